From an optimization exercise on the open Yosys and OpenROAD flow, aimed at a short achievable clock period and few clock cycles; shortcuts taken in it are not production practice. In this exercise RTL edits were held to simulation tests only and were not proved equivalent to the original. The runs stand in the order in which they began. Some may have run side by side, so a run need not build on the results above it, and the first need not be the original design. The series may have gaps, and a smaller design here may also do less where the tests do not look. Power and IR drop assume default switching activity.

[design/flow/design.v]
`timescale 1ns/1ps
`default_nettype none
package isa_pkg;
    localparam int xlen = 32;
    typedef logic [4:0]      reg_idx_t;
    typedef logic [xlen-1:0] word_t;
    typedef logic [4:0]      shamt_t;
    typedef enum logic [4:0] {
        op_rtype = 5'b00000,
        op_j     = 5'b00001,
        op_bne   = 5'b00010,
        op_addi  = 5'b00101,
        op_blt   = 5'b00110,
        op_sw    = 5'b00111,
        op_lw    = 5'b01000
    } opcode_t;
    typedef enum logic [4:0] {
        alu_add = 5'b00000,
        alu_sub = 5'b00001,
        alu_and = 5'b00010,
        alu_or  = 5'b00011,
        alu_sll = 5'b00100,
        alu_sra = 5'b00101
    } alu_op_t;
    localparam int op_hi    = 31;
    localparam int op_lo    = 27;
    localparam int rd_hi    = 26;
    localparam int rd_lo    = 22;
    localparam int rs_hi    = 21;
    localparam int rs_lo    = 17;
    localparam int rt_hi    = 16;
    localparam int rt_lo    = 12;
    localparam int shamt_hi = 11;
    localparam int shamt_lo = 7;
    localparam int aluop_hi = 6;
    localparam int aluop_lo = 2;
    localparam int imm_hi   = 16;
    localparam int imm_lo   = 0;
    localparam int imm_w    = 17;
    localparam int jt_w     = 27;    
endpackage
`default_nettype wire
`timescale 1ns/1ps
`default_nettype none
package pipe_pkg;
    typedef struct packed {
        logic    reg_write;
        logic    mem_read;
        logic    mem_write;
        logic    use_imm;        
        logic    is_branch_ne;
        logic    is_branch_lt;
        logic    is_jump;
        logic [4:0] alu_op;
    } ctrl_t;
    typedef struct packed {
        logic [31:0]insn;
        logic [31:0]pc_plus1;
    } fd_t;
    typedef struct packed {
        ctrl_t            ctrl;
        logic [4:0]        rd;
        logic [4:0]        rs;
        logic [4:0]        rt;            
        logic [4:0]          shamt;
        logic [31:0]           imm;
        logic [26:0]  jump_target;
        logic [31:0]           pc_plus1;
        logic [31:0]           op_a;
        logic [31:0]           op_b;
    } dx_t;
    typedef struct packed {
        ctrl_t    ctrl;
        logic [4:0]rd;
        logic [31:0]   alu_result;
        logic [31:0]   store_data;
    } xm_t;
    typedef struct packed {
        logic     reg_write;
        logic     mem_read;
        logic [4:0]rd;
        logic [31:0]   alu_result;
        logic [31:0]   load_data;
    } mw_t;
    typedef enum logic [1:0] {
        fwd_none = 2'b00,
        fwd_xm   = 2'b01,
        fwd_mw   = 2'b10
    } fwd_sel_t;
endpackage
`default_nettype wire
`timescale 1ns/1ps
`default_nettype none
module pc_counter #(
    parameter logic [31:0] reset_pc = '0
) (
    input  wire   clock,
    input  wire   rst,
    input  wire   stall,
    input  wire   redirect,
    input  isa_pkg::word_t redirect_pc,
    output isa_pkg::word_t pc,
    output isa_pkg::word_t pc_next_seq
);
    assign pc_next_seq = pc + isa_pkg::word_t'(1);    
    always_ff @(posedge clock) begin
        if (rst) begin
            pc <= reset_pc;
        end else if (redirect) begin
            pc <= redirect_pc;       
        end else if (!stall) begin
            pc <= pc_next_seq;
        end
    end
endmodule
`default_nettype wire
`timescale 1ns/1ps
`default_nettype none
module pipe_reg #(
    parameter int width = 1
) (
    input  wire      clock,
    input  wire      rst,
    input  wire      hold,
    input  wire      bubble,
    input  wire [width-1:0] d,
    output logic [width-1:0] q
);
    always_ff @(posedge clock) begin
        if (rst || bubble) begin
            q <= '0;
        end else if (!hold) begin
            q <= d;
        end
    end
endmodule
`default_nettype wire
`timescale 1ns/1ps
`default_nettype none
module decode_stage (
    input  pipe_pkg::fd_t      fd,
    output isa_pkg::reg_idx_t ctrl_read_reg_a,
    output isa_pkg::reg_idx_t ctrl_read_reg_b,
    input  isa_pkg::word_t    data_read_reg_a,
    input  isa_pkg::word_t    data_read_reg_b,
    output pipe_pkg::dx_t      dx
);
    isa_pkg::opcode_t opcode;
    pipe_pkg::ctrl_t   ctrl;
    logic    reads_rd;
    assign opcode   = isa_pkg::opcode_t'(fd.insn[isa_pkg::op_hi:isa_pkg::op_lo]);
    assign reads_rd = (opcode == isa_pkg::op_sw) || (opcode == isa_pkg::op_bne) || (opcode == isa_pkg::op_blt);
    assign ctrl_read_reg_a = fd.insn[isa_pkg::rs_hi:isa_pkg::rs_lo];
    assign ctrl_read_reg_b = reads_rd ? fd.insn[isa_pkg::rd_hi:isa_pkg::rd_lo] : fd.insn[isa_pkg::rt_hi:isa_pkg::rt_lo];
    always_comb begin
        ctrl = '0;
        case (opcode)
            isa_pkg::op_rtype: begin
                ctrl.reg_write = 1'b1;
                ctrl.alu_op    = isa_pkg::alu_op_t'(fd.insn[isa_pkg::aluop_hi:isa_pkg::aluop_lo]);
            end
            isa_pkg::op_addi: begin
                ctrl.reg_write = 1'b1;
                ctrl.use_imm   = 1'b1;
            end
            isa_pkg::op_lw: begin
                ctrl.reg_write = 1'b1;
                ctrl.mem_read  = 1'b1;
                ctrl.use_imm   = 1'b1;
            end
            isa_pkg::op_sw: begin
                ctrl.mem_write = 1'b1;
                ctrl.use_imm   = 1'b1;   
            end
            isa_pkg::op_bne:  ctrl.is_branch_ne = 1'b1;
            isa_pkg::op_blt:  ctrl.is_branch_lt = 1'b1;
            isa_pkg::op_j:    ctrl.is_jump      = 1'b1;
            default: ctrl = '0;          
        endcase
    end
    always_comb begin
        dx             = '0;
        dx.ctrl        = ctrl;
        dx.rd          = fd.insn[isa_pkg::rd_hi:isa_pkg::rd_lo];
        dx.rs          = ctrl_read_reg_a;
        dx.rt          = ctrl_read_reg_b;
        dx.shamt       = fd.insn[isa_pkg::shamt_hi:isa_pkg::shamt_lo];
        dx.imm         = {{(isa_pkg::xlen-isa_pkg::imm_w){fd.insn[isa_pkg::imm_hi]}}, fd.insn[isa_pkg::imm_hi:isa_pkg::imm_lo]};
        dx.jump_target = fd.insn[isa_pkg::jt_w-1:0];
        dx.pc_plus1    = fd.pc_plus1;
        dx.op_a        = data_read_reg_a;
        dx.op_b        = data_read_reg_b;
    end
endmodule
`default_nettype wire
`timescale 1ns/1ps
`default_nettype none
module alu (
    input  isa_pkg::alu_op_t op,
    input  isa_pkg::word_t   a,
    input  isa_pkg::word_t   b,
    input  isa_pkg::shamt_t  shamt,
    output isa_pkg::word_t   result,
    output logic    not_equal,
    output logic    less_than
);
    always_comb begin
        case (op)
            isa_pkg::alu_add: result = a + b;
            isa_pkg::alu_sub: result = a - b;
            isa_pkg::alu_and: result = a & b;
            isa_pkg::alu_or:  result = a | b;
            isa_pkg::alu_sll: result = a << shamt;
            isa_pkg::alu_sra: result = isa_pkg::word_t'($signed(a) >>> shamt);
            default: result = '0;
        endcase
    end
    assign not_equal = (a != b);
    assign less_than = ($signed(a) < $signed(b));
endmodule
`default_nettype wire
`timescale 1ns/1ps
`default_nettype none
module execute_stage (
    input  pipe_pkg::dx_t      dx,
    input  pipe_pkg::fwd_sel_t fwd_a,
    input  pipe_pkg::fwd_sel_t fwd_b,
    input  isa_pkg::word_t    xm_result,
    input  isa_pkg::word_t    mw_result,
    output pipe_pkg::xm_t      xm,
    output logic     redirect,
    output isa_pkg::word_t    redirect_pc
);
    isa_pkg::word_t src_a;
    isa_pkg::word_t src_b;
    isa_pkg::word_t alu_a;
    isa_pkg::word_t alu_b;
    isa_pkg::word_t alu_result;
    logic  is_branch;
    logic  not_equal;
    logic  less_than;
    logic  branch_taken;
    function automatic isa_pkg::word_t fwd_mux(input pipe_pkg::fwd_sel_t sel, input isa_pkg::word_t reg_val,
                                      input isa_pkg::word_t xm_val, input isa_pkg::word_t mw_val);
        case (sel)
            pipe_pkg::fwd_xm:  fwd_mux = xm_val;
            pipe_pkg::fwd_mw:  fwd_mux = mw_val;
            default: fwd_mux = reg_val;
        endcase
    endfunction
    assign src_a = fwd_mux(fwd_a, dx.op_a, xm_result, mw_result);    
    assign src_b = fwd_mux(fwd_b, dx.op_b, xm_result, mw_result);    
    assign is_branch = dx.ctrl.is_branch_ne || dx.ctrl.is_branch_lt;
    always_comb begin
        if (is_branch) begin
            alu_a = src_b;
            alu_b = src_a;
        end else begin
            alu_a = src_a;
            alu_b = dx.ctrl.use_imm ? dx.imm : src_b;
        end
    end
    alu u_alu (
        .op        (dx.ctrl.alu_op),
        .a         (alu_a),
        .b         (alu_b),
        .shamt     (dx.shamt),
        .result    (alu_result),
        .not_equal (not_equal),
        .less_than (less_than)
    );
    assign branch_taken = (dx.ctrl.is_branch_ne && not_equal) ||
                          (dx.ctrl.is_branch_lt && less_than);
    assign redirect     = branch_taken || dx.ctrl.is_jump;
    always_comb begin
        if (dx.ctrl.is_jump) begin
            redirect_pc = {{(isa_pkg::xlen-isa_pkg::jt_w){1'b0}}, dx.jump_target};
        end else begin
            redirect_pc = dx.pc_plus1 + dx.imm;      
        end
    end
    always_comb begin
        xm            = '0;
        xm.ctrl       = dx.ctrl;
        xm.rd         = dx.rd;
        xm.alu_result = alu_result;
        xm.store_data = src_b;       
    end
endmodule
`default_nettype wire
`timescale 1ns/1ps
`default_nettype none
module hazard_unit (
    input  isa_pkg::word_t    fd_insn,
    input  pipe_pkg::dx_t      dx,
    input  pipe_pkg::xm_t      xm,
    input  pipe_pkg::mw_t      mw,
    input  wire      redirect,
    output pipe_pkg::fwd_sel_t fwd_a,
    output pipe_pkg::fwd_sel_t fwd_b,
    output logic     stall,
    output logic     flush
);
    isa_pkg::opcode_t  fd_op;
    isa_pkg::reg_idx_t fd_rs;
    isa_pkg::reg_idx_t fd_src_b;
    logic     fd_uses_rs;
    logic     fd_uses_b;
    logic     fd_reads_rd;
    logic     xm_writes;
    logic     mw_writes;
    assign xm_writes = xm.ctrl.reg_write && !xm.ctrl.mem_read && (xm.rd != '0);
    assign mw_writes = mw.reg_write && (mw.rd != '0);
    always_comb begin
        if (xm_writes && (xm.rd == dx.rs)) begin
            fwd_a = pipe_pkg::fwd_xm;
        end else if (mw_writes && (mw.rd == dx.rs)) begin
            fwd_a = pipe_pkg::fwd_mw;
        end else begin
            fwd_a = pipe_pkg::fwd_none;
        end
    end
    always_comb begin
        if (xm_writes && (xm.rd == dx.rt)) begin
            fwd_b = pipe_pkg::fwd_xm;
        end else if (mw_writes && (mw.rd == dx.rt)) begin
            fwd_b = pipe_pkg::fwd_mw;
        end else begin
            fwd_b = pipe_pkg::fwd_none;
        end
    end
    assign fd_op       = isa_pkg::opcode_t'(fd_insn[isa_pkg::op_hi:isa_pkg::op_lo]);
    assign fd_rs       = fd_insn[isa_pkg::rs_hi:isa_pkg::rs_lo];
    assign fd_reads_rd = (fd_op == isa_pkg::op_sw) || (fd_op == isa_pkg::op_bne) || (fd_op == isa_pkg::op_blt);
    assign fd_src_b    = fd_reads_rd ? fd_insn[isa_pkg::rd_hi:isa_pkg::rd_lo] : fd_insn[isa_pkg::rt_hi:isa_pkg::rt_lo];
    assign fd_uses_rs  = (fd_op != isa_pkg::op_j);
    assign fd_uses_b   = fd_reads_rd || (fd_op == isa_pkg::op_rtype);
    assign stall = dx.ctrl.mem_read && (dx.rd != '0) &&
                   ((fd_uses_rs && (fd_rs == dx.rd)) ||
                    (fd_uses_b && (fd_src_b == dx.rd)));
    assign flush = redirect;
endmodule
`default_nettype wire
`timescale 1ns/1ps
`default_nettype none
module processor #(
    parameter logic [31:0] reset_pc = '0
) (
    input  wire      clock,
    input  wire      rst,
    output isa_pkg::word_t    address_imem,
    input  isa_pkg::word_t    q_imem,
    output isa_pkg::word_t    address_dmem,
    output isa_pkg::word_t    data,
    output logic     wren,
    input  isa_pkg::word_t    q_dmem,
    output logic     ctrl_write_enable,
    output isa_pkg::reg_idx_t ctrl_write_reg,
    output isa_pkg::reg_idx_t ctrl_read_reg_a,
    output isa_pkg::reg_idx_t ctrl_read_reg_b,
    output isa_pkg::word_t    data_write_reg,
    input  isa_pkg::word_t    data_read_reg_a,
    input  isa_pkg::word_t    data_read_reg_b
);
    isa_pkg::word_t    pc_next_seq;
    isa_pkg::word_t    redirect_pc;
    isa_pkg::word_t    mw_result;
    logic     redirect;
    logic     stall;
    logic     flush;
    pipe_pkg::fwd_sel_t fwd_a;
    pipe_pkg::fwd_sel_t fwd_b;
    pipe_pkg::fd_t      fd_d;
    pipe_pkg::fd_t      fd_q;
    pipe_pkg::dx_t      dx_d;
    pipe_pkg::dx_t      dx_q;
    pipe_pkg::xm_t      xm_d;
    pipe_pkg::xm_t      xm_q;
    pipe_pkg::mw_t      mw_d;
    pipe_pkg::mw_t      mw_q;
    pc_counter #(.reset_pc(reset_pc)) u_pc (
        .clock       (clock),
        .rst         (rst),
        .stall       (stall),
        .redirect    (redirect),
        .redirect_pc (redirect_pc),
        .pc          (address_imem),
        .pc_next_seq (pc_next_seq)
    );
    assign fd_d.insn     = q_imem;
    assign fd_d.pc_plus1 = pc_next_seq;
    pipe_reg #(.width(64)) u_fd (
        .clock (clock), .rst (rst), .hold (stall), .bubble (flush), .d (fd_d), .q (fd_q)
    );
    decode_stage u_decode (
        .fd              (fd_q),
        .ctrl_read_reg_a (ctrl_read_reg_a),
        .ctrl_read_reg_b (ctrl_read_reg_b),
        .data_read_reg_a (data_read_reg_a),
        .data_read_reg_b (data_read_reg_b),
        .dx              (dx_d)
    );
    pipe_reg #(.width(187)) u_dx (
        .clock (clock), .rst (rst), .hold (1'b0), .bubble (stall || flush), .d (dx_d), .q (dx_q)
    );
    execute_stage u_execute (
        .dx          (dx_q),
        .fwd_a       (fwd_a),
        .fwd_b       (fwd_b),
        .xm_result   (xm_q.alu_result),
        .mw_result   (mw_result),
        .xm          (xm_d),
        .redirect    (redirect),
        .redirect_pc (redirect_pc)
    );
    pipe_reg #(.width(81)) u_xm (
        .clock (clock), .rst (rst), .hold (1'b0), .bubble (1'b0), .d (xm_d), .q (xm_q)
    );
    assign address_dmem = xm_q.alu_result;
    assign data         = xm_q.store_data;
    assign wren         = xm_q.ctrl.mem_write;
    assign mw_d.reg_write  = xm_q.ctrl.reg_write;
    assign mw_d.mem_read   = xm_q.ctrl.mem_read;
    assign mw_d.rd         = xm_q.rd;
    assign mw_d.alu_result = xm_q.alu_result;
    assign mw_d.load_data  = q_dmem;
    pipe_reg #(.width(71)) u_mw (
        .clock (clock), .rst (rst), .hold (1'b0), .bubble (1'b0), .d (mw_d), .q (mw_q)
    );
    assign mw_result         = mw_q.mem_read ? mw_q.load_data : mw_q.alu_result;
    assign data_write_reg    = mw_result;
    assign ctrl_write_reg    = mw_q.rd;
    assign ctrl_write_enable = mw_q.reg_write && (mw_q.rd != '0);
    hazard_unit u_hazard (
        .fd_insn  (fd_q.insn),
        .dx       (dx_q),
        .xm       (xm_q),
        .mw       (mw_q),
        .redirect (redirect),
        .fwd_a    (fwd_a),
        .fwd_b    (fwd_b),
        .stall    (stall),
        .flush    (flush)
    );
endmodule
`default_nettype wire
[design/flow/run.sh]
#!/bin/bash
# synth_recipe.tcl (not shown) runs the flow's synth.tcl, then flattens the netlist and writes it again
# the make line also repeats each setting of config.mk as NAME=value (left out here)
make -C /OpenROAD-flow-scripts/flow DESIGN_CONFIG=/design/flow/config.mk WORK_HOME=/design/flow/orfs CLKGATE_MAP_FILE= SYNTH_SCRIPT=/design/flow/synth_recipe.tcl finish
[design/flow/config.mk]
export PLATFORM = sky130hd
export DESIGN_NAME = processor
export DESIGN_NICKNAME = processor
export VERILOG_FILES = /design/flow/design.v
export SDC_FILE = /design/flow/constraint.sdc
export NUM_CORES = 4
export LEC_CHECK = 0
export CAP_MARGIN = 20
export CORE_MARGIN = 2
export CORE_UTILIZATION = 40
export PLACE_DENSITY = 0.6
export SETUP_SLACK_MARGIN = 1.2
export SLEW_MARGIN = 20
[design/flow/constraint.sdc]
create_clock -name core_clock -period 5.8 [get_ports {clock}]
set_input_delay 1.1600 -clock core_clock [delete_from_list [all_inputs] [get_ports {clock}]]
set_output_delay 1.1600 -clock core_clock [all_outputs]
set_load 0.01 [all_outputs]
==> summary.md, run 1 <==
| Metric | Value |
|---|---|
| DR WL/cell | 26.4 um |
| Core ar. | between 0.06 and 0.07 mm^2 |
| Area Overhead vs Synth | 36.3% |
| Antenna viol nets, final | 0 |
| CTS tree | built |
| Synth unique cells | 106 |
| Max clock buf depth | 3 |
| Largest net degree at the start of global routing | 76 |
| Worst-margin pin slew | 1150 ps |
| Top-area cell type share of the netlist area | 29.1% |
| Seq/Total Area, Yosys | 29.1% |
| Crit path kind | reg2reg |
| Final period utilization | between 90 and 100% |
| Syn Inst Count | 3193 |
| Number of port buffers | 274 |
| Fin nets | just under 4000 |
| Clk Latency, worst-skew pair | 600 ps |
| Hold Slack | 451 ps |
| Worst relative slew slack | 22.7% |
| R2r endpoint | u_fd.q[24] |
| Post-synthesis adder-cell area fraction | roughly 6.4% |
| Mapped Nets | between 3000 and 4000 |
| Most area-hungry cell type in the Yosys netlist | dfxtp_1 |
| Largest family of logic cells by synthesized area | compound AO/OA/AOI/OAI gates |
| Async SR Flop Fraction | 0% |
| Multiplexer share of the synthesized area | 9.92% |
| Synth Register Bits | 379 |
| Simple-gate share of the synthesized area | 20.7% |
| Final HPWL DP | 86.9 mm |
| Initial antenna violation count | 5 |
| Die height | approximately 260 um |
| Routability cong. | 1.02 |
| Most used DFF post-synth | dfxtp_1 |
| Row count | 93 |
| First-pass GRT wire length | roughly 170 mm |
| Clock period minus worst slack | between 5000 and 6000 ps |
| Full die area | approximately 0.067 mm^2 |
| Worst path top cell family by delay | simple AND/OR/NAND/NOR gates |
| Commonest cells after routing, fill and taps aside | dfxtp_1 (370), nand2_1 (342), clkdlybuf4s50_1 (273) |
| Max Cap Viol | 0 |
| CP Launch Type | register |
| Slowest-stage cell, CP | or4_4 |
| Root Buffer | clkbuf_16 |
| Worst r2r src | u_mw.q[66] |
| Worst path cell trace | or4_4, o211ai_4, nor2_4, buf_6, buf_4, o21ai_4, o21ai_2, mux2i_1, o21ai_1, ha_1, or4_4, nand2b_4, or4_4, buf_6, o41ai_4, o2111ai_2, buf_4, buf_6, a21oi_4, buf_12, nand2b_4, clkbuf_16, a211oi_2 |
| DRT iter0 DRCs | ~2900 |
| Layout filler cell count | 5819 |
| Status | complete, no violations |
| Post-synthesis compound-gate area fraction | between 20% and 30% |
| Worst hold path type | reg2reg |
| Via count | approximately 27000 |
| Clock-pin slew on the worst setup and hold paths | 60 ps |
| P_leak | 13.8 nW |
| PD cells | 258 mW/mm^2 |
| Unrepaired setup endpoints after global routing | true |
| Starting Density | 40.5% |
| Layout cell share with drive strength beyond 1 | 25.4% |
| Fmax | roughly 180 MHz |
| Vias in the first global route | 26419 |
| Mapped cell area | 0.0261 mm^2 |
| H-tree lvl count | 2 |
| Die W | 259 um |
| Sinks on Clock Net | 379 |
| Mapped Avg Cell Area | about 8.2 um^2 |
| Crit path largest cell delay | 590 ps |
| Xor/xnor share of the synthesized area | slightly below 5% |
| Final setup viols | 0 |
| Clock skew | about 40 ps |
| Hold Fails Final Rpt | 0 |
| Crit Path Max Fanout | 13 |
| Reg2Reg Depth | 23 |
| Reg2reg setup slack | about 380 ps |
| Most common cell after layout, fill and taps aside | dfxtp_1 |
| Via density per instance | 6.04 |
| CP arrival | 5930 ps |
| Bufs and invs on worst path | 7 |
| Critical Path Sink Type | register |
| Sink of the worst hold path | u_dx.q[86] |
| Number of synthesized flops with an enable pin | 0 |
| Setup ws final | 383 ps |
| Ports | 275 |
| Largest cells by area after synthesis | dfxtp_1 (29%), ha_1 (6.1%), nand2_1 (5.0%) |
| Worst IR drop on VDD | 0.000222 V |
| Final core utilization | a little under three fifths |
| DRT Pass-1 Iters | 6 |
| Place WS | -43.2 ps |
| Yosys Warn Count | 9 |
| Overflow after GRT | 0 |
| Total Wirelength | ~120 mm |
| CTS buffer count | 44 |
| Tot GR Track Use | approximately a third |
| Worst path required time | 6310 ps |
| Hold Path Stages | 1 |
| Max-slew violations | 0 |
| Hold path startpoint | u_fd.q[22] |
| Detailed-route DRC error count | 0 |
-- layout make-up --
class / count / area, um^2 / area share, %
Sequential cell: 379 / 7600 / 21.4
Clock buffer: 58 / 1240 / 3.50
Clock inverter: 21 / 219 / 0.616
Timing Repair Buffer: 629 / 6340 / 17.8
Inverter: 123 / 463 / 1.30
Tap cell: 855 / 1070 / 3.01
Multi-Input combinational cell: 2404 / 18600 / 52.4
Antenna cell: 2 / 5.00 / 0.0141
-- worst max path at each step --
stage	start	to	slack, ps	depth (start not counted)
floorplan	u_mw.q[68]	u_dx.q[69]	900	20
global placement	u_mw.q[68]	u_xm.q[62]	40	20
detailed placement	u_mw.q[67]	u_xm.q[62]	-40	20
CTS	u_mw.q[67]	u_xm.q[63]	540	20
global route	u_mw.q[66]	u_dx.q[184]	260	22
finish	u_mw.q[66]	u_fd.q[24]	380	23
-- registers in the layout (all words and copies together) (netlist names) --
name and count:
u_xm.q 72, u_mw.q 71, u_pc.pc 32, u_fd.q 64
u_dx.q 140
-- cell families after synthesis --
logic type | Yosys count
AO/OA/AOI/OAI | 831
XOR/XNOR | 141
adder cells (fa/ha/maj) | 131
buffers and inverters | 413
flip-flops | 379
multiplexers | 196
AND/OR/NAND/NOR | 1102
-- what timing repair did --
action,in CTS,in global routing
setup buffers,88,40
hold buffers,0,0
hold endpoints to repair,0,0
cloned,9,16
pin swaps,78,96
endpoints found under the setup margin,265,264
gates resized for setup,209,228
-- routing by layer --
| layer | up-vias | routed length (um) | GRT usage, % |
|---|---|---|---|
| met5 | - | 13 | 0 |
| li1 | 12076 | - | - |
| met2 | 1470 | 56300 | 56.8 |
| met3 | 393 | 9290 | 5.07 |
| met4 | 2 | 8250 | 19.1 |
| met1 | 13047 | 44300 | 39.4 |
-- power breakdown --
| group | internal (W) | switching (W) |
|---|---|---|
| combinational | 0.00148 | 0.00181 |
| clock | 0.00162 | 0.00121 |
| sequential | 0.00279 | 0.000262 |
-- cells in the mapped netlist, drive strengths merged, types with 19 or more instances --
| library cell | instances |
|---|---|
| dfxtp | 379 |
| nand2 | 350 |
| nor2 | 231 |
| a21oi | 193 |
| o21ai | 192 |
| clkbuf | 165 |
| and2 | 136 |
| nor2b | 130 |
| ha | 128 |
| buf | 125 |
| inv | 123 |
| mux2i | 107 |
| a211oi | 89 |
| xnor2 | 79 |
| nor3 | 74 |
| xor2 | 62 |
| nand3 | 57 |
| mux2 | 47 |
| o211ai | 47 |
| a31oi | 42 |
| mux4 | 42 |
| o22ai | 33 |
| a21o | 31 |
| a221oi | 31 |
| and3 | 24 |
| a2111oi | 21 |
| o21a | 19 |
-- metrics by stage --
stage / setup TNS (ps) / instance area (um^2) / instances / power, W
after global placement: 0 / 30600 / 4237 / 0.00578
after CTS: 0 / 33800 / 4413 / 0.00886
after floorplan: 0 / 26700 / 3193 / 0.00460
after detailed placement: -43.2 / 30600 / 4237 / 0.00579
final: 0 / 35600 / 4471 / 0.00917
after global routing: 0 / 35600 / 4469 / 0.00949
Testbench counts, summed over its fixed seeds: cycles 211,920.
==> run 2, diff against run 1 <==
--- a/design/flow/design.v
+++ b/design/flow/design.v
@@ -200,9 +200,7 @@
     input  isa_pkg::word_t   a,
     input  isa_pkg::word_t   b,
     input  isa_pkg::shamt_t  shamt,
-    output isa_pkg::word_t   result,
-    output logic    not_equal,
-    output logic    less_than
+    output isa_pkg::word_t   result
 );
     always_comb begin
         case (op)
@@ -215,8 +213,6 @@
             default: result = '0;
         endcase
     end
-    assign not_equal = (a != b);
-    assign less_than = ($signed(a) < $signed(b));
 endmodule
 `default_nettype wire
 `timescale 1ns/1ps
@@ -362,85 +358,132 @@
     input  isa_pkg::word_t    data_read_reg_a,
     input  isa_pkg::word_t    data_read_reg_b
 );
-    isa_pkg::word_t    pc_next_seq;
-    isa_pkg::word_t    redirect_pc;
-    isa_pkg::word_t    mw_result;
-    logic     redirect;
-    logic     stall;
-    logic     flush;
-    pipe_pkg::fwd_sel_t fwd_a;
-    pipe_pkg::fwd_sel_t fwd_b;
-    pipe_pkg::fd_t      fd_d;
-    pipe_pkg::fd_t      fd_q;
-    pipe_pkg::dx_t      dx_d;
-    pipe_pkg::dx_t      dx_q;
-    pipe_pkg::xm_t      xm_d;
-    pipe_pkg::xm_t      xm_q;
-    pipe_pkg::mw_t      mw_d;
-    pipe_pkg::mw_t      mw_q;
-    pc_counter #(.reset_pc(reset_pc)) u_pc (
-        .clock       (clock),
-        .rst         (rst),
-        .stall       (stall),
-        .redirect    (redirect),
-        .redirect_pc (redirect_pc),
-        .pc          (address_imem),
-        .pc_next_seq (pc_next_seq)
-    );
-    assign fd_d.insn     = q_imem;
-    assign fd_d.pc_plus1 = pc_next_seq;
-    pipe_reg #(.width(64)) u_fd (
-        .clock (clock), .rst (rst), .hold (stall), .bubble (flush), .d (fd_d), .q (fd_q)
-    );
-    decode_stage u_decode (
-        .fd              (fd_q),
-        .ctrl_read_reg_a (ctrl_read_reg_a),
-        .ctrl_read_reg_b (ctrl_read_reg_b),
-        .data_read_reg_a (data_read_reg_a),
-        .data_read_reg_b (data_read_reg_b),
-        .dx              (dx_d)
-    );
-    pipe_reg #(.width(187)) u_dx (
-        .clock (clock), .rst (rst), .hold (1'b0), .bubble (stall || flush), .d (dx_d), .q (dx_q)
-    );
-    execute_stage u_execute (
-        .dx          (dx_q),
-        .fwd_a       (fwd_a),
-        .fwd_b       (fwd_b),
-        .xm_result   (xm_q.alu_result),
-        .mw_result   (mw_result),
-        .xm          (xm_d),
-        .redirect    (redirect),
-        .redirect_pc (redirect_pc)
-    );
-    pipe_reg #(.width(81)) u_xm (
-        .clock (clock), .rst (rst), .hold (1'b0), .bubble (1'b0), .d (xm_d), .q (xm_q)
-    );
-    assign address_dmem = xm_q.alu_result;
-    assign data         = xm_q.store_data;
-    assign wren         = xm_q.ctrl.mem_write;
-    assign mw_d.reg_write  = xm_q.ctrl.reg_write;
-    assign mw_d.mem_read   = xm_q.ctrl.mem_read;
-    assign mw_d.rd         = xm_q.rd;
-    assign mw_d.alu_result = xm_q.alu_result;
-    assign mw_d.load_data  = q_dmem;
-    pipe_reg #(.width(71)) u_mw (
-        .clock (clock), .rst (rst), .hold (1'b0), .bubble (1'b0), .d (mw_d), .q (mw_q)
-    );
-    assign mw_result         = mw_q.mem_read ? mw_q.load_data : mw_q.alu_result;
-    assign data_write_reg    = mw_result;
-    assign ctrl_write_reg    = mw_q.rd;
-    assign ctrl_write_enable = mw_q.reg_write && (mw_q.rd != '0);
-    hazard_unit u_hazard (
-        .fd_insn  (fd_q.insn),
-        .dx       (dx_q),
-        .xm       (xm_q),
-        .mw       (mw_q),
-        .redirect (redirect),
-        .fwd_a    (fwd_a),
-        .fwd_b    (fwd_b),
-        .stall    (stall),
-        .flush    (flush)
+    logic [31:0] pc;
+    logic [31:0] pc_plus1;
+    logic [4:0]  f_op;
+    logic        f_is_jump;
+    logic        f_is_branch;
+    logic [17:0] f_tgt_lo;
+    logic [14:0] f_tgt_hi;
+    logic [31:0] f_target;
+    logic [31:0] f_next;
+    assign address_imem = pc;
+    assign pc_plus1     = pc + 32'd1;
+    assign f_op        = q_imem[31:27];
+    assign f_is_jump   = (f_op == isa_pkg::op_j);
+    assign f_is_branch = (f_op == isa_pkg::op_bne) || (f_op == isa_pkg::op_blt);
+    assign f_tgt_lo = {1'b0, pc_plus1[16:0]} + {1'b0, q_imem[16:0]};
+    always_comb begin
+        case ({q_imem[16], f_tgt_lo[17]})
+            2'b01:   f_tgt_hi = pc_plus1[31:17] + 15'd1;
+            2'b10:   f_tgt_hi = pc_plus1[31:17] - 15'd1;
+            default: f_tgt_hi = pc_plus1[31:17];
+        endcase
+    end
+    assign f_target = {f_tgt_hi, f_tgt_lo[16:0]};
+    always_comb begin
+        if (f_is_jump)        f_next = {5'b0, q_imem[26:0]};
+        else if (f_is_branch) f_next = f_target;       
+        else                  f_next = pc_plus1;
+    end
+    logic        x_valid;
+    logic [31:0] x_insn;
+    logic [31:0] x_pc1;
+    logic [4:0]  x_op;
+    logic [4:0]  x_rd;
+    logic [4:0]  x_rs;
+    logic [4:0]  x_rt;
+    logic        x_is_r, x_is_addi, x_is_lw, x_is_sw, x_is_bne, x_is_blt;
+    logic        x_reads_rd;
+    logic [31:0] x_imm;
+    assign x_op  = x_insn[31:27];
+    assign x_rd  = x_insn[26:22];
+    assign x_rs  = x_insn[21:17];
+    assign x_rt  = x_insn[16:12];
+    assign x_imm = {{15{x_insn[16]}}, x_insn[16:0]};
+    assign x_is_r    = x_valid && (x_op == isa_pkg::op_rtype);
+    assign x_is_addi = x_valid && (x_op == isa_pkg::op_addi);
+    assign x_is_lw   = x_valid && (x_op == isa_pkg::op_lw);
+    assign x_is_sw   = x_valid && (x_op == isa_pkg::op_sw);
+    assign x_is_bne  = x_valid && (x_op == isa_pkg::op_bne);
+    assign x_is_blt  = x_valid && (x_op == isa_pkg::op_blt);
+    assign x_reads_rd = (x_op == isa_pkg::op_sw) || (x_op == isa_pkg::op_bne) || (x_op == isa_pkg::op_blt);
+    assign ctrl_read_reg_a = x_rs;
+    assign ctrl_read_reg_b = x_reads_rd ? x_rd : x_rt;
+    logic        m_we;
+    logic        m_load;
+    logic        m_store;
+    logic [4:0]  m_rd;
+    logic [31:0] m_result;
+    logic [31:0] m_data;
+    logic        w_we;
+    logic [4:0]  w_rd;
+    logic [31:0] w_val;
+    logic        fwd_a_m, fwd_b_m;
+    logic [31:0] m_fwd_val;
+    logic [31:0] src_a, src_b;
+    assign fwd_a_m   = m_we && (m_rd == ctrl_read_reg_a);
+    assign fwd_b_m   = m_we && (m_rd == ctrl_read_reg_b);
+    assign m_fwd_val = m_load ? q_dmem : m_result;
+    assign src_a     = fwd_a_m ? m_fwd_val : data_read_reg_a;
+    assign src_b     = fwd_b_m ? m_fwd_val : data_read_reg_b;
+    logic [31:0] alu_result;
+    logic [31:0] x_result;
+    alu u_alu (
+        .op     (isa_pkg::alu_op_t'(x_insn[6:2])),
+        .a      (src_a),
+        .b      (src_b),
+        .shamt  (x_insn[11:7]),
+        .result (alu_result)
     );
+    assign x_result = x_is_r ? alu_result : (src_a + x_imm);
+    logic x_ne, x_lt, x_mispredict;
+    assign x_ne = (src_b != src_a);
+    assign x_lt = ($signed(src_b) < $signed(src_a));
+    assign x_mispredict = (x_is_bne && !x_ne) || (x_is_blt && !x_lt);
+    logic x_we;
+    assign x_we = (x_is_r || x_is_addi || x_is_lw) && (x_rd != 5'd0);
+    always_ff @(posedge clock) begin
+        if (rst) begin
+            pc      <= reset_pc;
+            x_valid <= 1'b0;
+        end else if (x_mispredict) begin
+            pc      <= x_pc1;
+            x_valid <= 1'b0;
+        end else begin
+            pc      <= f_next;
+            x_valid <= 1'b1;
+        end
+    end
+    always_ff @(posedge clock) begin
+        x_insn <= q_imem;
+        x_pc1  <= pc_plus1;
+    end
+    always_ff @(posedge clock) begin
+        if (rst) begin
+            m_we    <= 1'b0;
+            m_load  <= 1'b0;
+            m_store <= 1'b0;
+            w_we    <= 1'b0;
+        end else begin
+            m_we    <= x_we;
+            m_load  <= x_is_lw;
+            m_store <= x_is_sw;
+            w_we    <= m_we;
+        end
+    end
+    always_ff @(posedge clock) begin
+        m_rd     <= x_rd;
+        m_result <= x_result;
+        m_data   <= src_b;
+        w_rd     <= m_rd;
+        w_val    <= m_fwd_val;
+    end
+    assign address_dmem      = m_result;
+    assign data              = m_data;
+    assign wren              = m_store;
+    assign ctrl_write_enable = w_we;
+    assign ctrl_write_reg    = w_rd;
+    assign data_write_reg    = w_val;
 endmodule
 `default_nettype wire
==> summary.md, run 2 <==
| Metric | Value |
|---|---|
| Status | complete, no violations |
| Overflow after GRT | 0 |
| Critical Path Sink Type | register |
| P_leak | roughly 11 nW |
| CP arrival | 5620 ps |
| Unrepaired setup endpoints after global routing | true |
| Number of synthesized flops with an enable pin | 0 |
| Most frequent cell after synthesis | dfxtp_1 |
| Crit path kind | reg2reg |
| Row count | 80 |
| Sw Share | a little over a third |
| N_diodes | 0 |
| Syn Inst Count | 2286 |
| Clock share of power | 31.2% |
| Max clock buf depth | 3 |
| Hold buffers post-CTS | 0 |
| PD cells | 211 mW/mm^2 |
| Worst-margin pin slew | 1320 ps |
| Worst IR drop on VDD | 0.000213 V |
| Final core utilization | 55.9% |
| Pint | 0.00363 W |
| Combinational group share of total power | about two fifths |
| Die W | approximately 220 um |
| Final HPWL DP | 66.9 mm |
| Largest net degree at the start of global routing | 46 |
| Initial antenna violation count | 2 |
| Hold Fails Final Rpt | 0 |
| Core ar. | 0.0476 mm^2 |
| Synth Register Bits | between 200 and 250 |
| Clk Latency, worst-skew pair | 590 ps |
| Antenna viol nets, final | 0 |
| Sw power | slightly below 0.002 W |
| Full die area | roughly 0.05 mm^2 |
| Most area-hungry cell type in the Yosys netlist | dfxtp_1 |
| Synth cell count leaders | dfxtp_1 (207), nor2_1 (195), ha_1 (191), nand2_1 (153), mux2i_1 (152) |
| Worst hold path type | reg2reg |
| Worst path required time | 6240 ps |
| Mapped Avg Cell Area | 8.44 um^2 |
| Top Usage Layer GRT | met2 |
| Clock skew | ~16 ps |
| Synth unique cells | 80 |
| Starting Density | 40.5% |
| DRT Pass-1 Iters | 7 |
| CTS tree | built |
| Via density per instance | 6.11 |
| Fmax | approximately 190 MHz |
| Die height | 224 um |
| Largest cells by area after synthesis | dfxtp_1 (21%), ha_1 (12%), mux2i_1 (7.9%) |
| DR WL/cell | 25.6 um |
| Sequential share of power | around 30% |
| Detailed-route DRC error count | 0 |
| Yosys Warn Count | 2 |
| Met2 usage | 52.8% |
| Mapped cell area | 0.0193 mm^2 |
| Max-slew violations | 0 |
| Most used DFF post-synth | dfxtp_1 |
| Total Wirelength | 86.4 mm |
| Fin nets | 3067 |
| Worst relative slew slack | 9.38% |
| Clock period minus worst slack | 5170 ps |
| Ports | 275 |
| Fin area | 0.0266 mm^2 |
| Tot GR Track Use | 33.3% |
| Seq/Total Area, Yosys | a little over a fifth |
| Via count | roughly 21000 |
| Mapped Nets | approximately 2600 |
| Layout cell share with drive strength beyond 1 | between 20% and 30% |
| CTS buffer count | 26 |
| GR Util met1 | 44.7% |
| Most common cell after layout, fill and taps aside | clkdlybuf4s50_1 |
| Final period utilization | 89.2% |
| Root Buffer | clkbuf_16 |
| First-pass GRT wire length | 127 mm |
| Async SR Flop Fraction | 0% |
| Top-area cell type share of the netlist area | 21.5% |
| H-tree lvl count | 1 |
| Final setup viols | 0 |
| Max Cap Viol | 0 |
| Commonest cells after routing, fill and taps aside | clkdlybuf4s50_1 (254), buf_4 (249), nor2_1 (190) |
| CP Launch Type | register |
| Routability cong. | 1.05 |
| Layout filler cell count | 4319 |
| DRT iter0 DRCs | 2202 |
| Clock-pin slew on the worst setup and hold paths | around 60 ps |
| Crit Path Max Fanout | 8 |
| GR Util met3 | 7.23% |
| Sinks on Clock Net | 207 |
| Placed cell area | about 0.024 mm^2 |
| Vias in the first global route | 19864 |
| Area Overhead vs Synth | 38.0% |
| Number of port buffers | 274 |
## run 2: area by class of cell
class                           instances  area [um^2]  area share [%]
Multi-Input combinational cell       1813        15200            57.3
Clock buffer                           37          752            2.82
Sequential cell                       207         4200            15.8
Timing Repair Buffer                  545         4930            18.5
Tap cell                              615          769            2.89
Clock inverter                         11          166           0.625
Inverter                              149          562            2.11
## run 2: routing by layer
| layer | share of wire, % | routed length [um] |
|---|---|---|
| met1 | 42 | 36200 |
| met2 | 44 | 38400 |
| met3 | 9.6 | 8330 |
| met4 | 4.1 | 3520 |
| met5 | 0.017 | 15 |
## run 2: worst paths after layout
path | startpoint | cells past startpoint | endpoint | slack [ps]
hold / removal | x_insn[24] | 0 | m_rd[2] | 380
hold reg to reg | x_insn[24] | 0 | m_rd[2] | 380
setup reg to reg | x_insn[30] | 22 | m_result[31] | 630
setup / recovery | x_insn[30] | 22 | m_result[31] | 630
## run 2: logic make-up after synthesis
group	Yosys count	share of synthesized area, %
buffers and inverters	266	5.48
AOI/OAI and AO/OA	589	20.0
DFF	207	21.5
xor gates and xnor gates	145	6.62
muxes	271	18.6
adders and majority gates	195	12.8
and+or+nand+nor	613	15.0
## run 2: per-stage QoR
| stage | instances | hold WS [ps] | setup TNS (ps) | setup slack, ps | power, W |
|---|---|---|---|---|---|
| finish | 3377 | 379 | 0 | 627 | 0.00561 |
| global route | 3377 | 387 | 0 | 441 | 0.00584 |
| CTS | 3351 | 378 | 0 | 719 | 0.00552 |
| detailed placement | 3273 | 369 | -2810 | -373 | 0.00370 |
| global placement | 3273 | 364 | -2280 | -355 | 0.00368 |
| floorplan | 2286 | 351 | 0 | 485 | 0.00276 |
## run 2: worst max-delay path, cell delays in order (launching register included)
cell and delay, ps:
dfxtp_4 370, or3b_4 400, o21ai_4 190, a21o_1 170, o2111ai_4 170, buf_12 200
mux2_2 300, o211ai_1 220, o21ai_1 120, buf_4 170, xnor2_2 130, ha_1 300
a211o_1 280, a211o_1 240, or4_1 400, o211ai_1 100, buf_4 170, o211a_4 200
o31ai_4 110, buf_6 170, a311oi_4 280, xor2_1 180, o2111ai_1 120
## run 2: power groups by stage
stage                     Sequential [W]  Clock, W  Combinational (W)
after global placement           0.00170         0            0.00198
after CTS                        0.00168   0.00178            0.00206
after floorplan                  0.00173         0            0.00103
final                            0.00168   0.00175            0.00218
after detailed placement         0.00171         0            0.00199
after global routing             0.00169   0.00184            0.00231
## run 2: repair_timing
item                                    4_1_cts  5_1_grt
setup buffers                                29       25
pin swaps                                    73       75
endpoints found under the setup margin       57       58
cloned                                        1        0
resized for setup                           137       95
Testbench counts for the RTL of run 2, summed over its fixed seeds: cycles 162,081.
==> run 3, diff against run 2 <==
--- a/design/flow/design.v
+++ b/design/flow/design.v
@@ -195,24 +195,62 @@
 `default_nettype wire
 `timescale 1ns/1ps
 `default_nettype none
-module alu (
-    input  isa_pkg::alu_op_t op,
-    input  isa_pkg::word_t   a,
-    input  isa_pkg::word_t   b,
-    input  isa_pkg::shamt_t  shamt,
-    output isa_pkg::word_t   result
+module ks_add #(
+    parameter int W = 32
+) (
+    input  wire [W-1:0] a,
+    input  wire [W-1:0] b,
+    input  wire         cin,
+    output wire [W-1:0] sum,
+    output wire         cout
 );
+    localparam int L = 5;       
+    logic [W-1:0] g [0:L];
+    logic [W-1:0] p [0:L];
+    logic [W-1:0] hp;
+    assign hp = a ^ b;
     always_comb begin
-        case (op)
-            isa_pkg::alu_add: result = a + b;
-            isa_pkg::alu_sub: result = a - b;
-            isa_pkg::alu_and: result = a & b;
-            isa_pkg::alu_or:  result = a | b;
-            isa_pkg::alu_sll: result = a << shamt;
-            isa_pkg::alu_sra: result = isa_pkg::word_t'($signed(a) >>> shamt);
-            default: result = '0;
-        endcase
+        g[0] = a & b;
+        p[0] = hp;
+        g[0][0] = (a[0] & b[0]) | (hp[0] & cin);
+        for (int l = 0; l < L; l++) begin
+            for (int i = 0; i < W; i++) begin
+                if (i >= (1 << l)) begin
+                    g[l+1][i] = g[l][i] | (p[l][i] & g[l][i - (1 << l)]);
+                    p[l+1][i] = p[l][i] & p[l][i - (1 << l)];
+                end else begin
+                    g[l+1][i] = g[l][i];
+                    p[l+1][i] = p[l][i];
+                end
+            end
+        end
+    end
+    assign sum  = hp ^ {g[L][W-2:0], cin};
+    assign cout = g[L][W-1];
+endmodule
+module slt32 (
+    input  wire [31:0] a,
+    input  wire [31:0] b,
+    output wire        lt
+);
+    logic [31:0] l [0:5];
+    logic [31:0] e [0:5];
+    always_comb begin
+        l[0] = ~a & b;
+        l[0][31] = a[31] & ~b[31];
+        e[0] = ~(a ^ b);
+        for (int k = 0; k < 5; k++) begin
+            for (int i = 0; i < 32; i++) begin
+                l[k+1][i] = 1'b0;
+                e[k+1][i] = 1'b0;
+            end
+            for (int i = 0; i < (32 >> (k + 1)); i++) begin
+                l[k+1][i] = l[k][2*i+1] | (e[k][2*i+1] & l[k][2*i]);
+                e[k+1][i] = e[k][2*i+1] & e[k][2*i];
+            end
+        end
     end
+    assign lt = l[5][0];
 endmodule
 `default_nettype wire
 `timescale 1ns/1ps
@@ -361,18 +399,37 @@
     logic [31:0] pc;
     logic [31:0] pc_plus1;
     logic [4:0]  f_op;
-    logic        f_is_jump;
+    logic [4:0]  f_rd, f_rs, f_rt, f_aop;
+    logic        f_is_r, f_is_addi, f_is_lw, f_is_sw, f_is_bne, f_is_blt, f_is_jump;
     logic        f_is_branch;
+    logic        f_reads_rd;
+    logic [4:0]  f_rb;
+    logic        f_we;
     logic [17:0] f_tgt_lo;
     logic [14:0] f_tgt_hi;
     logic [31:0] f_target;
     logic [31:0] f_next;
     assign address_imem = pc;
     assign pc_plus1     = pc + 32'd1;
-    assign f_op        = q_imem[31:27];
+    assign f_op  = q_imem[31:27];
+    assign f_rd  = q_imem[26:22];
+    assign f_rs  = q_imem[21:17];
+    assign f_rt  = q_imem[16:12];
+    assign f_aop = q_imem[6:2];
+    assign f_is_r      = (f_op == isa_pkg::op_rtype);
+    assign f_is_addi   = (f_op == isa_pkg::op_addi);
+    assign f_is_lw     = (f_op == isa_pkg::op_lw);
+    assign f_is_sw     = (f_op == isa_pkg::op_sw);
+    assign f_is_bne    = (f_op == isa_pkg::op_bne);
+    assign f_is_blt    = (f_op == isa_pkg::op_blt);
     assign f_is_jump   = (f_op == isa_pkg::op_j);
-    assign f_is_branch = (f_op == isa_pkg::op_bne) || (f_op == isa_pkg::op_blt);
-    assign f_tgt_lo = {1'b0, pc_plus1[16:0]} + {1'b0, q_imem[16:0]};
+    assign f_is_branch = f_is_bne || f_is_blt;
+    assign f_reads_rd  = f_is_sw || f_is_branch;
+    assign f_rb        = f_reads_rd ? f_rd : f_rt;
+    assign f_we        = (f_is_r || f_is_addi || f_is_lw) && (f_rd != 5'd0);
+    ks_add #(.W(17)) u_tgt (
+        .a (pc_plus1[16:0]), .b (q_imem[16:0]), .cin (1'b0), .sum (f_tgt_lo[16:0]), .cout (f_tgt_lo[17])
+    );
     always_comb begin
         case ({q_imem[16], f_tgt_lo[17]})
             2'b01:   f_tgt_hi = pc_plus1[31:17] + 15'd1;
@@ -387,29 +444,20 @@
         else                  f_next = pc_plus1;
     end
     logic        x_valid;
-    logic [31:0] x_insn;
-    logic [31:0] x_pc1;
-    logic [4:0]  x_op;
     logic [4:0]  x_rd;
     logic [4:0]  x_rs;
-    logic [4:0]  x_rt;
-    logic        x_is_r, x_is_addi, x_is_lw, x_is_sw, x_is_bne, x_is_blt;
-    logic        x_reads_rd;
+    logic [4:0]  x_rb;
+    logic [4:0]  x_shamt;
     logic [31:0] x_imm;
-    assign x_op  = x_insn[31:27];
-    assign x_rd  = x_insn[26:22];
-    assign x_rs  = x_insn[21:17];
-    assign x_rt  = x_insn[16:12];
-    assign x_imm = {{15{x_insn[16]}}, x_insn[16:0]};
-    assign x_is_r    = x_valid && (x_op == isa_pkg::op_rtype);
-    assign x_is_addi = x_valid && (x_op == isa_pkg::op_addi);
-    assign x_is_lw   = x_valid && (x_op == isa_pkg::op_lw);
-    assign x_is_sw   = x_valid && (x_op == isa_pkg::op_sw);
-    assign x_is_bne  = x_valid && (x_op == isa_pkg::op_bne);
-    assign x_is_blt  = x_valid && (x_op == isa_pkg::op_blt);
-    assign x_reads_rd = (x_op == isa_pkg::op_sw) || (x_op == isa_pkg::op_bne) || (x_op == isa_pkg::op_blt);
+    logic [31:0] x_pc1;
+    logic        x_we_d;         
+    logic        x_use_imm;      
+    logic        x_sub;
+    logic        x_sel_sum, x_sel_and, x_sel_or, x_sel_sll, x_sel_sra;
+    logic        x_lw_d, x_sw_d, x_bne_d, x_blt_d;
+    logic        x_fa_alu, x_fa_ld, x_fb_alu, x_fb_ld;
     assign ctrl_read_reg_a = x_rs;
-    assign ctrl_read_reg_b = x_reads_rd ? x_rd : x_rt;
+    assign ctrl_read_reg_b = x_rb;
     logic        m_we;
     logic        m_load;
     logic        m_store;
@@ -419,30 +467,26 @@
     logic        w_we;
     logic [4:0]  w_rd;
     logic [31:0] w_val;
-    logic        fwd_a_m, fwd_b_m;
-    logic [31:0] m_fwd_val;
     logic [31:0] src_a, src_b;
-    assign fwd_a_m   = m_we && (m_rd == ctrl_read_reg_a);
-    assign fwd_b_m   = m_we && (m_rd == ctrl_read_reg_b);
-    assign m_fwd_val = m_load ? q_dmem : m_result;
-    assign src_a     = fwd_a_m ? m_fwd_val : data_read_reg_a;
-    assign src_b     = fwd_b_m ? m_fwd_val : data_read_reg_b;
-    logic [31:0] alu_result;
-    logic [31:0] x_result;
-    alu u_alu (
-        .op     (isa_pkg::alu_op_t'(x_insn[6:2])),
-        .a      (src_a),
-        .b      (src_b),
-        .shamt  (x_insn[11:7]),
-        .result (alu_result)
+    logic [31:0] addend, sum, shl, sra, x_result;
+    assign src_a = x_fa_alu ? m_result : x_fa_ld ? q_dmem : data_read_reg_a;
+    assign src_b = x_fb_alu ? m_result : x_fb_ld ? q_dmem : data_read_reg_b;
+    assign addend = x_use_imm ? x_imm : (src_b ^ {32{x_sub}});
+    ks_add #(.W(32)) u_add (
+        .a (src_a), .b (addend), .cin (x_sub), .sum (sum), .cout ()
     );
-    assign x_result = x_is_r ? alu_result : (src_a + x_imm);
-    logic x_ne, x_lt, x_mispredict;
+    assign shl    = src_a << x_shamt;
+    assign sra    = isa_pkg::word_t'($signed(src_a) >>> x_shamt);
+    assign x_result = ({32{x_sel_sum}} & sum) |
+                      ({32{x_sel_and}} & (src_a & src_b)) |
+                      ({32{x_sel_or}}  & (src_a | src_b)) |
+                      ({32{x_sel_sll}} & shl) |
+                      ({32{x_sel_sra}} & sra);
+    logic x_ne, x_lt, x_mispredict, x_we;
     assign x_ne = (src_b != src_a);
-    assign x_lt = ($signed(src_b) < $signed(src_a));
-    assign x_mispredict = (x_is_bne && !x_ne) || (x_is_blt && !x_lt);
-    logic x_we;
-    assign x_we = (x_is_r || x_is_addi || x_is_lw) && (x_rd != 5'd0);
+    slt32 u_lt (.a (src_b), .b (src_a), .lt (x_lt));
+    assign x_mispredict = x_valid && ((x_bne_d && !x_ne) || (x_blt_d && !x_lt));
+    assign x_we = x_valid && x_we_d;
     always_ff @(posedge clock) begin
         if (rst) begin
             pc      <= reset_pc;
@@ -456,8 +500,29 @@
         end
     end
     always_ff @(posedge clock) begin
-        x_insn <= q_imem;
-        x_pc1  <= pc_plus1;
+        x_rd      <= f_rd;
+        x_rs      <= f_rs;
+        x_rb      <= f_rb;
+        x_shamt   <= q_imem[11:7];
+        x_imm     <= {{15{q_imem[16]}}, q_imem[16:0]};
+        x_pc1     <= pc_plus1;
+        x_we_d    <= f_we;
+        x_use_imm <= f_is_addi || f_is_lw || f_is_sw;
+        x_sub     <= f_is_r && (f_aop == isa_pkg::alu_sub);
+        x_sel_sum <= f_is_addi || f_is_lw || f_is_sw ||
+                     (f_is_r && ((f_aop == isa_pkg::alu_add) || (f_aop == isa_pkg::alu_sub)));
+        x_sel_and <= f_is_r && (f_aop == isa_pkg::alu_and);
+        x_sel_or  <= f_is_r && (f_aop == isa_pkg::alu_or);
+        x_sel_sll <= f_is_r && (f_aop == isa_pkg::alu_sll);
+        x_sel_sra <= f_is_r && (f_aop == isa_pkg::alu_sra);
+        x_lw_d    <= f_is_lw;
+        x_sw_d    <= f_is_sw;
+        x_bne_d   <= f_is_bne;
+        x_blt_d   <= f_is_blt;
+        x_fa_alu  <= x_we && !x_lw_d && (x_rd == f_rs);
+        x_fa_ld   <= x_we &&  x_lw_d && (x_rd == f_rs);
+        x_fb_alu  <= x_we && !x_lw_d && (x_rd == f_rb);
+        x_fb_ld   <= x_we &&  x_lw_d && (x_rd == f_rb);
     end
     always_ff @(posedge clock) begin
         if (rst) begin
@@ -467,8 +532,8 @@
             w_we    <= 1'b0;
         end else begin
             m_we    <= x_we;
-            m_load  <= x_is_lw;
-            m_store <= x_is_sw;
+            m_load  <= x_valid && x_lw_d;
+            m_store <= x_valid && x_sw_d;
             w_we    <= m_we;
         end
     end
@@ -477,7 +542,7 @@
         m_result <= x_result;
         m_data   <= src_b;
         w_rd     <= m_rd;
-        w_val    <= m_fwd_val;
+        w_val    <= m_load ? q_dmem : m_result;
     end
     assign address_dmem      = m_result;
     assign data              = m_data;
==> summary.md, run 3 <==
| Metric | Value |
|---|---|
| Status | complete, no violations |
| Vias in the first global route | 17641 |
| Unrepaired setup endpoints after global routing | true |
| Clock share of power | 36.5% |
| Most frequent cell after synthesis | dfxtp_1 |
| Yosys Warn Count | 10 |
| Number of port buffers | 274 |
| Sw power | 0.00154 W |
| Final period utilization | a little over four fifths |
| Via count | 17691 |
| Layout cell share with drive strength beyond 1 | 17.8% |
| Overflow after GRT | 0 |
| Crit path kind | reg2reg |
| Clock-pin slew on the worst setup and hold paths | 60 ps |
| Largest net degree at the start of global routing | 58 |
| PD cells | around 210 mW/mm^2 |
| Fin nets | 2784 |
| Mapped cell area | 0.0173 mm^2 |
| Sw Share | 31.8% |
| Combinational group share of total power | 29.0% |
| Sinks on Clock Net | approximately 220 |
| Hold Fails Final Rpt | 0 |
| Seq/Total Area, Yosys | 25.8% |
| Final HPWL DP | 55.4 mm |
| Synth Register Bits | 223 |
| N_diodes | 0 |
| Hold buffers post-CTS | 0 |
| Ports | 275 |
| Slowest-stage cell, CP | dfxtp_4 |
| Row count | 76 |
| First-pass GRT wire length | about 110 mm |
| Full die area | 0.0450 mm^2 |
| Synth unique cells | 92 |
| CP Launch Type | register |
| Area Overhead vs Synth | 35.3% |
| Crit path largest cell delay | roughly 380 ps |
| Antenna viol nets, final | 0 |
| Worst path required time | around 6300 ps |
| Crit Path Max Fanout | 4 |
| Total Wirelength | a little over 70 mm |
| Pint | 0.00330 W |
| Most used DFF post-synth | dfxtp_1 |
| CTS buffer count | 28 |
| Root Buffer | clkbuf_16 |
| DRT iter0 DRCs | 1345 |
| Most common cell after layout, fill and taps aside | clkdlybuf4s50_1 |
| Critical Path Most Common Cell | a21oi_2 |
| Tot GR Track Use | 30.8% |
| DR WL/cell | 23.0 um |
| Max clock buf depth | 3 |
| CP arrival | 5390 ps |
| Via density per instance | 5.70 |
| Critical Path Sink Type | register |
| Clk Latency, worst-skew pair | 570 ps |
| Placed cell area | about 0.021 mm^2 |
| CTS tree | built |
| Clock skew | 14.0 ps |
| Max-slew violations | 0 |
| Syn Inst Count | 2128 |
| Clock period minus worst slack | ~5000 ps |
| Number of synthesized flops with an enable pin | 0 |
| Die height | 212 um |
| Worst-margin pin slew | 1100 ps |
| DRT Pass-1 Iters | 7 |
| Worst relative slew slack | 26.7% |
| Max Cap Viol | 0 |
| Worst IR drop on VDD | 0.000179 V |
| Routability cong. | 0.999 |
| Fin area | 0.0234 mm^2 |
| Fmax | 203 MHz |
| Top-area cell type share of the netlist area | around a quarter |
| Initial antenna violation count | 0 |
| P_leak | 9.79 nW |
| Largest cells by area after synthesis | dfxtp_1 (26%), mux2i_1 (11%), ha_1 (11%) |
| Most area-hungry cell type in the Yosys netlist | dfxtp_1 |
| Sequential share of power | between 30% and 40% |
| Final setup viols | 0 |
| H-tree lvl count | 1 |
| Synth cell count leaders | dfxtp_1 (223), a21oi_1 (212), mux2i_1 (193), nand2_1 (183), nor2_1 (172) |
| Core ar. | ~0.043 mm^2 |
| Mapped Nets | approximately 2400 |
| Async SR Flop Fraction | 0% |
| Die W | 212 um |
| Worst hold path type | reg2reg |
| Hold Slack | 317 ps |
| Commonest cells after routing, fill and taps aside | clkdlybuf4s50_1 (257), dfxtp_1 (205), mux2i_1 (186) |
| Starting Density | between 40% and 50% |
| Mapped Avg Cell Area | ~8 um^2 |
| Detailed-route DRC error count | 0 |
run 3: cell count changes after synthesis, sizes merged, moves of 28 or more:
cell   before  now
ha        191  150
nand2     153  183
nand3      61   28
o22ai      33    5
a21oi     142  212
o21ai     114  149
mux4       65    2
mux2i     152  193
inv       149  102
run 3: critical path: cells and delay by family, from the launching register on:
| kind | cells | cell delay (ps) |
|---|---|---|
| buffers and inverters | 3 | 390 |
| muxes | 1 | 130 |
| and+or+nand+nor | 6 | 710 |
| adders and majority gates | 4 | 1000 |
| AOI/OAI and AO/OA | 9 | 1540 |
| xor gates and xnor gates | 4 | 680 |
| DFF | 1 | 380 |
run 3: layout make-up:
cell class	instances	area, um^2
fillers	4055	19400
flip-flops and latches	223	4510
inverters	105	399
clock buffers	39	803
repair buffers	465	4230
clock inverters	10	106
well taps	585	732
multi-input cells	1678	12700
run 3: repair_timing:
item / in CTS / in global routing
setup buffers: 30 / 21
pin swaps: 37 / 55
setup endpoints to repair: 38 / 41
resized for setup: 108 / 94
run 3: per-stage QoR:
step	total power (W)	std cells	setup TNS, ps	worst slack (ps)	utilization (%)
after detailed placement	0.00298	3005	-1180	-228	50.0
after floorplan	0.00242	2128	0	508	-
after CTS	0.00480	3084	0	871	53.4
after global routing	0.00505	3105	0	668	54.6
final	0.00484	3105	0	871	54.6
after global placement	0.00297	3005	-690	-194	50.0
run 3: worst paths after layout:
path,startpoint,to,slack (ps),cells past startpoint
worst max-delay path,pc[0],pc[25],870,27
worst min register to register,m_rd[0],w_rd[0],320,0
worst max register to register,pc[0],pc[25],870,27
worst min-delay path,m_rd[0],w_rd[0],320,0
run 3: logic make-up after synthesis:
group / share of synthesized area (%)
adder cells (fa/ha/maj): 11.2
buffers and inverters: 5.08
flip-flops: 25.8
XOR/XNOR: 6.26
multiplexers: 14.5
AO/OA/AOI/OAI: 21.4
AND/OR/NAND/NOR: 15.7
run 3: power groups by stage:
| stage | clock network, W | registers, W | logic (W) |
|---|---|---|---|
| 5_1_grt | 0.00186 | 0.00168 | 0.00151 |
| 2_1_floorplan | 0 | 0.00170 | 0.000715 |
| 4_1_cts | 0.00179 | 0.00167 | 0.00134 |
| 3_3_place_gp | 0 | 0.00170 | 0.00127 |
| 6_report | 0.00177 | 0.00167 | 0.00141 |
| 3_5_place_dp | 0 | 0.00170 | 0.00128 |
run 3: metal layers:
metal	GRT usage (%)	wire (um)
met3	4.82	4200
met2	52.4	33600
met1	36.6	29100
met5	0	0
met4	18.2	4380
Testbench counts for the RTL of run 3, summed over its fixed seeds: cycles 162,081.
==> run 4, diff against run 3 <==
--- a/design/flow/config.mk
+++ b/design/flow/config.mk
@@ -9,5 +9,6 @@
 export CORE_MARGIN = 2
 export CORE_UTILIZATION = 40
 export PLACE_DENSITY = 0.6
-export SETUP_SLACK_MARGIN = 1.2
+export SETUP_SLACK_MARGIN = 4.0
 export SLEW_MARGIN = 20
+export TNS_END_PERCENT = 100
==> summary.md, run 4 <==
| Metric | Value |
|---|---|
| CP arrival | 5390 ps |
| Worst path required time | 6270 ps |
| Worst hold path type | reg2reg |
| Overflow after GRT | 0 |
| Number of synthesized flops with an enable pin | 0 |
| Clock period minus worst slack | 4920 ps |
| Initial antenna violation count | 1 |
| Synth unique cells | 92 |
| Layout cell share with drive strength beyond 1 | 43.0% |
| Status | complete, no violations |
| Worst-margin pin slew | 976 ps |
| Via count | 19126 |
| Most area-hungry cell type in the Yosys netlist | dfxtp_1 |
| Full die area | 0.0450 mm^2 |
| Mapped cell area | roughly 0.017 mm^2 |
| Synth Register Bits | 223 |
| Ports | 275 |
| H-tree lvl count | 1 |
| P_leak | 12.0 nW |
| Finished Layout Cells | 3348 |
| Simple-gate share of the synthesized area | ~16% |
| Syn Inst Count | between 2000 and 2500 |
| Placed cell count | 2971 |
| Slowest-stage cell, CP | dfxtp_4 |
| Crit path kind | reg2reg |
| CTS buffer count | 28 |
| Final core utilization | 64.6% |
| Detailed-route DRC error count | 0 |
| Number of port buffers | approximately 270 |
| PD cells | 196 mW/mm^2 |
| Place WS | -225 ps |
| Seq/Total Area, Yosys | 25.8% |
| Die W | 212 um |
| Top-area cell type share of the netlist area | 25.8% |
| DR WL/cell | 22.9 um |
| Clock-pin slew on the worst setup and hold paths | 60 ps |
| Yosys Warn Count | 10 |
| Die height | about 210 um |
| Largest family of logic cells by synthesized area | compound AO/OA/AOI/OAI gates |
| Mapped Nets | 2411 |
| Multiplexer share of the synthesized area | between 10% and 20% |
| Sinks on Clock Net | 223 |
| Core ar. | about 0.043 mm^2 |
| Fin nets | 3023 |
| Layout filler cell count | 3554 |
| Max clock buf depth | 3 |
| Starting Density | 40.4% |
| Antenna viol nets, final | 0 |
| Async SR Flop Fraction | 0% |
| Most used DFF post-synth | dfxtp_1 |
| Worst path top cell family by delay | compound AO/OA/AOI/OAI gates |
| Hold Fails Final Rpt | 0 |
| CP Launch Type | register |
| CTS tree | built |
| Row count | 76 |
| First-pass GRT wire length | 112 mm |
| Xor/xnor share of the synthesized area | 6.26% |
| Setup ws final | 882 ps |
| Tot GR Track Use | 32.2% |
| Synth cell count leaders | dfxtp_1 (223), a21oi_1 (212), mux2i_1 (193), nand2_1 (183), nor2_1 (172) |
| Commonest cells after routing, fill and taps aside | buf_4 (265), buf_6 (248), mux2i_1 (177) |
| Most frequent cell after synthesis | dfxtp_1 |
| Largest cells by area after synthesis | dfxtp_1 (26%), mux2i_1 (11%), ha_1 (11%) |
| Vias in the first global route | between 15000 and 20000 |
| Max-slew violations | 0 |
| Bufs and invs on worst path | 3 |
| Final HPWL DP | ~53 mm |
| Post-synthesis compound-gate area fraction | 21.4% |
| Fmax | 203 MHz |
| Routability cong. | 0.960 |
| Largest net degree at the start of global routing | 72 |
| Total Wirelength | 76.6 mm |
| Area Overhead vs Synth | 59.9% |
| Hold buffers post-CTS | 0 |
| Post-synthesis adder-cell area fraction | 11.2% |
| Final setup viols | 0 |
| Fin area | 0.0277 mm^2 |
| Worst relative slew slack | 34.6% |
| Final period utilization | 84.8% |
| Placed cell area | 0.0217 mm^2 |
| Mapped Avg Cell Area | 8.14 um^2 |
| Critical Path Sink Type | register |
| Crit path largest cell delay | 390 ps |
| Clock skew | 18.5 ps |
| Root Buffer | clkbuf_16 |
| Clk Latency, worst-skew pair | 580 ps |
| Unrepaired setup endpoints after global routing | true |
| Via density per instance | 5.71 |
| Most common cell after layout, fill and taps aside | buf_4 |
| Max Cap Viol | 0 |
| Crit Path Max Fanout | 3 |
| DRT Pass-1 Iters | 6 |
| Critical Path Most Common Cell | a21oi_2 |
| DRT iter0 DRCs | 1506 |
| Worst IR drop on VDD | about 0.00023 V |
-- run 4: cell counts after synthesis --
Identical to the previous run, type by type.
-- run 4: path summary, 6_finish.rpt --
check	start	endpoint	slack, ps	cells after the start
worst max-delay path	pc[1]	pc[25]	880	28
worst min register to register	m_rd[2]	w_rd[2]	330	0
worst min-delay path	m_rd[2]	w_rd[2]	330	0
worst max register to register	pc[1]	pc[25]	880	28
-- run 4: routing by layer --
layer  vias to the layer above  wire length, um  GRT usage [%]
met3                       199             4650           3.78
li1                       8849                -              -
met1                      9279            31200           40.3
met2                       799            37600           56.9
met4                         0             3150           11.6
met5                         -                0              0
-- run 4: cells by family after synthesis --
logic type	after synthesis
DFF	223
buffers and inverters	227
adders and majority gates	153
AOI/OAI and AO/OA	594
muxes	243
xor gates and xnor gates	120
and+or+nand+nor	568
-- run 4: what timing repair did --
| action | CTS | global route |
|---|---|---|
| gates resized for setup | 1236 | 260 |
| endpoints found under the hold margin | 0 | 0 |
| setup buffers | 253 | 69 |
| endpoints found under the setup margin | 264 | 247 |
| pin swaps | 182 | 162 |
| cloned | 2 | 0 |
-- run 4: area by class of cell --
type	count	area [um^2]	share of cell area, %
clock buffer	31	753	2.72
sequential	223	4730	17.1
multi-input combinational	1678	14300	51.7
inverter	105	418	1.51
tap	585	732	2.64
antenna	1	2.50	0.00904
clock inverter	21	260	0.940
timing repair buffer	704	6490	23.4
-- run 4: where the power goes --
group          internal (W)  switching [W]  total, W
Combinational      0.000903       0.000934   0.00184
Clock               0.00116       0.000775   0.00194
Sequential          0.00160      0.0000642   0.00166
-- run 4: through the flow --
| step | TNS (ps) | power, W | hold WS (ps) |
|---|---|---|---|
| after floorplan | 0 | 0.00246 | 310 |
| after global placement | -428 | 0.00296 | 314 |
| after detailed placement | -1080 | 0.00297 | 315 |
| after CTS | 0 | 0.00524 | 328 |
| after global routing | 0 | 0.00563 | 335 |
| final | 0 | 0.00544 | 327 |
-- run 4: worst register-to-register path, delay by kind of cell (launching register included) --
family	cells	cell delay, ps
compound gates	12	2110
fa+ha+maj	4	820
xor+xnor	4	510
simple gates	4	490
flops	1	390
buf+inv	3	360
mux	1	140
==> run 5, diff against run 4 <==
--- a/design/flow/design.v
+++ b/design/flow/design.v
@@ -410,7 +410,25 @@
     logic [31:0] f_target;
     logic [31:0] f_next;
     assign address_imem = pc;
-    assign pc_plus1     = pc + 32'd1;
+    function automatic logic [31:0] inc32(input logic [31:0] v);
+        logic [31:0] c;
+        c[0] = 1'b1;
+        for (int i = 1; i < 32; i++) c[i] = c[i-1] & v[i-1];
+        inc32 = v ^ c;
+    endfunction
+    function automatic logic [14:0] inc15(input logic [14:0] v);
+        logic [14:0] c;
+        c[0] = 1'b1;
+        for (int i = 1; i < 15; i++) c[i] = c[i-1] & v[i-1];
+        inc15 = v ^ c;
+    endfunction
+    function automatic logic [14:0] dec15(input logic [14:0] v);
+        logic [14:0] c;
+        c[0] = 1'b1;
+        for (int i = 1; i < 15; i++) c[i] = c[i-1] & ~v[i-1];
+        dec15 = v ^ c;
+    endfunction
+    assign pc_plus1 = inc32(pc);
     assign f_op  = q_imem[31:27];
     assign f_rd  = q_imem[26:22];
     assign f_rs  = q_imem[21:17];
@@ -427,14 +445,17 @@
     assign f_reads_rd  = f_is_sw || f_is_branch;
     assign f_rb        = f_reads_rd ? f_rd : f_rt;
     assign f_we        = (f_is_r || f_is_addi || f_is_lw) && (f_rd != 5'd0);
+    logic [14:0] pc_hi_inc, pc_hi_dec;
+    assign pc_hi_inc = inc15(pc[31:17]);
+    assign pc_hi_dec = dec15(pc[31:17]);
     ks_add #(.W(17)) u_tgt (
-        .a (pc_plus1[16:0]), .b (q_imem[16:0]), .cin (1'b0), .sum (f_tgt_lo[16:0]), .cout (f_tgt_lo[17])
+        .a (pc[16:0]), .b (q_imem[16:0]), .cin (1'b1), .sum (f_tgt_lo[16:0]), .cout (f_tgt_lo[17])
     );
     always_comb begin
         case ({q_imem[16], f_tgt_lo[17]})
-            2'b01:   f_tgt_hi = pc_plus1[31:17] + 15'd1;
-            2'b10:   f_tgt_hi = pc_plus1[31:17] - 15'd1;
-            default: f_tgt_hi = pc_plus1[31:17];
+            2'b01:   f_tgt_hi = pc_hi_inc;
+            2'b10:   f_tgt_hi = pc_hi_dec;
+            default: f_tgt_hi = pc[31:17];
         endcase
     end
     assign f_target = {f_tgt_hi, f_tgt_lo[16:0]};
==> summary.md, run 5 <==
| Metric | Value |
|---|---|
| N_diodes | 0 |
| Fin Setup TNS | 0 ps |
| Synth cell count leaders | dfxtp_1 (223), nand2_1 (192), nor2_1 (181), ha_1 (173), a21oi_1 (157) |
| Largest net degree at the start of global routing | 65 |
| Final period utilization | between 90% and 100% |
| Hold buffers post-CTS | 0 |
| CP Launch Type | register |
| Commonest cells after routing, fill and taps aside | nand2_1 (183), buf_4 (182), buf_6 (180) |
| Area Overhead vs Synth | 53.9% |
| Worst-margin pin slew | 1130 ps |
| CTS tree | built |
| Hold Fails Final Rpt | 0 |
| Starting Density | 40.3% |
| DRT met1 WL | 31.8 mm |
| Die W | 212 um |
| Synth unique cells | 84 |
| Reg2reg setup slack | approximately 180 ps |
| Syn Inst Count | between 2000 and 2500 |
| Crit Path Max Fanout | 2 |
| DR WL/cell | 24.2 um |
| Worst r2r src | pc[1] |
| Crit path largest cell delay | approximately 350 ps |
| Detailed-route DRC error count | 0 |
| Critical Path Sink Type | register |
| Place WS | between 100 and 150 ps |
| Number of port buffers | 274 |
| Most frequent cell after synthesis | dfxtp_1 |
| Max clock buf depth | 3 |
| Most common cell after layout, fill and taps aside | nand2_1 |
| Placed cell count | 2886 |
| Hold path startpoint | m_rd[1] |
| Via count | 18686 |
| Worst IR drop on VDD | 0.000220 V |
| Layout filler cell count | about 3600 |
| Number of synthesized flops with an enable pin | 0 |
| Mapped Avg Cell Area | 8.22 um^2 |
| Total chip power | 0.00528 W |
| Most used DFF post-synth | dfxtp_1 |
| Wire length on met3 | 6.59 mm |
| Core ar. | 0.0429 mm^2 |
| Initial antenna violation count | 0 |
| Worst hold path type | reg2reg |
| CP arrival | 6110 ps |
| Row count | 76 |
| Routability cong. | slightly above 1 |
| P_leak | 11.1 nW |
| Synth Register Bits | about 220 |
| Fin nets | 2876 |
| Sinks on Clock Net | 223 |
| Finished Layout Cells | 3175 |
| Clock-pin slew on the worst setup and hold paths | 60 ps |
| Max Cap Viol | 0 |
| Worst path required time | 6290 ps |
| Root Buffer | clkbuf_16 |
| Crit path kind | reg2reg |
| Layout cell share with drive strength beyond 1 | 40.5% |
| CP Launch Point | pc[1] |
| Critical Path Most Common Cell | ha_4 |
| Seq/Total Area, Yosys | 25.8% |
| Full die area | 0.0449 mm^2 |
| DRT Pass-1 Iters | 6 |
| Worst relative slew slack | roughly 24% |
| H-tree lvl count | 1 |
| Clock skew | 25.6 ps |
| Async SR Flop Fraction | 0% |
| Vias in the first global route | 18147 |
| Final setup viols | 0 |
| Fmax | 178 MHz |
| CTS buffer count | 27 |
| Total Wirelength | 76.9 mm |
| Top-area cell type share of the netlist area | 25.8% |
| DRT iter0 DRCs | 1545 |
| Via density per instance | 5.89 |
| Slowest-stage cell, CP | dfxtp_4 |
| Mapped cell area | 0.0173 mm^2 |
| Metal2 WL | 34.8 mm |
| Max-slew violations | 0 |
| Unrepaired setup endpoints after global routing | true |
| Most area-hungry cell type in the Yosys netlist | dfxtp_1 |
| Clock period minus worst slack | 5620 ps |
| Largest cells by area after synthesis | dfxtp_1 (26%), ha_1 (13%), mux2i_1 (6.8%) |
| Top sig layer | met4 |
| PD cells | 198 mW/mm^2 |
| First-pass GRT wire length | 112 mm |
| Clk Latency, worst-skew pair | slightly below 600 ps |
| Mapped Nets | between 2000 and 2500 |
| Setup ws final | 179 ps |
| Overflow after GRT | 0 |
| Status | complete, no violations |
| Antenna viol nets, final | 0 |
| Final HPWL DP | between 50 and 60 mm |
| Die height | 212 um |
| Tot GR Track Use | between 30% and 40% |
| Ports | 275 |
| Yosys Warn Count | 10 |
==> run 5: cell types whose count changed in the layout (fill, tap and decap cells not counted), sizes merged, moves of 17 or more <==
cell / before / now
mux2i: 193 / 121
nor2b: 36 / 19
xor2: 36 / 17
nand3: 28 / 45
a21oi: 212 / 157
xnor2: 83 / 64
buf: 582 / 450
o211ai: 23 / 44
ha: 150 / 173
mux2: 48 / 91
==> run 5: layout make-up <==
| type | instances | area, um^2 | area share (%) |
|---|---|---|---|
| Multi-Input combinational cell | 1644 | 14300 | 53.9 |
| Timing Repair Buffer | 571 | 5390 | 20.3 |
| Sequential cell | 223 | 4740 | 17.8 |
| Tap cell | 585 | 732 | 2.75 |
| Clock buffer | 30 | 707 | 2.66 |
| Inverter | 103 | 409 | 1.54 |
| Clock inverter | 19 | 277 | 1.04 |
==> run 5: worst paths after layout <==
path | end | depth (start not counted)
min reg2reg | w_rd[1] | 0
max reg2reg | pc[30] | 34
max | pc[30] | 34
min | w_rd[1] | 0
==> run 5: worst max-delay path: cells and delay by family (launching register included) <==
family | cells | cell delay, ps
compound gates | 3 | 400
fa+ha+maj | 30 | 4730
flops | 1 | 350
simple gates | 1 | 50
==> run 5: what timing repair did <==
item,CTS,global route
setup buffers,183,50
cloned,5,2
pin swaps,134,100
gates resized for setup,1204,184
endpoints found under the hold margin,0,0
endpoints found under the setup margin,283,260
==> run 5: kinds of logic after synthesis <==
family / count (synthesis) / share of synthesized area (%)
AO/OA/AOI/OAI: 577 / 21.4
XOR/XNOR: 81 / 4.11
adder cells (fa/ha/maj): 176 / 12.9
buffers and inverters: 235 / 5.29
flip-flops: 223 / 25.8
multiplexers: 227 / 15.0
AND/OR/NAND/NOR: 582 / 15.5
==> run 5: routing by layer <==
metal	global-route usage (%)	vias up
li1	-	8532
met1	43.6	8983
met2	52.9	977
met3	5.49	194
met4	13.9	0
met5	0	-
==> run 5: power breakdown <==
| group | internal [W] | switching, W |
|---|---|---|
| Sequential | 0.00160 | 0.0000595 |
| Clock | 0.00115 | 0.000741 |
| Combinational | 0.000797 | 0.000926 |
==> run 5: metrics by stage <==
step | hold slack [ps] | instance area (um^2) | utilization, %
finish | 325 | 26600 | 62.0
floorplan | 310 | 18200 | -
global placement | 313 | 21500 | 50.2
detailed placement | 312 | 21500 | 50.2
CTS | 326 | 25400 | 59.2
global route | 334 | 26600 | 62.0
Testbench counts for the RTL of run 5, summed over its fixed seeds: cycles 162,081.
==> run 6, diff against run 5 <==
==> design/flow/flow/run.sh (new file) <==
#!/bin/bash
# Standard layout with two changes to synthesis: no adder-cell mapping step
# (ADDER_MAP_FILE empty), and ABC maps with flow/speed.abc, a depth-oriented
# script, so that the prefix adders in the RTL keep their short depth.
set -euo pipefail
HERE=$(pwd)
cat flow/abc_override.tcl synth_recipe.tcl > my_synth.tcl
sed "s#SYNTH_SCRIPT=[^ ]*#SYNTH_SCRIPT=$HERE/my_synth.tcl#" standard.sh > my_standard.sh
export MY_ABC_SCRIPT=$HERE/flow/speed.abc
export ADDER_MAP_FILE=
bash my_standard.sh > orfs_make.log 2>&1
==> design/flow/flow/abc_override.tcl (new file) <==
# Technology mapping with our own ABC script (flow/speed.abc) instead of the
# platform's; everything else in synthesis is the standard script's.
proc abc {args} {
  set i [lsearch -exact $args -script]
  if { $i >= 0 } { lset args [expr { $i + 1 }] $::env(MY_ABC_SCRIPT) }
  puts "abc with our script: $args"
  yosys abc {*}$args
}
==> design/flow/flow/speed.abc (new file) <==
strash
&get -n
&st
&b -d
&dch -f
&nf -p {D}
&put
buffer -c
upsize -c {D}
dnsize -c {D}
stime -p
==> design/flow/standard.sh (new file) <==
#!/bin/bash
# synth_recipe.tcl (not shown) runs the flow's synth.tcl, then flattens the netlist and writes it again
# the make line also repeats each setting of config.mk as NAME=value (left out here)
make -C /OpenROAD-flow-scripts/flow DESIGN_CONFIG=/design/flow/config.mk WORK_HOME=/design/flow/orfs CLKGATE_MAP_FILE= SYNTH_SCRIPT=/design/flow/synth_recipe.tcl "${@:-finish}"
removed: design/flow/run.sh
==> summary.md, run 6 <==
| Metric | Value |
|---|---|
| Clock skew | 30.3 ps |
| H-tree lvl count | 1 |
| Most common cell after layout, fill and taps aside | buf_4 |
| Most used DFF post-synth | dfxtp_1 |
| Number of synthesized flops with an enable pin | 0 |
| Clock period minus worst slack | approximately 3500 ps |
| Most area-hungry cell type in the Yosys netlist | dfxtp_1 |
| Via density per instance | roughly 6.4 |
| Hold buffers post-CTS | 0 |
| Sw power | 0.00204 W |
| Worst IR drop on VDD | roughly 0.00022 V |
| Final HPWL DP | approximately 63 mm |
| Max-slew violations | 0 |
| Yosys Warn Count | 10 |
| Fmax | ~280 MHz |
| Area Overhead vs Synth | 72.3% |
| Tot GR Track Use | 41.5% |
| Largest cells by area after synthesis | dfxtp_1 (26%), mux2i_1 (6.7%), a21oi_1 (5.4%) |
| Worst relative slew slack | 23.7% |
| Worst path required time | about 6300 ps |
| Most frequent cell after synthesis | nand2_1 |
| Crit path kind | reg2reg |
| Worst-margin pin slew | 1140 ps |
| Antenna viol nets, final | 0 |
| Vias in the first global route | 21462 |
| P_leak | 11.8 nW |
| PD cells | 196 mW/mm^2 |
| Seq/Total Area, Yosys | 26.0% |
| Place WS | ~660 ps |
| Worst hold path type | reg2reg |
| Max clock buf depth | 3 |
| Clock share of power | around 35% |
| DRT iter0 DRCs | 2251 |
| Core ar. | 0.0421 mm^2 |
| Die height | 211 um |
| Status | complete, no violations |
| Final core utilization | 70.2% |
| Row count | 75 |
| Syn Inst Count | 2256 |
| Starting Density | about two fifths |
| Fin area | 0.0296 mm^2 |
| Synth cell count leaders | nand2_1 (243), dfxtp_1 (223), nor2_1 (215), a21oi_1 (184), o21ai_0 (163) |
| Async SR Flop Fraction | 0% |
| Routability cong. | 1.00 |
| Synth unique cells | 85 |
| Initial antenna violation count | 3 |
| Critical Path Sink Type | register |
| Die W | 211 um |
| Layout cell share with drive strength beyond 1 | 49.5% |
| DRT Pass-1 Iters | 6 |
| Full die area | about 0.045 mm^2 |
| Clock-pin slew on the worst setup and hold paths | 60 ps |
| Mapped Nets | 2386 |
| DR WL/cell | 28.0 um |
| Sinks on Clock Net | between 200 and 250 |
| Hold Fails Final Rpt | 0 |
| First-pass GRT wire length | 138 mm |
| Detailed-route DRC error count | 0 |
| Ports | 275 |
| Reg2reg setup slack | 2270 ps |
| Hold Path Stages | 0 |
| Sequential share of power | 29.1% |
| Reg2Reg Depth | 15 |
| Final period utilization | about three fifths |
| Total chip power | 0.00579 W |
| CP Launch Type | register |
| Clk Latency, worst-skew pair | approximately 620 ps |
| CP arrival | 4030 ps |
| Sw Share | a little over a third |
| Final setup viols | 0 |
| Top-area cell type share of the netlist area | approximately 26% |
| Via count | 22117 |
| Overflow after GRT | 0 |
| Mapped Avg Cell Area | 7.61 um^2 |
| Fin nets | 3014 |
| Placed cell area | 0.0211 mm^2 |
| Setup ws final | 2270 ps |
| Number of port buffers | 274 |
| Commonest cells after routing, fill and taps aside | buf_4 (355), nand2_1 (222), buf_6 (190) |
| Synth Register Bits | 223 |
| Root Buffer | clkbuf_16 |
| Unrepaired setup endpoints after global routing | true |
| Pint | between 0.003 and 0.004 W |
| Mapped cell area | 0.0172 mm^2 |
| Largest net degree at the start of global routing | 76 |
| Crit Path Max Fanout | 10 |
| CTS tree | built |
| Combinational group share of total power | 36.3% |
| Fin Setup TNS | 0 ps |
| CTS buffer count | 29 |
| Total Wirelength | 96.6 mm |
| Max Cap Viol | 0 |
==> run 6: cell types whose count changed in the layout (fill, tap and decap cells not counted), sizes merged, moves of 33 or more <==
cell           change
a31oi             +49
buf              +197
clkdlybuf4s50     -45
ha               -173
inv               -80
nand2             +52
nor2              +33
o21ai             +53
xnor2             +41
xor2              +39
==> run 6: what timing repair did <==
item | 4_1_cts | 5_1_grt
gates resized for setup | 1587 | 265
pin swaps | 265 | 124
gates cloned | 8 | 2
setup endpoints to repair | 287 | 242
setup buffers | 338 | 86
==> run 6: through the flow <==
step,instances,hold WS (ps)
6_report,3448,324
5_1_grt,3447,331
4_1_cts,3358,326
3_5_place_dp,2958,312
3_3_place_gp,2958,314
2_1_floorplan,2256,310
==> run 6: final timing paths <==
check / startpoint / endpoint
setup / recovery: x_fb_ld / pc[31]
hold / removal: m_rd[0] / w_rd[0]
setup reg to reg: x_fb_ld / pc[31]
hold reg to reg: m_rd[0] / w_rd[0]
==> run 6: critical path, cell delays in order, from the launching register on <==
cell and delay (ps):
dfxtp_4 410, buf_12 160, buf_4 130, mux2i_4 550, o21ai_4 140, xnor2_2 150, nand4_1 170, nor3_4 220
o2111ai_4 210, buf_6 170, a41oi_4 210, o21a_4 210, o211ai_4 100, buf_8 170, buf_16 150, a311oi_2 240
==> run 6: metal layers <==
metal	wire length, um	global-route usage, %	up-vias	part of all wire, %
li1	-	-	9600	-
met1	33000	43.9	10524	34
met2	45100	69.5	1454	47
met3	7930	9.23	539	8.2
met4	10600	37.1	0	11
met5	0	0	-	0
==> run 6: area by class of cell <==
cell class / instances / area [um^2]
Inverter: 22 / 82.6
Timing Repair Buffer: 764 / 7160
Sequential cell: 223 / 4770
Antenna cell: 2 / 5.00
Clock inverter: 17 / 224
Fill cell: 3288 / 12500
Multi-Input combinational cell: 1844 / 15900
Tap cell: 539 / 674
Clock buffer: 37 / 816
==> run 6: power groups by stage <==
stage | clock (W) | combinational [W] | sequential, W
2_1_floorplan | 0 | 0.000843 | 0.00172
3_3_place_gp | 0 | 0.00139 | 0.00174
3_5_place_dp | 0 | 0.00139 | 0.00174
4_1_cts | 0.00201 | 0.00190 | 0.00168
5_1_grt | 0.00207 | 0.00219 | 0.00169
6_report | 0.00200 | 0.00210 | 0.00169
==> run 6: cell families (layout without fill, tap and decap cells) <==
kind of cell	count (synthesis)	count (layout)	share of synthesized area, %
AO/OA/AOI/OAI	784	784	29.7
AND/OR/NAND/NOR	694	696	18.4
flip-flops	223	223	26.0
buffers and inverters	191	840	5.03
multiplexers	187	187	11.7
XOR/XNOR	161	161	8.21
adder cells (fa/ha/maj)	16	16	0.933
other	0	2	0
==> run 7, diff against run 6 <==
==> design/flow/flow/speed.abc (replaced) <==
strash
balance
&get -n
&dch -f
&nf {D}
&put
buffer -c
upsize -c {D}
dnsize -c {D}
stime -p
==> summary.md, run 7 <==
| Metric | Value |
|---|---|
| Status | complete, no violations |
| Top sig layer | met5 |
| Max-slew violations | 0 |
| Crit path kind | reg2reg |
| Multiplexer share of the synthesized area | between 10 and 15% |
| Tot GR Track Use | slightly below 40% |
| Initial antenna violation count | 4 |
| Core ar. | 0.0431 mm^2 |
| Fin Setup TNS | 0 ps |
| Seq/Total Area, Yosys | 25.6% |
| Hold buffers post-CTS | 0 |
| Detailed-route DRC error count | 0 |
| Ports | 275 |
| Critical Path Sink Type | register |
| Worst relative slew slack | 23.4% |
| Syn Inst Count | 2266 |
| Number of port buffers | about 270 |
| Final setup viols | 0 |
| Number of synthesized flops with an enable pin | 0 |
| CTS tree | built |
| Hold Slack | between 300 and 400 ps |
| Worst-margin pin slew | 1150 ps |
| Full die area | 0.0453 mm^2 |
| Via count | approximately 22000 |
| Async SR Flop Fraction | 0% |
| Top-area cell type share of the netlist area | approximately a quarter |
| DRT Pass-1 Iters | 5 |
| Clock-pin slew on the worst setup and hold paths | 70 ps |
| Xor/xnor share of the synthesized area | approximately 7.1% |
| N_diodes | 0 |
| Worst IR drop on VDD | 0.000249 V |
| Placed cell count | 3015 |
| Place WS | 848 ps |
| Sinks on Clock Net | 223 |
| Via density per instance | 6.22 |
| Max Cap Viol | 0 |
| Mapped cell area | 0.0175 mm^2 |
| Fmax | 287 MHz |
| Unrepaired setup endpoints after global routing | true |
| Die W | 213 um |
| Root Buffer | clkbuf_16 |
| Area Overhead vs Synth | 75.9% |
| Row count | 76 |
| Largest net degree at the start of global routing | between 70 and 80 |
| Die height | 213 um |
| Routability cong. | roughly 1.0 |
| Hold Fails Final Rpt | 0 |
| Synth Register Bits | 223 |
| Wire length on met3 | 8.20 mm |
| DRT met1 WL | 33.2 mm |
| Post-synthesis adder-cell area fraction | 0.752% |
| Antenna viol nets, final | 0 |
| Final period utilization | 60.1% |
| Starting Density | 40.5% |
| First-pass GRT wire length | 133 mm |
| Clock period minus worst slack | 3490 ps |
| Largest family of logic cells by synthesized area | compound AO/OA/AOI/OAI gates |
| Worst hold path type | reg2reg |
| CTS buffer count | 28 |
| Largest cells by area after synthesis | dfxtp_1 (26%), mux2i_1 (6.9%), a21oi_1 (6.5%) |
| Max clock buf depth | 3 |
| CP Launch Type | register |
| Total chip power | 0.00584 W |
| Final HPWL DP | between 50 and 60 mm |
| Metal2 WL | 45.1 mm |
| H-tree lvl count | 1 |
| Setup ws final | 2310 ps |
| Simple-gate share of the synthesized area | 18.9% |
| Worst path required time | 6280 ps |
| Most area-hungry cell type in the Yosys netlist | dfxtp_1 |
| DR WL/cell | 27.1 um |
| Overflow after GRT | 0 |
| Clk Latency, worst-skew pair | 600 ps |
| Synth cell count leaders | nand2_1 (276), a21oi_1 (228), dfxtp_1 (223), nor2_1 (187), o21ai_0 (178) |
| Mapped Nets | 2396 |
| Clock skew | 25.9 ps |
| Most used DFF post-synth | dfxtp_1 |
| P_leak | 12.5 nW |
| Crit Path Max Fanout | 32 |
| Layout cell share with drive strength beyond 1 | 54.0% |
| CP arrival | 3970 ps |
| Most frequent cell after synthesis | nand2_1 |
| Vias in the first global route | 20909 |
| Post-synthesis compound-gate area fraction | 28.9% |
| PD cells | 190 mW/mm^2 |
| Commonest cells after routing, fill and taps aside | buf_4 (292), buf_6 (246), nand2_1 (229) |
| Finished Layout Cells | 3525 |
| Synth unique cells | 105 |
| Yosys Warn Count | 10 |
| Mapped Avg Cell Area | roughly 7.7 um^2 |
| Total Wirelength | about 96 mm |
| Most common cell after layout, fill and taps aside | buf_4 |
| DRT iter0 DRCs | 2203 |
| Fin nets | 3048 |
-- run 7: path summary, 6_finish.rpt --
check / depth (start not counted) / slack, ps / startpoint / endpoint
setup reg to reg: 11 / 2310 / x_use_imm / m_result[28]
hold / removal: 0 / 330 / m_rd[2] / w_rd[2]
setup / recovery: 11 / 2310 / x_use_imm / m_result[28]
hold reg to reg: 0 / 330 / m_rd[2] / w_rd[2]
-- run 7: cell families after synthesis --
| kind of cell | count (synthesis) |
|---|---|
| buffers and inverters | 185 |
| AO/OA/AOI/OAI | 778 |
| flip-flops | 223 |
| multiplexers | 220 |
| XOR/XNOR | 140 |
| adder cells (fa/ha/maj) | 13 |
| AND/OR/NAND/NOR | 707 |
-- run 7: final cells by class --
| class | count | area, um^2 |
|---|---|---|
| Clock buffer | 33 | 749 |
| Clock inverter | 19 | 274 |
| Fill cell | 3203 | 12400 |
| Inverter | 37 | 208 |
| Multi-Input combinational cell | 1864 | 16500 |
| Sequential cell | 223 | 4790 |
| Tap cell | 585 | 732 |
| Timing Repair Buffer | 761 | 7430 |
| Timing Repair inverter | 3 | 26.3 |
-- run 7: critical path, cell delays in order, from the launching register on --
cell and delay [ps]:
dfxtp_1 520, inv_1 190, buf_12 260, nor2_1 640, a31oi_4 100, xor2_4 290
nand2_4 150, o311ai_4 400, nand2_4 150, a21oi_4 230, o21ai_1 100, a211o_1 320
-- run 7: through the flow --
| step | area (um^2) | utilization (%) |
|---|---|---|
| 6_report | 30700 | 71.3 |
| 5_1_grt | 30700 | 71.3 |
| 4_1_cts | 28300 | 65.8 |
| 3_5_place_dp | 21100 | 48.9 |
| 3_3_place_gp | 21100 | 48.9 |
| 2_1_floorplan | 18100 | - |
-- run 7: power breakdown --
group	internal, W	switching [W]	total, W
Clock	0.00116	0.000819	0.00198
Combinational	0.00103	0.00114	0.00217
Sequential	0.00160	0.0000900	0.00169
-- run 7: per-layer routing --
layer / GRT usage [%] / vias to the layer above
li1: - / 9571
met5: 0 / -
met2: 65.9 / 1326
met3: 7.12 / 484
met1: 43.2 / 10521
met4: 30.4 / 6
-- run 7: repair_timing --
action / 4_1_cts / 5_1_grt
setup endpoints to repair: 273 / 237
setup buffers: 323 / 118
gates resized for setup: 1736 / 423
pin swaps: 314 / 189
cloned: 13 / 4
==> run 8, diff against run 7 <==
--- a/design/flow/design.v
+++ b/design/flow/design.v
@@ -459,10 +459,17 @@
         endcase
     end
     assign f_target = {f_tgt_hi, f_tgt_lo[16:0]};
+    localparam int BHT_BITS = 6;
+    logic [1:0]          bht [0:(1 << BHT_BITS) - 1];
+    logic [BHT_BITS-1:0] f_bidx;
+    logic                f_early_ok;     
+    logic                f_early_ne;     
+    logic                f_pred_taken;
+    assign f_bidx = pc[BHT_BITS-1:0];
     always_comb begin
-        if (f_is_jump)        f_next = {5'b0, q_imem[26:0]};
-        else if (f_is_branch) f_next = f_target;       
-        else                  f_next = pc_plus1;
+        if (f_is_jump)         f_next = {5'b0, q_imem[26:0]};
+        else if (f_pred_taken) f_next = f_target;
+        else                   f_next = pc_plus1;
     end
     logic        x_valid;
     logic [4:0]  x_rd;
@@ -470,12 +477,17 @@
     logic [4:0]  x_rb;
     logic [4:0]  x_shamt;
     logic [31:0] x_imm;
-    logic [31:0] x_pc1;
     logic        x_we_d;         
     logic        x_use_imm;      
     logic        x_sub;
     logic        x_sel_sum, x_sel_and, x_sel_or, x_sel_sll, x_sel_sra;
     logic        x_lw_d, x_sw_d, x_bne_d, x_blt_d;
+    logic        x_addi_we;      
+    logic [31:0] x_negimm;       
+    logic        x_pred;         
+    logic [31:0] x_alt;          
+    logic [BHT_BITS-1:0] x_bidx;
+    logic        x_bne_pt, x_bne_pn, x_blt_pt, x_blt_pn;    
     logic        x_fa_alu, x_fa_ld, x_fb_alu, x_fb_ld;
     assign ctrl_read_reg_a = x_rs;
     assign ctrl_read_reg_b = x_rb;
@@ -506,14 +518,21 @@
     logic x_ne, x_lt, x_mispredict, x_we;
     assign x_ne = (src_b != src_a);
     slt32 u_lt (.a (src_b), .b (src_a), .lt (x_lt));
-    assign x_mispredict = x_valid && ((x_bne_d && !x_ne) || (x_blt_d && !x_lt));
+    logic x_taken;
+    assign x_taken      = (x_bne_d && x_ne) || (x_blt_d && x_lt);
+    assign x_mispredict = x_valid && ((x_bne_pt && !x_ne) || (x_bne_pn && x_ne) ||
+                                      (x_blt_pt && !x_lt) || (x_blt_pn && x_lt));
+    assign f_early_ok = f_is_bne && x_valid && x_addi_we &&
+                        (((f_rd == x_rd) && (f_rs == 5'd0)) || ((f_rs == x_rd) && (f_rd == 5'd0)));
+    assign f_early_ne = (src_a != x_negimm);
+    assign f_pred_taken = f_is_branch && (f_early_ok ? f_early_ne : bht[f_bidx][1]);
     assign x_we = x_valid && x_we_d;
     always_ff @(posedge clock) begin
         if (rst) begin
             pc      <= reset_pc;
             x_valid <= 1'b0;
         end else if (x_mispredict) begin
-            pc      <= x_pc1;
+            pc      <= x_alt;
             x_valid <= 1'b0;
         end else begin
             pc      <= f_next;
@@ -526,7 +545,15 @@
         x_rb      <= f_rb;
         x_shamt   <= q_imem[11:7];
         x_imm     <= {{15{q_imem[16]}}, q_imem[16:0]};
-        x_pc1     <= pc_plus1;
+        x_addi_we <= f_is_addi && (f_rd != 5'd0);
+        x_negimm  <= inc32(~{{15{q_imem[16]}}, q_imem[16:0]});
+        x_pred    <= f_pred_taken;
+        x_alt     <= f_pred_taken ? pc_plus1 : f_target;
+        x_bidx    <= f_bidx;
+        x_bne_pt  <= f_is_bne &&  f_pred_taken;
+        x_bne_pn  <= f_is_bne && !f_pred_taken;
+        x_blt_pt  <= f_is_blt &&  f_pred_taken;
+        x_blt_pn  <= f_is_blt && !f_pred_taken;
         x_we_d    <= f_we;
         x_use_imm <= f_is_addi || f_is_lw || f_is_sw;
         x_sub     <= f_is_r && (f_aop == isa_pkg::alu_sub);
@@ -545,6 +572,23 @@
         x_fb_alu  <= x_we && !x_lw_d && (x_rd == f_rb);
         x_fb_ld   <= x_we &&  x_lw_d && (x_rd == f_rb);
     end
+    logic                m_bvalid;
+    logic                m_btaken;
+    logic [BHT_BITS-1:0] m_bidx;
+    always_ff @(posedge clock) begin
+        if (rst) m_bvalid <= 1'b0;
+        else     m_bvalid <= x_valid && (x_bne_d || x_blt_d);
+        m_btaken <= x_taken;
+        m_bidx   <= x_bidx;
+    end
+    always_ff @(posedge clock) begin
+        if (rst) begin
+            for (int i = 0; i < (1 << BHT_BITS); i++) bht[i] <= 2'b10;
+        end else if (m_bvalid) begin
+            if (m_btaken && (bht[m_bidx] != 2'b11))       bht[m_bidx] <= bht[m_bidx] + 2'd1;
+            else if (!m_btaken && (bht[m_bidx] != 2'b00)) bht[m_bidx] <= bht[m_bidx] - 2'd1;
+        end
+    end
     always_ff @(posedge clock) begin
         if (rst) begin
             m_we    <= 1'b0;
==> summary.md, run 8 <==
| Metric | Value |
|---|---|
| Root Buffer | clkbuf_16 |
| Antenna viol nets, final | 0 |
| Finished Layout Cells | 4580 |
| Largest cells by area after synthesis | dfxtp_1 (20%), edfxtp_1 (15%), mux2i_1 (6.5%) |
| Final HPWL DP | 81.5 mm |
| Reg2reg setup slack | approximately 1700 ps |
| Vias in the first global route | around 28000 |
| DRT Pass-1 Iters | 8 |
| Synth unique cells | 91 |
| Max Cap Viol | 0 |
| Final setup viols | 0 |
| Unrepaired setup endpoints after global routing | true |
| Worst path cell trace | buf_4, buf_6, mux2_4, mux2_4, xnor2_2, nand4_1, a21oi_2, nand4_1, o311a_4, nand2b_4, and3_1, or3_1, a21oi_1 |
| Starting Density | between 40% and 50% |
| Worst IR drop on VDD | 0.000214 V |
| Hold buffers post-CTS | 0 |
| First-pass GRT wire length | 184 mm |
| Crit path largest cell delay | 510 ps |
| Die W | around 260 um |
| Mapped cell area | 0.0255 mm^2 |
| DRT iter0 DRCs | 3173 |
| Crit Path Max Fanout | 6 |
| Full die area | 0.0657 mm^2 |
| Hold Fails Final Rpt | 0 |
| Detailed-route DRC error count | 0 |
| Slowest-stage cell, CP | o311a_4 |
| Yosys Warn Count | 10 |
| Overflow after GRT | 0 |
| DR WL/cell | about 29 um |
| CTS tree | built |
| Via density per instance | roughly 6.2 |
| Routability cong. | 1.01 |
| Fin Setup TNS | 0 ps |
| Sinks on Clock Net | 387 |
| CTS buffer count | 47 |
| Synth cell count leaders | nand2_1 (291), nor2_1 (267), dfxtp_1 (259), a21oi_1 (226), clkbuf_1 (169) |
| Via count | 28544 |
| Core ar. | between 0.06 and 0.07 mm^2 |
| Top-area cell type share of the netlist area | 20.4% |
| Worst path top cell family by delay | simple AND/OR/NAND/NOR gates |
| Number of port buffers | 274 |
| Total Wirelength | roughly 130 mm |
| Mapped Nets | 3113 |
| Critical Path Sink Type | register |
| CP arrival | 4680 ps |
| Row count | 92 |
| Most frequent cell after synthesis | nand2_1 |
| CP Launch Type | register |
| Syn Inst Count | slightly below 3000 |
| Bufs and invs on worst path | 2 |
| Largest register by flop count | bht |
| Layout cell share with drive strength beyond 1 | 46.2% |
| Seq/Total Area, Yosys | between 30% and 40% |
| Synth Register Bits | 387 |
| PD cells | 233 mW/mm^2 |
| Clock skew | 38.4 ps |
| Status | complete, no violations |
| Most area-hungry cell type in the Yosys netlist | dfxtp_1 |
| Worst hold path type | reg2reg |
| Crit path kind | reg2reg |
| Fmax | 241 MHz |
| Die height | 256 um |
| Worst path required time | about 6300 ps |
| Number of synthesized flops with an enable pin | 128 |
| Placed cell count | 3956 |
| Worst relative slew slack | 22.9% |
| Async SR Flop Fraction | 0% |
| Final period utilization | 71.5% |
| Worst-margin pin slew | 1160 ps |
| H-tree lvl count | 2 |
| Largest register FFs | 128 |
| Clock-pin slew on the worst setup and hold paths | 60 ps |
| Max-slew violations | 0 |
| Most used DFF post-synth | dfxtp_1 |
| Clock period minus worst slack | around 4100 ps |
| Area Overhead vs Synth | 61.0% |
| Total chip power | 0.00954 W |
| Initial antenna violation count | 3 |
| Tot GR Track Use | between 30 and 40% |
| Fin nets | between 3000 and 4000 |
| Most common cell after layout, fill and taps aside | buf_4 |
| P_leak | 15.9 nW |
| Commonest cells after routing, fill and taps aside | buf_4 (340), buf_6 (292), nand2_1 (253) |
| Max clock buf depth | 3 |
| Largest net degree at the start of global routing | 97 |
| Mapped Avg Cell Area | 8.54 um^2 |
| Ports | 275 |
| Clk Latency, worst-skew pair | 630 ps |
-- run 8: changes by cell type after synthesis, sizes merged, moves of 21 or more --
cell | before | now
a21o | 21 | 50
a22oi | 6 | 30
xnor2 | 95 | 139
clkbuf | 91 | 170
a221oi | 12 | 33
nor2 | 189 | 268
nand2b | 20 | 62
dfxtp | 223 | 259
o21ai | 218 | 190
nand3 | 26 | 82
mux4 | 3 | 30
edfxtp | 0 | 128
mux2i | 129 | 169
nor3 | 29 | 82
-- run 8: what timing repair did --
item / CTS / global route
pin swaps: 222 / 140
gates cloned: 27 / 2
endpoints found under the setup margin: 564 / 530
setup buffers: 382 / 122
gates resized for setup: 1565 / 347
-- run 8: layer usage --
layer  routed length, um  track usage [%]  vias to the layer above
li1                    -                -                    12332
met1               47600             43.2                    13909
met2               61000             61.7                     1738
met3               10600             6.89                      563
met4               12300             25.9                        2
met5                  16                0                        -
-- run 8: stage by stage --
| stage | cell area [um^2] | utilization (%) | hold WS [ps] | worst slack [ps] |
|---|---|---|---|---|
| floorplan | 27300 | - | 310 | 2230 |
| global placement | 30300 | 48.2 | 310 | 560 |
| global route | 41000 | 65.1 | 333 | 1720 |
| detailed placement | 30300 | 48.2 | 312 | 532 |
| finish | 41000 | 65.1 | 328 | 1650 |
| CTS | 38600 | 61.4 | 324 | 1860 |
-- run 8: where the power goes --
group | total [W] | internal [W] | switching [W]
logic | 0.00324 | 0.00146 | 0.00178
registers | 0.00306 | 0.00294 | 0.000122
clock network | 0.00324 | 0.00190 | 0.00134
total | 0.00954 | 0.00630 | 0.00324
-- run 8: final timing paths --
| check | depth (start not counted) | startpoint | endpoint |
|---|---|---|---|
| setup / recovery | 13 | x_fa_ld | pc[0] |
| hold / removal | 0 | x_bidx[5] | m_bidx[5] |
| setup reg to reg | 13 | x_fa_ld | pc[0] |
| hold reg to reg | 0 | x_bidx[5] | m_bidx[5] |
-- run 8: kinds of logic (layout without fill, tap and decap cells) --
logic type | after synthesis | in the layout | synth area share [%]
adder cells (fa/ha/maj) | 8 | 8 | 0.314
XOR/XNOR | 196 | 196 | 6.77
AO/OA/AOI/OAI | 812 | 812 | 20.8
AND/OR/NAND/NOR | 1001 | 1006 | 18.6
buffers and inverters | 291 | 1034 | 4.75
other | 0 | 3 | 0
multiplexers | 288 | 288 | 13.3
flip-flops | 387 | 387 | 35.4
-- run 8: final cells by class --
type,instances,area (um^2)
clock buffer,65,1310
inverter,52,211
tap,846,1060
fill,4928,21900
sequential,387,9340
clock inverter,23,343
antenna,3,7.51
timing repair buffer,894,9200
multi-input combinational,2310,19600
Testbench counts for the RTL of run 8, summed over its fixed seeds: cycles 155,958.
==> run 9, diff against run 8 <==
--- a/design/flow/design.v
+++ b/design/flow/design.v
@@ -405,8 +405,8 @@
     logic        f_reads_rd;
     logic [4:0]  f_rb;
     logic        f_we;
-    logic [17:0] f_tgt_lo;
-    logic [14:0] f_tgt_hi;
+    logic [9:0]  f_tgt_lo;
+    logic [22:0] f_tgt_hi;
     logic [31:0] f_target;
     logic [31:0] f_next;
     assign address_imem = pc;
@@ -416,17 +416,17 @@
         for (int i = 1; i < 32; i++) c[i] = c[i-1] & v[i-1];
         inc32 = v ^ c;
     endfunction
-    function automatic logic [14:0] inc15(input logic [14:0] v);
-        logic [14:0] c;
+    function automatic logic [22:0] inc23(input logic [22:0] v);
+        logic [22:0] c;
         c[0] = 1'b1;
-        for (int i = 1; i < 15; i++) c[i] = c[i-1] & v[i-1];
-        inc15 = v ^ c;
+        for (int i = 1; i < 23; i++) c[i] = c[i-1] & v[i-1];
+        inc23 = v ^ c;
     endfunction
-    function automatic logic [14:0] dec15(input logic [14:0] v);
-        logic [14:0] c;
+    function automatic logic [22:0] dec23(input logic [22:0] v);
+        logic [22:0] c;
         c[0] = 1'b1;
-        for (int i = 1; i < 15; i++) c[i] = c[i-1] & ~v[i-1];
-        dec15 = v ^ c;
+        for (int i = 1; i < 23; i++) c[i] = c[i-1] & ~v[i-1];
+        dec23 = v ^ c;
     endfunction
     assign pc_plus1 = inc32(pc);
     assign f_op  = q_imem[31:27];
@@ -445,20 +445,22 @@
     assign f_reads_rd  = f_is_sw || f_is_branch;
     assign f_rb        = f_reads_rd ? f_rd : f_rt;
     assign f_we        = (f_is_r || f_is_addi || f_is_lw) && (f_rd != 5'd0);
-    logic [14:0] pc_hi_inc, pc_hi_dec;
-    assign pc_hi_inc = inc15(pc[31:17]);
-    assign pc_hi_dec = dec15(pc[31:17]);
-    ks_add #(.W(17)) u_tgt (
-        .a (pc[16:0]), .b (q_imem[16:0]), .cin (1'b1), .sum (f_tgt_lo[16:0]), .cout (f_tgt_lo[17])
+    logic        f_short;
+    logic [22:0] pc_hi_inc, pc_hi_dec;
+    assign f_short   = (q_imem[16:8] == {9{q_imem[8]}});
+    assign pc_hi_inc = inc23(pc[31:9]);
+    assign pc_hi_dec = dec23(pc[31:9]);
+    ks_add #(.W(9)) u_tgt (
+        .a (pc[8:0]), .b (q_imem[8:0]), .cin (1'b1), .sum (f_tgt_lo[8:0]), .cout (f_tgt_lo[9])
     );
     always_comb begin
-        case ({q_imem[16], f_tgt_lo[17]})
+        case ({q_imem[8], f_tgt_lo[9]})
             2'b01:   f_tgt_hi = pc_hi_inc;
             2'b10:   f_tgt_hi = pc_hi_dec;
-            default: f_tgt_hi = pc[31:17];
+            default: f_tgt_hi = pc[31:9];
         endcase
     end
-    assign f_target = {f_tgt_hi, f_tgt_lo[16:0]};
+    assign f_target = {f_tgt_hi, f_tgt_lo[8:0]};
     localparam int BHT_BITS = 6;
     logic [1:0]          bht [0:(1 << BHT_BITS) - 1];
     logic [BHT_BITS-1:0] f_bidx;
@@ -478,17 +480,19 @@
     logic [4:0]  x_shamt;
     logic [31:0] x_imm;
     logic        x_we_d;         
-    logic        x_use_imm;      
     logic        x_sub;
     logic        x_sel_sum, x_sel_and, x_sel_or, x_sel_sll, x_sel_sra;
     logic        x_lw_d, x_sw_d, x_bne_d, x_blt_d;
     logic        x_addi_we;      
     logic [31:0] x_negimm;       
     logic        x_pred;         
-    logic [31:0] x_alt;          
+    logic [31:0] x_pc1;          
+    logic [31:0] x_target;       
     logic [BHT_BITS-1:0] x_bidx;
     logic        x_bne_pt, x_bne_pn, x_blt_pt, x_blt_pn;    
-    logic        x_fa_alu, x_fa_ld, x_fb_alu, x_fb_ld;
+    logic        x_fa_rf, x_fa_alu, x_fa_ld, x_fb_rf, x_fb_alu, x_fb_ld;
+    logic        x_b_pos, x_b_neg;
+    logic [31:0] x_imm_b;
     assign ctrl_read_reg_a = x_rs;
     assign ctrl_read_reg_b = x_rb;
     logic        m_we;
@@ -502,9 +506,9 @@
     logic [31:0] w_val;
     logic [31:0] src_a, src_b;
     logic [31:0] addend, sum, shl, sra, x_result;
-    assign src_a = x_fa_alu ? m_result : x_fa_ld ? q_dmem : data_read_reg_a;
-    assign src_b = x_fb_alu ? m_result : x_fb_ld ? q_dmem : data_read_reg_b;
-    assign addend = x_use_imm ? x_imm : (src_b ^ {32{x_sub}});
+    assign src_a = ({32{x_fa_rf}} & data_read_reg_a) | ({32{x_fa_alu}} & m_result) | ({32{x_fa_ld}} & q_dmem);
+    assign src_b = ({32{x_fb_rf}} & data_read_reg_b) | ({32{x_fb_alu}} & m_result) | ({32{x_fb_ld}} & q_dmem);
+    assign addend = ({32{x_b_pos}} & src_b) | ({32{x_b_neg}} & ~src_b) | x_imm_b;
     ks_add #(.W(32)) u_add (
         .a (src_a), .b (addend), .cin (x_sub), .sum (sum), .cout ()
     );
@@ -522,17 +526,20 @@
     assign x_taken      = (x_bne_d && x_ne) || (x_blt_d && x_lt);
     assign x_mispredict = x_valid && ((x_bne_pt && !x_ne) || (x_bne_pn && x_ne) ||
                                       (x_blt_pt && !x_lt) || (x_blt_pn && x_lt));
-    assign f_early_ok = f_is_bne && x_valid && x_addi_we &&
+    assign f_early_ok = f_is_bne && x_valid && x_addi_we && x_fa_rf &&
                         (((f_rd == x_rd) && (f_rs == 5'd0)) || ((f_rs == x_rd) && (f_rd == 5'd0)));
-    assign f_early_ne = (src_a != x_negimm);
-    assign f_pred_taken = f_is_branch && (f_early_ok ? f_early_ne : bht[f_bidx][1]);
+    assign f_early_ne = (data_read_reg_a != x_negimm);     
+    assign f_pred_taken = f_is_branch && f_short && (f_early_ok ? f_early_ne : bht[f_bidx][1]);
+    ks_add #(.W(32)) u_xtgt (
+        .a (x_pc1), .b (x_imm), .cin (1'b0), .sum (x_target), .cout ()
+    );
     assign x_we = x_valid && x_we_d;
     always_ff @(posedge clock) begin
         if (rst) begin
             pc      <= reset_pc;
             x_valid <= 1'b0;
         end else if (x_mispredict) begin
-            pc      <= x_alt;
+            pc      <= x_pred ? x_pc1 : x_target;
             x_valid <= 1'b0;
         end else begin
             pc      <= f_next;
@@ -548,14 +555,16 @@
         x_addi_we <= f_is_addi && (f_rd != 5'd0);
         x_negimm  <= inc32(~{{15{q_imem[16]}}, q_imem[16:0]});
         x_pred    <= f_pred_taken;
-        x_alt     <= f_pred_taken ? pc_plus1 : f_target;
+        x_pc1     <= pc_plus1;
+        x_b_pos   <= !(f_is_addi || f_is_lw || f_is_sw) && !(f_is_r && (f_aop == isa_pkg::alu_sub));
+        x_b_neg   <= f_is_r && (f_aop == isa_pkg::alu_sub);
+        x_imm_b   <= (f_is_addi || f_is_lw || f_is_sw) ? {{15{q_imem[16]}}, q_imem[16:0]} : 32'd0;
         x_bidx    <= f_bidx;
         x_bne_pt  <= f_is_bne &&  f_pred_taken;
         x_bne_pn  <= f_is_bne && !f_pred_taken;
         x_blt_pt  <= f_is_blt &&  f_pred_taken;
         x_blt_pn  <= f_is_blt && !f_pred_taken;
         x_we_d    <= f_we;
-        x_use_imm <= f_is_addi || f_is_lw || f_is_sw;
         x_sub     <= f_is_r && (f_aop == isa_pkg::alu_sub);
         x_sel_sum <= f_is_addi || f_is_lw || f_is_sw ||
                      (f_is_r && ((f_aop == isa_pkg::alu_add) || (f_aop == isa_pkg::alu_sub)));
@@ -567,26 +576,32 @@
         x_sw_d    <= f_is_sw;
         x_bne_d   <= f_is_bne;
         x_blt_d   <= f_is_blt;
+        x_fa_rf   <= !(x_we && (x_rd == f_rs));
+        x_fb_rf   <= !(x_we && (x_rd == f_rb));
         x_fa_alu  <= x_we && !x_lw_d && (x_rd == f_rs);
         x_fa_ld   <= x_we &&  x_lw_d && (x_rd == f_rs);
         x_fb_alu  <= x_we && !x_lw_d && (x_rd == f_rb);
         x_fb_ld   <= x_we &&  x_lw_d && (x_rd == f_rb);
     end
+    logic [1:0]          x_bctr;
     logic                m_bvalid;
+    logic [1:0]          m_bctr_inc, m_bctr_dec;
     logic                m_btaken;
     logic [BHT_BITS-1:0] m_bidx;
+    assign x_bctr = bht[x_bidx];
     always_ff @(posedge clock) begin
         if (rst) m_bvalid <= 1'b0;
         else     m_bvalid <= x_valid && (x_bne_d || x_blt_d);
-        m_btaken <= x_taken;
-        m_bidx   <= x_bidx;
+        m_btaken   <= x_taken;
+        m_bidx     <= x_bidx;
+        m_bctr_inc <= (x_bctr == 2'b11) ? 2'b11 : x_bctr + 2'd1;
+        m_bctr_dec <= (x_bctr == 2'b00) ? 2'b00 : x_bctr - 2'd1;
     end
     always_ff @(posedge clock) begin
         if (rst) begin
             for (int i = 0; i < (1 << BHT_BITS); i++) bht[i] <= 2'b10;
         end else if (m_bvalid) begin
-            if (m_btaken && (bht[m_bidx] != 2'b11))       bht[m_bidx] <= bht[m_bidx] + 2'd1;
-            else if (!m_btaken && (bht[m_bidx] != 2'b00)) bht[m_bidx] <= bht[m_bidx] - 2'd1;
+            bht[m_bidx] <= m_btaken ? m_bctr_inc : m_bctr_dec;
         end
     end
     always_ff @(posedge clock) begin
==> summary.md, run 9 <==
| Metric | Value |
|---|---|
| Unrepaired setup endpoints after global routing | true |
| Final period utilization | 75.4% |
| Mapped cell area | 0.0265 mm^2 |
| Multiplexer share of the synthesized area | between 10% and 20% |
| Via count | 28986 |
| Worst relative slew slack | 20.2% |
| Full die area | between 0.06 and 0.07 mm^2 |
| Post-synthesis adder-cell area fraction | 0.264% |
| Slowest-stage cell, CP | or4_4 |
| Die W | 261 um |
| Clock-pin slew on the worst setup and hold paths | 60 ps |
| Synth cell count leaders | nand2_1 (372), dfxtp_1 (283), o21ai_0 (270), nor2_1 (266), a21oi_1 (212) |
| Worst-margin pin slew | 1190 ps |
| Xor/xnor share of the synthesized area | about 7.2% |
| Worst IR drop on VDD | 0.000193 V |
| Yosys Warn Count | 10 |
| Async SR Flop Fraction | 0% |
| Most frequent cell after synthesis | nand2_1 |
| Mapped Avg Cell Area | 8.39 um^2 |
| Synth unique cells | 80 |
| Routability cong. | 1.02 |
| First-pass GRT wire length | about 170 mm |
| H-tree lvl count | 2 |
| Fmax | 229 MHz |
| Synth Register Bits | 411 |
| Vias in the first global route | 27456 |
| CTS tree | built |
| Clock period minus worst slack | 4370 ps |
| Max-slew violations | 0 |
| Critical Path Most Common Cell | buf_4 |
| DRT iter0 DRCs | 3477 |
| Via density per instance | 6.20 |
| Max Cap Viol | 0 |
| Mapped Nets | around 3300 |
| DRT Pass-1 Iters | 9 |
| Final setup viols | 0 |
| Worst path top cell family by delay | simple AND/OR/NAND/NOR gates |
| Most common cell after layout, fill and taps aside | buf_4 |
| Clock skew | about 25 ps |
| Root Buffer | clkbuf_16 |
| Row count | 94 |
| Final HPWL DP | 78.7 mm |
| CP Launch Type | primary input |
| Fin Setup TNS | 0 ps |
| Total Wirelength | 124 mm |
| CTS buffer count | between 40 and 50 |
| Sinks on Clock Net | 411 |
| Status | complete, no violations |
| Crit Path Max Fanout | 6 |
| Max clock buf depth | 3 |
| CP arrival | 4890 ps |
| Worst path cell trace | buf_6, a222oi_1, buf_4, xor2_1, or4_4, nand4bb_4, nor4_4, buf_4, and4b_1, mux2_4, a211o_4, and2_4, or3_4, a31oi_1 |
| Detailed-route DRC error count | 0 |
| Largest cells by area after synthesis | dfxtp_1 (21%), edfxtp_1 (15%), nand2_1 (5.3%) |
| Largest register FFs | 128 |
| Area Overhead vs Synth | 53.1% |
| Ports | 275 |
| PD cells | 213 mW/mm^2 |
| Tot GR Track Use | 33.3% |
| Worst path required time | approximately 6300 ps |
| Most area-hungry cell type in the Yosys netlist | dfxtp_1 |
| Seq/Total Area, Yosys | a little over a third |
| Initial antenna violation count | 6 |
| Crit path kind | in2reg |
| P_leak | approximately 16 nW |
| Critical Path Sink Type | register |
| Number of synthesized flops with an enable pin | 128 |
| Core ar. | 0.0656 mm^2 |
| Fin nets | a little under 4000 |
| Hold Fails Final Rpt | 0 |
| Layout filler cell count | 5237 |
| Post-synthesis compound-gate area fraction | 21.1% |
| Overflow after GRT | 0 |
| Number of port buffers | between 200 and 300 |
| Largest family of logic cells by synthesized area | compound AO/OA/AOI/OAI gates |
| Crit path largest cell delay | 500 ps |
| Layout cell share with drive strength beyond 1 | 43.7% |
| Worst hold path type | reg2reg |
| Antenna viol nets, final | 0 |
| Largest net degree at the start of global routing | 65 |
| Largest register by flop count | bht |
| Top-area cell type share of the netlist area | 21.4% |
| Simple-gate share of the synthesized area | 18.3% |
| Most used DFF post-synth | dfxtp_1 |
| DR WL/cell | 26.4 um |
| Commonest cells after routing, fill and taps aside | buf_4 (354), nand2_1 (301), buf_6 (236) |
| Die height | 261 um |
| Clk Latency, worst-skew pair | 610 ps |
| Syn Inst Count | 3159 |
| Bufs and invs on worst path | 3 |
| Starting Density | 40.4% |
| Total chip power | 0.00866 W |
-- run 9: cell types whose count changed after synthesis, sizes merged, moves of 31 or more --
| cell | before | now |
|---|---|---|
| mux2 | 89 | 57 |
| o41ai | 0 | 31 |
| mux2i | 169 | 119 |
| a222oi | 4 | 63 |
| o21ai | 190 | 271 |
| clkbuf | 170 | 211 |
| inv | 49 | 95 |
| nand2 | 291 | 372 |
-- run 9: worst paths after layout --
path	startpoint	endpoint	slack, ps	cells past startpoint
max	data_read_reg_a[29]	pc[11]	1430	14
min	m_rd[1]	w_rd[1]	330	0
max reg2reg	x_fa_rf	pc[11]	1600	13
min reg2reg	m_rd[1]	w_rd[1]	330	0
-- run 9: metal layers --
layer	track usage, %	up-vias	wire, um
li1	-	12826	-
met1	41.4	13935	46400
met2	55.1	1760	57600
met3	4.99	465	10800
met4	19.5	0	8820
met5	0	-	0
-- run 9: kinds of logic (layout without fill, tap and decap cells) --
logic type      after synthesis  after routing
flops                       411            411
mux                         231            232
other cells                   0              6
simple gates               1051           1062
compound gates              872            872
xor+xnor                    217            217
buf+inv                     370           1007
fa+ha+maj                     7              7
-- run 9: what timing repair did --
| action | in CTS | in global routing |
|---|---|---|
| endpoints found under the setup margin | 580 | 533 |
| pin swaps | 152 | 176 |
| hold buffers | 0 | 0 |
| setup buffers | 284 | 140 |
| resized for setup | 1354 | 530 |
| gates cloned | 16 | 6 |
-- run 9: report_power, final --
group / switching [W] / leakage, nW / total, W / internal, W
clock network: 0.00131 / 0.775 / 0.00308 / 0.00177
registers: 0.000139 / 3.48 / 0.00320 / 0.00306
logic: 0.00137 / 11.3 / 0.00238 / 0.00101
total: 0.00281 / 15.6 / 0.00866 / 0.00585
-- run 9: cell type report --
type                    count  area, um^2  area share (%)
multi-input cells        2390       19800            48.8
flip-flops and latches    411        9810            24.2
repair buffers            819        7820            19.3
clock buffers              70        1400            3.45
well taps                 864        1080            2.66
inverters                  99         409            1.01
clock inverters            16         181           0.447
repair inverters            3        62.6           0.154
diodes                      6        15.0          0.0370
-- run 9: through the flow --
| step | setup slack, ps | cell area [um^2] | util, % | hold WS, ps | cells |
|---|---|---|---|---|---|
| 6_report | 1430 | 40600 | 61.8 | 329 | 4678 |
| 4_1_cts | 1590 | 37300 | 56.8 | 332 | 4525 |
| 5_1_grt | 1370 | 40600 | 61.8 | 335 | 4676 |
| 2_1_floorplan | 1020 | 28400 | - | 310 | 3159 |
| 3_3_place_gp | 319 | 31400 | 47.9 | 314 | 4139 |
| 3_5_place_dp | 246 | 31400 | 47.9 | 317 | 4139 |
Testbench counts for the RTL of run 9, summed over its fixed seeds: cycles 155,958.
==> run 10, diff against run 9 <==
--- a/design/flow/design.v
+++ b/design/flow/design.v
@@ -464,8 +464,6 @@
     localparam int BHT_BITS = 6;
     logic [1:0]          bht [0:(1 << BHT_BITS) - 1];
     logic [BHT_BITS-1:0] f_bidx;
-    logic                f_early_ok;     
-    logic                f_early_ne;     
     logic                f_pred_taken;
     assign f_bidx = pc[BHT_BITS-1:0];
     always_comb begin
@@ -483,8 +481,6 @@
     logic        x_sub;
     logic        x_sel_sum, x_sel_and, x_sel_or, x_sel_sll, x_sel_sra;
     logic        x_lw_d, x_sw_d, x_bne_d, x_blt_d;
-    logic        x_addi_we;      
-    logic [31:0] x_negimm;       
     logic        x_pred;         
     logic [31:0] x_pc1;          
     logic [31:0] x_target;       
@@ -526,10 +522,7 @@
     assign x_taken      = (x_bne_d && x_ne) || (x_blt_d && x_lt);
     assign x_mispredict = x_valid && ((x_bne_pt && !x_ne) || (x_bne_pn && x_ne) ||
                                       (x_blt_pt && !x_lt) || (x_blt_pn && x_lt));
-    assign f_early_ok = f_is_bne && x_valid && x_addi_we && x_fa_rf &&
-                        (((f_rd == x_rd) && (f_rs == 5'd0)) || ((f_rs == x_rd) && (f_rd == 5'd0)));
-    assign f_early_ne = (data_read_reg_a != x_negimm);     
-    assign f_pred_taken = f_is_branch && f_short && (f_early_ok ? f_early_ne : bht[f_bidx][1]);
+    assign f_pred_taken = f_is_branch && f_short && bht[f_bidx][1];
     ks_add #(.W(32)) u_xtgt (
         .a (x_pc1), .b (x_imm), .cin (1'b0), .sum (x_target), .cout ()
     );
@@ -552,8 +545,6 @@
         x_rb      <= f_rb;
         x_shamt   <= q_imem[11:7];
         x_imm     <= {{15{q_imem[16]}}, q_imem[16:0]};
-        x_addi_we <= f_is_addi && (f_rd != 5'd0);
-        x_negimm  <= inc32(~{{15{q_imem[16]}}, q_imem[16:0]});
         x_pred    <= f_pred_taken;
         x_pc1     <= pc_plus1;
         x_b_pos   <= !(f_is_addi || f_is_lw || f_is_sw) && !(f_is_r && (f_aop == isa_pkg::alu_sub));
==> summary.md, run 10 <==
| Metric | Value |
|---|---|
| Status | complete, no violations |
| Die W | 257 um |
| Worst hold path type | reg2reg |
| Footprint of the multi-input gates | about 0.019 mm^2 |
| Via density per instance | 6.28 |
| CP Launch Point | data_read_reg_a[8] |
| Mapped cell area | approximately 0.026 mm^2 |
| Root Buffer | clkbuf_16 |
| Largest register FFs | 128 |
| Commonest cells after routing, fill and taps aside | buf_4 (381), nand2_1 (323), buf_6 (238) |
| Largest register by flop count | bht |
| Fin Setup TNS | 0 ps |
| Critical Path Most Common Cell | o211ai_1 |
| CP arrival | 4660 ps |
| Max-slew violations | 0 |
| Top-area cell type share of the netlist area | 20.7% |
| Worst path cell trace | buf_6, a222oi_1, buf_4, xor2_1, or4b_4, nor4_4, mux2_4, a41o_4, o21a_4, buf_12, buf_16, o211ai_1, o211ai_1, a21oi_1 |
| Area Overhead vs Synth | 56.8% |
| Mapped Avg Cell Area | around 8.4 um^2 |
| Clock skew | 44.6 ps |
| Ports | 275 |
| Hold Fails Final Rpt | 0 |
| Total Wirelength | 129 mm |
| First-pass GRT wire length | 180 mm |
| Setup ws final | roughly 1600 ps |
| Syn Inst Count | 3053 |
| Detailed-route DRC error count | 0 |
| DR WL/cell | 27.8 um |
| Hold buffers post-CTS | 0 |
| Layout cell share with drive strength beyond 1 | 43.8% |
| Core ar. | 0.0632 mm^2 |
| Unrepaired setup endpoints after global routing | true |
| Final period utilization | 71.6% |
| Routability cong. | 1.03 |
| Most area-hungry cell type in the Yosys netlist | dfxtp_1 |
| Antenna viol nets, final | 0 |
| Crit path largest cell delay | 600 ps |
| Largest net degree at the start of global routing | 83 |
| Mapped Nets | 3183 |
| Number of synthesized flops with an enable pin | 128 |
| Max clock buf depth | 3 |
| FF+latch area | about 0.0095 mm^2 |
| PD cells | 215 mW/mm^2 |
| CTS buffer count | 45 |
| Worst-margin pin slew | 1130 ps |
| Largest cells by area after synthesis | dfxtp_1 (21%), edfxtp_1 (15%), nand2_1 (5.3%) |
| Critical Path Sink Type | register |
| Most frequent cell after synthesis | nand2_1 |
| Max Cap Viol | 0 |
| Worst path required time | 6310 ps |
| Clk Latency, worst-skew pair | 620 ps |
| Overflow after GRT | 0 |
| Async SR Flop Fraction | 0% |
| Slowest-stage cell, CP | a222oi_1 |
| Most used DFF post-synth | dfxtp_1 |
| Full die area | approximately 0.066 mm^2 |
| Row count | 92 |
| Sinks on Clock Net | 393 |
| Final setup viols | 0 |
| Synth unique cells | 99 |
| Yosys Warn Count | 10 |
| Fin nets | a little under 4000 |
| Clock-pin slew on the worst setup and hold paths | 60 ps |
| Tot GR Track Use | 36.1% |
| Final HPWL DP | between 80 and 90 mm |
| Worst relative slew slack | about a quarter |
| Initial antenna violation count | 5 |
| P_leak | 15.7 nW |
| Crit path kind | in2reg |
| Hold path startpoint | m_rd[2] |
| DRT Pass-1 Iters | 8 |
| Vias in the first global route | 27600 |
| Clock period minus worst slack | 4150 ps |
| Synth Register Bits | 393 |
| Synth cell count leaders | nand2_1 (362), nor2_1 (292), dfxtp_1 (265), a21oi_1 (242), o21ai_0 (199) |
| Layout filler cell count | 5004 |
| Worst IR drop on VDD | 0.000234 V |
| Number of port buffers | 274 |
| CP Launch Type | primary input |
| Crit Path Max Fanout | 11 |
| Seq/Total Area, Yosys | about 36% |
| Place WS | 147 ps |
| Most common cell after layout, fill and taps aside | buf_4 |
| Fmax | ~240 MHz |
| DRT iter0 DRCs | 3643 |
| Die height | 257 um |
| Bufs and invs on worst path | 4 |
| Via count | 29045 |
| CTS tree | built |
| Worst path top cell family by delay | compound AO/OA/AOI/OAI gates |
| Starting Density | 40.5% |
| Worst r2r src | x_fb_rf |
| H-tree lvl count | 2 |
## run 10: final cells by class
cell class,instances,share of cell area (%)
clock inverter,27,0.967
timing repair buffer,869,21.4
tap,846,2.64
multi-input combinational,2341,47.4
sequential,393,23.6
antenna,1,0.00624
inverter,91,0.905
clock buffer,56,3.04
## run 10: report_power, final
part / internal (W) / switching [W]
registers: 0.00293 / 0.000120
clock network: 0.00183 / 0.00130
logic: 0.00104 / 0.00140
total: 0.00580 / 0.00283
## run 10: path summary, 6_finish.rpt
| check | end | slack [ps] | depth (start not counted) |
|---|---|---|---|
| max reg2reg | pc[12] | 1650 | 16 |
| max | pc[12] | 1650 | 14 |
| min reg2reg | w_rd[2] | 300 | 0 |
| min | w_rd[2] | 300 | 0 |
## run 10: logic make-up (layout without fill, tap and decap cells)
| group | Yosys count | count (layout) | synth area share [%] |
|---|---|---|---|
| AO/OA/AOI/OAI | 848 | 848 | 21.6 |
| XOR/XNOR | 175 | 175 | 5.99 |
| adder cells (fa/ha/maj) | 3 | 3 | 0.122 |
| buffers and inverters | 323 | 1043 | 5.18 |
| flip-flops | 393 | 393 | 35.8 |
| multiplexers | 202 | 202 | 10.8 |
| other | 0 | 1 | 0 |
| AND/OR/NAND/NOR | 1109 | 1113 | 20.5 |
## run 10: routing by layer
| layer | up-vias | GRT usage [%] | part of all wire, % |
|---|---|---|---|
| li1 | 12547 | - | - |
| met1 | 14029 | 46.0 | 37 |
| met2 | 1984 | 56.1 | 45 |
| met3 | 479 | 6.85 | 10 |
| met4 | 6 | 23.1 | 7.7 |
| met5 | - | 0 | 0.028 |
## run 10: repair_timing
item                                    4_1_cts  5_1_grt
pin swaps                                   248      152
setup buffers                               350      101
gates cloned                                 17        7
endpoints found under the setup margin      565      468
gates resized for setup                    1529      345
## run 10: through the flow
stage | power (W) | util (%) | cells | hold WS [ps] | area (um^2)
global placement | 0.00488 | 48.2 | 4063 | 311 | 30500
CTS | 0.00839 | 59.6 | 4513 | 297 | 37700
global route | 0.00886 | 63.5 | 4623 | 299 | 40100
finish | 0.00863 | 63.5 | 4624 | 302 | 40100
floorplan | 0.00419 | - | 3053 | 310 | 27000
detailed placement | 0.00489 | 48.2 | 4063 | 316 | 30500
Testbench counts for the RTL of run 10, summed over its fixed seeds: cycles 158,861.
==> run 11, diff against run 10 <==
--- a/design/flow/design.v
+++ b/design/flow/design.v
@@ -405,8 +405,8 @@
     logic        f_reads_rd;
     logic [4:0]  f_rb;
     logic        f_we;
-    logic [9:0]  f_tgt_lo;
-    logic [22:0] f_tgt_hi;
+    logic [17:0] f_tgt_lo;
+    logic [14:0] f_tgt_hi;
     logic [31:0] f_target;
     logic [31:0] f_next;
     assign address_imem = pc;
@@ -416,17 +416,17 @@
         for (int i = 1; i < 32; i++) c[i] = c[i-1] & v[i-1];
         inc32 = v ^ c;
     endfunction
-    function automatic logic [22:0] inc23(input logic [22:0] v);
-        logic [22:0] c;
+    function automatic logic [14:0] inc15(input logic [14:0] v);
+        logic [14:0] c;
         c[0] = 1'b1;
-        for (int i = 1; i < 23; i++) c[i] = c[i-1] & v[i-1];
-        inc23 = v ^ c;
+        for (int i = 1; i < 15; i++) c[i] = c[i-1] & v[i-1];
+        inc15 = v ^ c;
     endfunction
-    function automatic logic [22:0] dec23(input logic [22:0] v);
-        logic [22:0] c;
+    function automatic logic [14:0] dec15(input logic [14:0] v);
+        logic [14:0] c;
         c[0] = 1'b1;
-        for (int i = 1; i < 23; i++) c[i] = c[i-1] & ~v[i-1];
-        dec23 = v ^ c;
+        for (int i = 1; i < 15; i++) c[i] = c[i-1] & ~v[i-1];
+        dec15 = v ^ c;
     endfunction
     assign pc_plus1 = inc32(pc);
     assign f_op  = q_imem[31:27];
@@ -445,25 +445,25 @@
     assign f_reads_rd  = f_is_sw || f_is_branch;
     assign f_rb        = f_reads_rd ? f_rd : f_rt;
     assign f_we        = (f_is_r || f_is_addi || f_is_lw) && (f_rd != 5'd0);
-    logic        f_short;
-    logic [22:0] pc_hi_inc, pc_hi_dec;
-    assign f_short   = (q_imem[16:8] == {9{q_imem[8]}});
-    assign pc_hi_inc = inc23(pc[31:9]);
-    assign pc_hi_dec = dec23(pc[31:9]);
-    ks_add #(.W(9)) u_tgt (
-        .a (pc[8:0]), .b (q_imem[8:0]), .cin (1'b1), .sum (f_tgt_lo[8:0]), .cout (f_tgt_lo[9])
+    logic [14:0] pc_hi_inc, pc_hi_dec;
+    assign pc_hi_inc = inc15(pc[31:17]);
+    assign pc_hi_dec = dec15(pc[31:17]);
+    ks_add #(.W(17)) u_tgt (
+        .a (pc[16:0]), .b (q_imem[16:0]), .cin (1'b1), .sum (f_tgt_lo[16:0]), .cout (f_tgt_lo[17])
     );
     always_comb begin
-        case ({q_imem[8], f_tgt_lo[9]})
+        case ({q_imem[16], f_tgt_lo[17]})
             2'b01:   f_tgt_hi = pc_hi_inc;
             2'b10:   f_tgt_hi = pc_hi_dec;
-            default: f_tgt_hi = pc[31:9];
+            default: f_tgt_hi = pc[31:17];
         endcase
     end
-    assign f_target = {f_tgt_hi, f_tgt_lo[8:0]};
-    localparam int BHT_BITS = 6;
+    assign f_target = {f_tgt_hi, f_tgt_lo[16:0]};
+    localparam int BHT_BITS = 4;
     logic [1:0]          bht [0:(1 << BHT_BITS) - 1];
     logic [BHT_BITS-1:0] f_bidx;
+    logic                f_early_ok;     
+    logic                f_early_ne;     
     logic                f_pred_taken;
     assign f_bidx = pc[BHT_BITS-1:0];
     always_comb begin
@@ -478,17 +478,17 @@
     logic [4:0]  x_shamt;
     logic [31:0] x_imm;
     logic        x_we_d;         
+    logic        x_use_imm;      
     logic        x_sub;
     logic        x_sel_sum, x_sel_and, x_sel_or, x_sel_sll, x_sel_sra;
     logic        x_lw_d, x_sw_d, x_bne_d, x_blt_d;
+    logic        x_addi_we;      
+    logic [31:0] x_negimm;       
     logic        x_pred;         
-    logic [31:0] x_pc1;          
-    logic [31:0] x_target;       
+    logic [31:0] x_alt;          
     logic [BHT_BITS-1:0] x_bidx;
     logic        x_bne_pt, x_bne_pn, x_blt_pt, x_blt_pn;    
-    logic        x_fa_rf, x_fa_alu, x_fa_ld, x_fb_rf, x_fb_alu, x_fb_ld;
-    logic        x_b_pos, x_b_neg;
-    logic [31:0] x_imm_b;
+    logic        x_fa_alu, x_fa_ld, x_fb_alu, x_fb_ld;
     assign ctrl_read_reg_a = x_rs;
     assign ctrl_read_reg_b = x_rb;
     logic        m_we;
@@ -502,9 +502,9 @@
     logic [31:0] w_val;
     logic [31:0] src_a, src_b;
     logic [31:0] addend, sum, shl, sra, x_result;
-    assign src_a = ({32{x_fa_rf}} & data_read_reg_a) | ({32{x_fa_alu}} & m_result) | ({32{x_fa_ld}} & q_dmem);
-    assign src_b = ({32{x_fb_rf}} & data_read_reg_b) | ({32{x_fb_alu}} & m_result) | ({32{x_fb_ld}} & q_dmem);
-    assign addend = ({32{x_b_pos}} & src_b) | ({32{x_b_neg}} & ~src_b) | x_imm_b;
+    assign src_a = x_fa_alu ? m_result : x_fa_ld ? q_dmem : data_read_reg_a;
+    assign src_b = x_fb_alu ? m_result : x_fb_ld ? q_dmem : data_read_reg_b;
+    assign addend = x_use_imm ? x_imm : (src_b ^ {32{x_sub}});
     ks_add #(.W(32)) u_add (
         .a (src_a), .b (addend), .cin (x_sub), .sum (sum), .cout ()
     );
@@ -522,17 +522,17 @@
     assign x_taken      = (x_bne_d && x_ne) || (x_blt_d && x_lt);
     assign x_mispredict = x_valid && ((x_bne_pt && !x_ne) || (x_bne_pn && x_ne) ||
                                       (x_blt_pt && !x_lt) || (x_blt_pn && x_lt));
-    assign f_pred_taken = f_is_branch && f_short && bht[f_bidx][1];
-    ks_add #(.W(32)) u_xtgt (
-        .a (x_pc1), .b (x_imm), .cin (1'b0), .sum (x_target), .cout ()
-    );
+    assign f_early_ok = f_is_bne && x_valid && x_addi_we && !x_fa_alu && !x_fa_ld &&
+                        (((f_rd == x_rd) && (f_rs == 5'd0)) || ((f_rs == x_rd) && (f_rd == 5'd0)));
+    assign f_early_ne = (data_read_reg_a != x_negimm);     
+    assign f_pred_taken = f_is_branch && (f_early_ok ? f_early_ne : bht[f_bidx][1]);
     assign x_we = x_valid && x_we_d;
     always_ff @(posedge clock) begin
         if (rst) begin
             pc      <= reset_pc;
             x_valid <= 1'b0;
         end else if (x_mispredict) begin
-            pc      <= x_pred ? x_pc1 : x_target;
+            pc      <= x_alt;
             x_valid <= 1'b0;
         end else begin
             pc      <= f_next;
@@ -545,17 +545,17 @@
         x_rb      <= f_rb;
         x_shamt   <= q_imem[11:7];
         x_imm     <= {{15{q_imem[16]}}, q_imem[16:0]};
+        x_addi_we <= f_is_addi && (f_rd != 5'd0);
+        x_negimm  <= inc32(~{{15{q_imem[16]}}, q_imem[16:0]});
         x_pred    <= f_pred_taken;
-        x_pc1     <= pc_plus1;
-        x_b_pos   <= !(f_is_addi || f_is_lw || f_is_sw) && !(f_is_r && (f_aop == isa_pkg::alu_sub));
-        x_b_neg   <= f_is_r && (f_aop == isa_pkg::alu_sub);
-        x_imm_b   <= (f_is_addi || f_is_lw || f_is_sw) ? {{15{q_imem[16]}}, q_imem[16:0]} : 32'd0;
+        x_alt     <= f_pred_taken ? pc_plus1 : f_target;
         x_bidx    <= f_bidx;
         x_bne_pt  <= f_is_bne &&  f_pred_taken;
         x_bne_pn  <= f_is_bne && !f_pred_taken;
         x_blt_pt  <= f_is_blt &&  f_pred_taken;
         x_blt_pn  <= f_is_blt && !f_pred_taken;
         x_we_d    <= f_we;
+        x_use_imm <= f_is_addi || f_is_lw || f_is_sw;
         x_sub     <= f_is_r && (f_aop == isa_pkg::alu_sub);
         x_sel_sum <= f_is_addi || f_is_lw || f_is_sw ||
                      (f_is_r && ((f_aop == isa_pkg::alu_add) || (f_aop == isa_pkg::alu_sub)));
@@ -567,8 +567,6 @@
         x_sw_d    <= f_is_sw;
         x_bne_d   <= f_is_bne;
         x_blt_d   <= f_is_blt;
-        x_fa_rf   <= !(x_we && (x_rd == f_rs));
-        x_fb_rf   <= !(x_we && (x_rd == f_rb));
         x_fa_alu  <= x_we && !x_lw_d && (x_rd == f_rs);
         x_fa_ld   <= x_we &&  x_lw_d && (x_rd == f_rs);
         x_fb_alu  <= x_we && !x_lw_d && (x_rd == f_rb);
==> summary.md, run 11 <==
| Metric | Value |
|---|---|
| Max Cap Viol | 0 |
| Layout cell share with drive strength beyond 1 | 49.0% |
| Critical Path Sink Type | register |
| CP Launch Type | primary input |
| DR WL/cell | 26.7 um |
| Mapped Avg Cell Area | 8.02 um^2 |
| Worst r2r src | x_fa_ld |
| R2r endpoint | pc[3] |
| First-pass GRT wire length | around 150 mm |
| CTS tree | built |
| Initial antenna violation count | 7 |
| Starting Density | 40.7% |
| CP Launch Point | data_read_reg_a[15] |
| Clk Latency, worst-skew pair | 590 ps |
| Core ar. | 0.0516 mm^2 |
| FF+latch area | 0.00646 mm^2 |
| Root Buffer | clkbuf_16 |
| Worst relative slew slack | 25.5% |
| Tot GR Track Use | 37.5% |
| Yosys Warn Count | 10 |
| Layout filler cell count | 3907 |
| Full die area | 0.0544 mm^2 |
| Syn Inst Count | approximately 2600 |
| Largest net degree at the start of global routing | 65 |
| Reg2reg setup slack | between 2000 and 2500 ps |
| Total Wirelength | 107 mm |
| Sinks on Clock Net | 291 |
| Most common cell after layout, fill and taps aside | buf_4 |
| Ports | 275 |
| Worst path required time | 6280 ps |
| Worst-margin pin slew | 1110 ps |
| Final HPWL DP | around 70 mm |
| Max clock buf depth | 3 |
| Crit Path Max Fanout | 6 |
| Top-area cell type share of the netlist area | 24.7% |
| PD cells | 204 mW/mm^2 |
| Final period utilization | 65.3% |
| Most used DFF post-synth | dfxtp_1 |
| Clock-pin slew on the worst setup and hold paths | 60 ps |
| Place WS | 697 ps |
| Largest cells by area after synthesis | dfxtp_1 (25%), mux2i_1 (8.4%), a21oi_1 (5.8%) |
| CTS buffer count | 36 |
| CP arrival | 4270 ps |
| Routability cong. | 1.03 |
| Mapped cell area | about 0.021 mm^2 |
| Number of synthesized flops with an enable pin | 32 |
| Footprint of the multi-input gates | 0.0179 mm^2 |
| Reg2Reg Depth | 15 |
| Via count | 24746 |
| Unrepaired setup endpoints after global routing | true |
| Overflow after GRT | 0 |
| Hold Slack | 329 ps |
| Worst setup path endpoint | pc[3] |
| Most frequent cell after synthesis | nand2_1 |
| Clock skew | between 20 and 30 ps |
| Crit path kind | in2reg |
| Clock period minus worst slack | 3790 ps |
| Mapped Nets | ~2800 |
| P_leak | 14.0 nW |
| Via density per instance | 6.16 |
| Area Overhead vs Synth | 66.3% |
| Antenna viol nets, final | 0 |
| Setup ws final | 2010 ps |
| Commonest cells after routing, fill and taps aside | buf_4 (335), buf_6 (268), nand2_1 (264) |
| DRT iter0 DRCs | 2292 |
| Detailed-route DRC error count | 0 |
| Final setup viols | 0 |
| Max-slew violations | 0 |
| Fin Setup TNS | 0 ps |
| DRT Pass-1 Iters | 6 |
| Hold Fails Final Rpt | 0 |
| Synth unique cells | 92 |
| Async SR Flop Fraction | 0% |
| Most area-hungry cell type in the Yosys netlist | dfxtp_1 |
| Fmax | 264 MHz |
| Hold buffers post-CTS | 0 |
| H-tree lvl count | 2 |
| Die height | around 230 um |
| Synth Register Bits | 291 |
| Row count | 83 |
| Die W | roughly 230 um |
| Fin nets | 3433 |
| Status | complete, no violations |
| Worst IR drop on VDD | 0.000200 V |
| Synth cell count leaders | nand2_1 (293), dfxtp_1 (259), nor2_1 (250), a21oi_1 (244), mux2i_1 (176) |
| Vias in the first global route | 24172 |
| Seq/Total Area, Yosys | 29.3% |
| Number of port buffers | between 200 and 300 |
| Worst hold path type | reg2reg |
==> run 11: cell types whose count changed after synthesis, sizes merged, moves of 34 or more <==
cell / before / now
a222oi: 61 / 1
nor2: 293 / 256
nand2: 362 / 293
nand3: 91 / 44
or2: 45 / 11
o21ai: 210 / 172
mux2: 50 / 87
mux4: 53 / 13
inv: 91 / 47
mux2i: 99 / 184
edfxtp: 128 / 32
clkbuf: 167 / 113
==> run 11: worst min-delay path by stage <==
stage / start / endpoint / cells past startpoint / slack, ps
floorplan: m_rd[0] / w_rd[0] / 0 / 310
global placement: m_rd[4] / w_rd[4] / 0 / 310
detailed placement: m_rd[4] / w_rd[4] / 0 / 320
CTS: m_rd[4] / w_rd[4] / 0 / 330
global route: m_rd[3] / w_rd[3] / 0 / 330
finish: m_rd[3] / w_rd[3] / 0 / 330
==> run 11: through the flow <==
step / instance area, um^2 / power, W / utilization [%] / std cells
5_1_grt: 34900 / 0.00736 / 67.7 / 4012
6_report: 34900 / 0.00714 / 67.7 / 4015
2_1_floorplan: 22100 / 0.00331 / - / 2620
3_5_place_dp: 25200 / 0.00391 / 48.8 / 3462
4_1_cts: 32800 / 0.00685 / 63.5 / 3898
3_3_place_gp: 25200 / 0.00390 / 48.8 / 3462
==> run 11: layer usage <==
| layer | vias to the layer above | GRT usage (%) | share of wire, % | wire length (um) |
|---|---|---|---|---|
| met5 | - | 0 | 0.056 | 60 |
| met4 | 4 | 30.7 | 10 | 11000 |
| met3 | 554 | 7.60 | 8.2 | 8770 |
| met2 | 1467 | 63.7 | 47 | 50500 |
| met1 | 11880 | 40.3 | 34 | 36900 |
| li1 | 10841 | - | - | - |
==> run 11: area by class of cell <==
class	instances	area share [%]
inverter	47	0.573
clock inverter	21	0.709
timing repair inverter	1	0.0215
antenna	5	0.0358
multi-input combinational	2102	51.2
clock buffer	44	2.93
tap	680	2.44
sequential	291	18.5
timing repair buffer	824	23.6
==> run 11: what timing repair did <==
item,in CTS,in global routing
gates cloned,19,4
setup buffers,352,108
setup endpoints to repair,376,316
gates resized for setup,1834,368
pin swaps,279,178
==> run 11: power breakdown <==
group / internal, W / switching, W / leakage (nW)
clock network: 0.00141 / 0.00103 / 0.618
logic: 0.00112 / 0.00129 / 10.9
registers: 0.00216 / 0.000128 / 2.48
total: 0.00469 / 0.00245 / 14.0
==> run 11: critical path, cell delays in order <==
cell	delay (ps)
buf_2	120
mux2_4	310
mux2i_4	300
xnor2_2	150
nor4_4	320
nand4b_1	290
nor2_2	280
nand3_2	170
mux2i_2	300
a31o_4	230
buf_6	100
buf_8	120
buf_12	140
nor2_2	50
a311oi_2	230
==> run 11: logic make-up (layout without fill, tap and decap cells) <==
family | after synthesis | in the layout | synth area share [%]
fa+ha+maj | 9 | 9 | 0.429
mux | 284 | 284 | 15.1
buf+inv | 228 | 937 | 4.86
compound gates | 759 | 759 | 23.4
simple gates | 859 | 860 | 19.0
flops | 291 | 291 | 29.3
other cells | 0 | 5 | 0
xor+xnor | 190 | 190 | 7.99
Testbench counts for the RTL of run 11, summed over its fixed seeds: cycles 156,123.
==> run 12, diff against run 11 <==
--- a/design/flow/design.v
+++ b/design/flow/design.v
@@ -472,6 +472,9 @@
         else                   f_next = pc_plus1;
     end
     logic        x_valid;
+    logic        x_live;         
+    logic        r_redirect;     
+    logic [31:0] r_alt;          
     logic [4:0]  x_rd;
     logic [4:0]  x_rs;
     logic [4:0]  x_rb;
@@ -520,19 +523,20 @@
     slt32 u_lt (.a (src_b), .b (src_a), .lt (x_lt));
     logic x_taken;
     assign x_taken      = (x_bne_d && x_ne) || (x_blt_d && x_lt);
-    assign x_mispredict = x_valid && ((x_bne_pt && !x_ne) || (x_bne_pn && x_ne) ||
+    assign x_mispredict = x_live && ((x_bne_pt && !x_ne) || (x_bne_pn && x_ne) ||
                                       (x_blt_pt && !x_lt) || (x_blt_pn && x_lt));
-    assign f_early_ok = f_is_bne && x_valid && x_addi_we && !x_fa_alu && !x_fa_ld &&
+    assign f_early_ok = f_is_bne && x_live && x_addi_we && !x_fa_alu && !x_fa_ld &&
                         (((f_rd == x_rd) && (f_rs == 5'd0)) || ((f_rs == x_rd) && (f_rd == 5'd0)));
     assign f_early_ne = (data_read_reg_a != x_negimm);     
     assign f_pred_taken = f_is_branch && (f_early_ok ? f_early_ne : bht[f_bidx][1]);
-    assign x_we = x_valid && x_we_d;
+    assign x_we   = x_live && x_we_d;
+    assign x_live = x_valid && !r_redirect;
     always_ff @(posedge clock) begin
         if (rst) begin
             pc      <= reset_pc;
             x_valid <= 1'b0;
-        end else if (x_mispredict) begin
-            pc      <= x_alt;
+        end else if (r_redirect) begin
+            pc      <= r_alt;
             x_valid <= 1'b0;
         end else begin
             pc      <= f_next;
@@ -580,7 +584,7 @@
     assign x_bctr = bht[x_bidx];
     always_ff @(posedge clock) begin
         if (rst) m_bvalid <= 1'b0;
-        else     m_bvalid <= x_valid && (x_bne_d || x_blt_d);
+        else     m_bvalid <= x_live && (x_bne_d || x_blt_d);
         m_btaken   <= x_taken;
         m_bidx     <= x_bidx;
         m_bctr_inc <= (x_bctr == 2'b11) ? 2'b11 : x_bctr + 2'd1;
@@ -594,6 +598,11 @@
         end
     end
     always_ff @(posedge clock) begin
+        if (rst) r_redirect <= 1'b0;
+        else     r_redirect <= x_mispredict;
+        r_alt <= x_alt;
+    end
+    always_ff @(posedge clock) begin
         if (rst) begin
             m_we    <= 1'b0;
             m_load  <= 1'b0;
@@ -601,8 +610,8 @@
             w_we    <= 1'b0;
         end else begin
             m_we    <= x_we;
-            m_load  <= x_valid && x_lw_d;
-            m_store <= x_valid && x_sw_d;
+            m_load  <= x_live && x_lw_d;
+            m_store <= x_live && x_sw_d;
             w_we    <= m_we;
         end
     end
==> summary.md, run 12 <==
| Metric | Value |
|---|---|
| Worst IR drop on VDD | 0.000234 V |
| DR WL/cell | 26.9 um |
| Total Wirelength | 109 mm |
| Mapped Avg Cell Area | 8.13 um^2 |
| First-pass GRT wire length | 153 mm |
| Initial antenna violation count | 10 |
| Bufs and invs on worst path | 1 |
| Status | complete, no violations |
| Layout cell share with drive strength beyond 1 | 51.6% |
| Area Overhead vs Synth | 65.9% |
| Largest net degree at the start of global routing | between 60 and 70 |
| Crit path largest cell delay | 400 ps |
| Worst path cell trace | dlygate4sd2_1, mux2i_1, o21ai_2, xnor2_2, a21o_1, maj3_2, o31ai_4, nand4_1, o211ai_4, a211o_1, nand2_1, o211ai_1 |
| Clock-pin slew on the worst setup and hold paths | 60 ps |
| Seq/Total Area, Yosys | 31.9% |
| P_leak | approximately 14 nW |
| Top-area cell type share of the netlist area | a little over a quarter |
| Crit path kind | in2reg |
| Largest cells by area after synthesis | dfxtp_1 (27%), mux2i_1 (6.3%), a21oi_1 (6.3%) |
| Layout filler cell count | 3872 |
| CTS tree | built |
| Slowest-stage cell, CP | o211ai_1 |
| Die height | 235 um |
| Full die area | about 0.055 mm^2 |
| Number of port buffers | about 270 |
| Clock skew | 23.9 ps |
| Fmax | 286 MHz |
| Most frequent cell after synthesis | dfxtp_1 |
| Max Cap Viol | 0 |
| Synth cell count leaders | dfxtp_1 (292), nand2_1 (284), a21oi_1 (267), nor2_1 (250), o21ai_0 (159) |
| Vias in the first global route | 24594 |
| Synth Register Bits | 324 |
| Max-slew violations | 0 |
| DRT iter0 DRCs | 3032 |
| Hold Fails Final Rpt | 0 |
| Most area-hungry cell type in the Yosys netlist | dfxtp_1 |
| Die W | 235 um |
| DRT Pass-1 Iters | 8 |
| Mapped Nets | 2754 |
| CP arrival | between 3000 and 4000 ps |
| Clock period minus worst slack | 3500 ps |
| Hold buffers post-CTS | 0 |
| Worst-margin pin slew | between 1000 and 1500 ps |
| Final HPWL DP | 65.9 mm |
| Final setup viols | 0 |
| Number of synthesized flops with an enable pin | 32 |
| Routability cong. | 1.01 |
| Syn Inst Count | between 2000 and 3000 |
| Mapped cell area | 0.0213 mm^2 |
| CTS buffer count | 38 |
| Final period utilization | 60.3% |
| Placed cell count | 3461 |
| Most common cell after layout, fill and taps aside | buf_4 |
| H-tree lvl count | 2 |
| Overflow after GRT | 0 |
| Detailed-route DRC error count | 0 |
| Async SR Flop Fraction | 0% |
| Reg2reg setup slack | 2340 ps |
| Worst path required time | 6200 ps |
| Unrepaired setup endpoints after global routing | true |
| Fin nets | around 3500 |
| Worst relative slew slack | 28.0% |
| Synth unique cells | 98 |
| Starting Density | 40.5% |
| Critical Path Sink Type | register |
| Via density per instance | 6.24 |
| CP Launch Type | primary input |
| Worst path top cell family by delay | compound AO/OA/AOI/OAI gates |
| Ports | 275 |
| Root Buffer | clkbuf_16 |
| Antenna viol nets, final | 0 |
| Row count | 84 |
| Via count | between 20000 and 30000 |
| Max clock buf depth | 3 |
| Fin Setup TNS | 0 ps |
| Core ar. | around 0.053 mm^2 |
| Crit Path Max Fanout | 5 |
| Sinks on Clock Net | between 300 and 400 |
| Tot GR Track Use | 35.7% |
| PD cells | 212 mW/mm^2 |
| Clk Latency, worst-skew pair | 570 ps |
| Commonest cells after routing, fill and taps aside | buf_4 (362), buf_6 (244), nand2_1 (227) |
| Total chip power | 0.00750 W |
| Worst hold path type | reg2reg |
| Yosys Warn Count | 10 |
| Most used DFF post-synth | dfxtp_1 |
| Finished Layout Cells | 4044 |
-- run 12: changes by cell type after synthesis, moves of 10 or more --
cell	change
mux2i_1	-41
nor2b_1	+13
dfxtp_1	+33
xor2_1	-12
a21oi_1	+23
o221a_2	+14
a211oi_2	-14
nor3_1	+10
a21boi_0	-12
-- run 12: power breakdown --
part	switching [W]	total, W	internal, W
clock	0.00104	0.00246	0.00141
sequential	0.000139	0.00257	0.00243
combinational	0.00132	0.00247	0.00115
-- run 12: timing repair --
action                      CTS  global route
setup buffers               358           127
setup endpoints to repair   385           286
pin swaps                   334           195
cloned                       20             2
gates resized for setup    1947           358
-- run 12: final cells by class --
class	count	area, um^2	area share [%]
antenna	8	20.0	0.0566
timing repair inverter	2	16.3	0.0460
multi-input combinational	2080	18000	50.8
clock buffer	52	1050	2.98
timing repair buffer	826	7950	22.5
sequential	324	7130	20.2
inverter	48	209	0.591
tap	688	861	2.43
clock inverter	16	180	0.509
-- run 12: final timing paths --
kind / start / to / depth (start not counted)
min: m_rd[0] / w_rd[0] / 0
max reg2reg: x_fb_ld / m_result[24] / 13
max: q_dmem[1] / m_result[24] / 12
min reg2reg: m_rd[0] / w_rd[0] / 0
-- run 12: per-stage QoR --
stage	utilization, %	instance area, um^2	worst slack (ps)	hold slack, ps
after CTS	62.6	33000	2460	325
after global routing	67.2	35400	2250	328
after detailed placement	48.0	25300	966	312
after floorplan	-	22200	2290	310
final	67.2	35400	2300	326
after global placement	48.0	25300	984	310
-- run 12: logic make-up (layout without fill, tap and decap cells) --
logic type	Yosys count	count (layout)	share of synthesized area (%)
compound gates	770	773	23.2
flops	324	324	31.9
buf+inv	225	944	4.61
simple gates	866	868	18.9
fa+ha+maj	12	12	0.581
mux	255	255	13.6
other cells	0	8	0
xor+xnor	172	172	7.17
-- run 12: layer usage --
| layer | wire length (um) | GRT usage, % |
|---|---|---|
| met5 | 12 | 0 |
| met4 | 8110 | 18.3 |
| met3 | 10600 | 8.08 |
| met2 | 50200 | 59.3 |
| met1 | 39900 | 43.3 |
Testbench counts for the RTL of run 12, summed over its fixed seeds: cycles 158,071.
==> run 13, diff against run 12 <==
==> design/flow/design.v: back to that of run 5 <==
--- a/design/flow/config.mk
+++ b/design/flow/config.mk
@@ -7,8 +7,8 @@
 export LEC_CHECK = 0
 export CAP_MARGIN = 20
 export CORE_MARGIN = 2
-export CORE_UTILIZATION = 40
-export PLACE_DENSITY = 0.6
+export CORE_UTILIZATION = 60
+export PLACE_DENSITY = 0.75
 export SETUP_SLACK_MARGIN = 4.0
 export SLEW_MARGIN = 20
 export TNS_END_PERCENT = 100
==> summary.md, run 13 <==
| Metric | Value |
|---|---|
| Die W | 175 um |
| Synth Register Bits | approximately 220 |
| Fail Step | global routing |
| CTS buffer count | 25 |
| Most area-hungry cell type in the Yosys netlist | dfxtp_1 |
| Synth unique cells | about 110 |
| Starting Density | 60.8% |
| Number of synthesized flops with an enable pin | 0 |
| Async SR Flop Fraction | 0% |
| Root Buffer | clkbuf_16 |
| Mapped Nets | 2396 |
| Overflow after GRT | between 900 and 1000 |
| Sinks on Clock Net | 223 |
| Row count | 62 |
| Seq/Total Area, Yosys | between 20% and 30% |
| Top-area cell type share of the netlist area | 25.6% |
| H-tree lvl count | 1 |
| Die height | 175 um |
| Vias in the first global route | approximately 30000 |
| Mapped Avg Cell Area | 7.71 um^2 |
| Syn Inst Count | 2266 |
| Most frequent cell after synthesis | nand2_1 |
| Largest net degree at the start of global routing | 74 |
| Tool error | [ERROR GRT-0116] Global routing finished with congestion. Check the congestion regions in the DRC Viewer. |
| Synth cell count leaders | nand2_1 (276), a21oi_1 (228), dfxtp_1 (223), nor2_1 (187), o21ai_0 (178) |
| Largest cells by area after synthesis | dfxtp_1 (26%), mux2i_1 (6.9%), a21oi_1 (6.5%) |
| Yosys Warn Count | 10 |
| Hold buffers post-CTS | 0 |
| Max clock buf depth | 3 |
| Number of port buffers | 274 |
| Most used DFF post-synth | dfxtp_1 |
| Tot GR Track Use | between 80% and 90% |
| Ports | 275 |
| Status | aborted with a tool error |
| Final HPWL DP | 52.0 mm |
| First-pass GRT wire length | 206 mm |
| Mapped cell area | 0.0175 mm^2 |
| Routability cong. | 1.08 |
run 13: cells by family after synthesis:
logic type,after synthesis,synth area share (%)
xor+xnor,140,7.11
compound gates,778,28.9
simple gates,707,18.9
fa+ha+maj,13,0.752
flops,223,25.6
mux,220,14.0
buf+inv,185,4.83
run 13: worst max-delay path by stage:
| stage | startpoint | end | slack [ps] | depth (start not counted) |
|---|---|---|---|---|
| after floorplan | data_read_reg_b[2] | m_result[18] | 2210 | 11 |
| after global placement | q_imem[14] | pc[18] | 1150 | 11 |
| after detailed placement | q_dmem[17] | pc[19] | 950 | 12 |
| after CTS | q_imem[13] | pc[27] | 2220 | 14 |
run 13: per-stage QoR:
step	std cells	total power [W]	worst slack, ps	instance area (um^2)
4_1_cts	3204	0.00537	2220	27700
3_5_place_dp	2806	0.00302	950	20700
3_3_place_gp	2806	0.00300	1150	20700
2_1_floorplan	2266	0.00254	2210	18100
run 13: power groups by stage:
| stage | logic (W) | registers (W) | clock network [W] |
|---|---|---|---|
| after CTS | 0.00184 | 0.00169 | 0.00184 |
| after detailed placement | 0.00129 | 0.00173 | 0 |
| after global placement | 0.00127 | 0.00173 | 0 |
| after floorplan | 0.000816 | 0.00172 | 0 |
run 13: metal layers:
metal	overflow	global-route usage, %
met4	356	94.7
met1	15	83.2
met2	573	107
met3	26	70.3
met5	9	38.1
run 13: timing repair:
item | 4_1_cts
pin swaps | 228
setup endpoints to repair | 275
gates cloned | 15
setup buffers | 340
gates resized for setup | 1778
Testbench counts for the RTL of run 13, summed over its fixed seeds: cycles 162,081.
==> run 14, diff against run 13 <==
--- a/design/flow/config.mk
+++ b/design/flow/config.mk
@@ -7,8 +7,8 @@
 export LEC_CHECK = 0
 export CAP_MARGIN = 20
 export CORE_MARGIN = 2
-export CORE_UTILIZATION = 60
-export PLACE_DENSITY = 0.75
+export CORE_UTILIZATION = 25
+export PLACE_DENSITY = 0.45
 export SETUP_SLACK_MARGIN = 4.0
 export SLEW_MARGIN = 20
 export TNS_END_PERCENT = 100
==> summary.md, run 14 <==
| Metric | Value |
|---|---|
| Multiplexer share of the synthesized area | around 14% |
| Final setup viols | 0 |
| Final period utilization | 58.9% |
| Fmax | 293 MHz |
| Detailed-route DRC error count | 0 |
| Largest cells by area after synthesis | dfxtp_1 (26%), mux2i_1 (6.9%), a21oi_1 (6.5%) |
| Most used DFF post-synth | dfxtp_1 |
| Worst setup path endpoint | m_result[31] |
| Core ar. | 0.0688 mm^2 |
| P_leak | 12.2 nW |
| Worst hold path type | reg2reg |
| DRT iter0 DRCs | 1772 |
| CTS tree | built |
| Routability cong. | between 1 and 1.5 |
| DRT Pass-1 Iters | 5 |
| Most frequent cell after synthesis | nand2_1 |
| Synth Register Bits | 223 |
| Commonest cells after routing, fill and taps aside | buf_4 (300), buf_6 (242), nand2_1 (234) |
| CP arrival | 3900 ps |
| Clk Latency, worst-skew pair | 590 ps |
| Root Buffer | clkbuf_16 |
| N_diodes | 0 |
| CTS buffer count | 29 |
| Crit path kind | reg2reg |
| Sinks on Clock Net | 223 |
| Top-area cell type share of the netlist area | roughly 26% |
| Final HPWL DP | 65.5 mm |
| PD cells | 188 mW/mm^2 |
| Worst-margin pin slew | 1260 ps |
| Async SR Flop Fraction | 0% |
| Worst path required time | 6280 ps |
| Worst r2r src | x_fb_ld |
| Area Overhead vs Synth | 74.2% |
| Full die area | 0.0720 mm^2 |
| Layout cell share with drive strength beyond 1 | 51.2% |
| Reg2Reg Depth | 13 |
| Die height | 268 um |
| First-pass GRT wire length | about 140 mm |
| Antenna viol nets, final | 0 |
| Unrepaired setup endpoints after global routing | true |
| Synth unique cells | 105 |
| Row count | 96 |
| Worst IR drop on VDD | 0.000224 V |
| Ports | 275 |
| Via count | approximately 21000 |
| Status | complete, no violations |
| Total Wirelength | 98.0 mm |
| CP Launch Type | register |
| Place WS | 841 ps |
| Worst relative slew slack | 15.9% |
| Via density per instance | between 5 and 6 |
| Reg2reg setup slack | 2390 ps |
| Critical Path Sink Type | register |
| Tot GR Track Use | 26.2% |
| Number of synthesized flops with an enable pin | 0 |
| Clock period minus worst slack | 3410 ps |
| Post-synthesis compound-gate area fraction | around 29% |
| Number of port buffers | 274 |
| Vias in the first global route | 21040 |
| Setup ws final | between 2000 and 2500 ps |
| Initial antenna violation count | 1 |
| Mapped cell area | ~0.017 mm^2 |
| Starting Density | roughly a quarter |
| Max Cap Viol | 0 |
| CP Launch Point | x_fb_ld |
| Clock-pin slew on the worst setup and hold paths | 70 ps |
| Clock skew | 16.2 ps |
| Hold Fails Final Rpt | 0 |
| Most area-hungry cell type in the Yosys netlist | dfxtp_1 |
| Simple-gate share of the synthesized area | roughly a fifth |
| Largest net degree at the start of global routing | 78 |
| Yosys Warn Count | 10 |
| Xor/xnor share of the synthesized area | 7.11% |
| R2r endpoint | m_result[31] |
| Mapped Nets | approximately 2400 |
| Die W | 268 um |
| Max-slew violations | 0 |
| Crit Path Max Fanout | 7 |
| Syn Inst Count | 2266 |
| Fin Setup TNS | 0 ps |
| Max clock buf depth | 3 |
| Fin nets | 3031 |
| Largest family of logic cells by synthesized area | compound AO/OA/AOI/OAI gates |
| H-tree lvl count | 1 |
| Post-synthesis adder-cell area fraction | less than 1% |
| Overflow after GRT | 0 |
| DR WL/cell | 25.4 um |
| Seq/Total Area, Yosys | between 20% and 30% |
| Most common cell after layout, fill and taps aside | buf_4 |
| Mapped Avg Cell Area | 7.71 um^2 |
| Synth cell count leaders | nand2_1 (276), a21oi_1 (228), dfxtp_1 (223), nor2_1 (187), o21ai_0 (178) |
| Hold buffers post-CTS | 0 |
[run 14: cell counts after synthesis]
Identical to the previous run, type by type.
[run 14: worst min path at each step]
stage / startpoint / end / slack (ps) / cells past startpoint
2_1_floorplan: m_rd[0] / w_rd[0] / 310 / 0
3_3_place_gp: m_rd[1] / w_rd[1] / 310 / 0
3_5_place_dp: m_rd[3] / w_rd[3] / 310 / 0
4_1_cts: m_rd[3] / w_rd[3] / 330 / 0
5_1_grt: m_rd[3] / w_rd[3] / 330 / 0
6_report: m_rd[3] / w_rd[3] / 330 / 0
[run 14: repair_timing]
| item | 4_1_cts | 5_1_grt |
|---|---|---|
| pin swaps | 297 | 182 |
| resized for setup | 1715 | 310 |
| setup buffers | 321 | 91 |
| endpoints found under the hold margin | 0 | 0 |
| endpoints found under the setup margin | 272 | 234 |
| gates cloned | 16 | 1 |
[run 14: critical path: stages (launching register included)]
cell	delay, ps
dfxtp_4	430
buf_6	120
buf_12	140
mux2i_4	320
a211o_1	210
a21oi_4	80
or3_4	390
maj3_2	370
o31ai_4	300
a31oi_4	80
o21ai_4	260
nand4_1	160
a21o_1	210
a31o_1	220
[run 14: power breakdown]
group	internal, W	total (W)	switching (W)
Sequential	0.00160	0.00169	0.0000893
Clock	0.00114	0.00194	0.000805
Combinational	0.000986	0.00210	0.00111
Total	0.00373	0.00573	0.00201
[run 14: final cells by class]
type / count / area [um^2]
timing repair buffer: 743 / 7150
tap: 931 / 1160
multi-input combinational: 1865 / 16100
sequential: 223 / 4810
inverter: 37 / 175
clock buffer: 38 / 820
fill: 6661 / 38400
timing repair inverter: 2 / 16.3
clock inverter: 16 / 190
[run 14: kinds of logic after synthesis]
kind of cell	after synthesis
AOI/OAI and AO/OA	778
and+or+nand+nor	707
DFF	223
muxes	220
buffers and inverters	185
xor gates and xnor gates	140
adders and majority gates	13
[run 14: per-stage QoR]
stage	util, %	hold WS, ps	power (W)	instance area [um^2]	instances
6_report	44.2	326	0.00573	30400	3855
5_1_grt	44.2	329	0.00595	30400	3855
4_1_cts	41.6	327	0.00555	28600	3763
3_5_place_dp	31.4	314	0.00310	21600	3372
3_3_place_gp	31.4	313	0.00311	21600	3372
2_1_floorplan	-	310	0.00254	18100	2266
[run 14: layer usage]
metal / wire (um) / GRT usage [%] / vias up
met1: 37900 / 31.0 / 10237
met2: 47400 / 46.3 / 1031
met3: 6340 / 3.41 / 288
li1: - / - / 9526
met5: 16 / 0 / -
met4: 6360 / 13.6 / 2
==> run 15, diff against run 14 <==
==> design/flow/design.v: back to that of run 12 <==
==> design/flow/flow/run.sh (replaced) <==
#!/bin/bash
# Standard layout with two changes to synthesis: no adder-cell mapping step
# (ADDER_MAP_FILE empty), and ABC maps with flow/speed.abc, a depth-oriented
# script, so that the prefix adders in the RTL keep their short depth.
# Ports are buffered with buf_4 cells (the placer's default pick was a delay
# buffer, which the footprint-matched resizing could not replace).
set -euo pipefail
HERE=$(pwd)
cat flow/abc_override.tcl synth_recipe.tcl > my_synth.tcl
sed "s#SYNTH_SCRIPT=[^ ]*#SYNTH_SCRIPT=$HERE/my_synth.tcl#" standard.sh > my_standard.sh
export MY_ABC_SCRIPT=$HERE/flow/speed.abc
export ADDER_MAP_FILE=
export BUFFER_PORTS_ARGS="-buffer_cell sky130_fd_sc_hd__buf_4"
bash my_standard.sh > orfs_make.log 2>&1
--- a/design/flow/config.mk
+++ b/design/flow/config.mk
@@ -7,8 +7,8 @@
 export LEC_CHECK = 0
 export CAP_MARGIN = 20
 export CORE_MARGIN = 2
-export CORE_UTILIZATION = 25
-export PLACE_DENSITY = 0.45
+export CORE_UTILIZATION = 40
+export PLACE_DENSITY = 0.6
 export SETUP_SLACK_MARGIN = 4.0
 export SLEW_MARGIN = 20
 export TNS_END_PERCENT = 100
==> summary.md, run 15 <==
| Metric | Value |
|---|---|
| Commonest cells after routing, fill and taps aside | buf_4 (337), nand2_1 (254), nor2_1 (221) |
| Max Cap Viol | 0 |
| CP Launch Type | primary input |
| Layout cell share with drive strength beyond 1 | 45.3% |
| Met2 usage | between 50% and 60% |
| Synth unique cells | 98 |
| Reg2Reg Depth | 13 |
| Number of port buffers | around 270 |
| Synth Register Bits | ~320 |
| Initial antenna violation count | 3 |
| P_leak | between 10 and 15 nW |
| Clock-pin slew on the worst setup and hold paths | 60 ps |
| Worst relative slew slack | 30.9% |
| Placed cell count | 3441 |
| Most common cell after layout, fill and taps aside | buf_4 |
| Post-synthesis adder-cell area fraction | 0.581% |
| Critical Path Sink Type | register |
| Via density per instance | 6.14 |
| Yosys Warn Count | 10 |
| Detailed-route DRC error count | 0 |
| Layout filler cell count | roughly 4400 |
| Tot GR Track Use | between 30% and 40% |
| CTS tree | built |
| Crit Path Max Fanout | 5 |
| Largest cells by area after synthesis | dfxtp_1 (27%), mux2i_1 (6.3%), a21oi_1 (6.3%) |
| Root Buffer | clkbuf_16 |
| CP Launch Point | q_imem[13] |
| Final HPWL DP | 64.7 mm |
| Top Usage Layer GRT | met2 |
| Syn Inst Count | 2624 |
| Clock skew | 19.7 ps |
| DRT Pass-1 Iters | 8 |
| Async SR Flop Fraction | 0% |
| PD cells | roughly 230 mW/mm^2 |
| Mapped Nets | 2754 |
| Final period utilization | about 58% |
| Die height | between 200 and 250 um |
| Finished Layout Cells | 3765 |
| Final setup viols | 0 |
| Sinks on Clock Net | between 300 and 400 |
| Routability cong. | between 0.9 and 1 |
| GR Util met3 | 5.25% |
| Footprint of the multi-input gates | 0.0169 mm^2 |
| Total Wirelength | just under 100 mm |
| Largest net degree at the start of global routing | 83 |
| Xor/xnor share of the synthesized area | 7.17% |
| Number of synthesized flops with an enable pin | 32 |
| Core ar. | 0.0527 mm^2 |
| Seq/Total Area, Yosys | roughly a third |
| Mapped Avg Cell Area | 8.13 um^2 |
| Fmax | 296 MHz |
| Worst hold path type | reg2reg |
| R2r endpoint | m_result[30] |
| Max clock buf depth | 3 |
| CP arrival | 3840 ps |
| Most used DFF post-synth | dfxtp_1 |
| DRT iter0 DRCs | around 2600 |
| Top-area cell type share of the netlist area | 27.4% |
| Overflow after GRT | 0 |
| Crit path kind | in2reg |
| Die W | 235 um |
| Vias in the first global route | 22260 |
| Status | complete, no violations |
| Hold Fails Final Rpt | 0 |
| H-tree lvl count | 2 |
| Worst r2r src | x_fb_ld |
| Unrepaired setup endpoints after global routing | true |
| Most area-hungry cell type in the Yosys netlist | dfxtp_1 |
| Worst IR drop on VDD | ~0.00021 V |
| FF+latch area | 0.00716 mm^2 |
| GR Util met1 | 42.8% |
| Synth cell count leaders | dfxtp_1 (292), nand2_1 (284), a21oi_1 (267), nor2_1 (250), o21ai_0 (159) |
| Antenna viol nets, final | 0 |
| Fin nets | 3174 |
| Fin Setup TNS | 0 ps |
| Most frequent cell after synthesis | dfxtp_1 |
| Ports | 275 |
| Worst-margin pin slew | around 1000 ps |
| Post-synthesis compound-gate area fraction | a little under a quarter |
| CTS buffer count | 39 |
| Simple-gate share of the synthesized area | 18.9% |
| Largest family of logic cells by synthesized area | compound AO/OA/AOI/OAI gates |
| Mapped cell area | 0.0213 mm^2 |
| Starting Density | ~40% |
| Hold Slack | between 300 and 400 ps |
| Worst path required time | 6260 ps |
| Multiplexer share of the synthesized area | 13.6% |
| Worst setup path endpoint | pc[23] |
| First-pass GRT wire length | 140 mm |
| Row count | 84 |
| Max-slew violations | 0 |
| DR WL/cell | 25.8 um |
| Clk Latency, worst-skew pair | 570 ps |
| Full die area | ~0.055 mm^2 |
| Clock period minus worst slack | 3380 ps |
| Area Overhead vs Synth | 50.4% |
| Reg2reg setup slack | between 2000 and 3000 ps |
| Hold buffers post-CTS | 0 |
| Via count | 23125 |
## run 15: changes by cell type after synthesis, moves of 23 or more
cell and delta:
a21oi_1 +39, clkbuf_1 +23, dfxtp_1 +69, edfxtp_1 +32
nor2_1 +63, nor2b_1 +29, nor3_1 +24
## run 15: worst min path at each step
| stage | depth (start not counted) | startpoint | to |
|---|---|---|---|
| 2_1_floorplan | 0 | x_alt[0] | r_alt[0] |
| 3_3_place_gp | 0 | x_alt[22] | r_alt[22] |
| 3_5_place_dp | 0 | x_alt[0] | r_alt[0] |
| 4_1_cts | 0 | m_rd[0] | w_rd[0] |
| 5_1_grt | 0 | m_rd[2] | w_rd[2] |
| 6_report | 0 | x_alt[2] | r_alt[2] |
## run 15: cells by family (layout without fill, tap and decap cells)
family,Yosys count,in the layout
buf+inv,225,671
flops,324,324
compound gates,770,773
other cells,0,2
simple gates,866,868
mux,255,255
xor+xnor,172,172
fa+ha+maj,12,12
## run 15: final cells by class
class	instances	area share, %
well taps	688	2.68
inverters	48	0.667
diodes	2	0.0156
repair inverters	2	0.0507
flip-flops and latches	324	22.3
clock inverters	17	0.585
multi-input cells	2080	52.6
repair buffers	549	17.4
clock buffers	55	3.68
## run 15: what timing repair did
action | in CTS | in global routing
endpoints found under the setup margin | 334 | 279
resized for setup | 710 | 267
hold endpoints to repair | 0 | 0
pin swaps | 128 | 134
cloned | 21 | 4
setup buffers | 150 | 75
## run 15: report_power, final
part	switching (W)	total, W	internal, W	leakage, nW
sequential	0.000148	0.00258	0.00243	2.76
clock	0.00106	0.00262	0.00156	0.676
combinational	0.00112	0.00205	0.000926	9.24
total	0.00233	0.00725	0.00492	12.7
## run 15: stage by stage
stage / instance area, um^2 / setup WS [ps] / total power, W / utilization [%]
after global placement: 24500 / 1520 / 0.00407 / 46.4
final: 32100 / 2420 / 0.00725 / 60.9
after floorplan: 22200 / 2290 / 0.00355 / -
after detailed placement: 24500 / 1550 / 0.00409 / 46.4
after global routing: 32100 / 2400 / 0.00749 / 60.9
after CTS: 30200 / 2520 / 0.00700 / 57.3
## run 15: routing by layer
| layer | vias up | share of wire, % |
|---|---|---|
| met5 | - | 0.013 |
| met4 | 2 | 4.2 |
| met3 | 297 | 8.8 |
| met2 | 1248 | 48 |
| met1 | 11260 | 39 |
| li1 | 10318 | - |
## run 15: critical path, cell delays in order
cell,delay [ps]
buf_12,110
and2_4,150
maj3_2,340
a221oi_4,290
o21ai_2,120
buf_4,150
buf_6,110
buf_6,120
a2111o_1,490
nand2_1,120
o32a_1,220
xnor2_2,170
o221ai_2,120
and2_1,170
Testbench counts for the RTL of run 15, summed over its fixed seeds: cycles 158,071.
==> run 16, diff against run 15 <==
--- a/design/flow/design.v
+++ b/design/flow/design.v
@@ -405,8 +405,8 @@
     logic        f_reads_rd;
     logic [4:0]  f_rb;
     logic        f_we;
-    logic [17:0] f_tgt_lo;
-    logic [14:0] f_tgt_hi;
+    logic [9:0]  f_tgt_lo;
+    logic [22:0] f_tgt_hi;
     logic [31:0] f_target;
     logic [31:0] f_next;
     assign address_imem = pc;
@@ -416,17 +416,17 @@
         for (int i = 1; i < 32; i++) c[i] = c[i-1] & v[i-1];
         inc32 = v ^ c;
     endfunction
-    function automatic logic [14:0] inc15(input logic [14:0] v);
-        logic [14:0] c;
+    function automatic logic [22:0] inc23(input logic [22:0] v);
+        logic [22:0] c;
         c[0] = 1'b1;
-        for (int i = 1; i < 15; i++) c[i] = c[i-1] & v[i-1];
-        inc15 = v ^ c;
+        for (int i = 1; i < 23; i++) c[i] = c[i-1] & v[i-1];
+        inc23 = v ^ c;
     endfunction
-    function automatic logic [14:0] dec15(input logic [14:0] v);
-        logic [14:0] c;
+    function automatic logic [22:0] dec23(input logic [22:0] v);
+        logic [22:0] c;
         c[0] = 1'b1;
-        for (int i = 1; i < 15; i++) c[i] = c[i-1] & ~v[i-1];
-        dec15 = v ^ c;
+        for (int i = 1; i < 23; i++) c[i] = c[i-1] & ~v[i-1];
+        dec23 = v ^ c;
     endfunction
     assign pc_plus1 = inc32(pc);
     assign f_op  = q_imem[31:27];
@@ -445,20 +445,22 @@
     assign f_reads_rd  = f_is_sw || f_is_branch;
     assign f_rb        = f_reads_rd ? f_rd : f_rt;
     assign f_we        = (f_is_r || f_is_addi || f_is_lw) && (f_rd != 5'd0);
-    logic [14:0] pc_hi_inc, pc_hi_dec;
-    assign pc_hi_inc = inc15(pc[31:17]);
-    assign pc_hi_dec = dec15(pc[31:17]);
-    ks_add #(.W(17)) u_tgt (
-        .a (pc[16:0]), .b (q_imem[16:0]), .cin (1'b1), .sum (f_tgt_lo[16:0]), .cout (f_tgt_lo[17])
+    logic        f_short;
+    logic [22:0] pc_hi_inc, pc_hi_dec;
+    assign f_short   = (q_imem[16:8] == {9{q_imem[8]}});
+    assign pc_hi_inc = inc23(pc[31:9]);
+    assign pc_hi_dec = dec23(pc[31:9]);
+    ks_add #(.W(9)) u_tgt (
+        .a (pc[8:0]), .b (q_imem[8:0]), .cin (1'b1), .sum (f_tgt_lo[8:0]), .cout (f_tgt_lo[9])
     );
     always_comb begin
-        case ({q_imem[16], f_tgt_lo[17]})
+        case ({q_imem[8], f_tgt_lo[9]})
             2'b01:   f_tgt_hi = pc_hi_inc;
             2'b10:   f_tgt_hi = pc_hi_dec;
-            default: f_tgt_hi = pc[31:17];
+            default: f_tgt_hi = pc[31:9];
         endcase
     end
-    assign f_target = {f_tgt_hi, f_tgt_lo[16:0]};
+    assign f_target = {f_tgt_hi, f_tgt_lo[8:0]};
     localparam int BHT_BITS = 4;
     logic [1:0]          bht [0:(1 << BHT_BITS) - 1];
     logic [BHT_BITS-1:0] f_bidx;
@@ -488,7 +490,8 @@
     logic        x_addi_we;      
     logic [31:0] x_negimm;       
     logic        x_pred;         
-    logic [31:0] x_alt;          
+    logic [31:0] x_pc1;          
+    logic [31:0] x_target;       
     logic [BHT_BITS-1:0] x_bidx;
     logic        x_bne_pt, x_bne_pn, x_blt_pt, x_blt_pn;    
     logic        x_fa_alu, x_fa_ld, x_fb_alu, x_fb_ld;
@@ -528,7 +531,10 @@
     assign f_early_ok = f_is_bne && x_live && x_addi_we && !x_fa_alu && !x_fa_ld &&
                         (((f_rd == x_rd) && (f_rs == 5'd0)) || ((f_rs == x_rd) && (f_rd == 5'd0)));
     assign f_early_ne = (data_read_reg_a != x_negimm);     
-    assign f_pred_taken = f_is_branch && (f_early_ok ? f_early_ne : bht[f_bidx][1]);
+    assign f_pred_taken = f_is_branch && f_short && (f_early_ok ? f_early_ne : bht[f_bidx][1]);
+    ks_add #(.W(32)) u_xtgt (
+        .a (x_pc1), .b (x_imm), .cin (1'b0), .sum (x_target), .cout ()
+    );
     assign x_we   = x_live && x_we_d;
     assign x_live = x_valid && !r_redirect;
     always_ff @(posedge clock) begin
@@ -552,7 +558,7 @@
         x_addi_we <= f_is_addi && (f_rd != 5'd0);
         x_negimm  <= inc32(~{{15{q_imem[16]}}, q_imem[16:0]});
         x_pred    <= f_pred_taken;
-        x_alt     <= f_pred_taken ? pc_plus1 : f_target;
+        x_pc1     <= pc_plus1;
         x_bidx    <= f_bidx;
         x_bne_pt  <= f_is_bne &&  f_pred_taken;
         x_bne_pn  <= f_is_bne && !f_pred_taken;
@@ -600,7 +606,7 @@
     always_ff @(posedge clock) begin
         if (rst) r_redirect <= 1'b0;
         else     r_redirect <= x_mispredict;
-        r_alt <= x_alt;
+        r_alt <= x_pred ? x_pc1 : x_target;
     end
     always_ff @(posedge clock) begin
         if (rst) begin
==> summary.md, run 16 <==
| Metric | Value |
|---|---|
| Unrepaired setup endpoints after global routing | true |
| Mapped Nets | 2971 |
| Die height | about 240 um |
| Largest net degree at the start of global routing | 63 |
| CP Launch Type | register |
| Synth unique cells | 81 |
| Row count | 86 |
| Layout cell share with drive strength beyond 1 | 46.8% |
| Clock skew | 25.4 ps |
| Critical Path Sink Type | register |
| Mapped Avg Cell Area | 7.91 um^2 |
| Routability cong. | 1.03 |
| Number of synthesized flops with an enable pin | 32 |
| Fin nets | approximately 3500 |
| Number of port buffers | about 270 |
| Via density per instance | between 6 and 7 |
| Hold Fails Final Rpt | 0 |
| H-tree lvl count | 2 |
| Full die area | between 0.05 and 0.06 mm^2 |
| FF+latch area | around 0.0072 mm^2 |
| Async SR Flop Fraction | 0% |
| Antenna viol nets, final | 0 |
| Most common cell after layout, fill and taps aside | buf_4 |
| Mapped cell area | 0.0225 mm^2 |
| Worst hold path type | reg2reg |
| Finished Layout Cells | 4127 |
| Layout filler cell count | 4553 |
| Final setup viols | 0 |
| Largest cells by area after synthesis | dfxtp_1 (26%), mux2i_1 (6.6%), nand2_1 (5.3%) |
| DR WL/cell | 27.0 um |
| Clk Latency, worst-skew pair | about 590 ps |
| Crit Path Max Fanout | 4 |
| Crit path kind | reg2reg |
| Yosys Warn Count | 10 |
| Tot GR Track Use | 36.0% |
| Total chip power | 0.00725 W |
| Area Overhead vs Synth | 56.4% |
| DRT Pass-1 Iters | 8 |
| Most area-hungry cell type in the Yosys netlist | dfxtp_1 |
| Worst-margin pin slew | 1140 ps |
| Clock-pin slew on the worst setup and hold paths | 60 ps |
| Initial antenna violation count | 2 |
| Syn Inst Count | 2841 |
| Seq/Total Area, Yosys | around 30% |
| Hold Path Stages | 0 |
| Max-slew violations | 0 |
| Via count | 25498 |
| Clock period minus worst slack | 3340 ps |
| Ports | between 200 and 300 |
| Hold buffers post-CTS | 0 |
| Overflow after GRT | 0 |
| PD cells | 206 mW/mm^2 |
| Starting Density | 40.6% |
| Root Buffer | clkbuf_16 |
| Footprint of the multi-input gates | 0.0188 mm^2 |
| Most used DFF post-synth | dfxtp_1 |
| Final period utilization | 57.6% |
| Vias in the first global route | about 24000 |
| CTS buffer count | 40 |
| P_leak | around 14 nW |
| Worst relative slew slack | 23.7% |
| Reg2Reg Depth | 14 |
| Status | complete, no violations |
| Worst path required time | 6250 ps |
| Most frequent cell after synthesis | nand2_1 |
| DRT iter0 DRCs | between 2000 and 2500 |
| Top-area cell type share of the netlist area | a little over a quarter |
| Placed cell count | 3713 |
| Synth cell count leaders | nand2_1 (320), dfxtp_1 (293), nor2_1 (293), a21oi_1 (231), o21ai_0 (229) |
| Fmax | 299 MHz |
| Max Cap Viol | 0 |
| Worst IR drop on VDD | 0.000223 V |
| Total Wirelength | around 110 mm |
| Final HPWL DP | 75.3 mm |
| Fin Setup TNS | 0 ps |
| Commonest cells after routing, fill and taps aside | buf_4 (400), nand2_1 (291), nor2_1 (235) |
| Max clock buf depth | 3 |
| Core ar. | 0.0553 mm^2 |
| First-pass GRT wire length | ~160 mm |
| Sinks on Clock Net | roughly 330 |
| Die W | 241 um |
| Detailed-route DRC error count | 0 |
| Synth Register Bits | 325 |
| CP arrival | 3790 ps |
| CTS tree | built |
==> run 16: cell types whose count changed in the layout (fill, tap and decap cells not counted), moves of 20 or more <==
cell,delta
nand2_1,+37
o21ai_0,+38
a21oi_1,-32
xnor2_1,+23
a21oi_2,-20
buf_6,+36
buf_4,+63
==> run 16: area by class of cell <==
cell class                      count  area share [%]
Inverter                           47           0.545
Timing Repair inverter              1          0.0214
Timing Repair Buffer              654            18.6
Clock buffer                       59            3.31
Clock inverter                     14           0.655
Antenna cell                        2          0.0142
Tap cell                          748            2.66
Multi-Input combinational cell   2277            53.6
Sequential cell                   325            20.6
==> run 16: what timing repair did <==
item / CTS / global route
setup buffers: 199 / 120
resized for setup: 752 / 324
gates cloned: 14 / 6
pin swaps: 106 / 140
endpoints found under the setup margin: 357 / 301
==> run 16: per-layer routing <==
| layer | share of wire [%] | GRT usage [%] | vias up |
|---|---|---|---|
| met3 | 7.3 | 5.68 | 406 |
| met4 | 8.5 | 25.9 | 0 |
| li1 | - | - | 11352 |
| met2 | 47 | 59.8 | 1362 |
| met1 | 37 | 42.3 | 12378 |
| met5 | 0 | 0 | - |
==> run 16: worst paths after layout <==
path / start / endpoint / slack [ps]
hold reg to reg: m_rd[0] / w_rd[0] / 320
hold / removal: m_rd[0] / w_rd[0] / 320
setup / recovery: x_fa_ld / m_result[19] / 2460
setup reg to reg: x_fa_ld / m_result[19] / 2460
==> run 16: logic make-up after synthesis <==
logic type,Yosys count,share of synthesized area (%)
xor+xnor,217,8.50
buf+inv,241,4.43
mux,267,13.3
flops,325,30.4
compound gates,852,23.8
fa+ha+maj,26,1.16
simple gates,913,18.4
==> run 16: metrics by stage <==
stage / utilization (%) / cell area (um^2) / hold WS [ps] / setup WS, ps
after floorplan: - / 24000 / 310 / 2390
after global placement: 47.5 / 26300 / 316 / 779
after detailed placement: 47.5 / 26300 / 313 / 1170
after CTS: 58.7 / 32500 / 324 / 2570
after global routing: 63.5 / 35100 / 332 / 2410
final: 63.5 / 35100 / 323 / 2460
==> run 16: report_power, final <==
group | switching, W | internal [W]
Sequential | 0.000136 | 0.00238
Combinational | 0.00113 | 0.000906
Clock | 0.00108 | 0.00162
Total | 0.00234 | 0.00491
==> run 16: worst max-delay path: stages, from the launching register on <==
cell and delay (ps):
dfxtp_4 360, buf_4 160, buf_12 130, clkbuf_16 160, mux2_4 350, mux2i_4 280, a311oi_1 100, maj3_1 410
a31oi_2 250, o31ai_4 90, a21oi_4 240, nor2_1 70, nor2_1 120, xor2_1 80, o211ai_1 380
Testbench counts for the RTL of run 16, summed over its fixed seeds: cycles 158,071.
==> run 17, diff against run 16 <==
==> design/flow/design.v: back to that of run 12 <==
--- a/design/flow/flow/run.sh
+++ b/design/flow/flow/run.sh
@@ -4,10 +4,11 @@
 # script, so that the prefix adders in the RTL keep their short depth.
 # Ports are buffered with buf_4 cells (the placer's default pick was a delay
 # buffer, which the footprint-matched resizing could not replace).
+# The resizer may also swap cells across footprints.
 set -euo pipefail
 HERE=$(pwd)
 cat flow/abc_override.tcl synth_recipe.tcl > my_synth.tcl
-sed "s#SYNTH_SCRIPT=[^ ]*#SYNTH_SCRIPT=$HERE/my_synth.tcl#" standard.sh > my_standard.sh
+sed -e "s#SYNTH_SCRIPT=[^ ]*#SYNTH_SCRIPT=$HERE/my_synth.tcl MATCH_CELL_FOOTPRINT=0#" standard.sh > my_standard.sh
 export MY_ABC_SCRIPT=$HERE/flow/speed.abc
 export ADDER_MAP_FILE=
 export BUFFER_PORTS_ARGS="-buffer_cell sky130_fd_sc_hd__buf_4"
==> summary.md, run 17 <==
| Metric | Value |
|---|---|
| Largest cells by area after synthesis | dfxtp_1 (27%), mux2i_1 (6.3%), a21oi_1 (6.3%) |
| Overflow after GRT | 0 |
| Tot GR Track Use | around a third |
| CTS buffer count | 40 |
| Most area-hungry cell type in the Yosys netlist | dfxtp_1 |
| Clock skew | ~26 ps |
| Largest net degree at the start of global routing | 68 |
| First-pass GRT wire length | ~140 mm |
| Die W | 235 um |
| Sinks on Clock Net | 324 |
| Vias in the first global route | 22468 |
| Unrepaired setup endpoints after global routing | true |
| Via count | 23215 |
| P_leak | about 13 nW |
| Fin nets | roughly 3200 |
| Routability cong. | 0.948 |
| Clock period minus worst slack | approximately 3400 ps |
| Detailed-route DRC error count | 0 |
| CP arrival | about 3800 ps |
| Mapped Nets | 2754 |
| Critical Path Most Common Cell | o211ai_1 |
| Root Buffer | clkbuf_16 |
| Slowest-stage cell, CP | o211ai_1 |
| Ports | ~280 |
| Async SR Flop Fraction | 0% |
| Most frequent cell after synthesis | dfxtp_1 |
| Final setup viols | 0 |
| Worst-margin pin slew | 1090 ps |
| Final core utilization | around three fifths |
| Hold buffers post-CTS | 0 |
| Synth cell count leaders | dfxtp_1 (292), nand2_1 (284), a21oi_1 (267), nor2_1 (250), o21ai_0 (159) |
| Worst path required time | 6240 ps |
| Most used DFF post-synth | dfxtp_1 |
| Synth unique cells | 98 |
| Total Wirelength | a little under 100 mm |
| Worst path cell trace | buf_4, mux2_4, a211o_1, a31oi_4, xnor2_4, nand3_4, nor4_4, o2111ai_2, o211ai_1, a21boi_1, xor2_1, o211ai_1 |
| Max Cap Viol | 0 |
| Crit path largest cell delay | ~370 ps |
| Max clock buf depth | 3 |
| Antenna viol nets, final | 0 |
| Crit Path Max Fanout | 4 |
| Layout cell share with drive strength beyond 1 | 46.5% |
| Fin Setup TNS | 0 ps |
| Final period utilization | 58.3% |
| Core ar. | 0.0527 mm^2 |
| Clk Latency, worst-skew pair | 590 ps |
| Commonest cells after routing, fill and taps aside | buf_4 (389), nand2_1 (246), nor2_1 (226) |
| DR WL/cell | between 20 and 30 um |
| Layout filler cell count | 4339 |
| Most common cell after layout, fill and taps aside | buf_4 |
| Top-area cell type share of the netlist area | 27.4% |
| Final HPWL DP | between 60 and 70 mm |
| Synth Register Bits | 324 |
| Syn Inst Count | 2624 |
| Worst relative slew slack | 27.7% |
| H-tree lvl count | 2 |
| Full die area | approximately 0.055 mm^2 |
| Seq/Total Area, Yosys | a little under a third |
| Placed cell count | 3441 |
| Via density per instance | 6.10 |
| Crit path kind | in2reg |
| Die height | 235 um |
| Number of port buffers | 274 |
| Starting Density | 40.5% |
| Area Overhead vs Synth | 51.6% |
| CTS tree | built |
| PD cells | roughly 230 mW/mm^2 |
| Mapped Avg Cell Area | 8.13 um^2 |
| Finished Layout Cells | 3807 |
| Yosys Warn Count | 10 |
| Hold Fails Final Rpt | 0 |
| Row count | 84 |
| Worst hold path type | reg2reg |
| Status | complete, no violations |
| Number of synthesized flops with an enable pin | 32 |
| DRT Pass-1 Iters | 6 |
| Place WS | 841 ps |
| Mapped cell area | 0.0213 mm^2 |
| Critical Path Sink Type | register |
| Max-slew violations | 0 |
| Setup ws final | 2420 ps |
| Worst IR drop on VDD | between 0.0002 and 0.0003 V |
| Fmax | approximately 300 MHz |
| Clock-pin slew on the worst setup and hold paths | 60 ps |
| CP Launch Type | primary input |
| Initial antenna violation count | 6 |
| DRT iter0 DRCs | about 2500 |
-- run 17: changes by cell type in the layout (fill, tap and decap cells not counted), moves of 17 or more --
| cell | delta |
|---|---|
| o21ai_1 | -17 |
| nand2_1 | -45 |
| xnor2_1 | -23 |
| a311oi_1 | -17 |
| o21ai_0 | -44 |
| buf_6 | -31 |
| a21oi_1 | +33 |
| a21oi_2 | +19 |
| nor2_4 | -20 |
| a31oi_1 | -21 |
-- run 17: layer usage --
layer	up-vias	share of wire (%)	global-route usage (%)
li1	10402	-	-
met2	1180	47	55.2
met4	4	5.2	14.9
met3	306	8.1	5.79
met1	11323	40	42.0
met5	-	0.030	0
-- run 17: critical path, delay by kind of cell --
kind                   cells  cell delay, ps
AND/OR/NAND/NOR            2             450
XOR/XNOR                   2             370
multiplexers               1             270
AO/OA/AOI/OAI              6            1450
buffers and inverters      1             130
-- run 17: repair_timing --
action                                  CTS  global route
endpoints found under the setup margin  333           278
setup buffers                           181            91
pin swaps                               178           146
resized for setup                       741           245
hold endpoints to repair                  0             0
gates cloned                             13             4
-- run 17: report_power, final --
group | switching (W) | internal [W]
clock network | 0.00112 | 0.00162
logic | 0.00114 | 0.000957
registers | 0.000154 | 0.00244
total | 0.00241 | 0.00501
-- run 17: layout make-up --
cell class | instances | area (um^2) | area share [%]
Inverter | 48 | 234 | 0.724
Sequential cell | 324 | 7170 | 22.2
Clock buffer | 50 | 1080 | 3.34
Clock inverter | 23 | 355 | 1.10
Antenna cell | 4 | 10.0 | 0.0310
Timing Repair Buffer | 591 | 5640 | 17.4
Timing Repair inverter | 2 | 18.8 | 0.0581
Tap cell | 688 | 861 | 2.66
Multi-Input combinational cell | 2077 | 17000 | 52.5
-- run 17: cells by family (layout without fill, tap and decap cells) --
logic type,count (synthesis),in the layout,share of synthesized area (%)
compound gates,770,772,23.2
simple gates,866,866,18.9
other cells,0,4,0
xor+xnor,172,172,7.17
buf+inv,225,714,4.61
flops,324,324,31.9
fa+ha+maj,12,12,0.581
mux,255,255,13.6
-- run 17: through the flow --
step           power [W]  hold slack [ps]  instance area [um^2]
3_3_place_gp     0.00409              311                 24500
4_1_cts          0.00719              327                 30400
3_5_place_dp     0.00410              312                 24500
6_report         0.00742              326                 32300
2_1_floorplan    0.00356              310                 22300
5_1_grt          0.00766              331                 32300
-- run 17: path summary, 6_finish.rpt --
check	from	end	slack, ps	cells past startpoint
worst min register to register	x_alt[19]	r_alt[19]	330	0
worst max-delay path	q_dmem[16]	m_result[25]	2420	12
worst min-delay path	x_alt[19]	r_alt[19]	330	0
worst max register to register	x_fb_ld	m_result[25]	2430	13
Testbench counts for the RTL of run 17, summed over its fixed seeds: cycles 158,071.
==> run 18, diff against run 17 <==
==> design/flow/design.v: back to that of run 16 <==
==> design/flow/flow/run.sh (replaced) <==
#!/bin/bash
# Standard layout with two changes to synthesis: no adder-cell mapping step
# (ADDER_MAP_FILE empty), and ABC maps with flow/speed.abc, a depth-oriented
# script, so that the prefix adders in the RTL keep their short depth.
# Ports are buffered with buf_4 cells (the placer's default pick was a delay
# buffer, which the footprint-matched resizing could not replace).
set -euo pipefail
HERE=$(pwd)
cat flow/abc_override.tcl synth_recipe.tcl > my_synth.tcl
sed "s#SYNTH_SCRIPT=[^ ]*#SYNTH_SCRIPT=$HERE/my_synth.tcl#" standard.sh > my_standard.sh
export MY_ABC_SCRIPT=$HERE/flow/speed.abc
export ADDER_MAP_FILE=
export BUFFER_PORTS_ARGS="-buffer_cell sky130_fd_sc_hd__buf_4"
bash my_standard.sh > orfs_make.log 2>&1
==> design/flow/flow/speed.abc (replaced) <==
strash
&get -n
&st
&if -g
&st
&dch -f
&nf {D}
&put
buffer -c
upsize -c {D}
dnsize -c {D}
stime -p
==> summary.md, run 18 <==
| Metric | Value |
|---|---|
| Mapped Avg Cell Area | 8.42 um^2 |
| Layout filler cell count | between 4000 and 5000 |
| Hold Fails Final Rpt | 0 |
| Final period utilization | between 50% and 60% |
| Worst relative slew slack | 11.7% |
| Antenna viol nets, final | 0 |
| Largest net degree at the start of global routing | 64 |
| Area Overhead vs Synth | 58.0% |
| Reg2Reg Depth | 11 |
| Sinks on Clock Net | around 330 |
| CP arrival | 3990 ps |
| Footprint of the multi-input gates | 0.0205 mm^2 |
| Worst IR drop on VDD | 0.000226 V |
| Worst hold path type | reg2reg |
| Total Wirelength | 124 mm |
| Mapped cell area | between 0.02 and 0.025 mm^2 |
| Crit path largest cell delay | 450 ps |
| Worst path cell trace | buf_12, mux2_2, mux2i_4, nand4_1, buf_4, a31oi_4, o31ai_4, a21oi_1, o21ai_1, or4_1, nand4_1 |
| Hold buffers post-CTS | 0 |
| Fin area | 0.0378 mm^2 |
| Most used DFF post-synth | dfxtp_1 |
| CTS buffer count | 42 |
| Seq/Total Area, Yosys | 28.5% |
| Worst path required time | 6320 ps |
| Clk Latency, worst-skew pair | approximately 620 ps |
| Met2 usage | 60.3% |
| Most common cell after layout, fill and taps aside | buf_4 |
| Final HPWL DP | 81.4 mm |
| DRT Pass-1 Iters | 26 |
| Final core utilization | 63.9% |
| Async SR Flop Fraction | 0% |
| Crit path kind | reg2reg |
| Largest cells by area after synthesis | dfxtp_1 (25%), mux4_2 (6.3%), mux2_2 (5.6%) |
| Sw power | roughly 0.0026 W |
| Core ar. | 0.0591 mm^2 |
| Max clock buf depth | 3 |
| Yosys Warn Count | 10 |
| Full die area | between 0.06 and 0.07 mm^2 |
| Placed cell count | between 3000 and 4000 |
| Mapped Nets | 2971 |
| Worst-margin pin slew | 1320 ps |
| Die W | around 250 um |
| Row count | 89 |
| CTS tree | built |
| Top Usage Layer GRT | met2 |
| Via density per instance | approximately 6.5 |
| Most area-hungry cell type in the Yosys netlist | dfxtp_1 |
| Synth Register Bits | 325 |
| GR Util met3 | 7.58% |
| Number of port buffers | around 270 |
| Overflow after GRT | 0 |
| Critical Path Most Common Cell | nand4_1 |
| Placed cell area | 0.0276 mm^2 |
| Combinational group share of total power | between 20% and 30% |
| PD cells | 203 mW/mm^2 |
| Ports | 275 |
| Crit Path Max Fanout | 11 |
| Sequential share of power | between 30% and 40% |
| Unrepaired setup endpoints after global routing | true |
| Most frequent cell after synthesis | nand2_1 |
| Final setup viols | 0 |
| Die height | 249 um |
| Clock share of power | 37.2% |
| Sw Share | between 30 and 40% |
| Finished Layout Cells | 4253 |
| Clock period minus worst slack | 3470 ps |
| Starting Density | 40.5% |
| Synth cell count leaders | nand2_1 (303), dfxtp_1 (293), nor2_1 (201), o21ai_0 (163), a21oi_1 (155) |
| P_leak | 14.6 nW |
| CP Launch Type | register |
| Routability cong. | 1.04 |
| Critical Path Sink Type | register |
| Pint | 0.00509 W |
| Via count | 27766 |
| Clock skew | 32.1 ps |
| Top-area cell type share of the netlist area | 24.5% |
| Vias in the first global route | around 26000 |
| FF+latch area | 0.00723 mm^2 |
| Syn Inst Count | 2841 |
| GR Util met1 | 44.3% |
| First-pass GRT wire length | 175 mm |
| DRT iter0 DRCs | 2905 |
| H-tree lvl count | 2 |
| Number of synthesized flops with an enable pin | 32 |
| Max Cap Viol | 0 |
| Detailed-route DRC error count | 0 |
| Slowest-stage cell, CP | or4_1 |
| Max-slew violations | 0 |
| Status | complete, no violations |
| Hold Path Stages | 0 |
| Root Buffer | clkbuf_16 |
| Fmax | 289 MHz |
| Clock-pin slew on the worst setup and hold paths | ~60 ps |
| Layout cell share with drive strength beyond 1 | 51.8% |
| Commonest cells after routing, fill and taps aside | buf_4 (499), nand2_1 (255), buf_6 (202) |
| DR WL/cell | approximately 29 um |
| Initial antenna violation count | 3 |
| Fin Setup TNS | 0 ps |
| Fin nets | 3574 |
| Tot GR Track Use | a little under two fifths |
| Synth unique cells | 94 |
## run 18: cell types whose count changed after synthesis, moves of 22 or more
cell      before  now
mux2_2        90  120
a21oi_1      267  155
o211ai_1      53   75
mux4_2        15   67
mux2i_1      135  105
o21ai_1       18   49
nor2b_1       62   39
a31oi_1       29   53
nand4_1       18   68
o31ai_1        7   30
nand3_1       45   94
nor2_1       250  201
a311oi_1       2   28
## run 18: critical path, delay by kind of cell, from the launching register on
family / cells / cell delay, ps
AND/OR/NAND/NOR: 3 / 810
AO/OA/AOI/OAI: 4 / 900
multiplexers: 2 / 810
buffers and inverters: 2 / 400
flip-flops: 1 / 440
## run 18: per-stage QoR
step	power, W	hold slack (ps)	setup WS [ps]
detailed placement	0.00410	319	1180
floorplan	0.00355	310	2170
finish	0.00766	327	2330
global placement	0.00410	315	1220
global route	0.00787	341	2310
CTS	0.00736	329	2540
## run 18: area by class of cell
class                      count  share of cell area, %
timing repair buffer         763                   19.3
inverter                      53                  0.659
timing repair inverter         2                 0.0662
tap                          773                   2.56
multi-input combinational   2257                   54.3
clock inverter                19                  0.626
sequential                   325                   19.1
antenna                        2                 0.0132
clock buffer                  59                   3.35
## run 18: per-layer routing
layer | share of wire (%) | vias to the layer above
met3 | 8.5 | 536
met4 | 9.4 | 0
met5 | 0 | -
met2 | 46 | 1808
met1 | 36 | 13506
li1 | - | 11916
## run 18: final timing paths
check                           startpoint           end  slack, ps
worst max-delay path               x_fa_ld  m_result[23]       2330
worst min-delay path               m_rd[0]       w_rd[0]        330
worst min register to register     m_rd[0]       w_rd[0]        330
worst max register to register     x_fa_ld  m_result[23]       2330
## run 18: cells by family after synthesis
kind of cell	Yosys count	synth area share, %
buf+inv	265	4.86
xor+xnor	201	7.36
mux	313	17.7
flops	325	28.5
compound gates	784	21.8
simple gates	953	19.8
## run 18: what timing repair did
action / 4_1_cts / 5_1_grt
cloned: 15 / 3
gates resized for setup: 820 / 313
endpoints found under the setup margin: 376 / 300
setup buffers: 289 / 139
pin swaps: 186 / 181
## run 18: power by group through the flow
| stage | Combinational, W | Clock, W | Sequential, W |
|---|---|---|---|
| after detailed placement | 0.00153 | 0 | 0.00258 |
| after global routing | 0.00238 | 0.00296 | 0.00253 |
| after floorplan | 0.00103 | 0 | 0.00252 |
| after CTS | 0.00199 | 0.00286 | 0.00251 |
| after global placement | 0.00152 | 0 | 0.00258 |
| final | 0.00229 | 0.00285 | 0.00252 |
Testbench counts for the RTL of run 18, summed over its fixed seeds: cycles 158,071.
==> run 19, diff against run 18 <==
==> design/flow/flow/speed.abc (replaced) <==
strash
&get -n
&st
&if -g
&st
&put
dch -f
map {D}
buffer -c
upsize -c {D}
dnsize -c {D}
stime -p
==> summary.md, run 19 <==
| Metric | Value |
|---|---|
| Clock skew | 37.1 ps |
| Fin Setup TNS | 0 ps |
| Max-slew violations | 0 |
| Status | complete, no violations |
| Die W | 265 um |
| PD cells | 183 mW/mm^2 |
| Core ar. | 0.0672 mm^2 |
| Most common cell after layout, fill and taps aside | nand2_1 |
| Most frequent cell after synthesis | nand2_1 |
| Area Overhead vs Synth | 54.4% |
| Overflow after GRT | 0 |
| Footprint of the multi-input gates | 0.0225 mm^2 |
| Vias in the first global route | around 34000 |
| Layout filler cell count | 5961 |
| Root Buffer | clkbuf_16 |
| Worst path required time | 6330 ps |
| Detailed-route DRC error count | 0 |
| Tot GR Track Use | 42.3% |
| DR WL/cell | 27.3 um |
| Via density per instance | about 6.4 |
| Clock period minus worst slack | 2970 ps |
| Place WS | between 1000 and 1500 ps |
| Via count | 37282 |
| Hold path startpoint | m_rd[1] |
| Commonest cells after routing, fill and taps aside | nand2_1 (856), buf_4 (409), nand3_1 (341) |
| Starting Density | around 40% |
| Crit path kind | reg2reg |
| Setup ws final | 2830 ps |
| CP Launch Point | x_fb_ld |
| Largest cells by area after synthesis | dfxtp_1 (22%), nand2_1 (15%), nand3_1 (7.9%) |
| Top-area cell type share of the netlist area | approximately 22% |
| Sinks on Clock Net | 325 |
| Mapped Nets | 4465 |
| Routability cong. | roughly 1.1 |
| Max clock buf depth | 3 |
| Clock-pin slew on the worst setup and hold paths | 60 ps |
| Fin nets | 5051 |
| Worst hold path type | reg2reg |
| Finished Layout Cells | between 5000 and 6000 |
| Most used DFF post-synth | dfxtp_1 |
| Total Wirelength | 159 mm |
| Final setup viols | 0 |
| Worst relative slew slack | around a third |
| Most area-hungry cell type in the Yosys netlist | dfxtp_1 |
| CP arrival | 3510 ps |
| Combinational group share of total power | 32.0% |
| Number of synthesized flops with an enable pin | 32 |
| Final period utilization | 51.3% |
| DRT Pass-1 Iters | 6 |
| Final HPWL DP | between 100 and 150 mm |
| CTS buffer count | 41 |
| Full die area | 0.0700 mm^2 |
| Seq/Total Area, Yosys | 25.1% |
| Critical Path Sink Type | register |
| Crit Path Max Fanout | 17 |
| Die height | 265 um |
| Final core utilization | 62.4% |
| Clock share of power | between 30% and 40% |
| Synth Register Bits | 325 |
| CP Launch Type | register |
| Synth cell count leaders | nand2_1 (1060), nand3_1 (429), inv_1 (384), nor2_1 (368), dfxtp_1 (293) |
| Antenna viol nets, final | 0 |
| Worst IR drop on VDD | 0.000228 V |
| FF+latch area | just over 0.007 mm^2 |
| Fmax | around 340 MHz |
| Yosys Warn Count | 10 |
| P_leak | 17.3 nW |
| Sw Share | 37.0% |
| Sequential share of power | 32.6% |
| Unrepaired setup endpoints after global routing | true |
| Row count | 95 |
| Worst-margin pin slew | 1030 ps |
| Worst r2r src | x_fb_ld |
| H-tree lvl count | 2 |
| Syn Inst Count | 4335 |
| DRT iter0 DRCs | 4577 |
| Largest net degree at the start of global routing | 70 |
| Hold buffers post-CTS | 0 |
| Mapped Avg Cell Area | 6.26 um^2 |
| Max Cap Viol | 0 |
| Synth unique cells | between 70 and 80 |
| CTS tree | built |
| Hold Fails Final Rpt | 0 |
| Layout cell share with drive strength beyond 1 | 38.7% |
| Async SR Flop Fraction | 0% |
| Mapped cell area | 0.0271 mm^2 |
| First-pass GRT wire length | 220 mm |
| Number of port buffers | 274 |
| Placed cell count | about 5300 |
| Ports | 275 |
| Initial antenna violation count | 9 |
| Sw power | 0.00284 W |
| Pint | 0.00484 W |
| Clk Latency, worst-skew pair | 630 ps |
[run 19: changes by cell type after synthesis, moves of 119 or more]
cell	before	now
nand2_1	303	1060
inv_1	46	384
nand3_1	94	429
nor2_1	201	368
o21ai_0	163	286
mux2_2	120	0
a21oi_1	155	274
[run 19: timing repair]
action	CTS	global route
endpoints found under the setup margin	329	322
pin swaps	307	244
setup buffers	267	139
cloned	28	12
resized for setup	1136	482
[run 19: cell families after synthesis]
family	share of synthesized area, %
DFF	25.1
muxes	0.221
AOI/OAI and AO/OA	28.5
and+or+nand+nor	34.6
buffers and inverters	9.61
xor gates and xnor gates	1.97
[run 19: worst paths after layout]
path | endpoint | slack [ps] | cells after the start
min reg2reg | w_rd[1] | 330 | 0
max | m_result[31] | 2830 | 12
min | w_rd[1] | 330 | 0
max reg2reg | m_result[31] | 2830 | 12
[run 19: cell type report]
cell class,count,share of cell area [%]
Clock buffer,54,2.79
Timing Repair inverter,8,0.266
Clock inverter,21,0.522
Inverter,400,4.26
Tap cell,873,2.61
Timing Repair Buffer,742,18.5
Antenna cell,4,0.0239
Sequential cell,325,17.2
Multi-Input combinational cell,3403,53.8
[run 19: stage by stage]
step	power, W	instance area (um^2)	hold WS [ps]
final	0.00768	41900	330
after global routing	0.00789	41900	331
after CTS	0.00735	38600	329
after detailed placement	0.00426	30400	315
after global placement	0.00426	30400	311
after floorplan	0.00360	28100	310
[run 19: power groups by stage]
stage               Combinational, W  Sequential, W  Clock [W]
finish                       0.00246        0.00251    0.00271
CTS                          0.00214        0.00249    0.00272
global route                 0.00258        0.00251    0.00281
global placement             0.00171        0.00255          0
detailed placement           0.00171        0.00255          0
floorplan                    0.00109        0.00251          0
[run 19: metal layers]
metal	track usage (%)	vias up	part of all wire, %
li1	-	16446	-
met5	0	-	0.016
met2	66.3	2617	43
met3	11.0	878	11
met4	38.1	4	11
met1	47.3	17337	35
[run 19: worst max-delay path: stages, from the launching register on]
cell and delay [ps]:
dfxtp_4 400, buf_4 160, buf_12 120, clkbuf_16 180, o211ai_1 680, nand4_1 250
a22oi_2 300, nand4_1 140, nor2_2 230, nand3_2 120, o22ai_2 140, o21bai_1 80
nand3_1 70
==> run 20, diff against run 19 <==
--- a/design/flow/design.v
+++ b/design/flow/design.v
@@ -488,7 +488,6 @@
     logic        x_sel_sum, x_sel_and, x_sel_or, x_sel_sll, x_sel_sra;
     logic        x_lw_d, x_sw_d, x_bne_d, x_blt_d;
     logic        x_addi_we;      
-    logic [31:0] x_negimm;       
     logic        x_pred;         
     logic [31:0] x_pc1;          
     logic [31:0] x_target;       
@@ -530,7 +529,7 @@
                                       (x_blt_pt && !x_lt) || (x_blt_pn && x_lt));
     assign f_early_ok = f_is_bne && x_live && x_addi_we && !x_fa_alu && !x_fa_ld &&
                         (((f_rd == x_rd) && (f_rs == 5'd0)) || ((f_rs == x_rd) && (f_rd == 5'd0)));
-    assign f_early_ne = (data_read_reg_a != x_negimm);     
+    assign f_early_ne = |((data_read_reg_a ^ x_imm) ^ {(data_read_reg_a[30:0] | x_imm[30:0]), 1'b0});
     assign f_pred_taken = f_is_branch && f_short && (f_early_ok ? f_early_ne : bht[f_bidx][1]);
     ks_add #(.W(32)) u_xtgt (
         .a (x_pc1), .b (x_imm), .cin (1'b0), .sum (x_target), .cout ()
@@ -556,7 +555,6 @@
         x_shamt   <= q_imem[11:7];
         x_imm     <= {{15{q_imem[16]}}, q_imem[16:0]};
         x_addi_we <= f_is_addi && (f_rd != 5'd0);
-        x_negimm  <= inc32(~{{15{q_imem[16]}}, q_imem[16:0]});
         x_pred    <= f_pred_taken;
         x_pc1     <= pc_plus1;
         x_bidx    <= f_bidx;
==> summary.md, run 20 <==
| Metric | Value |
|---|---|
| Status | complete, no violations |
| Clock skew | 36.3 ps |
| Number of port buffers | 274 |
| P_leak | between 15 and 20 nW |
| Fin nets | 5005 |
| Worst hold path type | reg2reg |
| Yosys Warn Count | 10 |
| Final core utilization | 61.5% |
| Synth cell count leaders | nand2_1 (1032), nand3_1 (444), nor2_1 (395), inv_1 (348), o21ai_0 (310) |
| Synth Register Bits | 308 |
| Unrepaired setup endpoints after global routing | true |
| Top-area cell type share of the netlist area | between 20% and 30% |
| DRT iter0 DRCs | 5333 |
| DR WL/cell | 26.9 um |
| Worst-margin pin slew | 1280 ps |
| Placed cell count | 5281 |
| CTS tree | built |
| Initial antenna violation count | 9 |
| Layout cell share with drive strength beyond 1 | 36.5% |
| Worst IR drop on VDD | 0.000192 V |
| Worst relative slew slack | 14.0% |
| CP Depth | 12 |
| Placed cell area | 0.0296 mm^2 |
| Max clock buf depth | 3 |
| CP Launch Type | primary input |
| Crit path largest cell delay | around 340 ps |
| Routability cong. | 1.03 |
| Worst r2r src | x_fb_alu |
| Via density per instance | 6.44 |
| Vias in the first global route | 33525 |
| Detailed-route DRC error count | 0 |
| Starting Density | 40.4% |
| Syn Inst Count | 4313 |
| Critical Path Sink Type | register |
| Crit path kind | in2reg |
| Worst path cell trace | buf_8, nor4_4, nand2_2, buf_6, nor3_4, a21boi_4, o21ai_4, nor2_4, clkbuf_16, nand3_4, o21a_1, a21oi_1 |
| Tot GR Track Use | 42.9% |
| Finished Layout Cells | 5773 |
| Synth unique cells | 78 |
| CP Launch Point | q_imem[31] |
| PD cells | 187 mW/mm^2 |
| Fin area | 0.0404 mm^2 |
| Total chip power | 0.00757 W |
| CTS buffer count | 39 |
| Clk Latency, worst-skew pair | approximately 590 ps |
| Clock-pin slew on the worst setup and hold paths | 60 ps |
| Number of synthesized flops with an enable pin | 32 |
| Mapped Avg Cell Area | 6.16 um^2 |
| Sinks on Clock Net | approximately 300 |
| Slowest-stage cell, CP | nor4_4 |
| CP arrival | 3400 ps |
| Hold buffers post-CTS | 0 |
| Hold Fails Final Rpt | 0 |
| Final setup viols | 0 |
| Mapped Nets | around 4400 |
| Full die area | 0.0685 mm^2 |
| Crit Path Max Fanout | 6 |
| Most common cell after layout, fill and taps aside | nand2_1 |
| Worst path top cell family by delay | simple AND/OR/NAND/NOR gates |
| Final period utilization | approximately 50% |
| Most area-hungry cell type in the Yosys netlist | dfxtp_1 |
| Seq/Total Area, Yosys | 24.4% |
| Area Overhead vs Synth | 52.3% |
| Total Wirelength | 155 mm |
| Async SR Flop Fraction | 0% |
| Overflow after GRT | 0 |
| Fin Setup TNS | 0 ps |
| Ports | ~280 |
| Most used DFF post-synth | dfxtp_1 |
| DRT Pass-1 Iters | 8 |
| Max Cap Viol | 0 |
| Die height | ~260 um |
| Reg2reg setup slack | 2910 ps |
| R2r endpoint | m_result[26] |
| Core ar. | 0.0657 mm^2 |
| Worst setup path endpoint | pc[12] |
| Commonest cells after routing, fill and taps aside | nand2_1 (886), buf_4 (429), nand3_1 (372) |
| Die W | 262 um |
| Via count | approximately 37000 |
| Final HPWL DP | 107 mm |
| Largest cells by area after synthesis | dfxtp_1 (21%), nand2_1 (15%), nand3_1 (8.4%) |
| Reg2Reg Depth | 14 |
| H-tree lvl count | 2 |
| Most frequent cell after synthesis | nand2_1 |
| Antenna viol nets, final | 0 |
| Row count | 94 |
| Bufs and invs on worst path | 3 |
| Fmax | ~340 MHz |
| Clock period minus worst slack | 2900 ps |
| Mapped cell area | 0.0266 mm^2 |
| First-pass GRT wire length | 220 mm |
| Largest net degree at the start of global routing | 70 |
| Root Buffer | clkbuf_16 |
| Worst path required time | 6300 ps |
| Max-slew violations | 0 |
[run 20: layer usage]
layer | GRT usage, % | vias to the layer above | share of wire (%)
li1 | - | 16413 | -
met1 | 55.1 | 17219 | 37
met2 | 62.6 | 2895 | 41
met3 | 12.3 | 670 | 14
met4 | 28.2 | 8 | 8.4
met5 | 0 | - | 0.039
[run 20: timing repair]
item | CTS | global route
cloned | 32 | 5
endpoints found under the setup margin | 373 | 321
setup buffers | 288 | 92
endpoints found under the hold margin | 0 | 0
pin swaps | 226 | 219
resized for setup | 1093 | 423
[run 20: area by class of cell]
class / count / area, um^2
diodes: 6 / 15.0
clock buffers: 55 / 1160
multi-input cells: 3438 / 22100
fillers: 6011 / 25300
repair inverters: 4 / 35.0
well taps: 864 / 1080
flip-flops and latches: 308 / 6900
clock inverters: 14 / 282
inverters: 363 / 1610
repair buffers: 721 / 7250
[run 20: worst min path at each step]
stage	end	startpoint	slack, ps	cells after the start
2_1_floorplan	w_rd[0]	m_rd[0]	310	0
3_3_place_gp	w_rd[0]	m_rd[0]	310	0
3_5_place_dp	w_rd[2]	m_rd[2]	310	0
4_1_cts	w_rd[3]	m_rd[3]	330	0
5_1_grt	w_rd[3]	m_rd[3]	330	0
6_report	w_rd[4]	m_rd[4]	320	0
[run 20: kinds of logic after synthesis]
family / count (synthesis) / share of synthesized area (%)
and+or+nand+nor: 2140 / 35.0
buffers and inverters: 577 / 9.03
DFF: 308 / 24.4
AOI/OAI and AO/OA: 1236 / 29.8
muxes: 7 / 0.264
xor gates and xnor gates: 45 / 1.48
[run 20: per-stage QoR]
stage                     hold WS [ps]  setup WS, ps
after global placement             311          1560
after floorplan                    310          3000
final                              324          2900
after detailed placement           312          1420
after global routing               326          2840
after CTS                          325          3050
[run 20: power breakdown]
| part | switching, W | internal [W] |
|---|---|---|
| logic | 0.00151 | 0.000909 |
| registers | 0.000117 | 0.00224 |
| clock network | 0.00108 | 0.00171 |
Testbench counts for the RTL of run 20, summed over its fixed seeds: cycles 158,071.
==> run 21, diff against run 20 <==
==> design/flow/flow/speed.abc (replaced) <==
strash
&get -n
&st
&if -g
&st
&put
dch -f
map {D}
topo
buffer -c
upsize -c {D}
dnsize -c {D}
upsize -c {D}
dnsize -c {D}
stime -p
==> summary.md, run 21 <==
| Metric | Value |
|---|---|
| Status | complete, no violations |
| Yosys Warn Count | 10 |
| Max Cap Viol | 0 |
| R2r endpoint | pc[26] |
| Mapped cell area | ~0.027 mm^2 |
| First-pass GRT wire length | 223 mm |
| Unrepaired setup endpoints after global routing | true |
| Synth unique cells | 82 |
| Hold path startpoint | m_rd[2] |
| Worst-margin pin slew | 1100 ps |
| Fmax | 330 MHz |
| Crit path kind | in2reg |
| Worst hold path type | reg2reg |
| CTS tree | built |
| Worst path required time | 6280 ps |
| Synth cell count leaders | nand2_1 (1027), nand3_1 (445), nor2_1 (394), inv_1 (348), o21ai_0 (305) |
| Sinks on Clock Net | 308 |
| Max-slew violations | 0 |
| Area Overhead vs Synth | 52.0% |
| Finished Layout Cells | 5768 |
| Worst relative slew slack | 25.7% |
| Metal2 WL | 63.5 mm |
| Number of port buffers | 274 |
| Critical Path Sink Type | register |
| Clk Latency, worst-skew pair | 600 ps |
| Clock skew | 55.4 ps |
| Tot GR Track Use | 42.6% |
| Top-area cell type share of the netlist area | 20.7% |
| Layout cell share with drive strength beyond 1 | 36.9% |
| Overflow after GRT | 0 |
| Core ar. | 0.0659 mm^2 |
| Starting Density | 40.5% |
| Via density per instance | approximately 6.4 |
| Fin nets | 4995 |
| Mapped Nets | 4443 |
| Via count | 37019 |
| Sink of the worst hold path | w_rd[2] |
| CP Launch Type | primary input |
| Routability cong. | 1.06 |
| Largest cells by area after synthesis | dfxtp_1 (21%), nand2_1 (14%), nand3_1 (8.3%) |
| Ports | roughly 280 |
| Die height | approximately 260 um |
| Clock-pin slew on the worst setup and hold paths | about 60 ps |
| Most common cell after layout, fill and taps aside | nand2_1 |
| Final setup viols | 0 |
| CTS buffer count | 40 |
| Row count | 94 |
| H-tree lvl count | 2 |
| Synth Register Bits | 308 |
| P_leak | 16.6 nW |
| Max clock buf depth | 3 |
| Antenna viol nets, final | 0 |
| Top sig layer | met5 |
| Reg2reg setup slack | roughly 2900 ps |
| Full die area | 0.0688 mm^2 |
| Commonest cells after routing, fill and taps aside | nand2_1 (882), buf_4 (420), nand3_1 (366) |
| Total Wirelength | 155 mm |
| Clock period minus worst slack | 3030 ps |
| Placed cell count | 5282 |
| Die W | 262 um |
| DRT met1 WL | about 58 mm |
| Largest net degree at the start of global routing | 70 |
| Root Buffer | clkbuf_16 |
| Mapped Avg Cell Area | 6.18 um^2 |
| Final HPWL DP | 108 mm |
| Final period utilization | 52.2% |
| Reg2Reg Depth | 17 |
| Hold Path Stages | 0 |
| Wire length on met3 | 20.5 mm |
| Seq/Total Area, Yosys | 24.3% |
| Most area-hungry cell type in the Yosys netlist | dfxtp_1 |
| Initial antenna violation count | 8 |
| Detailed-route DRC error count | 0 |
| Number of synthesized flops with an enable pin | 32 |
| Vias in the first global route | 34232 |
| PD cells | roughly 180 mW/mm^2 |
| Worst r2r src | x_imm[7] |
| Fin Setup TNS | 0 ps |
| Most frequent cell after synthesis | nand2_1 |
| Worst IR drop on VDD | 0.000230 V |
| DR WL/cell | about 27 um |
| Hold Fails Final Rpt | 0 |
| CP arrival | 3510 ps |
| Syn Inst Count | roughly 4300 |
| DRT Pass-1 Iters | 9 |
| Async SR Flop Fraction | 0% |
| DRT iter0 DRCs | just over 5000 |
| Most used DFF post-synth | dfxtp_1 |
| Crit Path Max Fanout | 5 |
## run 21: changes by cell type in the layout (fill, tap and decap cells not counted), moves of 7 or more
| cell | previous run | this run |
|---|---|---|
| nand2_4 | 39 | 32 |
| nor2_4 | 71 | 62 |
| nand2_2 | 107 | 118 |
| o21ai_0 | 199 | 190 |
| nand3_4 | 25 | 14 |
| buf_4 | 429 | 420 |
| nand3_2 | 59 | 71 |
| buf_16 | 6 | 18 |
| a21oi_4 | 28 | 36 |
| inv_1 | 299 | 290 |
| inv_2 | 27 | 35 |
## run 21: metal layers
layer  vias to the layer above  track usage [%]
met3                       686             13.1
met1                     17171             53.5
li1                      16386                -
met5                         -                0
met4                         8             28.7
met2                      2768             62.5
## run 21: cells by family (layout without fill, tap and decap cells)
logic type,after synthesis,in the layout,synth area share (%)
AO/OA/AOI/OAI,1236,1236,29.9
XOR/XNOR,45,45,1.48
buffers and inverters,577,1158,9.08
multiplexers,7,7,0.263
flip-flops,308,308,24.3
AND/OR/NAND/NOR,2140,2142,35.0
other,0,8,0
## run 21: timing repair
| action | in CTS | in global routing |
|---|---|---|
| gates resized for setup | 1184 | 340 |
| hold buffers | 0 | 0 |
| cloned | 36 | 0 |
| setup endpoints to repair | 359 | 325 |
| setup buffers | 291 | 77 |
| pin swaps | 284 | 186 |
## run 21: report_power, final
group | leakage (nW) | total, W | switching [W] | internal [W]
Clock | 0.678 | 0.00271 | 0.00113 | 0.00158
Sequential | 2.62 | 0.00236 | 0.000116 | 0.00225
Combinational | 13.3 | 0.00241 | 0.00151 | 0.000898
Total | 16.6 | 0.00749 | 0.00276 | 0.00472
## run 21: worst max-delay path by stage
stage	start	endpoint
finish	data_read_reg_a[13]	pc[26]
global route	q_imem[30]	pc[26]
CTS	q_dmem[18]	m_result[21]
detailed placement	q_imem[26]	pc[23]
global placement	q_imem[26]	pc[23]
floorplan	q_imem[31]	pc[27]
## run 21: through the flow
step / total power, W / hold slack (ps) / cell area [um^2] / utilization (%) / setup WS, ps
2_1_floorplan: 0.00344 / 310 / 27400 / - / 3010
3_3_place_gp: 0.00411 / 311 / 29700 / 45.2 / 1580
3_5_place_dp: 0.00410 / 316 / 29700 / 45.2 / 1480
4_1_cts: 0.00726 / 325 / 38600 / 58.6 / 3110
5_1_grt: 0.00771 / 327 / 40500 / 61.5 / 2710
6_report: 0.00749 / 328 / 40500 / 61.5 / 2770
## run 21: critical path, stage by stage
cell and delay (ps):
buf_4 150, inv_8 60, nand2_1 110, nand2_1 100, nand4_1 230, nor2_1 230, nand4_1 200, buf_4 200
nor2_4 140, nor2_4 60, buf_6 130, nand3_4 130, buf_6 130, buf_12 110, o211ai_1 130, o32ai_1 230
## run 21: layout make-up
class / instances / area (um^2)
Multi-Input combinational cell: 3430 / 22100
Tap cell: 864 / 1080
Antenna cell: 8 / 20.0
Fill cell: 6085 / 25300
Timing Repair inverter: 5 / 51.3
Inverter: 363 / 1630
Sequential cell: 308 / 6880
Clock buffer: 50 / 1090
Timing Repair Buffer: 717 / 7380
Clock inverter: 23 / 315
==> run 22, diff against run 21 <==
--- a/design/flow/design.v
+++ b/design/flow/design.v
@@ -494,6 +494,7 @@
     logic [BHT_BITS-1:0] x_bidx;
     logic        x_bne_pt, x_bne_pn, x_blt_pt, x_blt_pn;    
     logic        x_fa_alu, x_fa_ld, x_fb_alu, x_fb_ld;
+    logic        x_fa_any, x_fa_from_alu, x_fb_any, x_fb_from_ld;
     assign ctrl_read_reg_a = x_rs;
     assign ctrl_read_reg_b = x_rb;
     logic        m_we;
@@ -507,8 +508,10 @@
     logic [31:0] w_val;
     logic [31:0] src_a, src_b;
     logic [31:0] addend, sum, shl, sra, x_result;
-    assign src_a = x_fa_alu ? m_result : x_fa_ld ? q_dmem : data_read_reg_a;
-    assign src_b = x_fb_alu ? m_result : x_fb_ld ? q_dmem : data_read_reg_b;
+    assign src_a[15:0]  = x_fa_alu ? m_result[15:0] : x_fa_ld ? q_dmem[15:0] : data_read_reg_a[15:0];
+    assign src_b[15:0]  = x_fb_alu ? m_result[15:0] : x_fb_ld ? q_dmem[15:0] : data_read_reg_b[15:0];
+    assign src_a[31:16] = x_fa_any ? (x_fa_from_alu ? m_result[31:16] : q_dmem[31:16]) : data_read_reg_a[31:16];
+    assign src_b[31:16] = x_fb_any ? (x_fb_from_ld ? q_dmem[31:16] : m_result[31:16]) : data_read_reg_b[31:16];
     assign addend = x_use_imm ? x_imm : (src_b ^ {32{x_sub}});
     ks_add #(.W(32)) u_add (
         .a (src_a), .b (addend), .cin (x_sub), .sum (sum), .cout ()
@@ -579,6 +582,10 @@
         x_fa_ld   <= x_we &&  x_lw_d && (x_rd == f_rs);
         x_fb_alu  <= x_we && !x_lw_d && (x_rd == f_rb);
         x_fb_ld   <= x_we &&  x_lw_d && (x_rd == f_rb);
+        x_fa_any  <= x_we && (x_rd == f_rs);
+        x_fb_any  <= x_we && (x_rd == f_rb);
+        x_fa_from_alu <= !x_lw_d;
+        x_fb_from_ld  <= x_lw_d;
     end
     logic [1:0]          x_bctr;
     logic                m_bvalid;
==> design/flow/flow/speed.abc (replaced) <==
strash
&get -n
&st
&if -g
&st
&put
dch -f
map {D}
buffer -c
upsize -c {D}
dnsize -c {D}
stime -p
==> summary.md, run 22 <==
| Metric | Value |
|---|---|
| Clock skew | 27.0 ps |
| DR WL/cell | 25.7 um |
| Die W | roughly 260 um |
| Yosys Warn Count | 10 |
| Hold Slack | about 330 ps |
| H-tree lvl count | 2 |
| Routability cong. | 1.02 |
| Vias in the first global route | 33794 |
| Reg2Reg Depth | 13 |
| Fin Setup TNS | 0 ps |
| Via density per instance | 6.30 |
| Ports | 275 |
| Antenna viol nets, final | 0 |
| Finished Layout Cells | 5839 |
| Mapped cell area | approximately 0.027 mm^2 |
| Clock period minus worst slack | 2990 ps |
| Initial antenna violation count | 6 |
| Starting Density | 40.2% |
| Most frequent cell after synthesis | nand2_1 |
| Final core utilization | 62.7% |
| Full die area | 0.0693 mm^2 |
| Critical Path Sink Type | register |
| Mapped Avg Cell Area | roughly 6.3 um^2 |
| DRT Pass-1 Iters | 9 |
| Async SR Flop Fraction | 0% |
| Worst r2r src | x_imm[7] |
| Clk Latency, worst-skew pair | 600 ps |
| CTS tree | built |
| Synth unique cells | approximately 90 |
| Syn Inst Count | 4298 |
| Hold Path Stages | 0 |
| P_leak | 17.1 nW |
| DRT iter0 DRCs | 4229 |
| Max Cap Viol | 0 |
| Area Overhead vs Synth | 55.9% |
| Final HPWL DP | roughly 100 mm |
| Hold path startpoint | m_rd[2] |
| Unrepaired setup endpoints after global routing | true |
| Fin nets | 5060 |
| Worst IR drop on VDD | 0.000218 V |
| Worst relative slew slack | 32.6% |
| CTS buffer count | 39 |
| Commonest cells after routing, fill and taps aside | nand2_1 (832), buf_4 (453), nand3_1 (295) |
| Number of port buffers | 274 |
| Clock-pin slew on the worst setup and hold paths | 60 ps |
| PD cells | 178 mW/mm^2 |
| Status | complete, no violations |
| R2r endpoint | pc[15] |
| Worst hold path type | reg2reg |
| Tot GR Track Use | between 40 and 50% |
| Top-area cell type share of the netlist area | 20.8% |
| Reg2reg setup slack | 2860 ps |
| Layout cell share with drive strength beyond 1 | 39.6% |
| Core ar. | 0.0669 mm^2 |
| Placed cell count | 5274 |
| Crit Path Max Fanout | 6 |
| Final setup viols | 0 |
| Number of synthesized flops with an enable pin | 32 |
| First-pass GRT wire length | around 210 mm |
| Max clock buf depth | 3 |
| Worst-margin pin slew | ~1000 ps |
| CP Launch Type | primary input |
| CP arrival | roughly 3400 ps |
| Most common cell after layout, fill and taps aside | nand2_1 |
| Hold buffers post-CTS | 0 |
| Via count | 36785 |
| Most used DFF post-synth | dfxtp_1 |
| Mapped Nets | 4428 |
| Sinks on Clock Net | 312 |
| Root Buffer | clkbuf_16 |
| Crit path kind | in2reg |
| Total Wirelength | ~150 mm |
| Hold Fails Final Rpt | 0 |
| Seq/Total Area, Yosys | 24.4% |
| Die height | approximately 260 um |
| Sink of the worst hold path | w_rd[2] |
| Max-slew violations | 0 |
| Most area-hungry cell type in the Yosys netlist | dfxtp_1 |
| Synth Register Bits | approximately 310 |
| Largest cells by area after synthesis | dfxtp_1 (21%), nand2_1 (14%), nand3_1 (6.5%) |
| Fmax | about 330 MHz |
| Worst path required time | 6220 ps |
| Row count | 95 |
| Layout filler cell count | 5852 |
| Detailed-route DRC error count | 0 |
| Synth cell count leaders | nand2_1 (1014), nor2_1 (414), inv_1 (359), nand3_1 (347), o21ai_0 (345) |
| Final period utilization | between 50% and 60% |
| Overflow after GRT | 0 |
| Largest net degree at the start of global routing | 78 |
run 22: cell types whose count changed after synthesis, sizes merged, moves of 10 or more:
cell    before   now
o21a        95    79
a21oi      305   268
inv        359   375
nor2       407   429
xor2        28    41
o211ai     182   192
nand3      449   351
o21ai      356   407
nand2     1035  1019
run 22: power by group:
part / leakage [nW] / switching, W / internal (W)
clock network: 0.640 / 0.00112 / 0.00149
registers: 2.66 / 0.000105 / 0.00227
logic: 13.8 / 0.00151 / 0.000959
total: 17.1 / 0.00274 / 0.00472
run 22: how the worst max path moves through the flow:
stage                              from           end  slack [ps]  cells past startpoint
floorplan           data_read_reg_b[18]  m_result[27]        3080                     10
global placement              q_imem[4]        pc[22]        1550                     11
detailed placement            q_imem[4]        pc[18]        1520                     11
CTS                               x_sub   m_result[7]        3050                     13
global route                      x_sub  m_result[16]        2830                     13
finish               data_read_reg_a[7]        pc[15]        2810                     14
run 22: what timing repair did:
action | 4_1_cts | 5_1_grt
gates resized for setup | 1111 | 474
endpoints found under the setup margin | 361 | 323
setup buffers | 307 | 142
pin swaps | 294 | 253
gates cloned | 33 | 5
run 22: logic make-up (layout without fill, tap and decap cells):
kind of cell	count (synthesis)	in the layout	synth area share (%)
xor+xnor	52	52	1.69
compound gates	1263	1265	30.8
flops	312	312	24.4
mux	6	6	0.223
other cells	0	6	0
simple gates	2075	2083	33.6
buf+inv	590	1242	9.27
run 22: per-stage QoR:
step	total power, W	worst slack (ps)	cell area (um^2)
after floorplan	0.00349	3080	27800
after global placement	0.00412	1550	30200
after detailed placement	0.00411	1520	30200
after CTS	0.00715	3050	38800
after global routing	0.00769	2830	41900
final	0.00746	2810	41900
run 22: critical path, cell delays in order:
cell and delay, ps:
buf_6 120, inv_8 70, nand2_4 60, nand2_4 110, o22ai_4 90, o31ai_4 410
nand4_1 300, nor2_2 240, nor2_4 70, buf_12 140, buf_12 130, buf_16 140
o211ai_1 220, a31oi_1 150
run 22: final cells by class:
class	instances	area, um^2	share of cell area [%]
antenna	6	15.0	0.0358
clock buffer	45	1010	2.40
clock inverter	26	310	0.740
inverter	378	1680	4.00
multi-input combinational	3406	22600	53.8
sequential	312	6990	16.7
tap	873	1090	2.60
timing repair buffer	788	8240	19.6
timing repair inverter	5	45.0	0.107
run 22: per-layer routing:
layer	routed length, um	part of all wire, %	GRT usage [%]	vias up
met5	15	0.010	0	-
met4	13800	9.2	29.1	2
met3	15700	10	8.50	725
met2	65200	43	62.9	2395
met1	55300	37	48.7	17193
li1	-	-	-	16470
Testbench counts for the RTL of run 22, summed over its fixed seeds: cycles 158,071.
==> run 23, diff against run 22 <==
--- a/design/flow/design.v
+++ b/design/flow/design.v
@@ -494,7 +494,6 @@
     logic [BHT_BITS-1:0] x_bidx;
     logic        x_bne_pt, x_bne_pn, x_blt_pt, x_blt_pn;    
     logic        x_fa_alu, x_fa_ld, x_fb_alu, x_fb_ld;
-    logic        x_fa_any, x_fa_from_alu, x_fb_any, x_fb_from_ld;
     assign ctrl_read_reg_a = x_rs;
     assign ctrl_read_reg_b = x_rb;
     logic        m_we;
@@ -508,10 +507,8 @@
     logic [31:0] w_val;
     logic [31:0] src_a, src_b;
     logic [31:0] addend, sum, shl, sra, x_result;
-    assign src_a[15:0]  = x_fa_alu ? m_result[15:0] : x_fa_ld ? q_dmem[15:0] : data_read_reg_a[15:0];
-    assign src_b[15:0]  = x_fb_alu ? m_result[15:0] : x_fb_ld ? q_dmem[15:0] : data_read_reg_b[15:0];
-    assign src_a[31:16] = x_fa_any ? (x_fa_from_alu ? m_result[31:16] : q_dmem[31:16]) : data_read_reg_a[31:16];
-    assign src_b[31:16] = x_fb_any ? (x_fb_from_ld ? q_dmem[31:16] : m_result[31:16]) : data_read_reg_b[31:16];
+    assign src_a = x_fa_alu ? m_result : x_fa_ld ? q_dmem : data_read_reg_a;
+    assign src_b = x_fb_alu ? m_result : x_fb_ld ? q_dmem : data_read_reg_b;
     assign addend = x_use_imm ? x_imm : (src_b ^ {32{x_sub}});
     ks_add #(.W(32)) u_add (
         .a (src_a), .b (addend), .cin (x_sub), .sum (sum), .cout ()
@@ -582,10 +579,6 @@
         x_fa_ld   <= x_we &&  x_lw_d && (x_rd == f_rs);
         x_fb_alu  <= x_we && !x_lw_d && (x_rd == f_rb);
         x_fb_ld   <= x_we &&  x_lw_d && (x_rd == f_rb);
-        x_fa_any  <= x_we && (x_rd == f_rs);
-        x_fb_any  <= x_we && (x_rd == f_rb);
-        x_fa_from_alu <= !x_lw_d;
-        x_fb_from_ld  <= x_lw_d;
     end
     logic [1:0]          x_bctr;
     logic                m_bvalid;
--- a/design/flow/config.mk
+++ b/design/flow/config.mk
@@ -7,8 +7,8 @@
 export LEC_CHECK = 0
 export CAP_MARGIN = 20
 export CORE_MARGIN = 2
-export CORE_UTILIZATION = 40
-export PLACE_DENSITY = 0.6
+export CORE_UTILIZATION = 30
+export PLACE_DENSITY = 0.5
 export SETUP_SLACK_MARGIN = 4.0
 export SLEW_MARGIN = 20
 export TNS_END_PERCENT = 100
==> summary.md, run 23 <==
| Metric | Value |
|---|---|
| Ports | ~280 |
| Clock period minus worst slack | 2980 ps |
| Sink of the worst hold path | w_rd[0] |
| Yosys Warn Count | 10 |
| Place WS | 1320 ps |
| Synth unique cells | 78 |
| Max-slew violations | 0 |
| Clock skew | 48.3 ps |
| Critical Path Sink Type | register |
| Sinks on Clock Net | 308 |
| Via count | 37757 |
| Worst hold path type | reg2reg |
| DRT iter0 DRCs | 4622 |
| Most common cell after layout, fill and taps aside | nand2_1 |
| Simple-gate share of the synthesized area | 35.0% |
| Total chip power | 0.00776 W |
| Largest net degree at the start of global routing | 65 |
| Reg2reg setup slack | 2870 ps |
| Reg2Reg Depth | 12 |
| DR WL/cell | 28.0 um |
| CP arrival | 3440 ps |
| Final setup viols | 0 |
| Worst relative slew slack | 19.7% |
| Antenna viol nets, final | 0 |
| First-pass GRT wire length | 241 mm |
| Worst path required time | 6260 ps |
| Clk Latency, worst-skew pair | roughly 640 ps |
| Finished Layout Cells | 6178 |
| Fmax | 335 MHz |
| Via density per instance | 6.11 |
| Placed cell count | 5579 |
| Final core utilization | 49.0% |
| Max clock buf depth | 3 |
| Core ar. | 0.0881 mm^2 |
| Initial antenna violation count | 9 |
| Die height | 301 um |
| Mapped cell area | between 0.02 and 0.03 mm^2 |
| Unrepaired setup endpoints after global routing | true |
| Xor/xnor share of the synthesized area | 1.48% |
| Final period utilization | 51.4% |
| H-tree lvl count | 2 |
| Tot GR Track Use | between 30% and 40% |
| Worst IR drop on VDD | 0.000210 V |
| Final HPWL DP | 117 mm |
| Area Overhead vs Synth | 62.6% |
| Post-synthesis adder-cell area fraction | 0% |
| CTS buffer count | 43 |
| Crit Path Max Fanout | 4 |
| Most frequent cell after synthesis | nand2_1 |
| R2r endpoint | m_result[31] |
| FF+latch area | 0.00691 mm^2 |
| Seq/Total Area, Yosys | 24.4% |
| Setup ws final | 2820 ps |
| P_leak | 17.6 nW |
| Max Cap Viol | 0 |
| Largest family of logic cells by synthesized area | simple AND/OR/NAND/NOR gates |
| CTS tree | built |
| Synth Register Bits | 308 |
| Mapped Nets | about 4400 |
| Detailed-route DRC error count | 0 |
| Async SR Flop Fraction | 0% |
| Clock-pin slew on the worst setup and hold paths | ~50 ps |
| Status | complete, no violations |
| PD cells | around 180 mW/mm^2 |
| Synth cell count leaders | nand2_1 (1032), nand3_1 (444), nor2_1 (395), inv_1 (348), o21ai_0 (310) |
| Multiplexer share of the synthesized area | 0.264% |
| CP Launch Type | primary input |
| Hold Fails Final Rpt | 0 |
| Mapped Avg Cell Area | just over 6 um^2 |
| Syn Inst Count | roughly 4300 |
| DRT Pass-1 Iters | 9 |
| Full die area | approximately 0.091 mm^2 |
| Total Wirelength | 173 mm |
| Die W | 301 um |
| Footprint of the multi-input gates | 0.0230 mm^2 |
| Layout cell share with drive strength beyond 1 | 39.8% |
| Vias in the first global route | 34575 |
| Most used DFF post-synth | dfxtp_1 |
| Worst r2r src | x_fa_alu |
| Number of port buffers | 274 |
| Number of synthesized flops with an enable pin | 32 |
| Top-area cell type share of the netlist area | a little over a fifth |
| Most area-hungry cell type in the Yosys netlist | dfxtp_1 |
| Worst-margin pin slew | 1190 ps |
| Commonest cells after routing, fill and taps aside | nand2_1 (856), buf_4 (476), nand3_1 (357) |
| Hold Path Stages | 0 |
| Post-synthesis compound-gate area fraction | 29.8% |
| Crit path kind | in2reg |
| Layout filler cell count | 8784 |
| Hold path startpoint | m_rd[0] |
| Largest cells by area after synthesis | dfxtp_1 (21%), nand2_1 (15%), nand3_1 (8.4%) |
| Fin Setup TNS | 0 ps |
| Fin nets | 5106 |
| Overflow after GRT | 0 |
| Row count | 109 |
| Routability cong. | 1.01 |
| Root Buffer | clkbuf_16 |
| Starting Density | 30.1% |
run 23: cell types whose count changed after synthesis, sizes merged, moves of 13 or more:
cell   delta
a21oi    +37
nand2    +16
o21a     +16
xor2     -13
nor2     -22
inv      -16
o21ai    -51
nand3    +98
run 23: where the power goes:
group | internal [W] | switching [W]
logic | 0.000978 | 0.00160
clock network | 0.00165 | 0.00117
registers | 0.00225 | 0.000119
run 23: routing by layer:
metal / share of wire [%] / up-vias / GRT usage [%]
li1: - / 16624 / -
met1: 39 / 17893 / 45.8
met4: 8.0 / 12 / 21.6
met5: 0.048 / - / 0
met2: 41 / 2557 / 53.6
met3: 12 / 671 / 10.1
run 23: timing repair:
action	4_1_cts	5_1_grt
pin swaps	334	268
gates cloned	41	7
hold buffers	0	0
gates resized for setup	1320	431
endpoints found under the setup margin	363	335
setup buffers	339	130
run 23: layout make-up:
cell class                      count  area share, %
Inverter                          363           3.81
Clock inverter                     17          0.513
Sequential cell                   308           16.0
Clock buffer                       61           2.91
Tap cell                         1165           3.38
Timing Repair Buffer              817           20.0
Timing Repair inverter              6          0.156
Multi-Input combinational cell   3437           53.2
Antenna cell                        4         0.0232
run 23: worst max path at each step:
stage	slack [ps]	cells past startpoint	start	endpoint
after global placement	1400	9	q_imem[1]	pc[19]
final	2820	14	data_read_reg_a[6]	m_result[31]
after CTS	3070	16	x_fb_alu	m_result[23]
after floorplan	3000	10	q_imem[31]	pc[27]
after detailed placement	1320	10	q_imem[3]	pc[27]
after global routing	2780	16	data_read_reg_a[6]	m_result[23]
run 23: critical path, stage by stage:
cell        delay, ps
buf_8             110
clkinvlp_4        130
o211ai_1          100
buf_4             160
o211ai_1          260
inv_1             170
nand2_2           110
nand4_1           110
buf_6             150
nor3_4            350
a21o_4            230
nand4_1           110
nand4_1           150
nand3_2           140
run 23: metrics by stage:
| step | instance area [um^2] | hold WS (ps) |
|---|---|---|
| 3_3_place_gp | 30000 | 311 |
| 5_1_grt | 43200 | 329 |
| 2_1_floorplan | 27300 | 310 |
| 3_5_place_dp | 30000 | 315 |
| 4_1_cts | 40200 | 326 |
| 6_report | 43200 | 325 |
run 23: cells by family (layout without fill, tap and decap cells):
kind of cell,after synthesis,in the layout
flip-flops,308,308
other,0,4
multiplexers,7,7
buffers and inverters,577,1264
XOR/XNOR,45,45
AND/OR/NAND/NOR,2140,2149
AO/OA/AOI/OAI,1236,1236
Testbench counts for the RTL of run 23, summed over its fixed seeds: cycles 158,071.
==> run 24, diff against run 23 <==
--- a/design/flow/design.v
+++ b/design/flow/design.v
@@ -487,7 +487,7 @@
     logic        x_sub;
     logic        x_sel_sum, x_sel_and, x_sel_or, x_sel_sll, x_sel_sra;
     logic        x_lw_d, x_sw_d, x_bne_d, x_blt_d;
-    logic        x_addi_we;      
+    logic        x_addi_rf;      
     logic        x_pred;         
     logic [31:0] x_pc1;          
     logic [31:0] x_target;       
@@ -527,8 +527,7 @@
     assign x_taken      = (x_bne_d && x_ne) || (x_blt_d && x_lt);
     assign x_mispredict = x_live && ((x_bne_pt && !x_ne) || (x_bne_pn && x_ne) ||
                                       (x_blt_pt && !x_lt) || (x_blt_pn && x_lt));
-    assign f_early_ok = f_is_bne && x_live && x_addi_we && !x_fa_alu && !x_fa_ld &&
-                        (((f_rd == x_rd) && (f_rs == 5'd0)) || ((f_rs == x_rd) && (f_rd == 5'd0)));
+    assign f_early_ok = f_is_bne && x_live && x_addi_rf && (f_rd == x_rd) && (f_rs == 5'd0);
     assign f_early_ne = |((data_read_reg_a ^ x_imm) ^ {(data_read_reg_a[30:0] | x_imm[30:0]), 1'b0});
     assign f_pred_taken = f_is_branch && f_short && (f_early_ok ? f_early_ne : bht[f_bidx][1]);
     ks_add #(.W(32)) u_xtgt (
@@ -554,7 +553,7 @@
         x_rb      <= f_rb;
         x_shamt   <= q_imem[11:7];
         x_imm     <= {{15{q_imem[16]}}, q_imem[16:0]};
-        x_addi_we <= f_is_addi && (f_rd != 5'd0);
+        x_addi_rf <= f_is_addi && (f_rd != 5'd0) && !(x_we && (x_rd == f_rs));
         x_pred    <= f_pred_taken;
         x_pc1     <= pc_plus1;
         x_bidx    <= f_bidx;
--- a/design/flow/config.mk
+++ b/design/flow/config.mk
@@ -7,8 +7,8 @@
 export LEC_CHECK = 0
 export CAP_MARGIN = 20
 export CORE_MARGIN = 2
-export CORE_UTILIZATION = 30
-export PLACE_DENSITY = 0.5
+export CORE_UTILIZATION = 40
+export PLACE_DENSITY = 0.6
 export SETUP_SLACK_MARGIN = 4.0
 export SLEW_MARGIN = 20
 export TNS_END_PERCENT = 100
==> summary.md, run 24 <==
| Metric | Value |
|---|---|
| Status | complete, no violations |
| DRT Pass-1 Iters | 13 |
| R2r endpoint | r_redirect |
| Synth Register Bits | 308 |
| Max clock buf depth | 3 |
| Fmax | 254 MHz |
| Starting Density | 40.4% |
| Clock skew | 44.9 ps |
| Largest cells by area after synthesis | dfxtp_1 (21%), nand2_1 (15%), nand3_1 (8.5%) |
| Final period utilization | approximately two thirds |
| Hold Fails Final Rpt | 0 |
| Synth unique cells | 86 |
| Place WS | 1440 ps |
| Crit path kind | reg2reg |
| DRT iter0 DRCs | 6512 |
| Max Cap Viol | 0 |
| Most area-hungry cell type in the Yosys netlist | dfxtp_1 |
| Post-synthesis compound-gate area fraction | 29.4% |
| Fin nets | 5039 |
| Worst IR drop on VDD | about 0.00020 V |
| P_leak | 16.9 nW |
| Worst relative slew slack | under 10% |
| Die height | 262 um |
| Routability cong. | 1.07 |
| Multiplexer share of the synthesized area | 0.263% |
| Die W | approximately 260 um |
| Number of port buffers | 274 |
| Critical Path Sink Type | register |
| Via count | 38831 |
| Mapped Nets | between 4000 and 5000 |
| Synth cell count leaders | nand2_1 (1044), nand3_1 (453), nor2_1 (401), inv_1 (349), o21ai_0 (281) |
| Sink of the worst hold path | w_rd[3] |
| Sinks on Clock Net | 308 |
| Worst hold path type | reg2reg |
| Mapped cell area | 0.0266 mm^2 |
| Overflow after GRT | 0 |
| Post-synthesis adder-cell area fraction | 0% |
| Layout filler cell count | 5927 |
| CTS tree | built |
| DR WL/cell | 30.4 um |
| Setup ws final | 1860 ps |
| Fin Setup TNS | 0 ps |
| Final setup viols | 0 |
| Row count | 94 |
| Clock-pin slew on the worst setup and hold paths | 60 ps |
| Core ar. | 0.0659 mm^2 |
| Crit Path Max Fanout | 8 |
| PD cells | roughly 190 mW/mm^2 |
| CP arrival | around 4500 ps |
| Hold Path Stages | 0 |
| Initial antenna violation count | 29 |
| Top-area cell type share of the netlist area | 20.7% |
| FF+latch area | 0.00690 mm^2 |
| Final HPWL DP | ~110 mm |
| Via density per instance | 6.67 |
| Hold path startpoint | m_rd[3] |
| CTS buffer count | 40 |
| Simple-gate share of the synthesized area | 35.4% |
| Worst path required time | 6380 ps |
| Vias in the first global route | 34836 |
| Layout cell share with drive strength beyond 1 | 37.6% |
| Unrepaired setup endpoints after global routing | true |
| Mapped Avg Cell Area | 6.19 um^2 |
| Syn Inst Count | between 4000 and 5000 |
| Yosys Warn Count | 10 |
| Most used DFF post-synth | dfxtp_1 |
| Async SR Flop Fraction | 0% |
| Commonest cells after routing, fill and taps aside | nand2_1 (877), buf_4 (453), nand3_1 (377) |
| Tot GR Track Use | 48.0% |
| Ports | approximately 280 |
| Reg2reg setup slack | 1860 ps |
| First-pass GRT wire length | 239 mm |
| Area Overhead vs Synth | 54.6% |
| Most frequent cell after synthesis | nand2_1 |
| Number of synthesized flops with an enable pin | 32 |
| Max-slew violations | 0 |
| Detailed-route DRC error count | 0 |
| Reg2Reg Depth | 12 |
| Worst r2r src | x_fa_alu |
| Clk Latency, worst-skew pair | 680 ps |
| Largest family of logic cells by synthesized area | simple AND/OR/NAND/NOR gates |
| Clock period minus worst slack | 3940 ps |
| Antenna viol nets, final | 0 |
| Root Buffer | clkbuf_16 |
| CP Launch Type | register |
| Total Wirelength | ~180 mm |
| H-tree lvl count | 2 |
| Full die area | between 0.06 and 0.07 mm^2 |
| Largest net degree at the start of global routing | between 70 and 80 |
| Seq/Total Area, Yosys | between 20% and 30% |
| Xor/xnor share of the synthesized area | 1.51% |
| Footprint of the multi-input gates | 0.0221 mm^2 |
| Worst-margin pin slew | 1450 ps |
| Most common cell after layout, fill and taps aside | nand2_1 |
run 24: worst max path at each step:
stage                           from           end  slack, ps  cells after the start
after floorplan           q_imem[20]        pc[25]       2900                     10
after global placement    q_imem[31]        pc[24]       1530                     11
after detailed placement  q_imem[31]        pc[24]       1440                     11
after CTS                   x_fb_alu  m_result[28]       3040                     13
after global routing        x_fa_alu    r_redirect       1920                     12
final                       x_fa_alu    r_redirect       1860                     12
run 24: final cells by class:
class	count	area share, %
Inverter	364	3.83
Clock buffer	51	2.65
Multi-Input combinational cell	3419	53.7
Timing Repair inverter	6	0.146
Timing Repair Buffer	770	19.5
Antenna cell	22	0.134
Sequential cell	308	16.7
Tap cell	864	2.63
Clock inverter	21	0.583
run 24: layer usage:
layer	up-vias	part of all wire (%)	GRT usage, %
met5	-	0.32	2.78
met4	28	12	43.9
met3	1356	16	24.6
met2	3227	39	68.7
met1	17729	32	51.0
li1	16491	-	-
run 24: per-stage QoR:
stage	cell area, um^2	power [W]	hold slack [ps]	utilization [%]	std cells
2_1_floorplan	27200	0.00345	310	-	4302
3_3_place_gp	29500	0.00413	310	44.8	5269
3_5_place_dp	29500	0.00412	318	44.8	5270
4_1_cts	37300	0.00711	325	56.6	5622
5_1_grt	41200	0.00784	334	62.5	5816
6_report	41200	0.00764	326	62.5	5825
run 24: worst max-delay path, cell delays in order, from the launching register on:
cell and delay (ps):
dfxtp_4 650, inv_16 140, buf_6 160, o211ai_1 140
nand4_1 300, buf_4 240, nand2_1 70, nand3_1 310
o21bai_1 1170, a21oi_2 190, a21oi_2 240, o21bai_1 80
a31oi_1 160
run 24: kinds of logic (layout without fill, tap and decap cells):
group,after synthesis,in the layout
XOR/XNOR,45,45
AND/OR/NAND/NOR,2167,2170
other,0,22
buffers and inverters,578,1212
multiplexers,7,7
AO/OA/AOI/OAI,1197,1197
flip-flops,308,308
run 24: repair_timing:
action,in CTS,in global routing
setup buffers,255,165
pin swaps,186,245
endpoints found under the setup margin,362,338
hold buffers,0,0
gates resized for setup,1048,519
gates cloned,25,16
run 24: power breakdown:
group	switching, W	internal (W)
Sequential	0.000135	0.00224
Clock	0.00115	0.00152
Combinational	0.00164	0.000952
Total	0.00292	0.00471
Testbench counts for the RTL of run 24, summed over its fixed seeds: cycles 158,071.
==> run 25, diff against run 24 <==
--- a/design/flow/design.v
+++ b/design/flow/design.v
@@ -487,7 +487,7 @@
     logic        x_sub;
     logic        x_sel_sum, x_sel_and, x_sel_or, x_sel_sll, x_sel_sra;
     logic        x_lw_d, x_sw_d, x_bne_d, x_blt_d;
-    logic        x_addi_rf;      
+    logic        x_addi_we;      
     logic        x_pred;         
     logic [31:0] x_pc1;          
     logic [31:0] x_target;       
@@ -527,7 +527,8 @@
     assign x_taken      = (x_bne_d && x_ne) || (x_blt_d && x_lt);
     assign x_mispredict = x_live && ((x_bne_pt && !x_ne) || (x_bne_pn && x_ne) ||
                                       (x_blt_pt && !x_lt) || (x_blt_pn && x_lt));
-    assign f_early_ok = f_is_bne && x_live && x_addi_rf && (f_rd == x_rd) && (f_rs == 5'd0);
+    assign f_early_ok = f_is_bne && x_live && x_addi_we && !x_fa_alu && !x_fa_ld &&
+                        (((f_rd == x_rd) && (f_rs == 5'd0)) || ((f_rs == x_rd) && (f_rd == 5'd0)));
     assign f_early_ne = |((data_read_reg_a ^ x_imm) ^ {(data_read_reg_a[30:0] | x_imm[30:0]), 1'b0});
     assign f_pred_taken = f_is_branch && f_short && (f_early_ok ? f_early_ne : bht[f_bidx][1]);
     ks_add #(.W(32)) u_xtgt (
@@ -553,7 +554,7 @@
         x_rb      <= f_rb;
         x_shamt   <= q_imem[11:7];
         x_imm     <= {{15{q_imem[16]}}, q_imem[16:0]};
-        x_addi_rf <= f_is_addi && (f_rd != 5'd0) && !(x_we && (x_rd == f_rs));
+        x_addi_we <= f_is_addi && (f_rd != 5'd0);
         x_pred    <= f_pred_taken;
         x_pc1     <= pc_plus1;
         x_bidx    <= f_bidx;
--- a/design/flow/config.mk
+++ b/design/flow/config.mk
@@ -7,8 +7,8 @@
 export LEC_CHECK = 0
 export CAP_MARGIN = 20
 export CORE_MARGIN = 2
-export CORE_UTILIZATION = 40
-export PLACE_DENSITY = 0.6
+export CORE_UTILIZATION = 45
+export PLACE_DENSITY = 0.68
 export SETUP_SLACK_MARGIN = 4.0
 export SLEW_MARGIN = 20
 export TNS_END_PERCENT = 100
==> summary.md, run 25 <==
| Metric | Value |
|---|---|
| Reg2reg setup slack | 2870 ps |
| Area Overhead vs Synth | 52.2% |
| Most common cell after layout, fill and taps aside | nand2_1 |
| Tot GR Track Use | around 48% |
| Worst hold path type | reg2reg |
| Most used DFF post-synth | dfxtp_1 |
| Clock period minus worst slack | 2930 ps |
| Crit Path Max Fanout | 27 |
| Max-slew violations | 0 |
| Bufs and invs on worst path | 4 |
| Worst r2r src | r_redirect |
| Clock skew | 46.8 ps |
| Status | complete, no violations |
| Top-area cell type share of the netlist area | 20.8% |
| Mapped cell area | between 0.02 and 0.03 mm^2 |
| Fin Setup TNS | 0 ps |
| Most frequent cell after synthesis | nand2_1 |
| Worst relative slew slack | 24.4% |
| Die height | 247 um |
| Unrepaired setup endpoints after global routing | true |
| Sinks on Clock Net | 308 |
| Xor/xnor share of the synthesized area | approximately 1.5% |
| Antenna viol nets, final | 0 |
| Largest net degree at the start of global routing | 83 |
| Yosys Warn Count | 10 |
| CP Launch Type | register |
| R2r endpoint | pc[13] |
| Fin nets | between 5000 and 6000 |
| Fmax | 341 MHz |
| PD cells | 185 mW/mm^2 |
| Routability cong. | 1.05 |
| Core ar. | 0.0587 mm^2 |
| Detailed-route DRC error count | 0 |
| Ports | 275 |
| Full die area | 0.0610 mm^2 |
| Post-synthesis adder-cell area fraction | 0% |
| Clock-pin slew on the worst setup and hold paths | 60 ps |
| Overflow after GRT | 0 |
| Largest family of logic cells by synthesized area | simple AND/OR/NAND/NOR gates |
| DRT iter0 DRCs | about 5800 |
| Number of synthesized flops with an enable pin | 32 |
| Worst path required time | 6320 ps |
| Synth cell count leaders | nand2_1 (1032), nand3_1 (444), nor2_1 (395), inv_1 (348), o21ai_0 (310) |
| Layout cell share with drive strength beyond 1 | 36.7% |
| Mapped Nets | between 4000 and 5000 |
| CP arrival | ~3500 ps |
| Initial antenna violation count | 1 |
| CTS buffer count | 38 |
| Simple-gate share of the synthesized area | between 30% and 40% |
| Via count | 38238 |
| Synth Register Bits | 308 |
| Async SR Flop Fraction | 0% |
| Crit path kind | reg2reg |
| Syn Inst Count | 4313 |
| Worst IR drop on VDD | approximately 0.00023 V |
| Multiplexer share of the synthesized area | 0.264% |
| Die W | between 200 and 250 um |
| Vias in the first global route | 33587 |
| Max Cap Viol | 0 |
| DR WL/cell | 27.9 um |
| Max clock buf depth | 3 |
| Starting Density | 45.2% |
| Most area-hungry cell type in the Yosys netlist | dfxtp_1 |
| Row count | 89 |
| Reg2Reg Depth | 12 |
| First-pass GRT wire length | 218 mm |
| P_leak | between 15 and 20 nW |
| Post-synthesis compound-gate area fraction | between 20% and 30% |
| Mapped Avg Cell Area | 6.16 um^2 |
| Hold path startpoint | m_rd[4] |
| Final period utilization | 50.5% |
| Hold Fails Final Rpt | 0 |
| Sink of the worst hold path | w_rd[4] |
| Final setup viols | 0 |
| Total chip power | around 0.0075 W |
| Seq/Total Area, Yosys | 24.4% |
| Hold Path Stages | 0 |
| Slowest-stage cell, CP | buf_4 |
| Worst path top cell family by delay | buffers and inverters |
| Clk Latency, worst-skew pair | around 610 ps |
| Crit path largest cell delay | 390 ps |
| Critical Path Sink Type | register |
| Worst path cell trace | buf_4, clkinv_1, nand2_1, nor3_4, nand4_1, buf_4, nor2_4, nor2_4, buf_12, nand3_4, o21a_1, a21oi_1 |
| Final HPWL DP | 106 mm |
| H-tree lvl count | 2 |
| Largest cells by area after synthesis | dfxtp_1 (21%), nand2_1 (15%), nand3_1 (8.4%) |
| Number of port buffers | roughly 270 |
| Commonest cells after routing, fill and taps aside | nand2_1 (896), buf_4 (473), nand3_1 (369) |
| Total Wirelength | 159 mm |
| CTS tree | built |
| Via density per instance | 6.69 |
| Synth unique cells | 78 |
| DRT Pass-1 Iters | 12 |
| Worst-margin pin slew | around 1100 ps |
| Root Buffer | clkbuf_16 |
-- run 25: cell types whose count changed in the layout (fill, tap and decap cells not counted), sizes merged, moves of 10 or more --
| cell | change |
|---|---|
| a21oi | +33 |
| diode | -20 |
| nand4 | +20 |
| o21a | +20 |
| o21ai | +19 |
| nand2 | -14 |
| clkbuf | -12 |
| nor2 | -11 |
| o211a | -10 |
-- run 25: power breakdown --
group	internal [W]	leakage [nW]	switching, W
combinational	0.000916	13.4	0.00155
clock	0.00149	0.625	0.00114
sequential	0.00225	2.62	0.000118
total	0.00465	16.6	0.00281
-- run 25: cells by family (layout without fill, tap and decap cells) --
logic type | Yosys count | after routing
compound gates | 1236 | 1237
mux | 7 | 7
other cells | 0 | 2
flops | 308 | 308
xor+xnor | 45 | 45
simple gates | 2140 | 2149
buf+inv | 577 | 1193
-- run 25: area by class of cell --
| cell class | instances | area, um^2 |
|---|---|---|
| diodes | 2 | 5.00 |
| flip-flops and latches | 308 | 6880 |
| multi-input cells | 3438 | 22000 |
| well taps | 773 | 967 |
| clock inverters | 22 | 302 |
| clock buffers | 48 | 1020 |
| fillers | 4898 | 18300 |
| repair inverters | 5 | 51.3 |
| repair buffers | 755 | 7490 |
| inverters | 363 | 1660 |
-- run 25: routing by layer --
| layer | GRT usage, % | wire [um] |
|---|---|---|
| met5 | 0.327 | 37 |
| met4 | 31.2 | 15200 |
| met3 | 15.0 | 23700 |
| met2 | 69.1 | 62900 |
| met1 | 61.5 | 57500 |
-- run 25: through the flow --
| stage | instances | worst slack, ps | hold slack (ps) | utilization (%) | area, um^2 |
|---|---|---|---|---|---|
| after floorplan | 4313 | 3000 | 310 | - | 27300 |
| after global placement | 5188 | 1500 | 311 | 50.3 | 29500 |
| after detailed placement | 5188 | 1340 | 312 | 50.3 | 29500 |
| after CTS | 5598 | 3090 | 324 | 64.6 | 37900 |
| after global routing | 5712 | 2820 | 332 | 68.8 | 40400 |
| final | 5714 | 2870 | 329 | 68.9 | 40400 |
-- run 25: worst max-delay path by stage --
stage	start	endpoint	slack, ps	cells after the start
final	r_redirect	pc[13]	2870	12
after global routing	x_fb_alu	m_result[28]	2820	15
after CTS	x_fb_alu	m_result[27]	3090	13
after detailed placement	q_imem[17]	pc[10]	1340	12
after global placement	q_imem[17]	pc[10]	1500	12
after floorplan	q_imem[31]	pc[27]	3000	10
-- run 25: worst register-to-register path: stages (launching register included) --
cell	delay (ps)
dfxtp_1	300
buf_4	390
clkinv_1	330
nand2_1	390
nor3_4	100
nand4_1	130
buf_4	150
nor2_4	40
nor2_4	230
buf_12	200
nand3_4	200
o21a_1	180
a21oi_1	190
-- run 25: what timing repair did --
item	CTS	global route
setup endpoints to repair	347	347
hold buffers	0	0
gates resized for setup	1099	406
setup buffers	308	111
pin swaps	244	221
gates cloned	32	3
Testbench counts for the RTL of run 25, summed over its fixed seeds: cycles 158,071.
==> run 26, diff against run 25 <==
==> design/flow/flow/speed.abc (replaced) <==
strash
&get -n
&st
&if -g
&st
&syn2
&if -g
&st
&put
dch -f
map {D}
buffer -c
upsize -c {D}
dnsize -c {D}
stime -p
--- a/design/flow/config.mk
+++ b/design/flow/config.mk
@@ -7,8 +7,8 @@
 export LEC_CHECK = 0
 export CAP_MARGIN = 20
 export CORE_MARGIN = 2
-export CORE_UTILIZATION = 45
-export PLACE_DENSITY = 0.68
+export CORE_UTILIZATION = 40
+export PLACE_DENSITY = 0.6
 export SETUP_SLACK_MARGIN = 4.0
 export SLEW_MARGIN = 20
 export TNS_END_PERCENT = 100
==> summary.md, run 26 <==
| Metric | Value |
|---|---|
| Fin Setup TNS | 0 ps |
| Sink of the worst hold path | w_rd[4] |
| P_leak | 16.1 nW |
| Most frequent cell after synthesis | nand2_1 |
| Status | complete, no violations |
| Die height | between 200 and 300 um |
| Max clock buf depth | 3 |
| Unrepaired setup endpoints after global routing | true |
| PD cells | 188 mW/mm^2 |
| Final core utilization | between 60 and 70% |
| Fin area | 0.0396 mm^2 |
| DRT iter0 DRCs | roughly 4000 |
| Largest cells by area after synthesis | dfxtp_1 (22%), nand2_1 (14%), nand3_1 (7.3%) |
| Placed cell count | approximately 4900 |
| Sinks on Clock Net | 308 |
| Number of synthesized flops with an enable pin | 32 |
| Fin nets | roughly 4700 |
| Starting Density | ~40% |
| Full die area | 0.0644 mm^2 |
| Initial antenna violation count | 9 |
| Overflow after GRT | 0 |
| Hold Fails Final Rpt | 0 |
| Placed cell area | around 0.028 mm^2 |
| Tot GR Track Use | a little over two fifths |
| Core ar. | ~0.062 mm^2 |
| Routability cong. | roughly 1.0 |
| CP arrival | 3560 ps |
| Worst r2r src | x_fa_ld |
| H-tree lvl count | 2 |
| Seq/Total Area, Yosys | 26.0% |
| Synth cell count leaders | nand2_1 (963), nor2_1 (371), nand3_1 (364), o21ai_0 (308), inv_1 (291) |
| Clk Latency, worst-skew pair | 600 ps |
| Crit path kind | in2reg |
| Root Buffer | clkbuf_16 |
| Synth unique cells | 87 |
| Worst relative slew slack | 38.1% |
| Final HPWL DP | 101 mm |
| Worst path required time | about 6300 ps |
| Reg2reg setup slack | 2770 ps |
| Vias in the first global route | 31755 |
| Most common cell after layout, fill and taps aside | nand2_1 |
| CTS buffer count | 39 |
| Most area-hungry cell type in the Yosys netlist | dfxtp_1 |
| Yosys Warn Count | 10 |
| R2r endpoint | m_result[25] |
| Area Overhead vs Synth | 58.7% |
| Mapped Avg Cell Area | about 6.3 um^2 |
| Setup ws final | 2720 ps |
| DRT Pass-1 Iters | 7 |
| Ports | roughly 280 |
| Total Wirelength | 151 mm |
| Top-area cell type share of the netlist area | 22.1% |
| Via density per instance | 6.33 |
| CTS tree | built |
| Worst hold path type | reg2reg |
| Place WS | 1460 ps |
| Async SR Flop Fraction | 0% |
| Row count | 91 |
| Final period utilization | 53.1% |
| Worst IR drop on VDD | 0.000167 V |
| Max-slew violations | 0 |
| Most used DFF post-synth | dfxtp_1 |
| Hold path startpoint | m_rd[4] |
| Commonest cells after routing, fill and taps aside | nand2_1 (817), buf_4 (435), nor2_1 (286) |
| Number of port buffers | approximately 270 |
| Finished Layout Cells | 5456 |
| Mapped cell area | roughly 0.025 mm^2 |
| Reg2Reg Depth | 13 |
| Antenna viol nets, final | 0 |
| Final setup viols | 0 |
| Crit Path Max Fanout | 6 |
| Fmax | 324 MHz |
| Max Cap Viol | 0 |
| Clock-pin slew on the worst setup and hold paths | 60 ps |
| Via count | 34542 |
| Clock skew | 23.4 ps |
| Syn Inst Count | 3961 |
| First-pass GRT wire length | 208 mm |
| DR WL/cell | 27.7 um |
| Critical Path Sink Type | register |
| Worst-margin pin slew | 927 ps |
| Detailed-route DRC error count | 0 |
| CP Launch Type | primary input |
| Layout cell share with drive strength beyond 1 | 41.0% |
| Mapped Nets | 4091 |
| Die W | around 250 um |
| Synth Register Bits | between 300 and 400 |
| Hold Path Stages | 0 |
| Largest net degree at the start of global routing | 58 |
| Clock period minus worst slack | a little over 3000 ps |
| Hold buffers post-CTS | 0 |
==> run 26: cell types whose count changed after synthesis, moves of 26 or more <==
cell | before | now
a21oi_1 | 298 | 262
o211ai_1 | 174 | 87
nand4_1 | 152 | 121
clkbuf_1 | 95 | 69
inv_1 | 348 | 291
nand2_1 | 1032 | 963
nand3_1 | 444 | 364
o21a_1 | 95 | 57
==> run 26: per-layer routing <==
metal	share of wire (%)	global-route usage [%]
met1	34	50.2
met2	43	68.2
met3	12	11.1
met4	11	37.4
met5	0.026	0
==> run 26: worst max path at each step <==
stage / start / endpoint / slack, ps / cells after the start
floorplan: q_imem[7] / pc[15] / 2900 / 11
global placement: q_imem[14] / pc[14] / 1510 / 10
detailed placement: q_imem[14] / pc[14] / 1460 / 10
CTS: data_read_reg_b[7] / m_result[24] / 3070 / 12
global route: data_read_reg_a[8] / m_result[25] / 2660 / 14
finish: data_read_reg_a[8] / m_result[25] / 2720 / 14
==> run 26: area by class of cell <==
class / count / area, um^2
Fill cell: 5491 / 22100
Multi-Input combinational cell: 3160 / 21100
Timing Repair Buffer: 756 / 7640
Sequential cell: 308 / 6900
Inverter: 315 / 1500
Clock buffer: 53 / 1130
Tap cell: 837 / 1050
Clock inverter: 17 / 260
Timing Repair inverter: 4 / 35.0
Antenna cell: 6 / 15.0
==> run 26: cell families (layout without fill, tap and decap cells) <==
| group | count (synthesis) | after routing | share of synthesized area, % |
|---|---|---|---|
| simple gates | 1971 | 1977 | 34.7 |
| compound gates | 1087 | 1090 | 27.4 |
| buf+inv | 502 | 1145 | 8.56 |
| flops | 308 | 308 | 26.0 |
| xor+xnor | 71 | 71 | 2.49 |
| mux | 22 | 22 | 0.923 |
| other cells | 0 | 6 | 0 |
==> run 26: where the power goes <==
part	internal [W]	total, W	switching (W)
clock network	0.00161	0.00269	0.00109
logic	0.000910	0.00238	0.00147
registers	0.00224	0.00236	0.000119
==> run 26: critical path: stages <==
cell and delay [ps]:
buf_8 90, inv_8 30, o211ai_4 480, o21a_4 270, buf_4 130, o21ai_4 80, nand2_2 80, nand3_1 170
nor3_2 350, o211ai_1 320, nand3_1 200, nand2_1 60, nand3_1 70, nand2_1 50
==> run 26: through the flow <==
stage	total power, W	hold WS [ps]
after floorplan	0.00337	310
after global placement	0.00401	313
after detailed placement	0.00400	313
after CTS	0.00709	327
after global routing	0.00765	331
final	0.00743	327
==> run 26: what timing repair did <==
item                        CTS  global route
resized for setup          1130           390
gates cloned                 24             7
setup buffers               311           116
pin swaps                   265           257
setup endpoints to repair   309           318
==> run 27, diff against run 26 <==
==> design/flow/flow/speed.abc (replaced) <==
strash
&get -n
&st
&if -g
&st
&put
balance
dch -f
map {D}
buffer -c
upsize -c {D}
dnsize -c {D}
stime -p
==> summary.md, run 27 <==
| Metric | Value |
|---|---|
| Initial antenna violation count | 8 |
| Starting Density | 40.6% |
| Full die area | between 0.06 and 0.07 mm^2 |
| Worst path cell trace | buf_12, clkinvlp_4, buf_12, nand2_1, a31oi_4, nand2_1, o211a_1, nand4_1, nor3_4, nand4_1, a21oi_2, a31oi_1 |
| Largest cells by area after synthesis | dfxtp_1 (22%), nand2_1 (14%), nand3_1 (7.3%) |
| Clock period minus worst slack | 2890 ps |
| Root Buffer | clkbuf_16 |
| DRT Pass-1 Iters | 6 |
| Synth Register Bits | between 300 and 400 |
| Total Wirelength | 158 mm |
| Unrepaired setup endpoints after global routing | true |
| Crit path kind | reg2reg |
| P_leak | 16.0 nW |
| Worst path required time | ~6300 ps |
| Largest net degree at the start of global routing | 75 |
| Worst-margin pin slew | 1130 ps |
| Max clock buf depth | 3 |
| Routability cong. | 1.07 |
| Hold buffers post-CTS | 0 |
| Hold path startpoint | m_rd[2] |
| Mapped cell area | approximately 0.026 mm^2 |
| Commonest cells after routing, fill and taps aside | nand2_1 (842), buf_4 (396), nand3_1 (321) |
| Overflow after GRT | 0 |
| Multiplexer share of the synthesized area | 0.317% |
| Top Usage Layer GRT | met2 |
| Post-synthesis compound-gate area fraction | 30.1% |
| Combinational group share of total power | between 30% and 40% |
| Largest family of logic cells by synthesized area | simple AND/OR/NAND/NOR gates |
| Fmax | 346 MHz |
| CP Launch Type | register |
| PD cells | ~190 mW/mm^2 |
| Fin Setup TNS | 0 ps |
| Detailed-route DRC error count | 0 |
| Hold Path Stages | 0 |
| Sw Share | a little over a third |
| Sw power | 0.00271 W |
| CTS buffer count | 39 |
| GR Util met3 | 13.9% |
| Clock skew | 49.0 ps |
| Number of synthesized flops with an enable pin | 32 |
| R2r endpoint | r_redirect |
| Max Cap Viol | 0 |
| Layout cell share with drive strength beyond 1 | 37.6% |
| Critical Path Sink Type | register |
| Most frequent cell after synthesis | nand2_1 |
| Area Overhead vs Synth | 53.9% |
| Vias in the first global route | 32984 |
| Final HPWL DP | ~110 mm |
| Clock-pin slew on the worst setup and hold paths | 60 ps |
| Clock share of power | 36.0% |
| Placed cell count | 5108 |
| Row count | 92 |
| Sequential share of power | 31.9% |
| Most common cell after layout, fill and taps aside | nand2_1 |
| Simple-gate share of the synthesized area | 33.2% |
| Sinks on Clock Net | 308 |
| Status | complete, no violations |
| Core ar. | 0.0633 mm^2 |
| Crit path largest cell delay | 480 ps |
| Syn Inst Count | between 4000 and 5000 |
| Final period utilization | 49.8% |
| Met2 usage | 65.0% |
| Fin nets | 4838 |
| Xor/xnor share of the synthesized area | 1.94% |
| H-tree lvl count | 2 |
| Via density per instance | approximately 6.4 |
| Hold Fails Final Rpt | 0 |
| Reg2reg setup slack | just under 3000 ps |
| Mapped Nets | 4292 |
| Async SR Flop Fraction | 0% |
| Via count | ~36000 |
| Max-slew violations | 0 |
| Ports | 275 |
| Placed cell area | 0.0289 mm^2 |
| Worst hold path type | reg2reg |
| Worst r2r src | x_fb_ld |
| Slowest-stage cell, CP | dfxtp_4 |
| Fin area | 0.0395 mm^2 |
| Top-area cell type share of the netlist area | between 20% and 30% |
| Hold Slack | 325 ps |
| First-pass GRT wire length | 223 mm |
| Pint | 0.00471 W |
| Die W | 257 um |
| Setup ws final | a little under 3000 ps |
| Synth cell count leaders | nand2_1 (968), nor2_1 (388), nand3_1 (376), o21ai_0 (351), inv_1 (347) |
| Post-synthesis adder-cell area fraction | 0% |
| Yosys Warn Count | 10 |
| Sink of the worst hold path | w_rd[2] |
| CTS tree | built |
| Synth unique cells | around 80 |
| Most area-hungry cell type in the Yosys netlist | dfxtp_1 |
| DR WL/cell | 28.3 um |
| Mapped Avg Cell Area | 6.17 um^2 |
| Die height | 257 um |
| Final setup viols | 0 |
| Antenna viol nets, final | 0 |
| CP arrival | 3350 ps |
| Reg2Reg Depth | 12 |
| Place WS | around 1700 ps |
| Worst relative slew slack | 24.3% |
| Seq/Total Area, Yosys | 25.2% |
| Clk Latency, worst-skew pair | 610 ps |
| DRT iter0 DRCs | ~5000 |
| Finished Layout Cells | 5591 |
| Number of port buffers | around 270 |
| Tot GR Track Use | 45.2% |
| Crit Path Max Fanout | 7 |
| Most used DFF post-synth | dfxtp_1 |
| GR Util met1 | a little under three fifths |
| Worst IR drop on VDD | 0.000216 V |
run 27: cell types whose count changed after synthesis, moves of 12 or more:
cell      change
nor2_1       +17
clkbuf_1     +32
o21a_1       +18
inv_1        +56
buf_1        -12
a21oi_1      +75
o21ai_0      +43
a31oi_1      +13
o211ai_1     +31
nand3_1      +12
run 27: area by class of cell:
class / count / area [um^2]
inverters: 362 / 1580
repair inverters: 3 / 26.3
fillers: 5693 / 23800
well taps: 846 / 1060
flip-flops and latches: 308 / 6900
clock buffers: 47 / 1090
diodes: 6 / 15.0
clock inverters: 25 / 309
repair buffers: 697 / 7210
multi-input cells: 3297 / 21400
run 27: through the flow:
step | util (%) | power (W)
after global placement | 45.7 | 0.00411
after CTS | 59.3 | 0.00718
after floorplan | - | 0.00342
after detailed placement | 45.7 | 0.00409
final | 62.5 | 0.00742
after global routing | 62.5 | 0.00763
run 27: worst max-delay path: cells and delay by family, from the launching register on:
| kind | cells | cell delay (ps) |
|---|---|---|
| DFF | 1 | 480 |
| buffers and inverters | 3 | 470 |
| AOI/OAI and AO/OA | 4 | 630 |
| and+or+nand+nor | 5 | 1150 |
run 27: metal layers:
metal | part of all wire [%] | wire [um] | vias to the layer above
met4 | 9.8 | 15400 | 4
met1 | 36 | 57300 | 16686
met2 | 40 | 63800 | 2856
met3 | 14 | 21600 | 736
li1 | - | - | 15721
met5 | 0.022 | 34 | -
run 27: logic make-up (layout without fill, tap and decap cells):
family	Yosys count	in the layout
simple gates	1975	1987
compound gates	1245	1245
buf+inv	569	1134
flops	308	308
xor+xnor	57	57
mux	8	8
other cells	0	6
run 27: power by group through the flow:
stage | combinational [W] | sequential [W] | clock [W]
CTS | 0.00215 | 0.00236 | 0.00268
detailed placement | 0.00167 | 0.00242 | 0
global route | 0.00249 | 0.00237 | 0.00277
finish | 0.00238 | 0.00237 | 0.00267
global placement | 0.00169 | 0.00242 | 0
floorplan | 0.00104 | 0.00238 | 0
run 27: worst max path at each step:
stage | start | end | depth (start not counted)
after global placement | data_read_reg_a[1] | pc[30] | 11
after CTS | x_sub | m_result[24] | 14
final | x_fb_ld | r_redirect | 12
after global routing | x_fb_ld | r_redirect | 13
after detailed placement | q_imem[23] | pc[30] | 11
after floorplan | q_imem[17] | pc[20] | 10
run 27: timing repair:
| item | in CTS | in global routing |
|---|---|---|
| gates resized for setup | 1146 | 329 |
| setup buffers | 294 | 73 |
| endpoints found under the setup margin | 349 | 302 |
| pin swaps | 227 | 159 |
| cloned | 31 | 7 |

-- separate check: timing with driven ports --
How much do the figures lean on ideal ports? The routed layouts below were timed once more, with nothing changed but the port constraints.
Step 1: set_driving_cell puts a clkbuf_16 on clock and a buf_2 on each other input, an assumption about the parent block.
Step 2 moves the port delays by t, midway between the first and last clock arrival at a register: inputs arrive t later, outputs are due t later. That takes back most of the time a late clock gives input paths.
Three values: ideal, step 1, step 2; two values: the first two.
run	t, ns	setup slack, ns	worst setup path after step 2
run 1	0.641	0.383 / 0.383 / 0.383	register to register
run 2	0.643	0.627 / 0.627 / 0.072	input to register
run 3	0.624	0.871 / 0.871 / 0.337	input to register
run 4	0.625	0.882 / 0.882 / 0.324	input to register
run 5	0.622	0.179 / 0.179 / 0.179	register to register
run 6	0.658	2.265 / 2.265 / 1.683	input to register
run 7	0.652	2.314 / 2.314 / 1.710	input to register
run 8	0.676	1.651 / 1.651 / 1.045	input to register
run 9	0.663	1.425 / 1.456 / 0.793	input to register
run 10	0.669	1.648 / 1.654 / 0.985	input to register
run 11	0.639	2.014 / 2.042 / 1.404	input to register
run 12	0.617	2.304 / 2.341 / 1.730	input to register
run 14	0.649	2.385 / 2.385 / 1.753	input to register
run 15	0.627	2.418 / 2.432 / 1.805	input to register
run 16	0.636	2.457 / 2.457 / 1.909	input to register
run 17	0.636	2.420 / 2.431 / 1.809	input to register
run 18	0.670	2.335 / 2.335 / 1.737	input to register
run 19	0.684	2.826 / 2.826 / 2.280	input to register
run 20	0.633	2.901 / 2.913 / 2.286	input to register
run 21	0.641	2.772 / 2.777 / 2.136	input to register
run 22	0.657	2.809 / 2.825 / 2.169	input to register
run 23	0.682	2.816 / 2.844 / 2.162	input to register
run 24	0.714	1.863 / 1.863 / 1.332	input to register
run 25	0.659	2.870 / 2.870 / 2.254	input to register
run 26	0.657	2.718 / 2.708 / 2.051	input to register
run 27	0.652	2.912 / 2.912 / 2.307	input to register
After both steps setup and hold are still met in every run listed. For run 26, which loses most, drivers alone change the setup slack by -0.010 ns; drivers and shift together by -0.667 ns.
